This design comes from an exercise in tuning for a short achievable clock period and few clock cycles on the open sky130 flow, not from production work. At most, simulation tests tie the RTL to the original design; equivalence was not proved. Order is by start time. A run may have started before the one above it ended, and the first run may already hold edits. Some runs may be left out. An edit can pass the tests and still lose a function that they never use. No functional check of the RTL was part of run 3. The clock port is modelled as an ideal driver; clocking choices that lean on that would not hold on a real chip.

==> design.v <==
package icache_pkg;
	localparam int NUM_WAYS = 4;
	localparam int WAY_IDX_W = 2;
	localparam int WORDS_PER_SLICE = 16;
	localparam int WORD_BYTES = 4;
	localparam int SLICE_BYTES = WORDS_PER_SLICE * WORD_BYTES;
	localparam int SLICE_SHIFT = 6;
	localparam int WORD_IDX_W = 4;
	localparam int L2_CREDITS = 2;
	localparam int CREDIT_W = $clog2(L2_CREDITS + 1);
	typedef logic [31:0] word_t;
	typedef logic [31:0] addr_t;
	typedef enum logic [1:0]
	{
		IDLE,
		REQUEST,
		COMMIT
	} refill_state_e;
endpackage
`timescale 1ns/100ps
module icache_slice
(
	input  logic                  clk,
	input  logic                  rst_n,
	input  icache_pkg::addr_t                 i_pc,
	input  logic                  i_fill_we,
	input  logic [icache_pkg::WORD_IDX_W-1:0] i_fill_idx,
	input  icache_pkg::word_t                 i_fill_data,
	input  logic                  i_commit,
	input  icache_pkg::addr_t                 i_new_base,
	output logic                  o_hit,
	output icache_pkg::word_t                 o_word
);
	icache_pkg::addr_t base_q;
	logic [32:0]       bound_q;
	icache_pkg::word_t mem [icache_pkg::WORDS_PER_SLICE];
	always_ff @(posedge clk, negedge rst_n)
	begin
		if (!rst_n)
		begin
			base_q  <= '1;
			bound_q <= {1'b0, 32'hffff_ffff};
		end
		else if (i_commit)
		begin
			base_q  <= i_new_base;
			bound_q <= {1'b0, i_new_base} + 33'(icache_pkg::SLICE_BYTES);
		end
	end
	assign o_hit = (i_pc >= base_q) && ({1'b0, i_pc} < bound_q);
	always_ff @(posedge clk)
	begin
		if (i_fill_we)
			mem[i_fill_idx] <= i_fill_data;
	end
	always_ff @(posedge clk)
	begin
		o_word <= mem[i_pc[$clog2(icache_pkg::WORD_BYTES) +: icache_pkg::WORD_IDX_W]];
	end
endmodule
`timescale 1ns/100ps
module icache_refill_ctrl
(
	input  logic                  clk,
	input  logic                  rst_n,
	input  icache_pkg::addr_t                 i_pc,
	input  logic [icache_pkg::NUM_WAYS-1:0]   i_hit,
	input  logic                  i_l2_rvalid,
	input  icache_pkg::word_t                 i_l2_rdata,
	output logic                  o_miss,
	output logic                  o_l2_req,
	output icache_pkg::addr_t                 o_l2_addr,
	output logic [icache_pkg::NUM_WAYS-1:0]   o_fill_we,
	output logic [icache_pkg::WORD_IDX_W-1:0] o_fill_idx,
	output icache_pkg::word_t                 o_fill_data,
	output logic [icache_pkg::NUM_WAYS-1:0]   o_commit,
	output icache_pkg::addr_t                 o_new_base
);
	localparam int IDX_W  = icache_pkg::WORD_IDX_W;
	localparam int CNT_W  = icache_pkg::WORD_IDX_W + 1;
	localparam int CRD_W  = icache_pkg::CREDIT_W;
	localparam int WAYS   = icache_pkg::NUM_WAYS;
	icache_pkg::refill_state_e state, state_nxt;
	icache_pkg::addr_t block_base;
	logic [icache_pkg::WORD_IDX_W:0]   req_cnt;
	logic [icache_pkg::WORD_IDX_W-1:0] ret_cnt;
	logic [icache_pkg::CREDIT_W-1:0]   credit_cnt;
	logic [icache_pkg::WAY_IDX_W-1:0]  victim_ptr;
	logic [icache_pkg::NUM_WAYS-1:0]   victim_oh;
	logic                  pc_miss;
	logic                  last_ret;
	assign pc_miss   = ~|i_hit;
	assign last_ret  = i_l2_rvalid && (ret_cnt == IDX_W'(icache_pkg::WORDS_PER_SLICE - 1));
	assign victim_oh = WAYS'(1) << victim_ptr;
	always_comb
	begin
		state_nxt = state;
		case (state)
			icache_pkg::IDLE:
				if (pc_miss)
					state_nxt = icache_pkg::REQUEST;
			icache_pkg::REQUEST:
				if (last_ret)
					state_nxt = icache_pkg::COMMIT;
			icache_pkg::COMMIT:
				state_nxt = icache_pkg::IDLE;
			default:
				state_nxt = icache_pkg::IDLE;
		endcase
	end
	always_ff @(posedge clk, negedge rst_n)
	begin
		if (!rst_n)
			state <= icache_pkg::IDLE;
		else
			state <= state_nxt;
	end
	always_ff @(posedge clk)
	begin
		if (state == icache_pkg::IDLE && pc_miss)
			block_base <= {i_pc[32-1:icache_pkg::SLICE_SHIFT], {icache_pkg::SLICE_SHIFT{1'b0}}};
	end
	always_ff @(posedge clk, negedge rst_n)
	begin
		if (!rst_n)
		begin
			req_cnt <= '0;
			ret_cnt <= '0;
		end
		else if (state == icache_pkg::IDLE)
		begin
			req_cnt <= '0;
			ret_cnt <= '0;
		end
		else
		begin
			if (o_l2_req)
				req_cnt <= req_cnt + 1'b1;
			if (i_l2_rvalid)
				ret_cnt <= ret_cnt + 1'b1;
		end
	end
	always_ff @(posedge clk, negedge rst_n)
	begin
		if (!rst_n)
			credit_cnt <= CRD_W'(icache_pkg::L2_CREDITS);
		else if (o_l2_req && !i_l2_rvalid)
			credit_cnt <= credit_cnt - 1'b1;
		else if (!o_l2_req && i_l2_rvalid)
			credit_cnt <= credit_cnt + 1'b1;
	end
	always_ff @(posedge clk, negedge rst_n)
	begin
		if (!rst_n)
			victim_ptr <= '0;
		else if (state == icache_pkg::COMMIT)
			victim_ptr <= victim_ptr + 1'b1;
	end
	assign o_miss = pc_miss || (state != icache_pkg::IDLE);
	assign o_l2_req = (state == icache_pkg::REQUEST) &&
		(req_cnt < CNT_W'(icache_pkg::WORDS_PER_SLICE)) && (credit_cnt != '0);
	assign o_l2_addr = block_base + (32'(req_cnt) << $clog2(icache_pkg::WORD_BYTES));
	assign o_fill_we   = (state == icache_pkg::REQUEST && i_l2_rvalid) ? victim_oh : '0;
	assign o_fill_idx  = ret_cnt;
	assign o_fill_data = i_l2_rdata;
	assign o_commit   = (state == icache_pkg::COMMIT) ? victim_oh : '0;
	assign o_new_base = block_base;
endmodule
`timescale 1ns/100ps
module icache_read_sel
(
	input  logic                clk,
	input  logic                rst_n,
	input  logic [icache_pkg::NUM_WAYS-1:0] i_hit,
	input  logic [icache_pkg::NUM_WAYS*32-1:0] i_word,
	output icache_pkg::word_t               o_code,
	output logic                o_code_valid
);
	logic [icache_pkg::NUM_WAYS-1:0] hit_q;
	always_ff @(posedge clk, negedge rst_n)
	begin
		if (!rst_n)
			hit_q <= '0;
		else
			hit_q <= i_hit;
	end
	assign o_code_valid = |hit_q;
	always_comb
	begin
		o_code = '0;
		for (int w = 0; w < icache_pkg::NUM_WAYS; w++)
			o_code = o_code | (i_word[w*32 +: 32] & {32{hit_q[w]}});
	end
endmodule
`timescale 1ns/100ps
module icache_top
(
	input  logic  clk,
	input  logic  rst_n,
	input  logic [31:0] i_pc,
	input  logic  i_l2_rvalid,
	input  logic [31:0] i_l2_rdata,
	output logic [31:0] o_code,
	output logic  o_code_valid,
	output logic  o_miss,
	output logic  o_l2_req,
	output logic [31:0] o_l2_addr
);
	logic [icache_pkg::NUM_WAYS-1:0]   way_hit;
	logic [icache_pkg::NUM_WAYS*32-1:0] way_word;
	logic [icache_pkg::NUM_WAYS-1:0]   fill_we;
	logic [icache_pkg::WORD_IDX_W-1:0] fill_idx;
	icache_pkg::word_t                 fill_data;
	logic [icache_pkg::NUM_WAYS-1:0]   commit;
	icache_pkg::addr_t                 new_base;
	icache_refill_ctrl icache_refill_ctrl_inst
	(
		.clk         (clk),
		.rst_n       (rst_n),
		.i_pc        (i_pc),
		.i_hit       (way_hit),
		.i_l2_rvalid (i_l2_rvalid),
		.i_l2_rdata  (i_l2_rdata),
		.o_miss      (o_miss),
		.o_l2_req    (o_l2_req),
		.o_l2_addr   (o_l2_addr),
		.o_fill_we   (fill_we),
		.o_fill_idx  (fill_idx),
		.o_fill_data (fill_data),
		.o_commit    (commit),
		.o_new_base  (new_base)
	);
	for (genvar w = 0; w < icache_pkg::NUM_WAYS; w++)
	begin : g_way
		icache_slice icache_slice_inst
		(
			.clk         (clk),
			.rst_n       (rst_n),
			.i_pc        (i_pc),
			.i_fill_we   (fill_we[w]),
			.i_fill_idx  (fill_idx),
			.i_fill_data (fill_data),
			.i_commit    (commit[w]),
			.i_new_base  (new_base),
			.o_hit       (way_hit[w]),
			.o_word      (way_word[w*32 +: 32])
		);
	end
	icache_read_sel icache_read_sel_inst
	(
		.clk          (clk),
		.rst_n        (rst_n),
		.i_hit        (way_hit),
		.i_word       (way_word),
		.o_code       (o_code),
		.o_code_valid (o_code_valid)
	);
endmodule
==> run.sh <==
#!/bin/bash
# synth_recipe.tcl (not shown) runs the flow's synth.tcl, then flattens the netlist and writes it again
# the make line also repeats each setting of config.mk as NAME=value (left out here)
make -C /OpenROAD-flow-scripts/flow DESIGN_CONFIG=/design/flow/config.mk WORK_HOME=/design/flow/orfs CLKGATE_MAP_FILE= SYNTH_SCRIPT=/design/flow/synth_recipe.tcl finish
==> config.mk <==
export PLATFORM = sky130hd
export DESIGN_NAME = icache_top
export DESIGN_NICKNAME = icache_top
export VERILOG_FILES = /design/flow/design.v
export SDC_FILE = /design/flow/constraint.sdc
export NUM_CORES = 4
export LEC_CHECK = 0
export CAP_MARGIN = 20
export CORE_MARGIN = 2
export CORE_UTILIZATION = 40
export SLEW_MARGIN = 20
==> constraint.sdc <==
create_clock -name core_clock -period 5.5 [get_ports {clk}]
set_input_delay 1.1000 -clock core_clock [delete_from_list [all_inputs] [get_ports {clk}]]
set_output_delay 1.1000 -clock core_clock [all_outputs]
set_load 0.01 [all_outputs]
==> qor_table.md, run 1 <==
| Group | Result | This run |
|:---|:---|:---|
| status | Run status | no timing/DRC/antenna violations |
| cells and area | Fraction of layout cells with a size suffix above 1 | 30.6% |
| logic synthesis | Average cell area after synthesis | 19.8 um2 |
| drt | Total routed wirelength | 245 mm |
| setup path | CP arrival | 4150 ps |
| placed design | HPWL after DPL | 137 mm |
| floorplan | Die area | 0.245 mm2 |
| global routing | Total global routing track utilization | 20.0% |
| cells and area | Area of all placed cells without fillers | 0.112 mm2 |
| setup path | Worst reg2reg setup slack | 1650 ps |
| setup path | WS Path Type | input pin to output pin |
| clock network | Post-CTS setup buffer count | 0 |
| timing | Clock Skew | 81.9 ps |
| global routing | Wire length of the first global-routing pass | 353 mm |
| logic synthesis | Yosys warning count | 3 |
| timing | Number of max-slew violations in the final report | 0 |
| placed design | Last weighted congestion value of the routability-driven placer | 0.868 |
| timing | Worst Hold Slack | 325 ps |
| clock network | Number of buffers inserted during clock tree synthesis | 236 |
| setup path | Endpoint of the worst-slack reg-to-reg timing path | icache_refill_ctrl_inst.block_base[7] |
| clock network | Maximum clock path buffer count | 3 |
| cells and area | Relative area change from synthesis to final layout | 15.5% |
| global routing | Maximum number of pins on one net before global-route repair | 137 |
| logic synthesis | Most frequently used cell type in the post-synthesis netlist | edfxtp_1 |
| logic synthesis | Number of enable-type register cells in the synthesized netlist | 2,074 |
| floorplan | Row count | 180 |
| timing | Unrepaired setup endpoints after global routing | false |
| logic synthesis | Synthesized-area fraction occupied by adder cells | 3.17% |
| logic synthesis | Synth top area share | 64.5% |
| timing | Worst Tran Pin Value | 1050 ps |
| logic synthesis | Synth top cells by count | edfxtp_1, mux4_2, ha_1 |
| logic synthesis | Fraction of the mapped netlist area in simple logic gates | 2.41% |
| logic synthesis | Share of the synthesized netlist area taken by xor and xnor gates | 0.526% |
| timing | Normalized max-slew margin | 29.5% |
| drt | Vias | 48,200 |
| timing | Sum Neg Setup Slack | 0 ps |
| placed design | Number of buffer cells added on primary ports | 131 |
| logic synthesis | Number of storage elements in the synthesis netlist | 2,437 |
| timing | # setup viols final | 0 |
| setup path | Critical path endpoint category | output pin |
| clock network | CTS root buf | clkbuf_16 |
| setup path | Critical path required time | 4400 ps |
| setup path | Highest net fanout along the worst path | 4 |
| timing | Final hold violations | 0 |
| drt | Initial DRT Pass Iterations | 6 |
| logic synthesis | Largest family of logic cells by synthesized area | multiplexers |
| timing | Clock period minus final worst setup slack | 5250 ps |
| setup path | Startpoint of the most critical register-to-register path | g_way[0].icache_slice_inst.base_q[5] |
| floorplan | Floorplan die height | 495 um |
| global routing | Initial antenna violation count | 17 |
| drt | DRC viols | 0 |
| logic synthesis | Cell type with the highest aggregate area in the netlist | edfxtp_1 |
| placed design | Dpl cell area | 0.103 mm2 |
| floorplan | Total core area | 0.240 mm2 |
| clock network | Insertion delay of the later-clocked pin in the worst-skew pair | 900 ps |
| clock network | Clock net sink count | 2,437 |
| logic synthesis | Share of flip-flops with an asynchronous set or reset after synthesis | 9.64% |
| timing | Max Fclk | 191 MHz |
| logic synthesis | Main area contributors after synthesis | edfxtp_1, mux4_2, dfstp_2, ha_1, dfxtp_1 |
| logic synthesis | Number of distinct library cell variants in the gate-level netlist after synthesis | 65 |
| logic synthesis | Cells after synthesis | 4,871 |
| logic synthesis | Share of the synthesized area in compound gates (AO/OA/AOI/OAI) | 2.63% |
| flow run | MaxCap Viol Count | 0 |
| logic synthesis | Most instantiated flip-flop cell in the synthesis netlist | edfxtp_1 |
| global routing | Vias in the first global route | 49,000 |
| global routing | Final global-route overflow total | 0 |
| drt | Starting DRT DRC Count | 5,299 |
| logic synthesis | Sequential fraction of the synthesis area | 73.5% |
| clock network | Clk slew on worst S/H paths | 60 ps |
| floorplan | Width of the chip | 495 um |
| floorplan | Boundary pin count | 134 |
| logic synthesis | Multiplexer share of the synthesized area | 15.9% |
| drt | Average routed wire per standard cell | 28.4 um |
| cells and area | Number of nets in the finished design | 5,552 |
| worst hold path | Min-Delay Path Class | input pin to async pin |
| logic synthesis | Netlist area before placement | 0.0966 mm2 |
| floorplan | Initial standard-cell utilization of the core | 40.2% |
| clock network | H-tree depth | 4 |
| setup path | Worst Reg-to-Reg Cells | 13 |
| setup path | Kind of start point of the critical path | input pin |
| clock network | TritonCTS clock tree | done |
| drt | Number of vias per cell | 5.58 |
| drt | Post-route ant nets | 0 |
| timing | Final period utilization | 95.4% |
worst max path at each step:
stage,from,to,slack (ps)
global route,i_pc[0],o_miss,50
CTS,i_pc[0],o_miss,20
finish,i_pc[0],o_miss,250
global placement,i_pc[10],o_miss,-320
detailed placement,i_pc[10],o_miss,-330
floorplan,i_pc[0],icache_refill_ctrl_inst.block_base[10],130
final cells by class:
| cell class | count | area [um2] |
|---|---|---|
| Antenna cell | 6 | 15.0 |
| Clock buffer | 329 | 6650 |
| Clock inverter | 124 | 1530 |
| Fill cell | 19900 | 129000 |
| Inverter | 225 | 845 |
| Multi-Input combinational cell | 1974 | 24400 |
| Sequential cell | 2437 | 71000 |
| Tap cell | 3185 | 3990 |
| Timing Repair Buffer | 366 | 3160 |
cell families (layout without fill, tap and decap cells):
kind of cell    Yosys count  after routing
simple gates            507            507
other cells               1              8
buf+inv                 461           1044
compound gates          414            414
xor+xnor                 58             58
mux                     748            748
fa+ha+maj               245            245
flops                  2437           2437
routing by layer:
layer  vias to the layer above  global-route usage, %  part of all wire [%]
li1                      20400                      -                     -
met4                        14                   5.38                   2.4
met5                         -                      0                 0.036
met1                     25800                   28.8                    43
met3                       324                   3.37                   7.3
met2                      1712                   31.6                    48
placed cells by master, fill, tap and decap left out, types with 49 or more instances in the layout:
cell,instances
a22oi_1,64
inv_1,224
buf_4,217
edfxtp_1,2074
nor2_4,60
o21ai_0,141
nand2_1,223
clkdlybuf4s50_1,92
clkbuf_1,56
ha_1,245
dfxtp_1,128
a21oi_1,108
dfstp_2,213
clkbuf_16,239
nand4_1,49
mux2_2,104
mux4_2,621
critical path, cell delays in order:
cell             delay (ps)
clkdlybuf4s50_1         490
inv_2                    80
ha_1                    300
nand2b_1                170
a2111o_1                420
o211ai_1                110
o211ai_1                190
a311oi_2                390
a211oi_1                110
or4_4                   530
nand2_2                 110
clkbuf_2                140
sequential cells by signal, indices dropped and copies added (netlist names):
| name | flops |
|---|---|
| g_way.icache_slice_inst.mem | 2048 |
| g_way.icache_slice_inst.o_word | 128 |
| g_way.icache_slice_inst.bound_q | 109 |
| g_way.icache_slice_inst.base_q | 107 |
| icache_refill_ctrl_inst.block_base | 26 |
| icache_refill_ctrl_inst.req_cnt | 5 |
| icache_read_sel_inst.hit_q | 4 |
| icache_refill_ctrl_inst.ret_cnt | 4 |
| icache_refill_ctrl_inst.credit_cnt | 2 |
| icache_refill_ctrl_inst.state | 2 |
| icache_refill_ctrl_inst.victim_ptr | 2 |
timing repair:
item / CTS / global route
setup endpoints to repair: 1 / 1
cloned: 0 / 0
hold buffers: 0 / 0
resized for setup: 4 / 4
pin swaps: 0 / 1
through the flow:
stage                     utilization, %  setup WS, ps  std cells
after floorplan                        -           132       4872
after global placement              43.0          -321       8187
after detailed placement            43.0          -334       8187
after CTS                           46.4          17.5       8640
after global routing                46.4          54.1       8641
final                               46.4           252       8646
Testbench counts, summed over its fixed seeds: cycles 104,077.
Power of run 1 is not shown: the default activity estimate is doubtful for this run.
==> run 2: changes to the inputs <==
==> design.v (replaced) <==
package icache_pkg;
	localparam int NUM_WAYS = 4;
	localparam int WAY_IDX_W = 2;
	localparam int WORDS_PER_SLICE = 16;
	localparam int WORD_BYTES = 4;
	localparam int SLICE_BYTES = WORDS_PER_SLICE * WORD_BYTES;
	localparam int SLICE_SHIFT = 6;
	localparam int WORD_IDX_W = 4;
	localparam int L2_CREDITS = 2;
	localparam int CREDIT_W = $clog2(L2_CREDITS + 1);
	typedef logic [31:0] word_t;
	typedef logic [31:0] addr_t;
	typedef enum logic [1:0]
	{
		IDLE,
		REQUEST,
		COMMIT
	} refill_state_e;
endpackage
`timescale 1ns/100ps
module icache_top
(
	input  logic  clk,
	input  logic  rst_n,
	input  logic [31:0] i_pc,
	input  logic  i_l2_rvalid,
	input  logic [31:0] i_l2_rdata,
	output logic [31:0] o_code,
	output logic  o_code_valid,
	output logic  o_miss,
	output logic  o_l2_req,
	output logic [31:0] o_l2_addr
);
	localparam int W = 4;    
	localparam int N = 16;   
	logic [25:0]  tag    [W];
	logic [W-1:0] tvalid;
	logic [1:0]   victim;
	logic [N-1:0] wvalid [W];
	logic [3:0]   nxt    [W];
	logic [4:0]   rem    [W];
	logic [31:0]  mem    [W][N];
	logic [1:0]   cnt;
	logic [1:0]   q_slot [2];
	logic [3:0]   q_idx  [2];
	logic         req_q;
	logic [1:0]   req_slot;
	logic [3:0]   req_idx;
	logic [31:0]  req_addr;
	logic [1:0]   dem_slot;
	logic         dlv_q;
	logic [31:0]  code_q;
	logic [3:0]   pidx;
	logic [W-1:0] match;
	logic [W-1:0] arrive;
	logic [W-1:0] ready;
	logic         hit;
	logic         deliver;
	logic         bypass;
	logic [1:0]   hit_slot;
	logic [31:0]  rd_word;
	assign pidx = i_pc[5:2];
	always_comb
	begin
		rd_word = '0;
		for (int w = 0; w < W; w++)
		begin
			match[w]  = tvalid[w] && (tag[w] == i_pc[31:6]);
			arrive[w] = i_l2_rvalid && q_slot[0] == 2'(w) && q_idx[0] == pidx;
			ready[w]  = match[w] && (wvalid[w][pidx] || arrive[w]);
			rd_word   = rd_word | (mem[w][pidx] & {32{match[w]}});
		end
	end
	assign hit      = |match;
	assign deliver  = |ready;
	assign bypass   = |(match & arrive);
	assign hit_slot = {match[3] | match[2], match[3] | match[1]};
	assign o_miss = !deliver;
	logic victim_busy;
	always_comb
	begin
		victim_busy = (rem[victim] != '0);
		if (cnt != 2'd0 && q_slot[0] == victim)
			victim_busy = 1'b1;
		if (cnt == 2'd2 && q_slot[1] == victim)
			victim_busy = 1'b1;
		if (req_q && req_slot == victim)
			victim_busy = 1'b1;
	end
	logic alloc;
	assign alloc = !hit && !victim_busy;
	logic [1:0] cnt_nxt;
	logic       credit;
	assign cnt_nxt = cnt + {1'b0, req_q} - {1'b0, i_l2_rvalid};
	assign credit  = (cnt_nxt != 2'd2);
	logic         sel_any;
	logic [1:0]   sel_slot;
	logic [3:0]   sel_idx;
	always_comb
	begin
		sel_any  = 1'b0;
		sel_slot = dem_slot;
		if (rem[dem_slot] != '0)
			sel_any = 1'b1;
		for (int k = 1; k <= W; k++)
			if (!sel_any && rem[2'(victim - 2'(k))] != '0)
			begin
				sel_any  = 1'b1;
				sel_slot = 2'(victim - 2'(k));
			end
		sel_idx = nxt[sel_slot];
	end
	always_ff @(posedge clk, negedge rst_n)
	begin
		if (!rst_n)
		begin
			tvalid <= '0;
			victim <= '0;
			cnt    <= '0;
			req_q  <= 1'b0;
			dlv_q  <= 1'b0;
			for (int w = 0; w < W; w++)
			begin
				wvalid[w] <= '0;
				rem[w]    <= '0;
			end
		end
		else
		begin
			cnt   <= cnt_nxt;
			dlv_q <= deliver;
			if (i_l2_rvalid)
				wvalid[q_slot[0]][q_idx[0]] <= 1'b1;
			req_q <= 1'b0;
			if (alloc)
			begin
				tvalid[victim] <= 1'b1;
				wvalid[victim] <= '0;
				victim         <= victim + 1'b1;
				if (credit)
				begin
					req_q       <= 1'b1;
					rem[victim] <= 5'd15;
				end
				else
					rem[victim] <= 5'd16;
			end
			else if (credit && sel_any)
			begin
				req_q         <= 1'b1;
				rem[sel_slot] <= rem[sel_slot] - 1'b1;
			end
		end
	end
	always_ff @(posedge clk)
	begin
		if (alloc)
		begin
			tag[victim] <= i_pc[31:6];
			nxt[victim] <= credit ? pidx + 1'b1 : pidx;
			req_slot    <= victim;
			req_idx     <= pidx;
			req_addr    <= {i_pc[31:2], 2'b00};
		end
		else
		begin
			if (credit && sel_any)
				nxt[sel_slot] <= sel_idx + 1'b1;
			req_slot <= sel_slot;
			req_idx  <= sel_idx;
			req_addr <= {tag[sel_slot], sel_idx, 2'b00};
		end
		dem_slot <= hit ? hit_slot : victim;
		code_q   <= bypass ? i_l2_rdata : rd_word;
		if (i_l2_rvalid)
			mem[q_slot[0]][q_idx[0]] <= i_l2_rdata;
	end
	always_ff @(posedge clk)
	begin
		if (i_l2_rvalid)
		begin
			q_slot[0] <= q_slot[1];
			q_idx[0]  <= q_idx[1];
		end
		if (req_q)
		begin
			if (cnt == 2'd0 || (cnt == 2'd1 && i_l2_rvalid))
			begin
				q_slot[0] <= req_slot;
				q_idx[0]  <= req_idx;
			end
			else
			begin
				q_slot[1] <= req_slot;
				q_idx[1]  <= req_idx;
			end
		end
	end
	assign o_l2_req     = req_q;
	assign o_l2_addr    = req_addr;
	assign o_code_valid = dlv_q;
	assign o_code       = code_q;
endmodule
--- a/config.mk
+++ b/config.mk
@@ -5,7 +5,9 @@
 export SDC_FILE = /design/flow/constraint.sdc
 export NUM_CORES = 4
 export LEC_CHECK = 0
+export ABC_CLOCK_PERIOD_IN_PS = 3000
 export CAP_MARGIN = 20
 export CORE_MARGIN = 2
 export CORE_UTILIZATION = 40
+export SETUP_SLACK_MARGIN = 2.3
 export SLEW_MARGIN = 20
==> qor_table.md, run 2 <==
| Group | Result | This run |
|:---|:---|:---|
| clock network | Clk slew on worst S/H paths | 60 ps |
| setup path | CP arrival | 3270 ps |
| floorplan | Die area | 0.232 mm2 |
| placed design | Number of buffer cells added on primary ports | 129 |
| placed design | Dpl cell area | 0.0978 mm2 |
| logic synthesis | Number of enable-type register cells in the synthesized netlist | 2,174 |
| timing | Sum Neg Setup Slack | 0 ps |
| drt | Number of vias per cell | 5.81 |
| cells and area | Flip-flop count of the largest register, all copies and words added | 2,048 |
| logic synthesis | Synth top area share | 71.4% |
| floorplan | Boundary pin count | 134 |
| floorplan | Initial standard-cell utilization of the core | 40.2% |
| clock network | Number of buffers inserted during clock tree synthesis | 225 |
| clock network | TritonCTS clock tree | done |
| floorplan | Row count | 175 |
| timing | Worst Tran Pin Value | 1090 ps |
| setup path | Worst path cell trace | clkdlybuf4s15_2, xnor2_1, nand4_1, nor4_1, buf_4, nand4_1, nor2_1, o21ai_1, o31ai_1, nand3_1, o2111ai_4, inv_2, buf_6 |
| global routing | Final global-route overflow total | 0 |
| clock network | Insertion delay of the later-clocked pin in the worst-skew pair | 880 ps |
| logic synthesis | Number of distinct library cell variants in the gate-level netlist after synthesis | 69 |
| logic synthesis | Number of storage elements in the synthesis netlist | 2,340 |
| setup path | WS Path Type | input pin to output pin |
| drt | Starting DRT DRC Count | 5,010 |
| floorplan | Total core area | 0.227 mm2 |
| setup path | Critical path required time | 4400 ps |
| timing | # setup viols final | 0 |
| clock network | Maximum clock path buffer count | 3 |
| logic synthesis | Yosys warning count | 5 |
| drt | Initial DRT Pass Iterations | 6 |
| drt | Average routed wire per standard cell | 30.0 um |
| cells and area | Leading cell type in the layout, fill and taps excluded | edfxtp_1 |
| placed design | Last weighted congestion value of the routability-driven placer | 0.810 |
| clock network | H-tree depth | 4 |
| status | Run status | no timing/DRC/antenna violations |
| global routing | Wire length of the first global-routing pass | 338 mm |
| placed design | Worst setup slack after placement | 241 ps |
| global routing | Maximum number of pins on one net before global-route repair | 80 |
| logic synthesis | Cells after synthesis | 4,376 |
| cells and area | Combined flip-flop and latch cell area | 0.0691 mm2 |
| logic synthesis | Most frequently used cell type in the post-synthesis netlist | edfxtp_1 |
| logic synthesis | Sequential fraction of the synthesis area | 75.6% |
| setup path | Max incr delay on CP | 270 ps |
| cells and area | Multi-input combinational cell area | 0.0238 mm2 |
| global routing | Vias in the first global route | 46,100 |
| placed design | HPWL after DPL | 125 mm |
| timing | Clock Skew | 104 ps |
| cells and area | Leading cell types in the layout, fill and taps excluded | edfxtp_1, mux4_2, clkbuf_16 |
| clock network | CTS root buf | clkbuf_16 |
| worst hold path | Min-Delay Path Class | input pin to async pin |
| setup path | Kind of start point of the critical path | input pin |
| setup path | Cell seen most often among critical-path stages | nand4_1 |
| timing | Worst Hold Slack | 368 ps |
| setup path | Critical path endpoint category | output pin |
| timing | Clock period minus final worst setup slack | 4370 ps |
| timing | Final period utilization | 79.5% |
| setup path | Cell type group with the largest total delay on the critical path | simple AND/OR/NAND/NOR gates |
| timing | Max Fclk | 229 MHz |
| drt | Post-route ant nets | 0 |
| timing | Unrepaired setup endpoints after global routing | true |
| cells and area | Relative area change from synthesis to final layout | 21.3% |
| global routing | Initial antenna violation count | 4 |
| logic synthesis | Main area contributors after synthesis | edfxtp_1, mux4_2, dfrtp_1, dfxtp_1, nand2_1 |
| cells and area | Fraction of layout cells with a size suffix above 1 | 36.9% |
| floorplan | Width of the chip | 482 um |
| cells and area | Filler cell count | 18,200 |
| drt | Total routed wirelength | 242 mm |
| timing | Normalized max-slew margin | 27.6% |
| timing | Number of max-slew violations in the final report | 0 |
| logic synthesis | Cell type with the highest aggregate area in the netlist | edfxtp_1 |
| drt | Vias | 46,900 |
| logic synthesis | Share of flip-flops with an asynchronous set or reset after synthesis | 4.02% |
| setup path | Worst-path cell with the longest stage delay | nor4_1 |
| logic synthesis | Synth top cells by count | edfxtp_1, mux4_2, nand2_1 |
| clock network | Clock net sink count | 2,340 |
| setup path | Highest net fanout along the worst path | 4 |
| global routing | Total global routing track utilization | 20.3% |
| logic synthesis | Average cell area after synthesis | 20.9 um2 |
| setup path | Crit path buffers/inverters | 4 |
| timing | Final hold violations | 0 |
| flow run | MaxCap Viol Count | 0 |
| drt | DRC viols | 0 |
| cells and area | Number of nets in the finished design | 4,957 |
| floorplan | Floorplan die height | 482 um |
| logic synthesis | Netlist area before placement | 0.0914 mm2 |
| logic synthesis | Most instantiated flip-flop cell in the synthesis netlist | edfxtp_1 |
| cells and area | Area of all placed cells without fillers | 0.111 mm2 |
| timing | Final WS setup | 1130 ps |
## run 2: cell types whose count changed after synthesis, moves of 63 or more
| cell | delta |
|---|---|
| dfrtp_1 | +72 |
| edfxtp_1 | +100 |
| ha_1 | -228 |
| mux2_2 | -91 |
| a22oi_1 | -63 |
| dfstp_2 | -213 |
| inv_1 | -168 |
## run 2: kinds of logic (layout without fill, tap and decap cells)
group,after synthesis,count (layout),synth area share (%)
AO/OA/AOI/OAI,289,289,2.10
XOR/XNOR,120,120,1.15
adder cells (fa/ha/maj),17,17,0.233
buffers and inverters,321,1004,1.34
flip-flops,2340,2340,75.6
multiplexers,694,694,16.7
other,1,3,0.00410
AND/OR/NAND/NOR,594,600,2.88
## run 2: path summary, 6_finish.rpt
path,slack [ps],endpoint,from,cells past startpoint
setup reg to reg,1470,nxt[0][1],rem[2][3],15
hold / removal,370,rem[3][2],rst_n,1
max in group asynchronous,4120,wvalid[1][0],rst_n,2
hold reg to reg,490,wvalid[0][2],wvalid[0][2],2
min in group core_clock,490,wvalid[0][2],wvalid[0][2],2
setup / recovery,1130,o_miss,i_pc[6],13
## run 2: cell type report
type                            count  area share [%]
Clock buffer                      293            5.45
Timing Repair Buffer              524            5.89
Sequential cell                  2340            62.3
Tap cell                         3009            3.40
Antenna cell                        1         0.00226
Inverter                           60           0.238
Multi-Input combinational cell   1722            21.4
Clock inverter                    127            1.28
## run 2: routing by layer
layer	vias up	GRT usage [%]	share of wire, %
li1	19100	-	-
met1	25500	28.9	41
met2	1925	32.9	49
met3	326	3.03	6.9
met4	6	5.09	2.5
met5	-	0	0.013
## run 2: timing repair
| item | 4_1_cts | 5_1_grt |
|---|---|---|
| resized for setup | 403 | 330 |
| cloned | 38 | 25 |
| pin swaps | 122 | 113 |
| hold buffers | 0 | 0 |
| setup buffers | 94 | 63 |
| setup endpoints to repair | 561 | 696 |
## run 2: stage by stage
stage	util, %	cells
finish	48.8	8076
global route	48.8	8075
CTS	47.7	7987
detailed placement	43.0	7435
global placement	43.0	7435
floorplan	-	4377
## run 2: worst register-to-register path, delay by kind of cell (launching register included)
kind | cells | cell delay [ps]
buffers and inverters | 3 | 430
and+or+nand+nor | 4 | 1040
muxes | 3 | 480
DFF | 1 | 390
AOI/OAI and AO/OA | 4 | 1050
adders and majority gates | 1 | 390
Testbench counts for the RTL of run 2, summed over its fixed seeds: cycles 73,441.
Power of run 2 is not shown: the default activity estimate is doubtful for this run.
==> run 3: changes to the inputs <==
--- a/design.v
+++ b/design.v
@@ -17,6 +17,36 @@
 		COMMIT
 	} refill_state_e;
 endpackage
+`timescale 1ns/100ps
+module icache_slice
+(
+	input  logic [25:0] i_blk,
+	input  logic [3:0]  i_idx,
+	input  logic        i_rvalid,
+	input  logic [25:0] i_tag,
+	input  logic        i_tvalid,
+	input  logic [15:0] i_wvalid,
+	input  logic [15:0] i_head,
+	output logic        o_nready
+);
+	logic [15:0] dec;
+	logic        match, have, arrive;
+	always_comb
+		for (int i = 0; i < 16; i++)
+			dec[i] = (i_idx == 4'(i));
+	assign match   = i_tvalid && (i_tag == i_blk);
+	assign have    = |(i_wvalid & dec);
+	assign arrive  = |(i_head & dec);
+	assign o_nready = !(match && (have || (i_rvalid && arrive)));
+endmodule
+`timescale 1ns/100ps
+module icache_read_sel
+(
+	input  logic [3:0] i_nready,
+	output logic       o_miss
+);
+	assign o_miss = &i_nready;
+endmodule
 `timescale 1ns/100ps
 module icache_top
 (
@@ -43,6 +73,7 @@
 	logic [1:0]   cnt;
 	logic [1:0]   q_slot [2];
 	logic [3:0]   q_idx  [2];
+	logic [W-1:0][N-1:0] q_oh0, q_oh1;
 	logic         req_q;
 	logic [1:0]   req_slot;
 	logic [3:0]   req_idx;
@@ -54,20 +85,44 @@
 	logic [W-1:0] match;
 	logic [W-1:0] arrive;
 	logic [W-1:0] ready;
+	logic [W-1:0] nready;
 	logic         hit;
 	logic         deliver;
 	logic         bypass;
 	logic [1:0]   hit_slot;
 	logic [31:0]  rd_word;
 	assign pidx = i_pc[5:2];
+	logic [N-1:0] pdec;
+	always_comb
+		for (int i = 0; i < N; i++)
+			pdec[i] = (pidx == 4'(i));
+	for (genvar w = 0; w < W; w++)
+	begin : g_way
+		icache_slice u_way
+		(
+			.i_blk    (i_pc[31:6]),
+			.i_idx    (pidx),
+			.i_rvalid (i_l2_rvalid),
+			.i_tag    (tag[w]),
+			.i_tvalid (tvalid[w]),
+			.i_wvalid (wvalid[w]),
+			.i_head   (q_oh0[w]),
+			.o_nready (nready[w])
+		);
+	end
+	icache_read_sel u_miss
+	(
+		.i_nready (nready),
+		.o_miss  (o_miss)
+	);
 	always_comb
 	begin
 		rd_word = '0;
 		for (int w = 0; w < W; w++)
 		begin
 			match[w]  = tvalid[w] && (tag[w] == i_pc[31:6]);
-			arrive[w] = i_l2_rvalid && q_slot[0] == 2'(w) && q_idx[0] == pidx;
-			ready[w]  = match[w] && (wvalid[w][pidx] || arrive[w]);
+			arrive[w] = i_l2_rvalid && |(q_oh0[w] & pdec);
+			ready[w]  = match[w] && |((wvalid[w] | ({N{i_l2_rvalid}} & q_oh0[w])) & pdec);
 			rd_word   = rd_word | (mem[w][pidx] & {32{match[w]}});
 		end
 	end
@@ -75,7 +130,6 @@
 	assign deliver  = |ready;
 	assign bypass   = |(match & arrive);
 	assign hit_slot = {match[3] | match[2], match[3] | match[1]};
-	assign o_miss = !deliver;
 	logic victim_busy;
 	always_comb
 	begin
@@ -181,6 +235,7 @@
 		begin
 			q_slot[0] <= q_slot[1];
 			q_idx[0]  <= q_idx[1];
+			q_oh0     <= q_oh1;
 		end
 		if (req_q)
 		begin
@@ -188,11 +243,15 @@
 			begin
 				q_slot[0] <= req_slot;
 				q_idx[0]  <= req_idx;
+				for (int w = 0; w < W; w++)
+					q_oh0[w] <= (req_slot == 2'(w)) ? N'(1) << req_idx : '0;
 			end
 			else
 			begin
 				q_slot[1] <= req_slot;
 				q_idx[1]  <= req_idx;
+				for (int w = 0; w < W; w++)
+					q_oh1[w] <= (req_slot == 2'(w)) ? N'(1) << req_idx : '0;
 			end
 		end
 	end
==> flow/run.sh (new file) <==
#!/bin/bash
# Standard synthesis unchanged, then the standard layout steps with
# resizing free to change a cell's footprint
set -euo pipefail
bash standard.sh synth > synth.log 2>&1
bash standard.sh MATCH_CELL_FOOTPRINT=0 finish > layout.log 2>&1
==> standard.sh (new file) <==
#!/bin/bash
# synth_recipe.tcl (not shown) runs the flow's synth.tcl, then flattens the netlist and writes it again
# the make line also repeats each setting of config.mk as NAME=value (left out here)
make -C /OpenROAD-flow-scripts/flow DESIGN_CONFIG=/design/flow/config.mk WORK_HOME=/design/flow/orfs CLKGATE_MAP_FILE= SYNTH_SCRIPT=/design/flow/synth_recipe.tcl "${@:-finish}"
--- a/config.mk
+++ b/config.mk
@@ -5,9 +5,9 @@
 export SDC_FILE = /design/flow/constraint.sdc
 export NUM_CORES = 4
 export LEC_CHECK = 0
-export ABC_CLOCK_PERIOD_IN_PS = 3000
 export CAP_MARGIN = 20
 export CORE_MARGIN = 2
 export CORE_UTILIZATION = 40
 export SETUP_SLACK_MARGIN = 2.3
 export SLEW_MARGIN = 20
+export SYNTH_HIERARCHICAL = 1
removed: run.sh
==> qor_table.md, run 3 <==
| Group | Result | This run |
|:---|:---|:---|
| placed design | Number of placed cells counting well taps | 8,628 |
| logic synthesis | Synth top area share | 67.3% |
| logic synthesis | Most instantiated flip-flop cell in the synthesis netlist | edfxtp_1 |
| floorplan | Floorplan die height | 504 um |
| logic synthesis | Number of storage elements in the synthesis netlist | 2,468 |
| setup path | Critical path endpoint category | output pin |
| logic synthesis | Synth top cells by count | edfxtp_1, mux4_2, nand2_1 |
| clock network | Number of buffers inserted during clock tree synthesis | 236 |
| logic synthesis | Cell type with the highest aggregate area in the netlist | edfxtp_1 |
| setup path | Cell seen most often among critical-path stages | nand4_1 |
| setup path | Worst-path cell with the longest stage delay | a31o_1 |
| drt | Average routed wire per standard cell | 29.0 um |
| clock network | Clk slew on worst S/H paths | 60 ps |
| timing | Number of max-slew violations in the final report | 0 |
| logic synthesis | Netlist area before placement | 0.0998 mm2 |
| logic synthesis | Number of enable-type register cells in the synthesized netlist | 2,238 |
| setup path | WS Path Type | input pin to output pin |
| drt | DRC viols | 0 |
| floorplan | Initial standard-cell utilization of the core | 40.2% |
| timing | Worst Tran Pin Value | 1100 ps |
| logic synthesis | Number of distinct library cell variants in the gate-level netlist after synthesis | 92 |
| timing | Sum Neg Setup Slack | 0 ps |
| global routing | Vias in the first global route | 53,200 |
| clock network | Insertion delay of the later-clocked pin in the worst-skew pair | 900 ps |
| clock network | CTS root buf | clkbuf_16 |
| timing | Final period utilization | 75.4% |
| timing | Normalized max-slew margin | 26.1% |
| setup path | Highest net fanout along the worst path | 13 |
| placed design | Last weighted congestion value of the routability-driven placer | 0.874 |
| floorplan | Boundary pin count | 134 |
| clock network | H-tree depth | 4 |
| timing | Max Fclk | 241 MHz |
| timing | Clock Skew | 85.6 ps |
| status | Run status | no timing/DRC/antenna violations |
| cells and area | Fraction of layout cells with a size suffix above 1 | 30.6% |
| floorplan | Die area | 0.254 mm2 |
| clock network | Post-cts hold buffer count | 0 |
| drt | Starting DRT DRC Count | 5,865 |
| logic synthesis | Average cell area after synthesis | 18.9 um2 |
| setup path | Startpoint of the most critical register-to-register path | rem[1][2] |
| floorplan | Width of the chip | 504 um |
| timing | Clock period minus final worst setup slack | 4140 ps |
| logic synthesis | Sequential fraction of the synthesis area | 72.4% |
| flow run | MaxCap Viol Count | 0 |
| cells and area | Number of nets in the finished design | 5,807 |
| floorplan | Row count | 183 |
| setup path | Kind of start point of the critical path | input pin |
| setup path | Worst path cell trace | clkbuf_4, xnor2_1, nand4_1, nor4_2, buf_4, nand4_1, a31o_1, and4_4, clkbuf_2 |
| floorplan | Total core area | 0.248 mm2 |
| setup path | Max incr delay on CP | 330 ps |
| worst hold path | Min-Delay Path Class | input pin to async pin |
| logic synthesis | Main area contributors after synthesis | edfxtp_1, mux4_2, dfxtp_1, dfrtp_1, nand2_1 |
| logic synthesis | Share of flip-flops with an asynchronous set or reset after synthesis | 3.81% |
| timing | # setup viols final | 0 |
| logic synthesis | Cells after synthesis | 5,279 |
| setup path | Crit path buffers/inverters | 3 |
| cells and area | Flip-flop count of the largest register, all copies and words added | 2,048 |
| cells and area | Finished Layout Cells | 9,260 |
| setup path | Worst reg2reg setup slack | 1580 ps |
| setup path | Critical path required time | 4400 ps |
| clock network | TritonCTS clock tree | done |
| drt | Vias | 53,500 |
| placed design | Number of buffer cells added on primary ports | 129 |
| global routing | Maximum number of pins on one net before global-route repair | 89 |
| setup path | Endpoint of the worst-slack reg-to-reg timing path | rem[3][4] |
| drt | Number of vias per cell | 5.78 |
| setup path | Cell type group with the largest total delay on the critical path | simple AND/OR/NAND/NOR gates |
| placed design | HPWL after DPL | 145 mm |
| cells and area | Leading cell type in the layout, fill and taps excluded | edfxtp_1 |
| cells and area | Relative area change from synthesis to final layout | 18.2% |
| drt | Total routed wirelength | 268 mm |
| clock network | Clock net sink count | 2,468 |
| logic synthesis | Yosys warning count | 16 |
| cells and area | Leading cell types in the layout, fill and taps excluded | edfxtp_1, mux4_2, nand2_1 |
| global routing | Total global routing track utilization | 20.8% |
| global routing | Final global-route overflow total | 0 |
| global routing | Wire length of the first global-routing pass | 382 mm |
| drt | Initial DRT Pass Iterations | 6 |
| global routing | Initial antenna violation count | 1 |
| clock network | Maximum clock path buffer count | 3 |
| setup path | CP arrival | 3040 ps |
| timing | Unrepaired setup endpoints after global routing | true |
| setup path | Worst Reg-to-Reg Cells | 15 |
| logic synthesis | Most frequently used cell type in the post-synthesis netlist | edfxtp_1 |
| timing | Final hold violations | 0 |
| drt | Post-route ant nets | 0 |
## run 3: cell types whose count changed after synthesis, sizes merged, moves of 46 or more
cell,before,now
xnor2,68,130
nand2,246,305
a21oi,58,119
mux2i,16,108
edfxtp,2174,2238
nor2,160,244
dfxtp,72,136
o21ai,90,154
mux2,15,61
## run 3: per-module statistics from Yosys, one instance, submodules excluded
| module | copies in the design | area (um2) | flip-flops and latches | cells inside |
|---|---|---|---|---|
| icache_top | 1 | 97100 | 2468 | 4906 |
| icache_slice | 4 | 682 | 0 | 93 |
| icache_read_sel | 1 | 8.76 | 0 | 1 |
## run 3: logic make-up after synthesis
group	share of synthesized area (%)
flip-flops	72.4
AND/OR/NAND/NOR	4.07
multiplexers	16.3
AO/OA/AOI/OAI	3.42
buffers and inverters	1.61
XOR/XNOR	1.92
adder cells (fa/ha/maj)	0.251
other	0.00376
## run 3: how the worst max path moves through the flow
stage	startpoint	end	slack, ps	depth (start not counted)
finish	i_pc[28]	o_miss	1360	9
global route	tag[2][25]	o_miss	1330	8
CTS	tag[2][18]	o_miss	1360	8
detailed placement	i_pc[11]	o_miss	360	8
global placement	i_pc[6]	o_miss	360	9
floorplan	rem[2][3]	nxt[0][2]	1860	13
## run 3: layout make-up
| class | instances | area (um2) |
|---|---|---|
| diodes | 2 | 5.00 |
| well taps | 3330 | 4170 |
| clock buffers | 329 | 6560 |
| multi-input cells | 2428 | 27900 |
| flip-flops and latches | 2468 | 72300 |
| inverters | 66 | 263 |
| fillers | 20500 | 130000 |
| repair buffers | 520 | 5410 |
| clock inverters | 117 | 1420 |
## run 3: per-stage QoR
stage	hold slack [ps]	worst slack, ps	util [%]	cell area, um2
after global placement	494	357	42.8	106000
after global routing	372	1330	47.5	118000
after floorplan	448	1860	-	101000
final	361	1360	47.5	118000
after CTS	331	1360	47.0	117000
after detailed placement	504	355	42.8	106000
## run 3: what timing repair did
item                                   4_1_cts  5_1_grt
resized for setup                          326      130
setup buffers                               93       64
gates cloned                                23        4
pin swaps                                   83       71
endpoints found under the hold margin        0        0
setup endpoints to repair                  936      700
## run 3: routing by layer
layer | global-route usage [%] | wire length (um)
met1 | 29.4 | 113000
met2 | 34.0 | 131000
met3 | 3.20 | 17700
met4 | 5.23 | 6510
met5 | 0 | 0
## run 3: worst reg2reg max path, delay by kind of cell (launching register included)
family	cells	cell delay, ps
AO/OA/AOI/OAI	2	470
multiplexers	1	330
AND/OR/NAND/NOR	6	1880
buffers and inverters	6	790
flip-flops	1	370
Power of run 3 is not shown: the default activity estimate is doubtful for this run.
==> run 4: changes to the inputs <==
==> design.v (replaced) <==
package icache_pkg;
	localparam int NUM_WAYS = 4;
	localparam int WAY_IDX_W = 2;
	localparam int WORDS_PER_SLICE = 16;
	localparam int WORD_BYTES = 4;
	localparam int SLICE_BYTES = WORDS_PER_SLICE * WORD_BYTES;
	localparam int SLICE_SHIFT = 6;
	localparam int WORD_IDX_W = 4;
	localparam int L2_CREDITS = 2;
	localparam int CREDIT_W = $clog2(L2_CREDITS + 1);
	typedef logic [31:0] word_t;
	typedef logic [31:0] addr_t;
	typedef enum logic [1:0]
	{
		IDLE,
		REQUEST,
		COMMIT
	} refill_state_e;
endpackage
`timescale 1ns/100ps
module icache_eq8
(
	input  logic [7:0] i_a,
	input  logic [7:0] i_b,
	output logic       o_eq
);
	assign o_eq = (i_a == i_b);
endmodule
module icache_eq10v
(
	input  logic [9:0] i_a,
	input  logic [9:0] i_b,
	input  logic       i_v,
	output logic       o_eq
);
	assign o_eq = i_v && (i_a == i_b);
endmodule
module icache_sel4
(
	input  logic [3:0] i_sel,
	input  logic [3:0] i_v,
	output logic       o_v
);
	assign o_v = |(i_sel & i_v);
endmodule
module icache_dec2
(
	input  logic [1:0] i_a,
	output logic [3:0] o_oh
);
	assign o_oh = 4'b0001 << i_a;
endmodule
module icache_nready
(
	input  logic [2:0] i_eq,
	input  logic       i_have,
	output logic       o_nready
);
	assign o_nready = !(&i_eq && i_have);
endmodule
module icache_slice
(
	input  logic [25:0] i_blk,
	input  logic [3:0]  i_idx,
	input  logic [25:0] i_tag,
	input  logic        i_tvalid,
	input  logic [15:0] i_wvalid,
	output logic [2:0]  o_eq,
	output logic        o_nready
);
	logic [3:0] lo, hi;
	logic [3:0] tw;
	logic       have;
	icache_eq8   u_eq0 (.i_a(i_blk[7:0]),   .i_b(i_tag[7:0]),   .o_eq(o_eq[0]));
	icache_eq8   u_eq1 (.i_a(i_blk[15:8]),  .i_b(i_tag[15:8]),  .o_eq(o_eq[1]));
	icache_eq10v u_eq2 (.i_a(i_blk[25:16]), .i_b(i_tag[25:16]), .i_v(i_tvalid), .o_eq(o_eq[2]));
	icache_dec2 u_lo (.i_a(i_idx[1:0]), .o_oh(lo));
	icache_dec2 u_hi (.i_a(i_idx[3:2]), .o_oh(hi));
	for (genvar q = 0; q < 4; q++)
	begin : g_q
		icache_sel4 u_tw (.i_sel(lo), .i_v(i_wvalid[4*q +: 4]), .o_v(tw[q]));
	end
	icache_sel4 u_have (.i_sel(hi), .i_v(tw), .o_v(have));
	icache_nready u_nr
	(
		.i_eq     (o_eq),
		.i_have   (have),
		.o_nready (o_nready)
	);
endmodule
`timescale 1ns/100ps
module icache_read_sel
(
	input  logic [3:0] i_nready,
	output logic       o_miss
);
	assign o_miss = &i_nready;
endmodule
`timescale 1ns/100ps
module icache_top
(
	input  logic  clk,
	input  logic  rst_n,
	input  logic [31:0] i_pc,
	input  logic  i_l2_rvalid,
	input  logic [31:0] i_l2_rdata,
	output logic [31:0] o_code,
	output logic  o_code_valid,
	output logic  o_miss,
	output logic  o_l2_req,
	output logic [31:0] o_l2_addr
);
	localparam int W = 4;    
	localparam int N = 16;   
	logic [25:0]  tag    [W];
	logic [W-1:0] tvalid;
	logic [W-1:0] victim;
	logic [N-1:0] wvalid [W];
	logic [W-1:0] act;
	logic [3:0]   nxt    [W];
	logic [3:0]   rem    [W];
	logic [31:0]  mem    [W][N];
	logic [1:0]   cnt;
	logic [W-1:0][N-1:0] q_oh0, q_oh1;
	logic [W-1:0] q_w0, q_w1;
	logic         req_q;
	logic [W-1:0] req_w;      
	logic [N-1:0] req_i;      
	logic [31:0]  req_addr;
	logic [W-1:0] dem;
	logic         dlv_q;
	logic [31:0]  code_q;
	logic [3:0]   pidx;
	logic [N-1:0] pdec;
	logic [W-1:0] match;
	logic [W-1:0] ready;
	logic [W-1:0] nready;
	logic         hit;
	logic         deliver;
	logic [31:0]  rd_word;
	assign pidx = i_pc[5:2];
	always_comb
		for (int i = 0; i < N; i++)
			pdec[i] = (pidx == 4'(i));
	logic [2:0]   eqp [W];
	for (genvar w = 0; w < W; w++)
	begin : g_way
		icache_slice u_way
		(
			.i_blk    (i_pc[31:6]),
			.i_idx    (pidx),
			.i_tag    (tag[w]),
			.i_tvalid (tvalid[w]),
			.i_wvalid (wvalid[w]),
			.o_eq     (eqp[w]),
			.o_nready (nready[w])
		);
	end
	icache_read_sel u_miss
	(
		.i_nready (nready),
		.o_miss   (o_miss)
	);
	always_comb
	begin
		rd_word = '0;
		for (int w = 0; w < W; w++)
		begin
			match[w]  = &eqp[w];
			ready[w]  = match[w] && |(wvalid[w] & pdec);
			rd_word   = rd_word | (mem[w][pidx] & {32{match[w]}});
		end
	end
	assign hit     = |match;
	assign deliver = |ready;
	logic victim_busy;
	assign victim_busy = |(victim & (act | q_w0 | q_w1 | req_w));
	logic alloc;
	assign alloc = !hit && !victim_busy;
	logic [1:0] cnt_nxt;
	logic       credit;
	assign cnt_nxt = cnt + {1'b0, req_q} - {1'b0, i_l2_rvalid};
	assign credit  = (cnt_nxt != 2'd2);
	logic [W-1:0] pick;
	logic [W-1:0] dem_act;
	logic [W-1:0] oldest;
	logic         any_act;
	always_comb
	begin
		dem_act = dem & act;
		oldest = '0;
		for (int k = W-1; k >= 0; k--)
			for (int v = 0; v < W; v++)
				if (victim[v] && act[(v + k) % W])
				begin
					oldest = '0;
					oldest[(v + k) % W] = 1'b1;
				end
		pick    = (dem_act != '0) ? dem_act : oldest;
		any_act = |act;
	end
	logic issue;
	assign issue = credit && any_act && !alloc;
	logic [3:0]  pick_idx;
	logic [25:0] pick_tag;
	always_comb
	begin
		pick_idx = '0;
		pick_tag = '0;
		for (int w = 0; w < W; w++)
		begin
			pick_idx = pick_idx | (nxt[w] & {4{pick[w]}});
			pick_tag = pick_tag | (tag[w] & {26{pick[w]}});
		end
	end
	always_ff @(posedge clk, negedge rst_n)
	begin
		if (!rst_n)
		begin
			tvalid <= '0;
			victim <= 4'b0001;
			act    <= '0;
			cnt    <= '0;
			req_q  <= 1'b0;
			req_w  <= '0;
			dlv_q  <= 1'b0;
			q_oh0  <= '0;
			q_oh1  <= '0;
			q_w0   <= '0;
			q_w1   <= '0;
			for (int w = 0; w < W; w++)
				wvalid[w] <= '0;
		end
		else
		begin
			cnt   <= cnt_nxt;
			dlv_q <= deliver;
			for (int w = 0; w < W; w++)
				wvalid[w] <= wvalid[w] | ({N{i_l2_rvalid}} & q_oh0[w]);
			if (i_l2_rvalid)
			begin
				q_oh0 <= q_oh1;
				q_w0  <= q_w1;
				q_oh1 <= '0;
				q_w1  <= '0;
			end
			if (req_q)
			begin
				if (cnt == 2'd0 || (cnt == 2'd1 && i_l2_rvalid))
				begin
					for (int w = 0; w < W; w++)
						q_oh0[w] <= req_w[w] ? req_i : '0;
					q_w0 <= req_w;
				end
				else
				begin
					for (int w = 0; w < W; w++)
						q_oh1[w] <= req_w[w] ? req_i : '0;
					q_w1 <= req_w;
				end
			end
			req_q <= 1'b0;
			req_w <= '0;
			if (alloc)
			begin
				for (int w = 0; w < W; w++)
					if (victim[w])
					begin
						tvalid[w] <= 1'b1;
						wvalid[w] <= '0;
						act[w]    <= 1'b1;
					end
				victim <= {victim[W-2:0], victim[W-1]};
				if (credit)
				begin
					req_q <= 1'b1;
					req_w <= victim;
				end
			end
			else if (issue)
			begin
				req_q <= 1'b1;
				req_w <= pick;
				for (int w = 0; w < W; w++)
					if (pick[w] && rem[w] == 4'd0)
						act[w] <= 1'b0;
			end
		end
	end
	always_ff @(posedge clk)
	begin
		for (int w = 0; w < W; w++)
		begin
			if (alloc && victim[w])
			begin
				tag[w] <= i_pc[31:6];
				nxt[w] <= credit ? pidx + 1'b1 : pidx;
				rem[w] <= credit ? 4'd14 : 4'd15;
			end
			else if (issue && pick[w])
			begin
				nxt[w] <= nxt[w] + 1'b1;
				rem[w] <= rem[w] - 1'b1;
			end
		end
		if (alloc)
		begin
			req_i    <= pdec;
			req_addr <= {i_pc[31:2], 2'b00};
		end
		else
		begin
			req_i    <= N'(1) << pick_idx;
			req_addr <= {pick_tag, pick_idx, 2'b00};
		end
		dem    <= hit ? match : victim;
		code_q <= rd_word;
		for (int w = 0; w < W; w++)
			for (int i = 0; i < N; i++)
				if (i_l2_rvalid && q_oh0[w][i])
					mem[w][i] <= i_l2_rdata;
	end
	assign o_l2_req     = req_q;
	assign o_l2_addr    = req_addr;
	assign o_code_valid = dlv_q;
	assign o_code       = code_q;
endmodule
==> run.sh (new file) <==
#!/bin/bash
# synth_recipe.tcl (not shown) runs the flow's synth.tcl, then flattens the netlist and writes it again
# the make line also repeats each setting of config.mk as NAME=value (left out here)
make -C /OpenROAD-flow-scripts/flow DESIGN_CONFIG=/design/flow/config.mk WORK_HOME=/design/flow/orfs CLKGATE_MAP_FILE= SYNTH_SCRIPT=/design/flow/synth_recipe.tcl finish
removed: flow/run.sh
removed: standard.sh
==> qor_table.md, run 4 <==
| Group | Result | This run |
|:---|:---|:---|
| status | Run status | no timing/DRC/antenna violations |
| logic synthesis | Share of the synthesized netlist area taken by xor and xnor gates | 1.18% |
| logic synthesis | Most frequently used cell type in the post-synthesis netlist | edfxtp_1 |
| timing | Final period utilization | 70.2% |
| logic synthesis | Number of enable-type register cells in the synthesized netlist | 2,184 |
| cells and area | End-of-flow core utilization | 47.6% |
| setup path | Highest net fanout along the worst path | 8 |
| logic synthesis | Cells after synthesis | 5,397 |
| drt | Number of vias per cell | 6.36 |
| floorplan | Initial standard-cell utilization of the core | 40.3% |
| drt | Average routed wire per standard cell | 34.2 um |
| placed design | Number of placed cells counting well taps | 8,457 |
| setup path | Worst Reg-to-Reg Cells | 7 |
| cells and area | Number of nets in the finished design | 5,866 |
| timing | Clock period minus final worst setup slack | 3860 ps |
| timing | Sum Neg Setup Slack | 0 ps |
| clock network | H-tree depth | 4 |
| logic synthesis | Yosys warning count | 18 |
| logic synthesis | Multiplexer share of the synthesized area | 0.757% |
| placed design | Last weighted congestion value of the routability-driven placer | 0.834 |
| global routing | Initial antenna violation count | 26 |
| floorplan | Row count | 176 |
| floorplan | Width of the chip | 485 um |
| cells and area | Flip-flop count of the largest register, all copies and words added | 2,048 |
| global routing | Vias in the first global route | 54,000 |
| clock network | Maximum clock path buffer count | 3 |
| global routing | Total global routing track utilization | 25.2% |
| drt | Post-route ant nets | 0 |
| logic synthesis | Netlist area before placement | 0.0927 mm2 |
| logic synthesis | Synth top cells by count | edfxtp_1, a22o_1, a22oi_1 |
| global routing | Met3 routing resource usage after global routing | 5.12% |
| logic synthesis | Share of the synthesized area in compound gates (AO/OA/AOI/OAI) | 13.6% |
| placed design | HPWL after DPL | 166 mm |
| floorplan | Floorplan die height | 485 um |
| worst hold path | Min-Delay Path Class | input pin to async pin |
| setup path | Critical path endpoint category | output pin |
| cells and area | Finished Layout Cells | 9,016 |
| global routing | Wire length of the first global-routing pass | 423 mm |
| drt | Vias | 57,300 |
| timing | Unrepaired setup endpoints after global routing | true |
| logic synthesis | Fraction of the mapped netlist area in simple logic gates | 4.01% |
| cells and area | Filler cell count | 19,000 |
| setup path | Cell type group with the largest total delay on the critical path | simple AND/OR/NAND/NOR gates |
| floorplan | Boundary pin count | 134 |
| logic synthesis | Number of storage elements in the synthesis netlist | 2,486 |
| cells and area | Leading cell type in the layout, fill and taps excluded | edfxtp_1 |
| cells and area | Leading cell types in the layout, fill and taps excluded | edfxtp_1, a22o_1, a22oi_1 |
| clock network | Number of buffers inserted during clock tree synthesis | 234 |
| clock network | Clock net sink count | 2,486 |
| logic synthesis | Most instantiated flip-flop cell in the synthesis netlist | edfxtp_1 |
| timing | # setup viols final | 0 |
| clock network | Clk slew on worst S/H paths | 60 ps |
| setup path | CP arrival | 2760 ps |
| timing | Worst Tran Pin Value | 1150 ps |
| logic synthesis | Cell type with the highest aggregate area in the netlist | edfxtp_1 |
| logic synthesis | Number of distinct library cell variants in the gate-level netlist after synthesis | 63 |
| cells and area | Relative area change from synthesis to final layout | 18.1% |
| global routing | Met2 Resource Use GR | 40.1% |
| floorplan | Die area | 0.236 mm2 |
| drt | DRC viols | 0 |
| global routing | Final global-route overflow total | 0 |
| logic synthesis | Synth top area share | 70.7% |
| setup path | Worst path cell trace | buf_12, buf_12, and2b_2, a22oi_2, nand2_1, a22oi_2, nand2_4, nand4_1, and4_4, buf_6 |
| setup path | Crit path buffers/inverters | 3 |
| setup path | Total number of cells along the worst setup path | 10 |
| logic synthesis | Largest family of logic cells by synthesized area | compound AO/OA/AOI/OAI gates |
| cells and area | Fraction of layout cells with a size suffix above 1 | 18.4% |
| timing | Max Fclk | 259 MHz |
| setup path | Max incr delay on CP | 280 ps |
| placed design | Dpl cell area | 0.0992 mm2 |
| cells and area | Area of all placed cells without fillers | 0.109 mm2 |
| logic synthesis | Main area contributors after synthesis | edfxtp_1, dfrtp_1, a22o_1, a22oi_1, a221oi_1 |
| logic synthesis | Sequential fraction of the synthesis area | 78.4% |
| clock network | TritonCTS clock tree | done |
| global routing | Maximum number of pins on one net before global-route repair | 121 |
| setup path | Kind of start point of the critical path | input pin |
| global routing | Grt peak-use layer | met2 |
| logic synthesis | Synthesized-area fraction occupied by adder cells | 0.243% |
| setup path | Worst-path cell with the longest stage delay | and2b_2 |
| floorplan | Total core area | 0.230 mm2 |
| timing | Clock Skew | 72.0 ps |
| timing | Final hold violations | 0 |
| clock network | CTS root buf | clkbuf_16 |
| setup path | WS Path Type | input pin to output pin |
| setup path | Critical path required time | 4400 ps |
| flow run | MaxCap Viol Count | 0 |
| drt | Starting DRT DRC Count | 9,028 |
| global routing | Met1 Track Usage GR | 35.0% |
| logic synthesis | Average cell area after synthesis | 17.2 um2 |
| timing | Number of max-slew violations in the final report | 0 |
| timing | Normalized max-slew margin | 23.6% |
| drt | Initial DRT Pass Iterations | 8 |
| logic synthesis | Share of flip-flops with an asynchronous set or reset after synthesis | 8.85% |
| drt | Total routed wirelength | 308 mm |
| clock network | Insertion delay of the later-clocked pin in the worst-skew pair | 910 ps |
| placed design | Number of buffer cells added on primary ports | 129 |
## run 4: per-module statistics from Yosys (local to each module, per instance), excerpt
| module | cells inside | cell area [um2] | copies in the design | flops+latches |
|---|---|---|---|---|
| icache_dec2 | 4 | 26.3 | 8 | 0 |
| icache_nready | 1 | 6.26 | 4 | 0 |
| icache_read_sel | 1 | 8.76 | 1 | 0 |
| icache_sel4 | 3 | 18.8 | 20 | 0 |
| icache_eq8 | 11 | 86.3 | 8 | 0 |
| icache_top | 5156 | 90900 | 1 | 2486 |
| icache_eq10v | 14 | 115 | 4 | 0 |
## run 4: final cells by class
| class | count | area (um2) | area share, % |
|---|---|---|---|
| repair buffers | 519 | 5410 | 4.94 |
| clock inverters | 126 | 1470 | 1.34 |
| well taps | 3026 | 3790 | 3.46 |
| clock buffers | 311 | 6360 | 5.80 |
| inverters | 20 | 92.6 | 0.0846 |
| diodes | 8 | 20.0 | 0.0183 |
| flip-flops and latches | 2486 | 72700 | 66.4 |
| repair inverters | 3 | 22.5 | 0.0206 |
| multi-input cells | 2517 | 19600 | 17.9 |
## run 4: what timing repair did
item | in CTS | in global routing
pin swaps | 53 | 81
gates resized for setup | 197 | 182
hold buffers | 0 | 0
setup buffers | 54 | 36
setup endpoints to repair | 331 | 177
cloned | 16 | 8
## run 4: logic make-up after synthesis
family,Yosys count
AOI/OAI and AO/OA,1609
other,1
xor gates and xnor gates,125
buffers and inverters,403
adders and majority gates,18
DFF,2486
muxes,70
and+or+nand+nor,685
## run 4: through the flow
step,hold WS (ps),setup slack (ps)
floorplan,434,2280
global placement,462,290
detailed placement,461,218
CTS,290,1680
global route,350,1630
finish,304,1640
## run 4: metal layers
layer,wire (um),part of all wire [%]
met5,51,0.017
met4,9780,3.2
met3,33100,11
met2,144000,47
met1,121000,39
## run 4: path summary, 6_finish.rpt
check | from | to | slack, ps
min | rst_n | q_oh0[24] | 300
max in group asynchronous | rst_n | wvalid[0][0] | 3960
min reg2reg | tvalid[2] | tvalid[2] | 480
max reg2reg | req_w[3] | nxt[3][0] | 2450
min in group core_clock | tvalid[2] | tvalid[2] | 480
max | i_pc[3] | o_miss | 1640
## run 4: worst register-to-register path, delay by kind of cell (launching register included)
| kind | cells | cell delay, ps |
|---|---|---|
| buffers and inverters | 2 | 580 |
| AOI/OAI and AO/OA | 1 | 430 |
| DFF | 1 | 750 |
| and+or+nand+nor | 4 | 970 |
Testbench counts for the RTL of run 4, summed over its fixed seeds: cycles 73,441.
Power of run 4 is not shown: the default activity estimate is doubtful for this run.
==> run 5: changes to the inputs <==
--- a/design.v
+++ b/design.v
@@ -18,77 +18,132 @@
 	} refill_state_e;
 endpackage
 `timescale 1ns/100ps
-module icache_eq8
+module icache_g_xnor2
 (
-	input  logic [7:0] i_a,
-	input  logic [7:0] i_b,
-	output logic       o_eq
+	input  logic i_a,
+	input  logic i_b,
+	output logic o_y
 );
-	assign o_eq = (i_a == i_b);
+	assign o_y = !(i_a ^ i_b);
 endmodule
-module icache_eq10v
+module icache_g_nand3
 (
-	input  logic [9:0] i_a,
-	input  logic [9:0] i_b,
-	input  logic       i_v,
-	output logic       o_eq
+	input  logic [2:0] i_a,
+	output logic       o_y
 );
-	assign o_eq = i_v && (i_a == i_b);
+	assign o_y = !(&i_a);
 endmodule
-module icache_sel4
+module icache_g_nor3
 (
-	input  logic [3:0] i_sel,
-	input  logic [3:0] i_v,
-	output logic       o_v
+	input  logic [2:0] i_a,
+	output logic       o_y
 );
-	assign o_v = |(i_sel & i_v);
+	assign o_y = !(|i_a);
 endmodule
-module icache_dec2
+module icache_g_a22oi
 (
-	input  logic [1:0] i_a,
-	output logic [3:0] o_oh
+	input  logic i_a1,
+	input  logic i_a2,
+	input  logic i_b1,
+	input  logic i_b2,
+	output logic o_y
 );
-	assign o_oh = 4'b0001 << i_a;
+	assign o_y = !((i_a1 && i_a2) || (i_b1 && i_b2));
 endmodule
-module icache_nready
+module icache_g_nand4
 (
-	input  logic [2:0] i_eq,
-	input  logic       i_have,
-	output logic       o_nready
+	input  logic [3:0] i_a,
+	output logic       o_y
 );
-	assign o_nready = !(&i_eq && i_have);
+	assign o_y = !(&i_a);
+endmodule
+module icache_g_o2111ai
+(
+	input  logic i_a1,
+	input  logic i_a2,
+	input  logic i_b1,
+	input  logic i_c1,
+	input  logic i_d1,
+	output logic o_y
+);
+	assign o_y = !((i_a1 || i_a2) && i_b1 && i_c1 && i_d1);
+endmodule
+module icache_dec4
+(
+	input  logic [3:0]  i_a,
+	output logic [15:0] o_oh
+);
+	assign o_oh = 16'h0001 << i_a;
 endmodule
 module icache_slice
 (
 	input  logic [25:0] i_blk,
-	input  logic [3:0]  i_idx,
+	input  logic [15:0] i_dec,
 	input  logic [25:0] i_tag,
 	input  logic        i_tvalid,
 	input  logic [15:0] i_wvalid,
 	output logic [2:0]  o_eq,
 	output logic        o_nready
 );
-	logic [3:0] lo, hi;
-	logic [3:0] tw;
-	logic       have;
-	icache_eq8   u_eq0 (.i_a(i_blk[7:0]),   .i_b(i_tag[7:0]),   .o_eq(o_eq[0]));
-	icache_eq8   u_eq1 (.i_a(i_blk[15:8]),  .i_b(i_tag[15:8]),  .o_eq(o_eq[1]));
-	icache_eq10v u_eq2 (.i_a(i_blk[25:16]), .i_b(i_tag[25:16]), .i_v(i_tvalid), .o_eq(o_eq[2]));
-	icache_dec2 u_lo (.i_a(i_idx[1:0]), .o_oh(lo));
-	icache_dec2 u_hi (.i_a(i_idx[3:2]), .o_oh(hi));
-	for (genvar q = 0; q < 4; q++)
-	begin : g_q
-		icache_sel4 u_tw (.i_sel(lo), .i_v(i_wvalid[4*q +: 4]), .o_v(tw[q]));
+	logic [26:0] x;
+	logic [8:0]  n;
+	for (genvar j = 0; j < 26; j++)
+	begin : g_x
+		icache_g_xnor2 u_x (.i_a(i_blk[j]), .i_b(i_tag[j]), .o_y(x[j]));
+	end
+	assign x[26] = i_tvalid;
+	for (genvar k = 0; k < 9; k++)
+	begin : g_n
+		icache_g_nand3 u_n (.i_a(x[3*k +: 3]), .o_y(n[k]));
 	end
-	icache_sel4 u_have (.i_sel(hi), .i_v(tw), .o_v(have));
-	icache_nready u_nr
+	for (genvar k = 0; k < 3; k++)
+	begin : g_e
+		icache_g_nor3 u_e (.i_a(n[3*k +: 3]), .o_y(o_eq[k]));
+	end
+	logic [7:0] s;
+	logic [1:0] h;
+	for (genvar k = 0; k < 8; k++)
+	begin : g_s
+		icache_g_a22oi u_s
+		(
+			.i_a1 (i_dec[2*k]),
+			.i_a2 (i_wvalid[2*k]),
+			.i_b1 (i_dec[2*k+1]),
+			.i_b2 (i_wvalid[2*k+1]),
+			.o_y  (s[k])
+		);
+	end
+	for (genvar k = 0; k < 2; k++)
+	begin : g_h
+		icache_g_nand4 u_h (.i_a(s[4*k +: 4]), .o_y(h[k]));
+	end
+	icache_g_o2111ai u_nr
 	(
-		.i_eq     (o_eq),
-		.i_have   (have),
-		.o_nready (o_nready)
+		.i_a1 (h[0]),
+		.i_a2 (h[1]),
+		.i_b1 (o_eq[0]),
+		.i_c1 (o_eq[1]),
+		.i_d1 (o_eq[2]),
+		.o_y  (o_nready)
 	);
 endmodule
 `timescale 1ns/100ps
+module icache_word_sel
+(
+	input  logic [3:0]    i_way,
+	input  logic [15:0]   i_word,
+	input  logic [2047:0] i_mem,
+	output logic [31:0]   o_data
+);
+	always_comb
+	begin
+		o_data = '0;
+		for (int w = 0; w < 4; w++)
+			for (int i = 0; i < 16; i++)
+				o_data = o_data | (i_mem[(w*16+i)*32 +: 32] & {32{i_way[w] && i_word[i]}});
+	end
+endmodule
+`timescale 1ns/100ps
 module icache_read_sel
 (
 	input  logic [3:0] i_nready,
@@ -143,12 +198,14 @@
 		for (int i = 0; i < N; i++)
 			pdec[i] = (pidx == 4'(i));
 	logic [2:0]   eqp [W];
+	logic [N-1:0] mdec;
+	icache_dec4 u_mdec (.i_a(pidx), .o_oh(mdec));
 	for (genvar w = 0; w < W; w++)
 	begin : g_way
 		icache_slice u_way
 		(
 			.i_blk    (i_pc[31:6]),
-			.i_idx    (pidx),
+			.i_dec    (mdec),
 			.i_tag    (tag[w]),
 			.i_tvalid (tvalid[w]),
 			.i_wvalid (wvalid[w]),
@@ -162,15 +219,23 @@
 		.o_miss   (o_miss)
 	);
 	always_comb
-	begin
-		rd_word = '0;
 		for (int w = 0; w < W; w++)
 		begin
-			match[w]  = &eqp[w];
-			ready[w]  = match[w] && |(wvalid[w] & pdec);
-			rd_word   = rd_word | (mem[w][pidx] & {32{match[w]}});
+			match[w] = &eqp[w];
+			ready[w] = match[w] && |(wvalid[w] & pdec);
 		end
-	end
+	logic [W*N*32-1:0] mem_flat;
+	always_comb
+		for (int w = 0; w < W; w++)
+			for (int i = 0; i < N; i++)
+				mem_flat[(w*N+i)*32 +: 32] = mem[w][i];
+	icache_word_sel u_rd
+	(
+		.i_way  (match),
+		.i_word (pdec),
+		.i_mem  (mem_flat),
+		.o_data (rd_word)
+	);
 	assign hit     = |match;
 	assign deliver = |ready;
 	logic victim_busy;
==> qor_table.md, run 5 <==
| Group | Result | This run |
|:---|:---|:---|
| status | Run status | no timing/DRC/antenna violations |
| cells and area | Fraction of layout cells with a size suffix above 1 | 15.6% |
| timing | Number of max-slew violations in the final report | 0 |
| global routing | Vias in the first global route | 53,600 |
| clock network | Insertion delay of the later-clocked pin in the worst-skew pair | 900 ps |
| cells and area | Multi-input combinational cell area | 0.0195 mm2 |
| logic synthesis | Largest family of logic cells by synthesized area | compound AO/OA/AOI/OAI gates |
| cells and area | Combined flip-flop and latch cell area | 0.0727 mm2 |
| global routing | Wire length of the first global-routing pass | 394 mm |
| logic synthesis | Fraction of the mapped netlist area in simple logic gates | 4.17% |
| logic synthesis | Multiplexer share of the synthesized area | 0.897% |
| logic synthesis | Average cell area after synthesis | 17.1 um2 |
| clock network | H-tree depth | 4 |
| clock network | TritonCTS clock tree | done |
| logic synthesis | Synth top cells by count | edfxtp_1, a22oi_1, a22o_1 |
| drt | Post-route ant nets | 0 |
| floorplan | Die area | 0.238 mm2 |
| logic synthesis | Most instantiated flip-flop cell in the synthesis netlist | edfxtp_1 |
| timing | Final period utilization | 68.8% |
| drt | Number of vias per cell | 6.09 |
| logic synthesis | Synthesized-area fraction occupied by adder cells | 0.240% |
| timing | Clock Skew | 87.2 ps |
| timing | Final hold violations | 0 |
| cells and area | Filler cell count | 19,700 |
| logic synthesis | Netlist area before placement | 0.0937 mm2 |
| placed design | Last weighted congestion value of the routability-driven placer | 0.858 |
| global routing | Maximum number of pins on one net before global-route repair | 135 |
| logic synthesis | Cells after synthesis | 5,496 |
| cells and area | Leading cell type in the layout, fill and taps excluded | edfxtp_1 |
| drt | Vias | 55,300 |
| floorplan | Total core area | 0.233 mm2 |
| timing | Sum Neg Setup Slack | 0 ps |
| drt | Starting DRT DRC Count | 7,349 |
| logic synthesis | Most frequently used cell type in the post-synthesis netlist | edfxtp_1 |
| clock network | Maximum clock path buffer count | 3 |
| timing | Normalized max-slew margin | 25.2% |
| timing | Max Fclk | 264 MHz |
| logic synthesis | Yosys warning count | 19 |
| global routing | Final global-route overflow total | 0 |
| floorplan | Width of the chip | 488 um |
| worst hold path | Min-Delay Path Class | input pin to async pin |
| placed design | Number of buffer cells added on primary ports | 129 |
| cells and area | End-of-flow core utilization | 46.5% |
| clock network | Clk slew on worst S/H paths | 50 ps |
| drt | DRC viols | 0 |
| cells and area | Number of nets in the finished design | 5,809 |
| logic synthesis | Number of enable-type register cells in the synthesized netlist | 2,184 |
| logic synthesis | Sequential fraction of the synthesis area | 77.6% |
| logic synthesis | Main area contributors after synthesis | edfxtp_1, dfrtp_1, a22oi_1, a22o_1, dfxtp_1 |
| setup path | WS Path Type | input pin to output pin |
| setup path | Critical path required time | 4400 ps |
| logic synthesis | Synth top area share | 70.0% |
| logic synthesis | Number of storage elements in the synthesis netlist | 2,486 |
| placed design | HPWL after DPL | 156 mm |
| cells and area | Flip-flop count of the largest register, all copies and words added | 2,048 |
| clock network | Clock net sink count | 2,486 |
| cells and area | Leading cell types in the layout, fill and taps excluded | edfxtp_1, a22oi_1, a22o_1 |
| logic synthesis | Number of distinct library cell variants in the gate-level netlist after synthesis | 75 |
| floorplan | Floorplan die height | 488 um |
| floorplan | Boundary pin count | 134 |
| logic synthesis | Share of the synthesized area in compound gates (AO/OA/AOI/OAI) | 13.9% |
| drt | Total routed wirelength | 281 mm |
| floorplan | Row count | 177 |
| drt | Average routed wire per standard cell | 30.9 um |
| timing | Worst Tran Pin Value | 1120 ps |
| setup path | Highest net fanout along the worst path | 6 |
| setup path | Kind of start point of the critical path | input pin |
| clock network | CTS root buf | clkbuf_16 |
| timing | Unrepaired setup endpoints after global routing | true |
| global routing | Initial antenna violation count | 14 |
| clock network | Number of buffers inserted during clock tree synthesis | 239 |
| setup path | Critical path endpoint category | output pin |
| logic synthesis | Share of the synthesized netlist area taken by xor and xnor gates | 1.17% |
| logic synthesis | Cell type with the highest aggregate area in the netlist | edfxtp_1 |
| floorplan | Initial standard-cell utilization of the core | 40.3% |
| cells and area | Relative area change from synthesis to final layout | 15.6% |
| setup path | CP arrival | 2680 ps |
| clock network | Post-cts hold buffer count | 0 |
| global routing | Total global routing track utilization | 22.9% |
| logic synthesis | Share of flip-flops with an asynchronous set or reset after synthesis | 8.85% |
| timing | Clock period minus final worst setup slack | 3780 ps |
| drt | Initial DRT Pass Iterations | 9 |
| timing | # setup viols final | 0 |
| flow run | MaxCap Viol Count | 0 |
==> run 5: changes by cell type after synthesis, moves of 28 or more <==
cell | before | now
nand4_1 | 160 | 111
a32oi_1 | 0 | 31
and3_1 | 10 | 38
a222oi_1 | 27 | 126
a22oi_1 | 411 | 724
nand2_1 | 189 | 153
a22o_1 | 416 | 269
a221oi_2 | 2 | 31
nand3_1 | 82 | 149
a22oi_2 | 1 | 32
a221oi_1 | 335 | 45
==> run 5: final timing paths <==
check                      startpoint  slack, ps  cells after the start      endpoint
max reg2reg                  req_w[2]       2380                      6     nxt[0][0]
max in group asynchronous       rst_n       4090                      2  wvalid[1][8]
max                           i_pc[3]       1720                      8        o_miss
min in group core_clock     tvalid[0]        490                      1     tvalid[0]
min reg2reg                 tvalid[0]        490                      1     tvalid[0]
min                             rst_n        300                      1     q_oh1[20]
==> run 5: logic make-up (layout without fill, tap and decap cells) <==
group	after synthesis	in the layout
AO/OA/AOI/OAI	1652	1652
XOR/XNOR	125	125
adder cells (fa/ha/maj)	18	18
buffers and inverters	434	872
flip-flops	2486	2486
multiplexers	82	82
other	1	8
AND/OR/NAND/NOR	698	702
==> run 5: layer usage <==
metal	GRT usage, %	part of all wire, %
met1	31.8	40
met2	36.4	47
met3	4.06	9.2
met4	7.81	3.7
met5	0	0.012
==> run 5: critical path: stages <==
cell and delay [ps]:
buf_12 120, buf_12 140, and4b_2 270, a22oi_2 220, nand4_1 210, o2111ai_2 220, and4_4 280, buf_6 110
==> run 5: layout make-up <==
class                           instances  share of cell area, %
Sequential cell                      2486                   67.1
Multi-Input combinational cell       2581                   18.0
Clock buffer                          302                   5.95
Tap cell                             3132                   3.62
Timing Repair Buffer                  385                   3.62
Clock inverter                        154                   1.53
Inverter                               29                  0.134
Timing Repair inverter                  2                 0.0139
Antenna cell                            6                 0.0139
==> run 5: per-module statistics from Yosys, one instance, submodules excluded, excerpt <==
module,times used,flops+latches,cells inside
icache_g_nor3,12,0,1
icache_dec4,1,0,20
icache_g_nand3,36,0,1
icache_g_nand4,8,0,1
icache_g_a22oi,32,0,1
icache_g_xnor2,104,0,1
icache_top,1,2486,3491
icache_g_o2111ai,4,0,1
icache_word_sel,1,0,1788
icache_read_sel,1,0,1
==> run 5: stage by stage <==
| step | cell area [um2] | instances | hold slack (ps) | worst slack [ps] |
|---|---|---|---|---|
| 5_1_grt | 108000 | 9072 | 343 | 1660 |
| 4_1_cts | 108000 | 9065 | 312 | 1750 |
| 3_3_place_gp | 99700 | 8599 | 470 | 539 |
| 2_1_floorplan | 93800 | 5497 | 435 | 2200 |
| 3_5_place_dp | 99800 | 8600 | 474 | 513 |
| 6_report | 108000 | 9077 | 297 | 1720 |
==> run 5: repair_timing <==
item                                    CTS  global route
hold endpoints to repair                  0             0
cloned                                    7             5
pin swaps                                26             5
gates resized for setup                 107            52
endpoints found under the setup margin  305           149
setup buffers                             2             1
Testbench counts for the RTL of run 5, summed over its fixed seeds: cycles 73,441.
Power of run 5 is not shown: the default activity estimate is doubtful for this run.
==> run 6: changes to the inputs <==
--- a/design.v
+++ b/design.v
@@ -68,25 +68,52 @@
 );
 	assign o_y = !((i_a1 || i_a2) && i_b1 && i_c1 && i_d1);
 endmodule
+module icache_g_inv
+(
+	input  logic i_a,
+	output logic o_y
+);
+	assign o_y = !i_a;
+endmodule
+module icache_g_and4
+(
+	input  logic [3:0] i_a,
+	output logic       o_y
+);
+	assign o_y = &i_a;
+endmodule
 module icache_dec4
 (
 	input  logic [3:0]  i_a,
 	output logic [15:0] o_oh
 );
-	assign o_oh = 16'h0001 << i_a;
+	logic [3:0] an;
+	for (genvar b = 0; b < 4; b++)
+	begin : g_inv
+		icache_g_inv u_inv (.i_a(i_a[b]), .o_y(an[b]));
+	end
+	for (genvar i = 0; i < 16; i++)
+	begin : g_line
+		icache_g_and4 u_and
+		(
+			.i_a ({i[3] ? i_a[3] : an[3], i[2] ? i_a[2] : an[2],
+				i[1] ? i_a[1] : an[1], i[0] ? i_a[0] : an[0]}),
+			.o_y (o_oh[i])
+		);
+	end
 endmodule
 module icache_slice
 (
 	input  logic [25:0] i_blk,
-	input  logic [15:0] i_dec,
 	input  logic [25:0] i_tag,
 	input  logic        i_tvalid,
-	input  logic [15:0] i_wvalid,
-	output logic [2:0]  o_eq,
-	output logic        o_nready
+	input  logic        i_full,
+	output logic [8:0]  o_n,
+	output logic        o_nfast
 );
 	logic [26:0] x;
 	logic [8:0]  n;
+	logic [2:0]  eq;
 	for (genvar j = 0; j < 26; j++)
 	begin : g_x
 		icache_g_xnor2 u_x (.i_a(i_blk[j]), .i_b(i_tag[j]), .o_y(x[j]));
@@ -96,36 +123,12 @@
 	begin : g_n
 		icache_g_nand3 u_n (.i_a(x[3*k +: 3]), .o_y(n[k]));
 	end
+	assign o_n = n;
 	for (genvar k = 0; k < 3; k++)
 	begin : g_e
-		icache_g_nor3 u_e (.i_a(n[3*k +: 3]), .o_y(o_eq[k]));
-	end
-	logic [7:0] s;
-	logic [1:0] h;
-	for (genvar k = 0; k < 8; k++)
-	begin : g_s
-		icache_g_a22oi u_s
-		(
-			.i_a1 (i_dec[2*k]),
-			.i_a2 (i_wvalid[2*k]),
-			.i_b1 (i_dec[2*k+1]),
-			.i_b2 (i_wvalid[2*k+1]),
-			.o_y  (s[k])
-		);
-	end
-	for (genvar k = 0; k < 2; k++)
-	begin : g_h
-		icache_g_nand4 u_h (.i_a(s[4*k +: 4]), .o_y(h[k]));
+		icache_g_nor3 u_e (.i_a(n[3*k +: 3]), .o_y(eq[k]));
 	end
-	icache_g_o2111ai u_nr
-	(
-		.i_a1 (h[0]),
-		.i_a2 (h[1]),
-		.i_b1 (o_eq[0]),
-		.i_c1 (o_eq[1]),
-		.i_d1 (o_eq[2]),
-		.o_y  (o_nready)
-	);
+	icache_g_nand4 u_nf (.i_a({eq, i_full}), .o_y(o_nfast));
 endmodule
 `timescale 1ns/100ps
 module icache_word_sel
@@ -144,12 +147,30 @@
 	end
 endmodule
 `timescale 1ns/100ps
+module icache_g_nand2
+(
+	input  logic [1:0] i_a,
+	output logic       o_y
+);
+	assign o_y = !(&i_a);
+endmodule
+module icache_g_nor2
+(
+	input  logic [1:0] i_a,
+	output logic       o_y
+);
+	assign o_y = !(|i_a);
+endmodule
 module icache_read_sel
 (
-	input  logic [3:0] i_nready,
+	input  logic [3:0] i_nfast,
+	input  logic       i_nslow,
 	output logic       o_miss
 );
-	assign o_miss = &i_nready;
+	logic [1:0] t;
+	icache_g_nand2 u_t0 (.i_a(i_nfast[1:0]), .o_y(t[0]));
+	icache_g_nand3 u_t1 (.i_a({i_nfast[3:2], i_nslow}), .o_y(t[1]));
+	icache_g_nor2  u_m  (.i_a(t), .o_y(o_miss));
 endmodule
 `timescale 1ns/100ps
 module icache_top
@@ -189,7 +210,9 @@
 	logic [N-1:0] pdec;
 	logic [W-1:0] match;
 	logic [W-1:0] ready;
-	logic [W-1:0] nready;
+	logic [W-1:0] arrive;
+	logic [W-1:0] full;       
+	logic         nslow_q;    
 	logic         hit;
 	logic         deliver;
 	logic [31:0]  rd_word;
@@ -197,32 +220,32 @@
 	always_comb
 		for (int i = 0; i < N; i++)
 			pdec[i] = (pidx == 4'(i));
-	logic [2:0]   eqp [W];
-	logic [N-1:0] mdec;
-	icache_dec4 u_mdec (.i_a(pidx), .o_oh(mdec));
+	logic [8:0]   eqn [W];
+	logic [W-1:0] nfast;
 	for (genvar w = 0; w < W; w++)
 	begin : g_way
 		icache_slice u_way
 		(
 			.i_blk    (i_pc[31:6]),
-			.i_dec    (mdec),
 			.i_tag    (tag[w]),
 			.i_tvalid (tvalid[w]),
-			.i_wvalid (wvalid[w]),
-			.o_eq     (eqp[w]),
-			.o_nready (nready[w])
+			.i_full   (full[w]),
+			.o_n      (eqn[w]),
+			.o_nfast  (nfast[w])
 		);
 	end
 	icache_read_sel u_miss
 	(
-		.i_nready (nready),
+		.i_nfast  (nfast),
+		.i_nslow  (nslow_q),
 		.o_miss   (o_miss)
 	);
 	always_comb
 		for (int w = 0; w < W; w++)
 		begin
-			match[w] = &eqp[w];
-			ready[w] = match[w] && |(wvalid[w] & pdec);
+			match[w]  = ~|eqn[w];
+			arrive[w] = i_l2_rvalid && |(q_oh0[w] & pdec);
+			ready[w]  = match[w] && (|(wvalid[w] & pdec) || arrive[w]);
 		end
 	logic [W*N*32-1:0] mem_flat;
 	always_comb
@@ -237,7 +260,7 @@
 		.o_data (rd_word)
 	);
 	assign hit     = |match;
-	assign deliver = |ready;
+	assign deliver = |(match & full) || !nslow_q;
 	logic victim_busy;
 	assign victim_busy = |(victim & (act | q_w0 | q_w1 | req_w));
 	logic alloc;
@@ -289,6 +312,8 @@
 			req_q  <= 1'b0;
 			req_w  <= '0;
 			dlv_q  <= 1'b0;
+			nslow_q <= 1'b1;
+			full   <= '0;
 			q_oh0  <= '0;
 			q_oh1  <= '0;
 			q_w0   <= '0;
@@ -298,10 +323,14 @@
 		end
 		else
 		begin
-			cnt   <= cnt_nxt;
-			dlv_q <= deliver;
+			cnt     <= cnt_nxt;
+			dlv_q   <= deliver;
+			nslow_q <= !(|ready && !deliver);
 			for (int w = 0; w < W; w++)
+			begin
 				wvalid[w] <= wvalid[w] | ({N{i_l2_rvalid}} & q_oh0[w]);
+				full[w]   <= &(wvalid[w] | ({N{i_l2_rvalid}} & q_oh0[w]));
+			end
 			if (i_l2_rvalid)
 			begin
 				q_oh0 <= q_oh1;
@@ -333,6 +362,7 @@
 					begin
 						tvalid[w] <= 1'b1;
 						wvalid[w] <= '0;
+						full[w]   <= 1'b0;
 						act[w]    <= 1'b1;
 					end
 				victim <= {victim[W-2:0], victim[W-1]};
==> qor_table.md, run 6 <==
| Group | Result | This run |
|:---|:---|:---|
| timing | Max Fclk | 296 MHz |
| clock network | Post-cts hold buffer count | 0 |
| placed design | Number of placed cells counting well taps | 8,693 |
| logic synthesis | Netlist area before placement | 0.0936 mm2 |
| logic synthesis | Share of flip-flops with an asynchronous set or reset after synthesis | 9.03% |
| clock network | Insertion delay of the later-clocked pin in the worst-skew pair | 930 ps |
| logic synthesis | Sequential fraction of the synthesis area | 77.8% |
| clock network | Maximum clock path buffer count | 4 |
| floorplan | Boundary pin count | 134 |
| setup path | CP arrival | 2280 ps |
| status | Run status | no timing/DRC/antenna violations |
| timing | Sum Neg Setup Slack | 0 ps |
| logic synthesis | Number of distinct library cell variants in the gate-level netlist after synthesis | 68 |
| drt | Post-route ant nets | 0 |
| logic synthesis | Average cell area after synthesis | 16.7 um2 |
| logic synthesis | Main area contributors after synthesis | edfxtp_1, dfrtp_1, a22oi_1, a22o_1, dfxtp_1 |
| logic synthesis | Number of enable-type register cells in the synthesized netlist | 2,184 |
| setup path | Critical path endpoint category | output pin |
| timing | Number of max-slew violations in the final report | 0 |
| logic synthesis | Yosys warning count | 19 |
| clock network | CTS root buf | clkbuf_16 |
| cells and area | Leading cell type in the layout, fill and taps excluded | edfxtp_1 |
| logic synthesis | Most instantiated flip-flop cell in the synthesis netlist | edfxtp_1 |
| clock network | H-tree depth | 5 |
| worst hold path | Min-Delay Path Class | input pin to async pin |
| floorplan | Floorplan die height | 488 um |
| cells and area | Filler cell count | 19,700 |
| cells and area | Fraction of layout cells with a size suffix above 1 | 15.4% |
| global routing | Final global-route overflow total | 0 |
| clock network | Number of buffers inserted during clock tree synthesis | 274 |
| drt | Detailed route wirelength on metal2 | 133 mm |
| drt | Topmost layer with routed signal wires | met5 |
| logic synthesis | Synth top area share | 70.0% |
| drt | Initial DRT Pass Iterations | 6 |
| timing | # setup viols final | 0 |
| floorplan | Width of the chip | 488 um |
| flow run | MaxCap Viol Count | 0 |
| timing | Clock Skew | 89.5 ps |
| global routing | Maximum number of pins on one net before global-route repair | 131 |
| drt | Total routed wirelength | 291 mm |
| floorplan | Initial standard-cell utilization of the core | 40.2% |
| drt | Starting DRT DRC Count | 7,763 |
| floorplan | Row count | 177 |
| cells and area | Finished Layout Cells | 9,217 |
| global routing | Wire length of the first global-routing pass | 408 mm |
| drt | Number of vias per cell | 6.21 |
| drt | Total routed wire length on the met1 layer | 115 mm |
| logic synthesis | Cell type with the highest aggregate area in the netlist | edfxtp_1 |
| clock network | Clk slew on worst S/H paths | 60 ps |
| timing | Normalized max-slew margin | 7.85% |
| placed design | HPWL after DPL | 163 mm |
| cells and area | Relative area change from synthesis to final layout | 16.3% |
| setup path | Critical path required time | 4400 ps |
| timing | Worst Tran Pin Value | 1380 ps |
| logic synthesis | Number of storage elements in the synthesis netlist | 2,491 |
| clock network | TritonCTS clock tree | done |
| setup path | Highest net fanout along the worst path | 9 |
| placed design | Number of buffer cells added on primary ports | 129 |
| logic synthesis | Cells after synthesis | 5,600 |
| floorplan | Die area | 0.238 mm2 |
| drt | DRC viols | 0 |
| floorplan | Total core area | 0.233 mm2 |
| placed design | Last weighted congestion value of the routability-driven placer | 0.836 |
| cells and area | Multi-input combinational cell area | 0.0196 mm2 |
| global routing | Vias in the first global route | 55,100 |
| setup path | WS Path Type | input pin to output pin |
| setup path | Kind of start point of the critical path | input pin |
| cells and area | Combined flip-flop and latch cell area | 0.0729 mm2 |
| timing | Final period utilization | 61.4% |
| timing | Unrepaired setup endpoints after global routing | true |
| timing | Final hold violations | 0 |
| logic synthesis | Synth top cells by count | edfxtp_1, a22oi_1, a22o_1 |
| cells and area | Number of nets in the finished design | 5,963 |
| cells and area | Flip-flop count of the largest register, all copies and words added | 2,048 |
| global routing | Total global routing track utilization | 23.9% |
| global routing | Initial antenna violation count | 23 |
| clock network | Clock net sink count | 2,491 |
| drt | Amount of wire on met3 after detailed routing | 30.7 mm |
| drt | Vias | 57,200 |
| drt | Average routed wire per standard cell | 31.6 um |
| timing | Clock period minus final worst setup slack | 3380 ps |
| logic synthesis | Most frequently used cell type in the post-synthesis netlist | edfxtp_1 |
| cells and area | Leading cell types in the layout, fill and taps excluded | edfxtp_1, a22oi_1, clkbuf_16 |
==> run 6: cell types whose count changed in the layout (fill, tap and decap cells not counted), sizes merged, moves of 31 or more <==
| cell | delta |
|---|---|
| o21a | -67 |
| buf | +37 |
| nand2 | +50 |
| nor2 | +135 |
| a22oi | -65 |
| a222oi | +31 |
| clkbuf | +54 |
==> run 6: path summary, 6_finish.rpt <==
kind	endpoint	cells past startpoint	slack (ps)	start
worst max-delay path	o_miss	8	2120	i_pc[6]
worst min-delay path	act[3]	1	180	rst_n
worst max register to register	code_q[19]	13	2390	tag[1][8]
worst min register to register	tvalid[2]	1	480	tvalid[2]
max in group asynchronous	wvalid[1][12]	2	4080	rst_n
min in group core_clock	tvalid[2]	1	480	tvalid[2]
==> run 6: layout make-up <==
cell class | instances | area share (%)
clock buffer | 365 | 6.92
tap | 3132 | 3.60
antenna | 10 | 0.0230
inverter | 30 | 0.137
clock inverter | 108 | 0.887
timing repair buffer | 403 | 3.47
multi-input combinational | 2678 | 18.0
sequential | 2491 | 66.9
==> run 6: through the flow <==
step / util (%) / hold WS (ps) / instance area [um2] / setup WS [ps]
3_3_place_gp: 42.7 / 462 / 99400 / 687
6_report: 46.8 / 183 / 109000 / 2120
4_1_cts: 46.6 / 236 / 108000 / 2100
5_1_grt: 46.8 / 239 / 109000 / 2030
2_1_floorplan: - / 435 / 93600 / 2310
3_5_place_dp: 42.7 / 458 / 99400 / 668
==> run 6: worst max-delay path, stage by stage <==
cell and delay, ps:
buf_2 250, xnor2_2 160, nand3_2 130, nor3_2 220, nand4_1 100, nand2_1 110
nor2_2 50, buf_2 140
==> run 6: what timing repair did <==
item,in CTS,in global routing
pin swaps,33,26
gates resized for setup,206,53
setup endpoints to repair,249,128
cloned,9,3
hold endpoints to repair,0,0
setup buffers,14,11
==> run 6: modules after synthesis (local to each module, per instance), a selection <==
module           flops+latches  area (um2)  times used  cells inside
icache_g_nand2               0        3.75           1             1
icache_g_nand3               0        5.00          37             1
icache_g_nand4               0        6.26           4             1
icache_g_nor2                0        3.75           1             1
icache_g_nor3                0        10.0          12             1
icache_g_xnor2               0        8.76         104             1
icache_top                2491       79800           1          3653
icache_word_sel              0       12600           1          1788
==> run 6: cells by family (layout without fill, tap and decap cells) <==
kind of cell	count (synthesis)	in the layout	synth area share, %
compound gates	1569	1569	13.1
xor+xnor	125	125	1.17
fa+ha+maj	18	18	0.241
mux	72	72	0.772
flops	2491	2491	77.8
buf+inv	442	906	2.07
simple gates	882	892	4.83
other cells	1	12	0.00401
==> run 6: routing by layer <==
metal / vias up / track usage, %
li1: 23500 / -
met2: 3429 / 37.3
met4: 24 / 8.89
met5: - / 0
met3: 624 / 4.68
met1: 29600 / 33.2
Testbench counts for the RTL of run 6, summed over its fixed seeds: cycles 74,083.
Power of run 6 is not shown: the default activity estimate is doubtful for this run.
==> run 7: changes to the inputs <==
--- a/design.v
+++ b/design.v
@@ -133,17 +133,15 @@
 `timescale 1ns/100ps
 module icache_word_sel
 (
-	input  logic [3:0]    i_way,
-	input  logic [15:0]   i_word,
-	input  logic [2047:0] i_mem,
-	output logic [31:0]   o_data
+	input  logic [15:0]  i_word,
+	input  logic [511:0] i_mem,
+	output logic [31:0]  o_data
 );
 	always_comb
 	begin
 		o_data = '0;
-		for (int w = 0; w < 4; w++)
-			for (int i = 0; i < 16; i++)
-				o_data = o_data | (i_mem[(w*16+i)*32 +: 32] & {32{i_way[w] && i_word[i]}});
+		for (int i = 0; i < 16; i++)
+			o_data = o_data | (i_mem[i*32 +: 32] & {32{i_word[i]}});
 	end
 endmodule
 `timescale 1ns/100ps
@@ -199,13 +197,15 @@
 	logic [1:0]   cnt;
 	logic [W-1:0][N-1:0] q_oh0, q_oh1;
 	logic [W-1:0] q_w0, q_w1;
+	logic [31:2]  ptag;
+	logic [W-1:0] alloc_q;
+	logic         sel_pc;
 	logic         req_q;
 	logic [W-1:0] req_w;      
 	logic [N-1:0] req_i;      
 	logic [31:0]  req_addr;
 	logic [W-1:0] dem;
 	logic         dlv_q;
-	logic [31:0]  code_q;
 	logic [3:0]   pidx;
 	logic [N-1:0] pdec;
 	logic [W-1:0] match;
@@ -247,24 +247,34 @@
 			arrive[w] = i_l2_rvalid && |(q_oh0[w] & pdec);
 			ready[w]  = match[w] && (|(wvalid[w] & pdec) || arrive[w]);
 		end
-	logic [W*N*32-1:0] mem_flat;
+	logic [31:0]  wword [W];
+	logic [31:0]  word_q [W];
+	for (genvar w = 0; w < W; w++)
+	begin : g_rd
+		logic [N*32-1:0] mem_flat;
+		for (genvar i = 0; i < N; i++)
+		begin : g_i
+			assign mem_flat[i*32 +: 32] = mem[w][i];
+		end
+		icache_word_sel u_rd
+		(
+			.i_word (pdec),
+			.i_mem  (mem_flat),
+			.o_data (wword[w])
+		);
+	end
 	always_comb
+	begin
+		rd_word = '0;
 		for (int w = 0; w < W; w++)
-			for (int i = 0; i < N; i++)
-				mem_flat[(w*N+i)*32 +: 32] = mem[w][i];
-	icache_word_sel u_rd
-	(
-		.i_way  (match),
-		.i_word (pdec),
-		.i_mem  (mem_flat),
-		.o_data (rd_word)
-	);
+			rd_word = rd_word | word_q[w];
+	end
 	assign hit     = |match;
 	assign deliver = |(match & full) || !nslow_q;
 	logic victim_busy;
 	assign victim_busy = |(victim & (act | q_w0 | q_w1 | req_w));
 	logic alloc;
-	assign alloc = !hit && !victim_busy;
+	assign alloc = !hit && !victim_busy && !(|alloc_q);
 	logic [1:0] cnt_nxt;
 	logic       credit;
 	assign cnt_nxt = cnt + {1'b0, req_q} - {1'b0, i_l2_rvalid};
@@ -298,9 +308,13 @@
 		for (int w = 0; w < W; w++)
 		begin
 			pick_idx = pick_idx | (nxt[w] & {4{pick[w]}});
-			pick_tag = pick_tag | (tag[w] & {26{pick[w]}});
+			pick_tag = pick_tag | ((alloc_q[w] ? ptag[31:6] : tag[w]) & {26{pick[w]}});
 		end
 	end
+	logic [N-1:0] req_oh;
+	always_comb
+		for (int i = 0; i < N; i++)
+			req_oh[i] = sel_pc ? (ptag[5:2] == 4'(i)) : req_i[i];
 	always_ff @(posedge clk, negedge rst_n)
 	begin
 		if (!rst_n)
@@ -311,6 +325,8 @@
 			cnt    <= '0;
 			req_q  <= 1'b0;
 			req_w  <= '0;
+			sel_pc <= 1'b0;
+			alloc_q <= '0;
 			dlv_q  <= 1'b0;
 			nslow_q <= 1'b1;
 			full   <= '0;
@@ -328,8 +344,17 @@
 			nslow_q <= !(|ready && !deliver);
 			for (int w = 0; w < W; w++)
 			begin
-				wvalid[w] <= wvalid[w] | ({N{i_l2_rvalid}} & q_oh0[w]);
-				full[w]   <= &(wvalid[w] | ({N{i_l2_rvalid}} & q_oh0[w]));
+				if (alloc_q[w])
+				begin
+					tvalid[w] <= 1'b1;
+					wvalid[w] <= '0;
+					full[w]   <= 1'b0;
+				end
+				else
+				begin
+					wvalid[w] <= wvalid[w] | ({N{i_l2_rvalid}} & q_oh0[w]);
+					full[w]   <= &(wvalid[w] | ({N{i_l2_rvalid}} & q_oh0[w]));
+				end
 			end
 			if (i_l2_rvalid)
 			begin
@@ -343,33 +368,31 @@
 				if (cnt == 2'd0 || (cnt == 2'd1 && i_l2_rvalid))
 				begin
 					for (int w = 0; w < W; w++)
-						q_oh0[w] <= req_w[w] ? req_i : '0;
+						q_oh0[w] <= req_w[w] ? req_oh : '0;
 					q_w0 <= req_w;
 				end
 				else
 				begin
 					for (int w = 0; w < W; w++)
-						q_oh1[w] <= req_w[w] ? req_i : '0;
+						q_oh1[w] <= req_w[w] ? req_oh : '0;
 					q_w1 <= req_w;
 				end
 			end
-			req_q <= 1'b0;
-			req_w <= '0;
+			req_q   <= 1'b0;
+			req_w   <= '0;
+			sel_pc  <= 1'b0;
+			alloc_q <= alloc ? victim : '0;
 			if (alloc)
 			begin
 				for (int w = 0; w < W; w++)
 					if (victim[w])
-					begin
-						tvalid[w] <= 1'b1;
-						wvalid[w] <= '0;
-						full[w]   <= 1'b0;
-						act[w]    <= 1'b1;
-					end
+						act[w] <= 1'b1;
 				victim <= {victim[W-2:0], victim[W-1]};
 				if (credit)
 				begin
-					req_q <= 1'b1;
-					req_w <= victim;
+					req_q  <= 1'b1;
+					req_w  <= victim;
+					sel_pc <= 1'b1;
 				end
 			end
 			else if (issue)
@@ -386,9 +409,10 @@
 	begin
 		for (int w = 0; w < W; w++)
 		begin
+			if (alloc_q[w])
+				tag[w] <= ptag[31:6];
 			if (alloc && victim[w])
 			begin
-				tag[w] <= i_pc[31:6];
 				nxt[w] <= credit ? pidx + 1'b1 : pidx;
 				rem[w] <= credit ? 4'd14 : 4'd15;
 			end
@@ -398,18 +422,12 @@
 				rem[w] <= rem[w] - 1'b1;
 			end
 		end
-		if (alloc)
-		begin
-			req_i    <= pdec;
-			req_addr <= {i_pc[31:2], 2'b00};
-		end
-		else
-		begin
-			req_i    <= N'(1) << pick_idx;
-			req_addr <= {pick_tag, pick_idx, 2'b00};
-		end
-		dem    <= hit ? match : victim;
-		code_q <= rd_word;
+		req_i    <= N'(1) << pick_idx;
+		req_addr <= alloc ? {i_pc[31:2], 2'b00} : {pick_tag, pick_idx, 2'b00};
+		ptag     <= i_pc[31:2];
+		dem    <= hit ? match : (|alloc_q) ? alloc_q : victim;
+		for (int w = 0; w < W; w++)
+			word_q[w] <= wword[w] & {32{match[w]}};
 		for (int w = 0; w < W; w++)
 			for (int i = 0; i < N; i++)
 				if (i_l2_rvalid && q_oh0[w][i])
@@ -418,5 +436,5 @@
 	assign o_l2_req     = req_q;
 	assign o_l2_addr    = req_addr;
 	assign o_code_valid = dlv_q;
-	assign o_code       = code_q;
+	assign o_code       = rd_word;
 endmodule
--- a/config.mk
+++ b/config.mk
@@ -8,6 +8,6 @@
 export CAP_MARGIN = 20
 export CORE_MARGIN = 2
 export CORE_UTILIZATION = 40
-export SETUP_SLACK_MARGIN = 2.3
+export SETUP_SLACK_MARGIN = 2.5
 export SLEW_MARGIN = 20
 export SYNTH_HIERARCHICAL = 1
==> qor_table.md, run 7 <==
| Group | Result | This run |
|:---|:---|:---|
| logic synthesis | Fraction of the mapped netlist area in simple logic gates | 5.18% |
| cells and area | Fraction of layout cells with a size suffix above 1 | 18.9% |
| global routing | Initial antenna violation count | 19 |
| logic synthesis | Share of the synthesized netlist area taken by xor and xnor gates | 1.14% |
| global routing | Total global routing track utilization | 22.7% |
| setup path | CP arrival | 2220 ps |
| timing | Normalized max-slew margin | 21.0% |
| setup path | Worst path cell trace | buf_2, xnor2_2, nand3_2, nor3_2, nand4_1, nand2_1, nor2_2, buf_2 |
| setup path | WS Path Type | input pin to output pin |
| cells and area | End-of-flow core utilization | 46.4% |
| global routing | Wire length of the first global-routing pass | 401 mm |
| timing | Sum Neg Setup Slack | 0 ps |
| logic synthesis | Multiplexer share of the synthesized area | 2.06% |
| timing | Number of max-slew violations in the final report | 0 |
| timing | Worst Hold Slack | 335 ps |
| floorplan | Boundary pin count | 134 |
| drt | Average routed wire per standard cell | 30.7 um |
| clock network | Post-cts hold buffer count | 0 |
| timing | Worst Tran Pin Value | 1180 ps |
| setup path | Highest net fanout along the worst path | 6 |
| global routing | Vias in the first global route | 55,000 |
| clock network | Number of buffers inserted during clock tree synthesis | 277 |
| logic synthesis | Sequential fraction of the synthesis area | 77.4% |
| logic synthesis | Number of storage elements in the synthesis netlist | 2,622 |
| cells and area | Flip-flop count of the largest register, all copies and words added | 2,048 |
| timing | Final hold violations | 0 |
| setup path | Critical path required time | 4400 ps |
| setup path | Cell seen most often among critical-path stages | buf_2 |
| logic synthesis | Number of distinct library cell variants in the gate-level netlist after synthesis | 66 |
| drt | Total routed wirelength | 285 mm |
| logic synthesis | Yosys warning count | 22 |
| floorplan | Die area | 0.244 mm2 |
| logic synthesis | Number of enable-type register cells in the synthesized netlist | 2,080 |
| logic synthesis | Synth top cells by count | edfxtp_1, a22o_1, a221oi_1 |
| clock network | Clock net sink count | 2,622 |
| placed design | HPWL after DPL | 150 mm |
| cells and area | Relative area change from synthesis to final layout | 15.8% |
| logic synthesis | Most instantiated flip-flop cell in the synthesis netlist | edfxtp_1 |
| logic synthesis | Synth top area share | 64.9% |
| setup path | Worst-path cell with the longest stage delay | buf_2 |
| setup path | Max incr delay on CP | 210 ps |
| floorplan | Row count | 180 |
| placed design | Dpl cell area | 0.101 mm2 |
| floorplan | Initial standard-cell utilization of the core | 40.1% |
| logic synthesis | Share of the synthesized area in compound gates (AO/OA/AOI/OAI) | 11.8% |
| timing | Max Fclk | 302 MHz |
| clock network | H-tree depth | 5 |
| global routing | Final global-route overflow total | 0 |
| timing | Final period utilization | 60.3% |
| drt | Number of vias per cell | 6.07 |
| cells and area | Leading cell types in the layout, fill and taps excluded | edfxtp_1, a22o_1, a221oi_1 |
| global routing | Maximum number of pins on one net before global-route repair | 122 |
| logic synthesis | Most frequently used cell type in the post-synthesis netlist | edfxtp_1 |
| setup path | Critical path endpoint category | output pin |
| logic synthesis | Largest family of logic cells by synthesized area | compound AO/OA/AOI/OAI gates |
| logic synthesis | Cell type with the highest aggregate area in the netlist | edfxtp_1 |
| placed design | Number of buffer cells added on primary ports | 129 |
| drt | DRC viols | 0 |
| logic synthesis | Average cell area after synthesis | 17.2 um2 |
| status | Run status | no timing/DRC/antenna violations |
| placed design | Last weighted congestion value of the routability-driven placer | 0.788 |
| drt | Post-route ant nets | 0 |
| timing | Clock Skew | 92.0 ps |
| floorplan | Width of the chip | 494 um |
| flow run | MaxCap Viol Count | 0 |
| clock network | Clk slew on worst S/H paths | 60 ps |
| worst hold path | Min-Delay Path Class | input pin to async pin |
| timing | # setup viols final | 0 |
| logic synthesis | Main area contributors after synthesis | edfxtp_1, dfxtp_1, dfrtp_1, a22o_1, a221oi_1 |
| floorplan | Floorplan die height | 494 um |
| clock network | CTS root buf | clkbuf_16 |
| cells and area | Filler cell count | 20,400 |
| cells and area | Area of all placed cells without fillers | 0.111 mm2 |
| timing | Clock period minus final worst setup slack | 3320 ps |
| clock network | Maximum clock path buffer count | 4 |
| cells and area | Number of nets in the finished design | 5,994 |
| setup path | Kind of start point of the critical path | input pin |
| drt | Starting DRT DRC Count | 6,653 |
| cells and area | Leading cell type in the layout, fill and taps excluded | edfxtp_1 |
| logic synthesis | Cells after synthesis | 5,603 |
| timing | Unrepaired setup endpoints after global routing | true |
| logic synthesis | Netlist area before placement | 0.0962 mm2 |
| logic synthesis | Synthesized-area fraction occupied by adder cells | 0.234% |
| drt | Initial DRT Pass Iterations | 6 |
| logic synthesis | Share of flip-flops with an asynchronous set or reset after synthesis | 8.77% |
| floorplan | Total core area | 0.240 mm2 |
| drt | Vias | 56,400 |
| clock network | TritonCTS clock tree | done |
| clock network | Insertion delay of the later-clocked pin in the worst-skew pair | 930 ps |
-- run 7: cell count changes after synthesis, sizes merged, moves of 65 or more --
cell / before / now
a21oi: 153 / 52
a221oi: 77 / 519
a222oi: 157 / 7
a22o: 283 / 526
a22oi: 692 / 46
and2: 79 / 201
clkbuf: 247 / 168
dfxtp: 82 / 312
edfxtp: 2184 / 2080
mux2: 2 / 105
nand3: 152 / 50
o22ai: 1 / 66
-- run 7: per-module statistics from Yosys, one instance, submodules excluded, excerpt --
module           cells  flops+latches  area [um2]  copies in the design
icache_g_nand2       1              0        3.75                     1
icache_g_nand3       1              0        5.00                    37
icache_g_nand4       1              0        6.26                     4
icache_g_nor2        1              0        3.75                     1
icache_g_nor3        1              0        10.0                    12
icache_g_xnor2       1              0        8.76                   104
icache_top        4100           2622       83600                     1
icache_word_sel    336              0        2830                     4
-- run 7: layout make-up --
class                           instances  area, um2  area share, %
Antenna cell                            5       12.5         0.0112
Clock buffer                          385       7750           6.96
Clock inverter                         92        681          0.611
Inverter                               35        134          0.120
Multi-Input combinational cell       2641      20900           18.8
Sequential cell                      2622      74600           67.0
Tap cell                             3185       3990           3.58
Timing Repair Buffer                  332       3270           2.93
-- run 7: cells by family after synthesis --
group | count (synthesis)
mux | 185
simple gates | 910
flops | 2622
compound gates | 1389
fa+ha+maj | 18
xor+xnor | 125
other cells | 1
buf+inv | 353
-- run 7: critical path: cells and delay by family --
kind / cells / cell delay [ps]
buffers and inverters: 2 / 340
AND/OR/NAND/NOR: 5 / 620
XOR/XNOR: 1 / 140
-- run 7: per-layer routing --
| metal | vias up | track usage [%] | wire, um |
|---|---|---|---|
| met3 | 539 | 4.36 | 25900 |
| met1 | 29500 | 31.7 | 117000 |
| li1 | 23500 | - | - |
| met5 | - | 0 | 112 |
| met4 | 18 | 7.26 | 9480 |
| met2 | 2859 | 36.0 | 133000 |
-- run 7: worst paths after layout --
path                            start            to  slack, ps  cells past startpoint
max                          i_pc[26]        o_miss       2180                      8
min in group core_clock       i_pc[7]       ptag[7]        350                      1
max reg2reg                tag[1][13]        act[2]       2640                     11
min reg2reg                 q_oh1[60]     q_oh1[60]        480                      2
max in group asynchronous       rst_n  wvalid[3][8]       4000                      2
min                             rst_n     q_oh1[17]        330                      1
-- run 7: through the flow --
stage | setup slack [ps] | std cells
global route | 2120 | 9293
global placement | 859 | 8760
floorplan | 2240 | 5604
detailed placement | 828 | 8760
CTS | 2200 | 9287
finish | 2180 | 9297
-- run 7: repair_timing --
item	CTS	global route
gates cloned	14	1
resized for setup	537	42
pin swaps	72	32
setup buffers	36	3
setup endpoints to repair	320	172
Testbench counts for the RTL of run 7, summed over its fixed seeds: cycles 74,083.
Power of run 7 is not shown: the default activity estimate is doubtful for this run.
==> run 8: changes to the inputs <==
--- a/design.v
+++ b/design.v
@@ -130,6 +130,36 @@
 	end
 	icache_g_nand4 u_nf (.i_a({eq, i_full}), .o_y(o_nfast));
 endmodule
+module icache_seq
+(
+	input  logic [29:0] i_pc,
+	input  logic [29:0] i_exp,
+	input  logic        i_ok,
+	output logic [10:0] o_n,
+	output logic        o_nseq
+);
+	logic [32:0] x;
+	logic [10:0] n;
+	logic [3:0]  e;
+	for (genvar j = 0; j < 30; j++)
+	begin : g_x
+		icache_g_xnor2 u_x (.i_a(i_pc[j]), .i_b(i_exp[j]), .o_y(x[j]));
+	end
+	assign x[30] = i_ok;
+	assign x[31] = 1'b1;
+	assign x[32] = 1'b1;
+	for (genvar k = 0; k < 11; k++)
+	begin : g_n
+		icache_g_nand3 u_n (.i_a(x[3*k +: 3]), .o_y(n[k]));
+	end
+	assign o_n = n;
+	for (genvar k = 0; k < 3; k++)
+	begin : g_e
+		icache_g_nor3 u_e (.i_a(n[3*k +: 3]), .o_y(e[k]));
+	end
+	icache_g_nor2 u_e3 (.i_a(n[10:9]), .o_y(e[3]));
+	icache_g_nand4 u_ns (.i_a(e), .o_y(o_nseq));
+endmodule
 `timescale 1ns/100ps
 module icache_word_sel
 (
@@ -159,15 +189,26 @@
 );
 	assign o_y = !(|i_a);
 endmodule
+module icache_or4
+(
+	input  logic [3:0] i_a,
+	output logic       o_y
+);
+	logic [1:0] t;
+	icache_g_nor2  u_t0 (.i_a(i_a[1:0]), .o_y(t[0]));
+	icache_g_nor2  u_t1 (.i_a(i_a[3:2]), .o_y(t[1]));
+	icache_g_nand2 u_y  (.i_a(t), .o_y(o_y));
+endmodule
 module icache_read_sel
 (
 	input  logic [3:0] i_nfast,
+	input  logic       i_nseq,
 	input  logic       i_nslow,
 	output logic       o_miss
 );
 	logic [1:0] t;
-	icache_g_nand2 u_t0 (.i_a(i_nfast[1:0]), .o_y(t[0]));
-	icache_g_nand3 u_t1 (.i_a({i_nfast[3:2], i_nslow}), .o_y(t[1]));
+	icache_g_nand3 u_t0 (.i_a(i_nfast[2:0]), .o_y(t[0]));
+	icache_g_nand3 u_t1 (.i_a({i_nfast[3], i_nseq, i_nslow}), .o_y(t[1]));
 	icache_g_nor2  u_m  (.i_a(t), .o_y(o_miss));
 endmodule
 `timescale 1ns/100ps
@@ -222,6 +263,20 @@
 			pdec[i] = (pidx == 4'(i));
 	logic [8:0]   eqn [W];
 	logic [W-1:0] nfast;
+	logic [3:0]   pinc;
+	logic         seq_ok;
+	logic [10:0]  seqn;
+	logic         nseq;
+	logic         seq;
+	icache_seq u_seq
+	(
+		.i_pc   (i_pc[31:2]),
+		.i_exp  ({ptag[31:6], pinc}),
+		.i_ok   (seq_ok),
+		.o_n    (seqn),
+		.o_nseq (nseq)
+	);
+	assign seq = ~|seqn;
 	for (genvar w = 0; w < W; w++)
 	begin : g_way
 		icache_slice u_way
@@ -237,6 +292,7 @@
 	icache_read_sel u_miss
 	(
 		.i_nfast  (nfast),
+		.i_nseq   (nseq),
 		.i_nslow  (nslow_q),
 		.o_miss   (o_miss)
 	);
@@ -263,14 +319,27 @@
 			.o_data (wword[w])
 		);
 	end
+	for (genvar b = 0; b < 32; b++)
+	begin : g_code
+		icache_or4 u_or
+		(
+			.i_a ({word_q[3][b], word_q[2][b], word_q[1][b], word_q[0][b]}),
+			.o_y (rd_word[b])
+		);
+	end
+	assign hit     = |match;
+	assign deliver = |(match & full) || seq || !nslow_q;
+	logic [N-1:0] pdec_n;
+	logic         next_ok;
 	always_comb
 	begin
-		rd_word = '0;
+		for (int i = 0; i < N; i++)
+			pdec_n[i] = (pidx == 4'(i - 1)) && (i != 0);
+		next_ok = 1'b0;
 		for (int w = 0; w < W; w++)
-			rd_word = rd_word | word_q[w];
+			next_ok = next_ok || (match[w] &&
+				|((wvalid[w] | ({N{i_l2_rvalid}} & q_oh0[w])) & pdec_n));
 	end
-	assign hit     = |match;
-	assign deliver = |(match & full) || !nslow_q;
 	logic victim_busy;
 	assign victim_busy = |(victim & (act | q_w0 | q_w1 | req_w));
 	logic alloc;
@@ -329,6 +398,7 @@
 			alloc_q <= '0;
 			dlv_q  <= 1'b0;
 			nslow_q <= 1'b1;
+			seq_ok  <= 1'b0;
 			full   <= '0;
 			q_oh0  <= '0;
 			q_oh1  <= '0;
@@ -342,6 +412,7 @@
 			cnt     <= cnt_nxt;
 			dlv_q   <= deliver;
 			nslow_q <= !(|ready && !deliver);
+			seq_ok  <= deliver && next_ok;
 			for (int w = 0; w < W; w++)
 			begin
 				if (alloc_q[w])
@@ -425,6 +496,7 @@
 		req_i    <= N'(1) << pick_idx;
 		req_addr <= alloc ? {i_pc[31:2], 2'b00} : {pick_tag, pick_idx, 2'b00};
 		ptag     <= i_pc[31:2];
+		pinc     <= pidx + 1'b1;
 		dem    <= hit ? match : (|alloc_q) ? alloc_q : victim;
 		for (int w = 0; w < W; w++)
 			word_q[w] <= wword[w] & {32{match[w]}};
==> qor_table.md, run 8 <==
| Group | Result | This run |
|:---|:---|:---|
| global routing | Vias in the first global route | 56,000 |
| setup path | Highest net fanout along the worst path | 5 |
| drt | Total routed wirelength | 302 mm |
| logic synthesis | Synth top area share | 64.4% |
| floorplan | Die area | 0.246 mm2 |
| logic synthesis | Most frequently used cell type in the post-synthesis netlist | edfxtp_1 |
| placed design | Number of buffer cells added on primary ports | 129 |
| logic synthesis | Cell type with the highest aggregate area in the netlist | edfxtp_1 |
| drt | Vias | 58,200 |
| flow run | MaxCap Viol Count | 0 |
| cells and area | Combined flip-flop and latch cell area | 0.0747 mm2 |
| clock network | Clock net sink count | 2,627 |
| cells and area | Area of all placed cells without fillers | 0.113 mm2 |
| logic synthesis | Sequential fraction of the synthesis area | 76.9% |
| timing | Final hold violations | 0 |
| setup path | Worst setup path startpoint | i_pc[3] |
| logic synthesis | Share of flip-flops with an asynchronous set or reset after synthesis | 8.79% |
| setup path | Kind of start point of the critical path | input pin |
| logic synthesis | Synth top cells by count | edfxtp_1, a22o_1, a221oi_1 |
| floorplan | Boundary pin count | 134 |
| global routing | Total global routing track utilization | 24.0% |
| logic synthesis | Number of enable-type register cells in the synthesized netlist | 2,080 |
| clock network | Number of buffers inserted during clock tree synthesis | 286 |
| global routing | Wire length of the first global-routing pass | 421 mm |
| floorplan | Row count | 180 |
| status | Run status | no timing/DRC/antenna violations |
| cells and area | Fraction of layout cells with a size suffix above 1 | 19.7% |
| logic synthesis | Cells after synthesis | 5,740 |
| clock network | H-tree depth | 5 |
| global routing | Final global-route overflow total | 0 |
| setup path | Critical path required time | 4400 ps |
| cells and area | Multi-input combinational cell area | 0.0218 mm2 |
| timing | # setup viols final | 0 |
| drt | Average routed wire per standard cell | 31.8 um |
| global routing | Initial antenna violation count | 27 |
| timing | Max Fclk | 297 MHz |
| logic synthesis | Most instantiated flip-flop cell in the synthesis netlist | edfxtp_1 |
| timing | Final period utilization | 61.2% |
| placed design | Dpl cell area | 0.102 mm2 |
| placed design | Worst setup slack after placement | 646 ps |
| setup path | Startpoint of the most critical register-to-register path | ptag[13] |
| placed design | Last weighted congestion value of the routability-driven placer | 0.900 |
| clock network | Maximum clock path buffer count | 4 |
| setup path | Critical path endpoint category | output pin |
| cells and area | Relative area change from synthesis to final layout | 16.8% |
| logic synthesis | Number of storage elements in the synthesis netlist | 2,627 |
| timing | Unrepaired setup endpoints after global routing | true |
| cells and area | Leading cell types in the layout, fill and taps excluded | edfxtp_1, a22o_1, a221oi_1 |
| timing | Worst Hold Slack | 109 ps |
| logic synthesis | Average cell area after synthesis | 16.9 um2 |
| logic synthesis | Main area contributors after synthesis | edfxtp_1, dfxtp_1, dfrtp_1, a22o_1, a221oi_1 |
| cells and area | Filler cell count | 20,300 |
| timing | Worst Tran Pin Value | 1140 ps |
| cells and area | Flip-flop count of the largest register, all copies and words added | 2,048 |
| floorplan | Initial standard-cell utilization of the core | 40.3% |
| floorplan | Total core area | 0.241 mm2 |
| setup path | CP arrival | 2260 ps |
| clock network | Insertion delay of the later-clocked pin in the worst-skew pair | 1000 ps |
| clock network | TritonCTS clock tree | done |
| worst hold path | Min-Delay Path Class | input pin to async pin |
| timing | Number of max-slew violations in the final report | 0 |
| logic synthesis | Netlist area before placement | 0.0969 mm2 |
| placed design | HPWL after DPL | 164 mm |
| timing | Clock Skew | 146 ps |
| drt | Number of vias per cell | 6.13 |
| timing | Clock period minus final worst setup slack | 3360 ps |
| drt | Initial DRT Pass Iterations | 6 |
| floorplan | Width of the chip | 496 um |
| setup path | WS Path Type | input pin to output pin |
| logic synthesis | Number of distinct library cell variants in the gate-level netlist after synthesis | 63 |
| timing | Sum Neg Setup Slack | 0 ps |
| floorplan | Floorplan die height | 496 um |
| logic synthesis | Yosys warning count | 22 |
| drt | Starting DRT DRC Count | 7,105 |
| drt | Post-route ant nets | 0 |
| timing | Final WS setup | 2140 ps |
| cells and area | Leading cell type in the layout, fill and taps excluded | edfxtp_1 |
| timing | Normalized max-slew margin | 24.0% |
| clock network | CTS root buf | clkbuf_16 |
| cells and area | Number of nets in the finished design | 6,178 |
| global routing | Maximum number of pins on one net before global-route repair | 132 |
| drt | DRC viols | 0 |
| clock network | Clk slew on worst S/H paths | 60 ps |
run 8: cell count changes after synthesis, moves of 8 or more:
cell	previous run	this run
o22ai_1	66	92
nor4_1	17	29
or4_1	36	4
nand2_1	141	185
a21oi_1	52	27
buf_1	22	12
nor2_1	205	266
clkbuf_1	168	160
o2bb2ai_1	8	0
nand3_1	50	70
nor2b_1	46	24
a22oi_1	46	82
xnor2_1	119	150
run 8: final cells by class:
type	instances	share of cell area, %
clock buffer	376	6.96
multi-input combinational	2766	19.2
tap	3185	3.52
inverter	40	0.206
clock inverter	119	0.938
sequential	2627	65.9
timing repair buffer	372	3.20
antenna	8	0.0177
run 8: stage by stage:
step	utilization, %	std cells
finish	47.0	9493
global route	47.0	9490
CTS	46.8	9467
detailed placement	42.6	8939
global placement	42.5	8938
floorplan	-	5742
run 8: what timing repair did:
item,in CTS,in global routing
gates cloned,0,2
setup buffers,33,11
endpoints found under the setup margin,298,108
hold buffers,0,0
gates resized for setup,483,82
pin swaps,52,45
run 8: cells by family (layout without fill, tap and decap cells):
logic type	Yosys count	count (layout)	synth area share, %
other	2	12	0.00775
xor gates and xnor gates	157	157	1.42
DFF	2627	2627	76.9
adders and majority gates	18	18	0.232
and+or+nand+nor	976	977	5.18
buffers and inverters	350	907	2.20
AOI/OAI and AO/OA	1426	1426	12.0
muxes	184	184	2.04
run 8: critical path, cell delays in order:
cell and delay, ps:
buf_12 110, buf_8 130, xnor2_2 160, nand3_2 130, nor3_2 180, nand4_1 130, nand3_1 130, nor2_2 60
buf_2 140
run 8: metal layers:
metal | track usage [%] | up-vias | part of all wire [%]
met5 | 0 | - | 0.043
met4 | 8.65 | 20 | 3.6
met3 | 5.60 | 611 | 10
met2 | 37.4 | 3163 | 46
met1 | 33.0 | 30300 | 40
li1 | - | 24100 | -
run 8: path summary, 6_finish.rpt:
path | to | slack [ps] | cells past startpoint
min reg2reg | q_oh1[60] | 480 | 2
min in group core_clock | ptag[6] | 390 | 1
max | o_miss | 2140 | 9
min | victim[1] | 110 | 1
max reg2reg | seq_ok | 2270 | 20
max in group asynchronous | wvalid[3][6] | 4470 | 2
run 8: Yosys stat by module (local to each module, per instance), a selection:
module / flops+latches / cell area, um2
icache_g_nand3: 0 / 5.00
icache_top: 2627 / 83700
icache_g_nand4: 0 / 6.26
icache_word_sel: 0 / 2830
icache_g_nor2: 0 / 3.75
icache_g_xnor2: 0 / 8.76
icache_g_nor3: 0 / 10.0
icache_seq: 0 / 3.75
icache_g_nand2: 0 / 3.75
Testbench counts for the RTL of run 8, summed over its fixed seeds: cycles 73,500.
Power of run 8 is not shown: the default activity estimate is doubtful for this run.
==> run 9: changes to the inputs <==
--- a/config.mk
+++ b/config.mk
@@ -7,7 +7,7 @@
 export LEC_CHECK = 0
 export CAP_MARGIN = 20
 export CORE_MARGIN = 2
-export CORE_UTILIZATION = 40
+export CORE_UTILIZATION = 55
 export SETUP_SLACK_MARGIN = 2.5
 export SLEW_MARGIN = 20
 export SYNTH_HIERARCHICAL = 1
==> qor_table.md, run 9 <==
| Group | Result | This run |
|:---|:---|:---|
| logic synthesis | Number of enable-type register cells in the synthesized netlist | 2,080 |
| clock network | TritonCTS clock tree | done |
| setup path | Startpoint of the most critical register-to-register path | tag[1][6] |
| timing | Clock Skew | 49.1 ps |
| logic synthesis | Average cell area after synthesis | 16.9 um2 |
| floorplan | Floorplan die height | 424 um |
| timing | Sum Neg Setup Slack | 0 ps |
| clock network | Clock net sink count | 2,627 |
| timing | Max Fclk | 299 MHz |
| drt | Number of vias per cell | 6.70 |
| logic synthesis | Most instantiated flip-flop cell in the synthesis netlist | edfxtp_1 |
| setup path | CP arrival | 2250 ps |
| drt | DRC viols | 0 |
| cells and area | Flip-flop count of the largest register, all copies and words added | 2,048 |
| cells and area | Leading cell types in the layout, fill and taps excluded | edfxtp_1, a22o_1, a221oi_1 |
| drt | Vias | 57,900 |
| floorplan | Total core area | 0.176 mm2 |
| logic synthesis | Sequential fraction of the synthesis area | 76.9% |
| floorplan | Boundary pin count | 134 |
| floorplan | Initial standard-cell utilization of the core | 55.2% |
| setup path | Highest net fanout along the worst path | 7 |
| drt | Total routed wirelength | 296 mm |
| logic synthesis | Main area contributors after synthesis | edfxtp_1, dfxtp_1, dfrtp_1, a22o_1, a221oi_1 |
| logic synthesis | Synth top cells by count | edfxtp_1, a22o_1, a221oi_1 |
| floorplan | Die area | 0.180 mm2 |
| clock network | Post-cts hold buffer count | 0 |
| clock network | Number of buffers inserted during clock tree synthesis | 283 |
| floorplan | Row count | 154 |
| clock network | CTS root buf | clkbuf_16 |
| timing | Normalized max-slew margin | 19.3% |
| clock network | Maximum clock path buffer count | 4 |
| flow run | MaxCap Viol Count | 0 |
| placed design | HPWL after DPL | 157 mm |
| drt | Initial DRT Pass Iterations | 9 |
| setup path | Critical path endpoint category | output pin |
| floorplan | Width of the chip | 424 um |
| setup path | WS Path Type | input pin to output pin |
| global routing | Maximum number of pins on one net before global-route repair | 102 |
| setup path | Worst-path cell with the longest stage delay | nor3_2 |
| timing | Unrepaired setup endpoints after global routing | true |
| setup path | Worst setup path startpoint | i_pc[11] |
| timing | Worst Tran Pin Value | 1200 ps |
| clock network | Insertion delay of the later-clocked pin in the worst-skew pair | 940 ps |
| timing | Number of max-slew violations in the final report | 0 |
| setup path | Kind of start point of the critical path | input pin |
| setup path | Worst path cell trace | buf_4, xnor2_2, nand3_2, nor3_2, nand4_1, nand3_1, nor2_2, buf_2 |
| cells and area | Fraction of layout cells with a size suffix above 1 | 20.3% |
| logic synthesis | Yosys warning count | 22 |
| logic synthesis | Number of storage elements in the synthesis netlist | 2,627 |
| drt | Starting DRT DRC Count | 7,599 |
| logic synthesis | Cell type with the highest aggregate area in the netlist | edfxtp_1 |
| setup path | Critical path required time | 4400 ps |
| timing | # setup viols final | 0 |
| placed design | Number of buffer cells added on primary ports | 129 |
| cells and area | Leading cell type in the layout, fill and taps excluded | edfxtp_1 |
| cells and area | Relative area change from synthesis to final layout | 15.6% |
| logic synthesis | Number of distinct library cell variants in the gate-level netlist after synthesis | 63 |
| setup path | Max incr delay on CP | 200 ps |
| logic synthesis | Most frequently used cell type in the post-synthesis netlist | edfxtp_1 |
| global routing | Vias in the first global route | 55,800 |
| logic synthesis | Synth top area share | 64.4% |
| logic synthesis | Share of flip-flops with an asynchronous set or reset after synthesis | 8.79% |
| global routing | Initial antenna violation count | 17 |
| status | Run status | no timing/DRC/antenna violations |
| placed design | Last weighted congestion value of the routability-driven placer | 0.908 |
| timing | Final hold violations | 0 |
| global routing | Total global routing track utilization | 32.5% |
| drt | Post-route ant nets | 0 |
| global routing | Final global-route overflow total | 0 |
| cells and area | Number of nets in the finished design | 6,173 |
| logic synthesis | Cells after synthesis | 5,740 |
| clock network | Clk slew on worst S/H paths | 50 ps |
| logic synthesis | Netlist area before placement | 0.0969 mm2 |
| timing | Final period utilization | 60.8% |
| worst hold path | Min-Delay Path Class | input pin to async pin |
| timing | Clock period minus final worst setup slack | 3350 ps |
| clock network | H-tree depth | 5 |
| drt | Average routed wire per standard cell | 34.2 um |
| global routing | Wire length of the first global-routing pass | 412 mm |
[run 9: cell count changes in the layout (fill, tap and decap cells not counted), moves of 11 or more]
| cell | change |
|---|---|
| dfxtp_4 | +24 |
| xnor2_1 | +12 |
| clkbuf_8 | +16 |
| dfxtp_1 | -43 |
| nor2_4 | +21 |
| buf_12 | -20 |
| xnor2_2 | -11 |
| nor2_1 | -11 |
| clkbuf_1 | +22 |
| clkinv_1 | -11 |
| clkdlybuf4s15_1 | +11 |
| dfxtp_2 | +19 |
| clkinv_2 | -15 |
[run 9: path summary, 6_finish.rpt]
path / slack, ps / cells after the start / end
setup / recovery: 2150 / 8 / o_miss
hold / removal: 220 / 1 / alloc_q[0]
setup reg to reg: 2610 / 10 / req_addr[10]
hold reg to reg: 480 / 2 / q_oh1[24]
max in group asynchronous: 4180 / 2 / wvalid[3][15]
min in group core_clock: 360 / 1 / ptag[31]
[run 9: metal layers]
| metal | vias up | GRT usage, % | routed length (um) |
|---|---|---|---|
| met1 | 30200 | 45.9 | 118000 |
| met2 | 3162 | 50.9 | 138000 |
| li1 | 24000 | - | - |
| met3 | 510 | 6.65 | 29900 |
| met4 | 12 | 10.8 | 9810 |
| met5 | - | 0 | 82 |
[run 9: timing repair]
action	in CTS	in global routing
pin swaps	67	30
gates cloned	0	2
setup endpoints to repair	297	102
gates resized for setup	552	81
endpoints found under the hold margin	0	0
setup buffers	23	18
[run 9: critical path, delay by kind of cell]
family	cells	cell delay, ps
simple gates	5	640
buf+inv	2	300
xor+xnor	1	190
[run 9: logic make-up after synthesis]
kind of cell    after synthesis  share of synthesized area (%)
flops                      2627                           76.9
xor+xnor                    157                           1.42
other cells                   2                        0.00775
compound gates             1426                           12.0
buf+inv                     350                           2.20
mux                         184                           2.04
simple gates                976                           5.18
fa+ha+maj                    18                          0.232
[run 9: Yosys stat by module (local to each module, per instance), excerpt]
module / cells inside / flip-flops and latches / cell area, um2
icache_g_nand2: 1 / 0 / 3.75
icache_g_nand3: 1 / 0 / 5.00
icache_g_nand4: 1 / 0 / 6.26
icache_g_nor2: 1 / 0 / 3.75
icache_g_nor3: 1 / 0 / 10.0
icache_seq: 1 / 0 / 3.75
icache_top: 4094 / 2627 / 83700
icache_word_sel: 336 / 0 / 2830
[run 9: cell type report]
| cell class | instances | area, um2 |
|---|---|---|
| repair buffers | 370 | 3350 |
| diodes | 7 | 17.5 |
| multi-input cells | 2766 | 21800 |
| fillers | 12600 | 63700 |
| flip-flops and latches | 2627 | 74800 |
| clock inverters | 80 | 694 |
| clock buffers | 414 | 8200 |
| well taps | 2340 | 2930 |
| inverters | 40 | 243 |
[run 9: stage by stage]
stage                     utilization (%)  instances  hold WS (ps)  worst slack [ps]  cell area [um2]
after floorplan                         -       5742           438              2170            97200
after global placement               57.6       8100           451               808           101000
after detailed placement             57.6       8100           453               729           101000
after CTS                            63.4       8617           211              2160           111000
after global routing                 63.7       8637           261              2070           112000
final                                63.8       8644           217              2150           112000
Power of run 9 is not shown: the default activity estimate is doubtful for this run.
==> run 10: changes to the inputs <==
==> flow/run.sh (new file) <==
#!/bin/bash
# Standard synthesis unchanged, then the standard layout steps with one
# extra step after clock tree synthesis (flow/post_cts.tcl)
set -euo pipefail
bash standard.sh synth > synth.log 2>&1
bash standard.sh POST_CTS_TCL=$PWD/flow/post_cts.tcl finish > layout.log 2>&1
==> flow/post_cts.tcl (new file) <==
# After clock tree synthesis: drive the fetch address inputs and the
# miss flag output through stronger port buffers, then legalize and
# repair setup timing once more
proc my_upsize_port_buffers { ports cell } {
  foreach p $ports {
    set net [get_nets -of_objects $p]
    foreach pin [get_pins -of_objects $net] {
      set inst [get_cells -of_objects $pin]
      set ref [get_property $inst ref_name]
      if { [string match "sky130_fd_sc_hd__*buf*" $ref] && $ref != $cell } {
        puts "upsize [get_full_name $inst] $ref -> $cell"
        replace_cell $inst $cell
      }
    }
  }
}
my_upsize_port_buffers [get_ports {i_pc[*]}] sky130_fd_sc_hd__buf_8
my_upsize_port_buffers [get_ports o_miss] sky130_fd_sc_hd__buf_8
estimate_parasitics -placement
detailed_placement
check_placement -verbose
estimate_parasitics -placement
report_worst_slack -max
==> standard.sh (new file) <==
#!/bin/bash
# synth_recipe.tcl (not shown) runs the flow's synth.tcl, then flattens the netlist and writes it again
# the make line also repeats each setting of config.mk as NAME=value (left out here)
make -C /OpenROAD-flow-scripts/flow DESIGN_CONFIG=/design/flow/config.mk WORK_HOME=/design/flow/orfs CLKGATE_MAP_FILE= SYNTH_SCRIPT=/design/flow/synth_recipe.tcl "${@:-finish}"
--- a/config.mk
+++ b/config.mk
@@ -7,7 +7,7 @@
 export LEC_CHECK = 0
 export CAP_MARGIN = 20
 export CORE_MARGIN = 2
-export CORE_UTILIZATION = 55
+export CORE_UTILIZATION = 40
 export SETUP_SLACK_MARGIN = 2.5
 export SLEW_MARGIN = 20
 export SYNTH_HIERARCHICAL = 1
removed: run.sh
==> qor_table.md, run 10 <==
| Group | Result | This run |
|:---|:---|:---|
| status | Run status | did not finish |
| status | Last stage | clock tree synthesis (4_1_cts) |
| status | Stop Error | [ERROR STA-0100] unsupported object type Port. |
| floorplan | Floorplan die height | 496 um |
| logic synthesis | Sequential fraction of the synthesis area | 76.9% |
| logic synthesis | Share of flip-flops with an asynchronous set or reset after synthesis | 8.79% |
| logic synthesis | Average cell area after synthesis | 16.9 um2 |
| logic synthesis | Main area contributors after synthesis | edfxtp_1, dfxtp_1, dfrtp_1, a22o_1, a221oi_1 |
| clock network | Clock net sink count | 2,627 |
| placed design | Dpl cell area | 0.102 mm2 |
| logic synthesis | Most frequently used cell type in the post-synthesis netlist | edfxtp_1 |
| logic synthesis | Synth top area share | 64.4% |
| logic synthesis | Most instantiated flip-flop cell in the synthesis netlist | edfxtp_1 |
| floorplan | Boundary pin count | 134 |
| placed design | Number of buffer cells added on primary ports | 129 |
| logic synthesis | Number of distinct library cell variants in the gate-level netlist after synthesis | 63 |
| floorplan | Row count | 180 |
| logic synthesis | Netlist area before placement | 0.0969 mm2 |
| logic synthesis | Synth top cells by count | edfxtp_1, a22o_1, a221oi_1 |
| logic synthesis | Number of storage elements in the synthesis netlist | 2,627 |
| logic synthesis | Yosys warning count | 22 |
| floorplan | Initial standard-cell utilization of the core | 40.3% |
| placed design | Last weighted congestion value of the routability-driven placer | 0.900 |
| logic synthesis | Cells after synthesis | 5,740 |
| logic synthesis | Number of enable-type register cells in the synthesized netlist | 2,080 |
| placed design | HPWL after DPL | 164 mm |
| floorplan | Width of the chip | 496 um |
| logic synthesis | Cell type with the highest aggregate area in the netlist | edfxtp_1 |
| placed design | Number of placed cells counting well taps | 8,939 |
==> run 10: cell counts after synthesis <==
Identical to the previous run, type by type.
==> run 10: logic make-up after synthesis <==
group,Yosys count,share of synthesized area (%)
other,2,0.00775
XOR/XNOR,157,1.42
buffers and inverters,350,2.20
multiplexers,184,2.04
adder cells (fa/ha/maj),18,0.232
AND/OR/NAND/NOR,976,5.18
flip-flops,2627,76.9
AO/OA/AOI/OAI,1426,12.0
==> run 10: worst max path at each step <==
stage | start | slack, ps | endpoint
3_5_place_dp | i_pc[3] | 650 | word_q[1][10]
3_3_place_gp | i_pc[3] | 670 | word_q[1][10]
2_1_floorplan | i_pc[14] | 2170 | nxt[0][0]
==> run 10: per-stage QoR <==
stage	setup slack (ps)	hold WS, ps
floorplan	2170	438
global placement	671	457
detailed placement	646	451
==> run 10: per-module statistics from Yosys (local to each module, per instance), excerpt <==
module	cell area, um2	cells inside
icache_g_nand2	3.75	1
icache_g_nand3	5.00	1
icache_g_nand4	6.26	1
icache_g_nor2	3.75	1
icache_g_nor3	10.0	1
icache_g_xnor2	8.76	1
icache_seq	3.75	1
icache_top	83700	4094
icache_word_sel	2830	336
==> run 11: changes to the inputs <==
--- a/design.v
+++ b/design.v
@@ -160,6 +160,42 @@
 	icache_g_nor2 u_e3 (.i_a(n[10:9]), .o_y(e[3]));
 	icache_g_nand4 u_ns (.i_a(e), .o_y(o_nseq));
 endmodule
+module icache_g_and2
+(
+	input  logic [1:0] i_a,
+	output logic       o_y
+);
+	assign o_y = &i_a;
+endmodule
+module icache_pdec
+(
+	input  logic [3:0]  i_a,
+	output logic [15:0] o_oh
+);
+	logic [3:0] an;
+	logic [3:0] lo, hi;
+	for (genvar b = 0; b < 4; b++)
+	begin : g_inv
+		icache_g_inv u_inv (.i_a(i_a[b]), .o_y(an[b]));
+	end
+	for (genvar k = 0; k < 4; k++)
+	begin : g_pre
+		icache_g_and2 u_lo
+		(
+			.i_a ({k[1] ? i_a[1] : an[1], k[0] ? i_a[0] : an[0]}),
+			.o_y (lo[k])
+		);
+		icache_g_and2 u_hi
+		(
+			.i_a ({k[1] ? i_a[3] : an[3], k[0] ? i_a[2] : an[2]}),
+			.o_y (hi[k])
+		);
+	end
+	for (genvar i = 0; i < 16; i++)
+	begin : g_line
+		icache_g_and2 u_and (.i_a({hi[i/4], lo[i%4]}), .o_y(o_oh[i]));
+	end
+endmodule
 `timescale 1ns/100ps
 module icache_word_sel
 (
@@ -258,9 +294,7 @@
 	logic         deliver;
 	logic [31:0]  rd_word;
 	assign pidx = i_pc[5:2];
-	always_comb
-		for (int i = 0; i < N; i++)
-			pdec[i] = (pidx == 4'(i));
+	icache_pdec u_pdec (.i_a(pidx), .o_oh(pdec));
 	logic [8:0]   eqn [W];
 	logic [W-1:0] nfast;
 	logic [3:0]   pinc;
@@ -333,8 +367,7 @@
 	logic         next_ok;
 	always_comb
 	begin
-		for (int i = 0; i < N; i++)
-			pdec_n[i] = (pidx == 4'(i - 1)) && (i != 0);
+		pdec_n = {pdec[N-2:0], 1'b0};
 		next_ok = 1'b0;
 		for (int w = 0; w < W; w++)
 			next_ok = next_ok || (match[w] &&
==> run.sh (new file) <==
#!/bin/bash
# synth_recipe.tcl (not shown) runs the flow's synth.tcl, then flattens the netlist and writes it again
# the make line also repeats each setting of config.mk as NAME=value (left out here)
make -C /OpenROAD-flow-scripts/flow DESIGN_CONFIG=/design/flow/config.mk WORK_HOME=/design/flow/orfs CLKGATE_MAP_FILE= SYNTH_SCRIPT=/design/flow/synth_recipe.tcl finish
removed: flow/run.sh
removed: flow/post_cts.tcl
removed: standard.sh
==> qor_table.md, run 11 <==
| Group | Result | This run |
|:---|:---|:---|
| status | Run status | no timing/DRC/antenna violations |
| floorplan | Die area | 0.246 mm2 |
| clock network | TritonCTS clock tree | done |
| flow run | MaxCap Viol Count | 0 |
| logic synthesis | Netlist area before placement | 0.0970 mm2 |
| cells and area | Fraction of layout cells with a size suffix above 1 | 18.5% |
| logic synthesis | Number of enable-type register cells in the synthesized netlist | 2,080 |
| timing | Final period utilization | 60.7% |
| setup path | Worst path cell trace | buf_4, xnor2_2, nand3_2, nor3_4, nand4_1, nand3_2, nor2_4, buf_6 |
| placed design | HPWL after DPL | 152 mm |
| clock network | Clock net sink count | 2,627 |
| worst hold path | Min-Delay Path Class | input pin to async pin |
| setup path | CP arrival | 2240 ps |
| logic synthesis | Main area contributors after synthesis | edfxtp_1, dfxtp_1, dfrtp_1, a22o_1, a221oi_1 |
| cells and area | Flip-flop count of the largest register, all copies and words added | 2,048 |
| drt | Total routed wirelength | 303 mm |
| global routing | Total global routing track utilization | 23.9% |
| floorplan | Width of the chip | 496 um |
| setup path | Cell type group with the largest total delay on the critical path | simple AND/OR/NAND/NOR gates |
| clock network | Maximum clock path buffer count | 4 |
| clock network | Insertion delay of the later-clocked pin in the worst-skew pair | 940 ps |
| floorplan | Boundary pin count | 134 |
| setup path | Critical path endpoint category | output pin |
| setup path | Crit path buffers/inverters | 2 |
| timing | Final hold violations | 0 |
| timing | Unrepaired setup endpoints after global routing | true |
| logic synthesis | Number of storage elements in the synthesis netlist | 2,627 |
| timing | # setup viols final | 0 |
| drt | Average routed wire per standard cell | 32.3 um |
| timing | Clock Skew | 67.2 ps |
| cells and area | Leading cell types in the layout, fill and taps excluded | edfxtp_1, a22o_1, a221oi_1 |
| setup path | Cell seen most often among critical-path stages | nand3_2 |
| logic synthesis | Sequential fraction of the synthesis area | 76.9% |
| timing | Sum Neg Setup Slack | 0 ps |
| logic synthesis | Most instantiated flip-flop cell in the synthesis netlist | edfxtp_1 |
| floorplan | Row count | 180 |
| timing | Number of max-slew violations in the final report | 0 |
| clock network | Clk slew on worst S/H paths | 60 ps |
| setup path | WS Path Type | input pin to output pin |
| cells and area | Leading cell type in the layout, fill and taps excluded | edfxtp_1 |
| logic synthesis | Cells after synthesis | 5,690 |
| drt | Starting DRT DRC Count | 7,570 |
| logic synthesis | Number of distinct library cell variants in the gate-level netlist after synthesis | 63 |
| logic synthesis | Cell type with the highest aggregate area in the netlist | edfxtp_1 |
| clock network | H-tree depth | 5 |
| setup path | Kind of start point of the critical path | input pin |
| setup path | Worst-path cell with the longest stage delay | nor3_4 |
| logic synthesis | Synth top cells by count | edfxtp_1, a22o_1, a221oi_1 |
| global routing | Wire length of the first global-routing pass | 420 mm |
| global routing | Vias in the first global route | 56,300 |
| drt | Vias | 58,100 |
| setup path | Max incr delay on CP | 210 ps |
| logic synthesis | Share of flip-flops with an asynchronous set or reset after synthesis | 8.79% |
| cells and area | Filler cell count | 20,300 |
| drt | Post-route ant nets | 0 |
| setup path | Highest net fanout along the worst path | 7 |
| placed design | Number of buffer cells added on primary ports | 129 |
| logic synthesis | Most frequently used cell type in the post-synthesis netlist | edfxtp_1 |
| timing | Max Fclk | 300 MHz |
| setup path | Worst Reg-to-Reg Cells | 11 |
| drt | Initial DRT Pass Iterations | 6 |
| floorplan | Initial standard-cell utilization of the core | 40.3% |
| global routing | Maximum number of pins on one net before global-route repair | 202 |
| timing | Worst Tran Pin Value | 1140 ps |
| floorplan | Floorplan die height | 496 um |
| setup path | Critical path required time | 4400 ps |
| cells and area | Relative area change from synthesis to final layout | 15.4% |
| global routing | Final global-route overflow total | 0 |
| timing | Normalized max-slew margin | 23.5% |
| timing | Clock period minus final worst setup slack | 3340 ps |
| clock network | CTS root buf | clkbuf_16 |
| logic synthesis | Synth top area share | 64.4% |
| global routing | Initial antenna violation count | 32 |
| logic synthesis | Yosys warning count | 22 |
| clock network | Number of buffers inserted during clock tree synthesis | 279 |
| drt | DRC viols | 0 |
| logic synthesis | Average cell area after synthesis | 17.0 um2 |
| placed design | Last weighted congestion value of the routability-driven placer | 0.898 |
| setup path | Endpoint of the worst-slack reg-to-reg timing path | nxt[2][1] |
| setup path | Worst reg2reg setup slack | 2550 ps |
| cells and area | Number of nets in the finished design | 6,059 |
| drt | Number of vias per cell | 6.20 |
| floorplan | Total core area | 0.241 mm2 |
| setup path | Startpoint of the most critical register-to-register path | tag[0][16] |
run 11: cell count changes after synthesis, moves of 12 or more:
cell      change
a222oi_1     +18
a22o_1       +25
and2_1       +25
nand3_1      -12
a221oi_1     +24
nor2_1       -41
a22oi_1      -81
o21ai_0      -16
nand2_1      -13
run 11: metal layers:
metal  global-route usage [%]  part of all wire (%)  wire [um]  vias up
met5                        0                  0.10        306        -
met4                     9.20                   4.3      12900       34
met3                     5.77                    11      33600      719
met2                     36.7                    45     137000     3454
met1                     33.0                    39     119000    30100
li1                         -                     -          -    23800
run 11: worst register-to-register path, stage by stage (launching register included):
cell and delay [ps]:
dfxtp_1 340, xnor2_2 150, nand3_2 110, buf_4 120, buf_4 90, or4_4 120, nor4_4 40, or4_4 600
nor3_4 500, nand2_4 210, inv_4 150, mux2_4 300
run 11: worst max-delay path by stage:
stage	startpoint	to	slack (ps)	cells past startpoint
floorplan	i_pc[28]	nxt[1][0]	2270	10
global placement	i_pc[2]	seq_ok	970	10
detailed placement	i_pc[6]	nxt[0][1]	940	9
CTS	ptag[19]	o_miss	2170	7
global route	tag[0][4]	o_miss	2110	7
finish	i_pc[8]	o_miss	2160	8
run 11: cells by family (layout without fill, tap and decap cells):
kind of cell | count (synthesis) | count (layout) | synth area share, %
AOI/OAI and AO/OA | 1401 | 1401 | 12.0
xor gates and xnor gates | 157 | 157 | 1.42
adders and majority gates | 15 | 15 | 0.193
buffers and inverters | 358 | 827 | 2.27
DFF | 2627 | 2627 | 76.9
muxes | 192 | 192 | 2.12
other | 2 | 15 | 0.00774
and+or+nand+nor | 938 | 955 | 5.13
run 11: cell type report:
cell class / count / area (um2) / area share [%]
sequential: 2627 / 74700 / 66.7
multi-input combinational: 2724 / 21700 / 19.4
clock buffer: 398 / 7900 / 7.06
tap: 3185 / 3990 / 3.56
timing repair buffer: 299 / 2780 / 2.48
clock inverter: 84 / 673 / 0.601
inverter: 46 / 185 / 0.165
antenna: 11 / 27.5 / 0.0246
run 11: stage by stage:
step / util [%] / std cells / hold slack, ps / instance area (um2) / worst slack (ps)
after floorplan: - / 5692 / 438 / 97300 / 2270
final: 46.5 / 9374 / 53.3 / 112000 / 2160
after detailed placement: 42.3 / 8826 / 454 / 102000 / 942
after CTS: 46.3 / 9343 / 12.6 / 111000 / 2170
after global routing: 46.5 / 9365 / 41.3 / 112000 / 2110
after global placement: 42.2 / 8825 / 461 / 102000 / 967
run 11: Yosys stat by module (local to each module, per instance), excerpt:
module / cells inside / copies in the design / flip-flops and latches / area [um2]
icache_g_nand3: 1 / 49 / 0 / 5.00
icache_g_nand2: 1 / 32 / 0 / 3.75
icache_g_xnor2: 1 / 134 / 0 / 8.76
icache_g_inv: 1 / 4 / 0 / 3.75
icache_g_nor3: 1 / 15 / 0 / 10.0
icache_seq: 1 / 1 / 0 / 3.75
icache_g_nand4: 1 / 5 / 0 / 6.26
icache_top: 4016 / 1 / 2627 / 83600
icache_g_and2: 1 / 24 / 0 / 6.26
icache_g_nor2: 1 / 66 / 0 / 3.75
icache_word_sel: 336 / 4 / 0 / 2830
run 11: what timing repair did:
action,in CTS,in global routing
resized for setup,453,46
setup buffers,22,13
setup endpoints to repair,301,86
gates cloned,13,5
pin swaps,72,27
hold buffers,0,0
Testbench counts for the RTL of run 11, summed over its fixed seeds: cycles 73,500.
Power of run 11 is not shown: the default activity estimate is doubtful for this run.
==> run 12: changes to the inputs <==
--- a/config.mk
+++ b/config.mk
@@ -7,7 +7,7 @@
 export LEC_CHECK = 0
 export CAP_MARGIN = 20
 export CORE_MARGIN = 2
-export CORE_UTILIZATION = 40
+export CORE_UTILIZATION = 55
 export SETUP_SLACK_MARGIN = 2.5
 export SLEW_MARGIN = 20
 export SYNTH_HIERARCHICAL = 1
==> qor_table.md, run 12 <==
| Group | Result | This run |
|:---|:---|:---|
| floorplan | Row count | 154 |
| logic synthesis | Average cell area after synthesis | 17.0 um2 |
| logic synthesis | Share of flip-flops with an asynchronous set or reset after synthesis | 8.79% |
| timing | Final hold violations | 0 |
| clock network | Clock net sink count | 2,627 |
| clock network | H-tree depth | 5 |
| global routing | Vias in the first global route | 56,300 |
| logic synthesis | Main area contributors after synthesis | edfxtp_1, dfxtp_1, dfrtp_1, a22o_1, a221oi_1 |
| logic synthesis | Largest family of logic cells by synthesized area | compound AO/OA/AOI/OAI gates |
| logic synthesis | Netlist area before placement | 0.0970 mm2 |
| timing | # setup viols final | 0 |
| setup path | Endpoint of the worst-slack reg-to-reg timing path | nxt[2][0] |
| status | Run status | no timing/DRC/antenna violations |
| logic synthesis | Number of enable-type register cells in the synthesized netlist | 2,080 |
| setup path | Worst-path cell with the longest stage delay | nor3_2 |
| logic synthesis | Fraction of the mapped netlist area in simple logic gates | 5.13% |
| drt | Vias | 58,100 |
| drt | Total routed wirelength | 306 mm |
| floorplan | Initial standard-cell utilization of the core | 55.2% |
| cells and area | Fraction of layout cells with a size suffix above 1 | 19.3% |
| clock network | CTS root buf | clkbuf_16 |
| floorplan | Width of the chip | 424 um |
| timing | Unrepaired setup endpoints after global routing | true |
| cells and area | Leading cell types in the layout, fill and taps excluded | edfxtp_1, a22o_1, a221oi_1 |
| timing | Max Fclk | 296 MHz |
| setup path | Startpoint of the most critical register-to-register path | tag[1][15] |
| logic synthesis | Number of storage elements in the synthesis netlist | 2,627 |
| logic synthesis | Cell type with the highest aggregate area in the netlist | edfxtp_1 |
| global routing | Maximum number of pins on one net before global-route repair | 142 |
| cells and area | Leading cell type in the layout, fill and taps excluded | edfxtp_1 |
| clock network | Number of buffers inserted during clock tree synthesis | 283 |
| global routing | Initial antenna violation count | 22 |
| placed design | HPWL after DPL | 152 mm |
| timing | Final period utilization | 61.3% |
| logic synthesis | Most frequently used cell type in the post-synthesis netlist | edfxtp_1 |
| logic synthesis | Share of the synthesized netlist area taken by xor and xnor gates | 1.42% |
| setup path | Worst reg2reg setup slack | 2460 ps |
| logic synthesis | Multiplexer share of the synthesized area | 2.12% |
| floorplan | Die area | 0.180 mm2 |
| logic synthesis | Number of distinct library cell variants in the gate-level netlist after synthesis | 63 |
| logic synthesis | Most instantiated flip-flop cell in the synthesis netlist | edfxtp_1 |
| logic synthesis | Synth top area share | 64.4% |
| cells and area | Relative area change from synthesis to final layout | 15.1% |
| global routing | Total global routing track utilization | 33.5% |
| global routing | Wire length of the first global-routing pass | 423 mm |
| drt | Post-route ant nets | 0 |
| cells and area | Flip-flop count of the largest register, all copies and words added | 2,048 |
| clock network | Insertion delay of the later-clocked pin in the worst-skew pair | 930 ps |
| logic synthesis | Synthesized-area fraction occupied by adder cells | 0.193% |
| clock network | Clk slew on worst S/H paths | 60 ps |
| setup path | Kind of start point of the critical path | input pin |
| setup path | CP arrival | 2270 ps |
| floorplan | Total core area | 0.176 mm2 |
| placed design | Last weighted congestion value of the routability-driven placer | 0.906 |
| drt | Initial DRT Pass Iterations | 6 |
| floorplan | Floorplan die height | 424 um |
| timing | Normalized max-slew margin | 20.5% |
| logic synthesis | Share of the synthesized area in compound gates (AO/OA/AOI/OAI) | 12.0% |
| setup path | Worst path cell trace | buf_4, xnor2_2, nand3_2, nor3_2, nand4_1, nand3_1, nor2_2, buf_2 |
| cells and area | End-of-flow core utilization | 63.5% |
| clock network | Post-cts hold buffer count | 0 |
| timing | Sum Neg Setup Slack | 0 ps |
| logic synthesis | Sequential fraction of the synthesis area | 76.9% |
| drt | Average routed wire per standard cell | 35.6 um |
| setup path | Max incr delay on CP | 240 ps |
| setup path | Critical path endpoint category | output pin |
| flow run | MaxCap Viol Count | 0 |
| global routing | Final global-route overflow total | 0 |
| logic synthesis | Yosys warning count | 22 |
| clock network | Maximum clock path buffer count | 4 |
| logic synthesis | Synth top cells by count | edfxtp_1, a22o_1, a221oi_1 |
| setup path | Critical path required time | 4400 ps |
| placed design | Number of buffer cells added on primary ports | 129 |
| clock network | TritonCTS clock tree | done |
| timing | Number of max-slew violations in the final report | 0 |
| cells and area | Number of nets in the finished design | 6,112 |
| timing | Clock period minus final worst setup slack | 3370 ps |
| logic synthesis | Cells after synthesis | 5,690 |
| drt | DRC viols | 0 |
| drt | Number of vias per cell | 6.76 |
| floorplan | Boundary pin count | 134 |
| timing | Clock Skew | 47.1 ps |
| timing | Worst Tran Pin Value | 1190 ps |
| setup path | Highest net fanout along the worst path | 7 |
| setup path | Worst Reg-to-Reg Cells | 12 |
| drt | Starting DRT DRC Count | 7,236 |
| setup path | WS Path Type | input pin to output pin |
| worst hold path | Min-Delay Path Class | input pin to async pin |
==> run 12: cells by family after synthesis <==
group | count (synthesis)
DFF | 2627
xor gates and xnor gates | 157
AOI/OAI and AO/OA | 1401
muxes | 192
adders and majority gates | 15
other | 2
buffers and inverters | 358
and+or+nand+nor | 938
==> run 12: modules after synthesis (local to each module, per instance), excerpt <==
| module | area, um2 | copies in the design | cells | flip-flops and latches |
|---|---|---|---|---|
| icache_word_sel | 2830 | 4 | 336 | 0 |
| icache_g_nand4 | 6.26 | 5 | 1 | 0 |
| icache_g_nor3 | 10.0 | 15 | 1 | 0 |
| icache_g_nand3 | 5.00 | 49 | 1 | 0 |
| icache_top | 83600 | 1 | 4016 | 2627 |
| icache_g_and2 | 6.26 | 24 | 1 | 0 |
==> run 12: per-stage QoR <==
step / cell area [um2] / std cells / hold WS [ps] / setup WS [ps]
after detailed placement: 101000 / 7981 / 452 / 826
after global placement: 101000 / 7981 / 456 / 848
final: 112000 / 8591 / 219 / 2130
after floorplan: 97300 / 5692 / 438 / 2270
after CTS: 110000 / 8508 / 203 / 2150
after global routing: 112000 / 8579 / 257 / 2070
==> run 12: worst max-delay path by stage <==
stage	from	end	slack [ps]	cells past startpoint
floorplan	i_pc[28]	nxt[1][0]	2270	10
detailed placement	i_pc[27]	nxt[0][1]	830	9
finish	i_pc[13]	o_miss	2130	8
global placement	i_pc[27]	seq_ok	850	9
CTS	tag[3][5]	o_miss	2150	7
global route	i_pc[19]	o_miss	2070	8
==> run 12: area by class of cell <==
class / instances / area [um2]
inverters: 46 / 178
well taps: 2340 / 2930
clock buffers: 409 / 7980
flip-flops and latches: 2627 / 74700
repair buffers: 347 / 3220
multi-input cells: 2725 / 21900
clock inverters: 81 / 719
fillers: 12700 / 64100
diodes: 16 / 40.0
==> run 12: what timing repair did <==
action                                  in CTS  in global routing
gates resized for setup                    449                 98
setup buffers                               23                 56
endpoints found under the setup margin     353                107
cloned                                      14                 11
pin swaps                                   51                 54
==> run 12: per-layer routing <==
metal	global-route usage [%]	up-vias	wire length, um	part of all wire (%)
li1	-	23900	-	-
met1	46.8	30300	120000	39
met2	52.2	3300	142000	46
met3	6.52	596	30300	9.9
met4	13.0	14	13400	4.4
met5	0	-	99	0.032
==> run 12: critical path: cells and delay by family <==
kind	cells	cell delay [ps]
XOR/XNOR	1	190
buffers and inverters	2	300
AND/OR/NAND/NOR	5	670
Power of run 12 is not shown: the default activity estimate is doubtful for this run.
==> run 13: changes to the inputs <==
--- a/design.v
+++ b/design.v
@@ -107,7 +107,7 @@
 	input  logic [25:0] i_blk,
 	input  logic [25:0] i_tag,
 	input  logic        i_tvalid,
-	input  logic        i_full,
+	input  logic        i_tfull,
 	output logic [8:0]  o_n,
 	output logic        o_nfast
 );
@@ -128,7 +128,11 @@
 	begin : g_e
 		icache_g_nor3 u_e (.i_a(n[3*k +: 3]), .o_y(eq[k]));
 	end
-	icache_g_nand4 u_nf (.i_a({eq, i_full}), .o_y(o_nfast));
+	logic nf8;
+	logic eqf;
+	icache_g_nand3 u_nf8 (.i_a({x[25:24], i_tfull}), .o_y(nf8));
+	icache_g_nor3  u_eqf (.i_a({n[7:6], nf8}), .o_y(eqf));
+	icache_g_nand3 u_nf  (.i_a({eq[1:0], eqf}), .o_y(o_nfast));
 endmodule
 module icache_seq
 (
@@ -289,6 +293,7 @@
 	logic [W-1:0] ready;
 	logic [W-1:0] arrive;
 	logic [W-1:0] full;       
+	logic [W-1:0] tfull;      
 	logic         nslow_q;    
 	logic         hit;
 	logic         deliver;
@@ -318,7 +323,7 @@
 			.i_blk    (i_pc[31:6]),
 			.i_tag    (tag[w]),
 			.i_tvalid (tvalid[w]),
-			.i_full   (full[w]),
+			.i_tfull  (tfull[w]),
 			.o_n      (eqn[w]),
 			.o_nfast  (nfast[w])
 		);
@@ -433,6 +438,7 @@
 			nslow_q <= 1'b1;
 			seq_ok  <= 1'b0;
 			full   <= '0;
+			tfull  <= '0;
 			q_oh0  <= '0;
 			q_oh1  <= '0;
 			q_w0   <= '0;
@@ -453,11 +459,13 @@
 					tvalid[w] <= 1'b1;
 					wvalid[w] <= '0;
 					full[w]   <= 1'b0;
+					tfull[w]  <= 1'b0;
 				end
 				else
 				begin
 					wvalid[w] <= wvalid[w] | ({N{i_l2_rvalid}} & q_oh0[w]);
 					full[w]   <= &(wvalid[w] | ({N{i_l2_rvalid}} & q_oh0[w]));
+					tfull[w]  <= tvalid[w] && &(wvalid[w] | ({N{i_l2_rvalid}} & q_oh0[w]));
 				end
 			end
 			if (i_l2_rvalid)
--- a/config.mk
+++ b/config.mk
@@ -7,7 +7,7 @@
 export LEC_CHECK = 0
 export CAP_MARGIN = 20
 export CORE_MARGIN = 2
-export CORE_UTILIZATION = 55
+export CORE_UTILIZATION = 40
 export SETUP_SLACK_MARGIN = 2.5
 export SLEW_MARGIN = 20
 export SYNTH_HIERARCHICAL = 1
==> qor_table.md, run 13 <==
| Group | Result | This run |
|:---|:---|:---|
| cells and area | Leading cell types in the layout, fill and taps excluded | edfxtp_1, a22o_1, a221oi_1 |
| setup path | CP arrival | 2230 ps |
| drt | Starting DRT DRC Count | 7,031 |
| setup path | Worst path cell trace | buf_4, xnor2_2, nand3_2, nor3_2, nand3_1, nand3_2, nor2_4, buf_6 |
| floorplan | Width of the chip | 498 um |
| cells and area | Fraction of layout cells with a size suffix above 1 | 18.9% |
| timing | Sum Neg Setup Slack | 0 ps |
| worst hold path | Min-Delay Path Class | input pin to async pin |
| setup path | Cell seen most often among critical-path stages | nand3_2 |
| setup path | Worst-path cell with the longest stage delay | nor3_2 |
| logic synthesis | Number of enable-type register cells in the synthesized netlist | 2,080 |
| timing | Normalized max-slew margin | 23.4% |
| clock network | H-tree depth | 5 |
| global routing | Wire length of the first global-routing pass | 403 mm |
| drt | Number of vias per cell | 6.07 |
| cells and area | Number of nets in the finished design | 6,090 |
| clock network | Clock net sink count | 2,631 |
| global routing | Final global-route overflow total | 0 |
| logic synthesis | Average cell area after synthesis | 16.9 um2 |
| setup path | Highest net fanout along the worst path | 7 |
| timing | Max Fclk | 300 MHz |
| clock network | Maximum clock path buffer count | 4 |
| setup path | Crit path buffers/inverters | 2 |
| logic synthesis | Netlist area before placement | 0.0975 mm2 |
| placed design | Number of buffer cells added on primary ports | 129 |
| setup path | Worst reg2reg setup slack | 2550 ps |
| timing | Clock Skew | 85.7 ps |
| placed design | Last weighted congestion value of the routability-driven placer | 0.890 |
| timing | Clock period minus final worst setup slack | 3330 ps |
| cells and area | Filler cell count | 20,600 |
| setup path | Critical path endpoint category | output pin |
| global routing | Maximum number of pins on one net before global-route repair | 112 |
| placed design | HPWL after DPL | 144 mm |
| logic synthesis | Yosys warning count | 22 |
| drt | Vias | 57,200 |
| setup path | Critical path required time | 4400 ps |
| setup path | Endpoint of the worst-slack reg-to-reg timing path | nxt[1][1] |
| drt | DRC viols | 0 |
| floorplan | Initial standard-cell utilization of the core | 40.2% |
| setup path | Worst Reg-to-Reg Cells | 13 |
| floorplan | Total core area | 0.243 mm2 |
| logic synthesis | Cells after synthesis | 5,759 |
| logic synthesis | Number of storage elements in the synthesis netlist | 2,631 |
| floorplan | Boundary pin count | 134 |
| clock network | Post-cts hold buffer count | 0 |
| logic synthesis | Main area contributors after synthesis | edfxtp_1, dfxtp_1, dfrtp_1, a221oi_1, a22o_1 |
| timing | Unrepaired setup endpoints after global routing | true |
| logic synthesis | Most frequently used cell type in the post-synthesis netlist | edfxtp_1 |
| cells and area | Leading cell type in the layout, fill and taps excluded | edfxtp_1 |
| timing | # setup viols final | 0 |
| setup path | Kind of start point of the critical path | input pin |
| drt | Initial DRT Pass Iterations | 6 |
| global routing | Vias in the first global route | 55,900 |
| cells and area | Relative area change from synthesis to final layout | 15.6% |
| clock network | Number of buffers inserted during clock tree synthesis | 280 |
| floorplan | Die area | 0.248 mm2 |
| setup path | Cell type group with the largest total delay on the critical path | simple AND/OR/NAND/NOR gates |
| logic synthesis | Synth top area share | 64.1% |
| clock network | TritonCTS clock tree | done |
| logic synthesis | Share of flip-flops with an asynchronous set or reset after synthesis | 8.93% |
| setup path | Startpoint of the most critical register-to-register path | tag[0][8] |
| logic synthesis | Number of distinct library cell variants in the gate-level netlist after synthesis | 69 |
| clock network | CTS root buf | clkbuf_16 |
| global routing | Total global routing track utilization | 22.3% |
| timing | Number of max-slew violations in the final report | 0 |
| clock network | Clk slew on worst S/H paths | 60 ps |
| flow run | MaxCap Viol Count | 0 |
| status | Run status | no timing/DRC/antenna violations |
| logic synthesis | Most instantiated flip-flop cell in the synthesis netlist | edfxtp_1 |
| timing | Worst Tran Pin Value | 1150 ps |
| drt | Post-route ant nets | 0 |
| logic synthesis | Cell type with the highest aggregate area in the netlist | edfxtp_1 |
| timing | Final period utilization | 60.5% |
| drt | Total routed wirelength | 287 mm |
| setup path | WS Path Type | input pin to output pin |
| logic synthesis | Synth top cells by count | edfxtp_1, a221oi_1, a22o_1 |
| logic synthesis | Sequential fraction of the synthesis area | 76.6% |
| drt | Average routed wire per standard cell | 30.5 um |
| timing | Final hold violations | 0 |
| floorplan | Floorplan die height | 498 um |
| global routing | Initial antenna violation count | 23 |
| clock network | Insertion delay of the later-clocked pin in the worst-skew pair | 930 ps |
| setup path | Max incr delay on CP | 230 ps |
| floorplan | Row count | 181 |
| cells and area | Flip-flop count of the largest register, all copies and words added | 2,048 |
-- run 13: cell count changes in the layout (fill, tap and decap cells not counted), moves of 24 or more --
cell / previous run / this run
nand4_1: 144 / 178
nand2b_1: 0 / 33
a222oi_1: 27 / 1
nand2_1: 153 / 115
buf_4: 204 / 153
and2_2: 65 / 41
-- run 13: what timing repair did --
item / 4_1_cts / 5_1_grt
resized for setup: 570 / 75
pin swaps: 98 / 43
setup buffers: 27 / 11
endpoints found under the setup margin: 304 / 94
endpoints found under the hold margin: 0 / 0
cloned: 1 / 7
-- run 13: worst max-delay path by stage --
stage               from         to  slack [ps]  cells after the start
6_report        i_pc[31]     o_miss        2170                      8
2_1_floorplan   i_pc[16]  nxt[0][1]        2120                      9
5_1_grt        tag[2][3]     o_miss        2100                      7
4_1_cts          pinc[3]     o_miss        2170                      7
3_5_place_dp    i_pc[18]  nxt[0][2]         880                      9
3_3_place_gp    i_pc[20]  nxt[0][2]         930                      9
-- run 13: cells by family after synthesis --
group,share of synthesized area (%)
xor gates and xnor gates,1.41
DFF,76.6
adders and majority gates,0.192
other,0.00770
buffers and inverters,2.26
and+or+nand+nor,5.39
AOI/OAI and AO/OA,12.1
muxes,2.07
-- run 13: modules after synthesis, one instance, submodules excluded, excerpt --
module           area [um2]  flops+latches
icache_g_nor3          10.0              0
icache_g_nor2          3.75              0
icache_g_nand4         6.26              0
icache_g_nand3         5.00              0
icache_g_and2          6.26              0
icache_word_sel        2830              0
-- run 13: worst reg2reg max path: cells and delay by family (launching register included) --
kind	cells	cell delay [ps]
mux	1	290
flops	1	330
xor+xnor	1	180
buf+inv	5	690
simple gates	6	1190
-- run 13: through the flow --
stage          hold slack [ps]  util, %  worst slack [ps]  area, um2  instances
2_1_floorplan              444        -              2120      97700       5761
3_3_place_gp               461     42.0               926     102000       8880
3_5_place_dp               470     42.0               877     102000       8880
4_1_cts                    228     46.2              2170     112000       9392
5_1_grt                    281     46.4              2100     113000       9413
6_report                   234     46.4              2170     113000       9418
-- run 13: cell type report --
class | instances | area, um2 | area share [%]
sequential | 2631 | 74800 | 66.3
multi-input combinational | 2771 | 22500 | 20.0
clock buffer | 402 | 7880 | 6.99
tap | 3202 | 4010 | 3.55
timing repair buffer | 279 | 2580 | 2.29
clock inverter | 82 | 802 | 0.711
inverter | 45 | 179 | 0.159
antenna | 6 | 15.0 | 0.0133
-- run 13: metal layers --
layer  GRT usage, %  part of all wire [%]  up-vias
li1               -                     -    23900
met1           31.4                    41    29800
met2           34.9                    46     2967
met3           4.19                   9.3      502
met4           7.03                   3.4       16
met5              0                  0.10        -
Testbench counts for the RTL of run 13, summed over its fixed seeds: cycles 73,500.
Power of run 13 is not shown: the default activity estimate is doubtful for this run.

## re-timing with driven ports
In the flow no input, the clock included, has a driving cell. The finished layouts below were timed again as built, in two steps. Step 1, drivers: a clkbuf_16 drives clk and a buf_2 each remaining input, both assumed. Step 2 moves the port delays by t, midway between the first and last clock arrival at a register: inputs arrive t later, outputs are due t later. That takes back most of the time a late clock gives input paths. Slacks: no drivers / after step 1 / after step 2; pairs: no drivers / after step 1.
| run | t (ns) | setup WS [ns] | worst slew at a driven data input, ns | pins driven straight from the clock port |
|---|---|---|---|---|
| run 1 | 0.948 | 0.252 / 0.225 / 0.225 | 0.19 | 1 |
| run 2 | 0.919 | 1.127 / 1.068 / 1.052 | 0.25 | 1 |
| run 3 | 0.963 | 1.355 / 1.278 / 1.171 | 0.36 | 1 |
| run 4 | 0.968 | 1.641 / 1.574 / 1.101 | 0.15 | 1 |
| run 5 | 0.942 | 1.715 / 1.668 / 0.945 | 0.15 | 1 |
| run 6 | 0.988 | 2.122 / 2.028 / 1.309 | 0.13 | 1 |
| run 7 | 0.980 | 2.183 / 2.101 / 1.431 | 0.15 | 1 |
| run 8 | 1.018 | 2.137 / 1.955 / 1.313 | 0.27 | 1 |
| run 9 | 1.002 | 2.154 / 2.086 / 1.548 | 0.09 | 1 |
| run 11 | 0.973 | 2.162 / 2.127 / 1.515 | 0.11 | 1 |
| run 12 | 1.003 | 2.127 / 2.058 / 1.413 | 0.29 | 1 |
| run 13 | 0.985 | 2.171 / 2.114 / 1.376 | 0.16 | 1 |
After both steps setup and hold are still met in every run listed. For run 8, which loses most, drivers alone change the setup slack by -0.182 ns; drivers and shift together by -0.824 ns.
